What follows belongs to an exercise in optimizing a design on an open flow for small area, a short achievable clock period and few clock cycles; a production flow would make more cautious choices.
At most, simulation tests tie the RTL to the original design; equivalence was not proved.
Order is by start time. A run may have started before the one above it ended, and the first run may already hold edits.
The series may have gaps, and a smaller design here may also do less where the tests do not look.
Function not checked in runs 2 and 3: the RTL went through the layout flow alone.
Power is estimated from default activity; no workload was simulated.

<file path="design.v">
package pps_pkg;
  localparam int MAX_NODES = 16;
  localparam int SLOT_W    = 4;
  localparam int CNT_W     = 5;
  localparam int TIME_W    = 32;
  localparam int RB_DEPTH  = 34;
  localparam int RB_AW     = 6;
  localparam int PADDR_W   = 3;
  localparam int REC_W     = 23;
  localparam logic [2:0] OP_REG  = 3'd0;
  localparam logic [2:0] OP_SHUT = 3'd1;
  localparam logic [2:0] OP_CUT  = 3'd2;
  localparam logic [2:0] OP_BOOT = 3'd3;
  localparam logic [2:0] OP_TICK = 3'd4;
  localparam logic [3:0] EV_REGD     = 4'd0;
  localparam logic [3:0] EV_DUP      = 4'd1;
  localparam logic [3:0] EV_FULL     = 4'd2;
  localparam logic [3:0] EV_REJ      = 4'd3;
  localparam logic [3:0] EV_SHUT     = 4'd4;
  localparam logic [3:0] EV_DN_START = 4'd5;
  localparam logic [3:0] EV_DN_DONE  = 4'd6;
  localparam logic [3:0] EV_CUT      = 4'd7;
  localparam logic [3:0] EV_OFF      = 4'd8;
  localparam logic [3:0] EV_BOOT     = 4'd9;
  localparam logic [3:0] EV_UP_START = 4'd10;
  localparam logic [3:0] EV_UP_DONE  = 4'd11;
  localparam logic [3:0] EV_ON       = 4'd12;
  localparam logic [1:0] MODE_ON   = 2'd0;
  localparam logic [1:0] MODE_DOWN = 2'd1;
  localparam logic [1:0] MODE_OFF  = 2'd2;
  localparam logic [1:0] MODE_BOOT = 2'd3;
  localparam logic [0:0] REG_BOOT_DELAY = 1'b0;
  typedef struct packed {
    logic [2:0]  op;
    logic [31:0] now;
    logic [15:0] node_id;
    logic [2:0]  priority_req;
    logic [31:0] batt_life;
    logic [15:0] fail_mask;
  } in_t;
  typedef struct packed {
    logic [3:0]  event_res;
    logic [15:0] node_id_res;
    logic        node_valid;
    logic [31:0] time_res;
    logic        clean;
    logic        forced;
    logic [31:0] detail_value;
    logic [1:0]  system_state;
    logic [15:0] graceful_count;
    logic [15:0] cutoff_count;
    logic        last;
  } out_t;
  typedef struct packed {
    logic [3:0]  ev;
    logic [15:0] id;
    logic        valid;
    logic        clean;
    logic        forced;
  } rec_t;
  typedef struct packed {
    logic             we;
    logic [RB_AW-1:0] waddr;
    rec_t             wdata;
    logic [RB_AW-1:0] raddr;
  } rb_ctl_t;
  typedef enum logic [2:0] {
    WK_SCHED = 3'd0,
    WK_BOOT  = 3'd1,
    WK_CUT   = 3'd2,
    WK_DOWN  = 3'd3,
    WK_UP    = 3'd4
  } walk_t;
  typedef enum logic [8:0] {
    ST_IDLE   = 9'b000000001,
    ST_DEC    = 9'b000000010,
    ST_SEARCH = 9'b000000100,
    ST_ADD    = 9'b000001000,
    ST_DIV    = 9'b000010000,
    ST_WALK   = 9'b000100000,
    ST_FIN    = 9'b001000000,
    ST_DRD    = 9'b010000000,
    ST_DWR    = 9'b100000000
  } state_t;
endpackage
import pps_pkg::*;
module pps_div (
  input  logic        clk,
  input  logic        rst_n,
  input  logic        start,
  input  logic [31:0] dividend,
  input  logic [3:0]  divisor,
  output logic        done,
  output logic [31:0] quotient
);
  logic [31:0] q_r, q_nxt;
  logic [3:0]  rem_r, rem_nxt;
  logic [3:0]  d_r, d_nxt;
  logic [4:0]  cnt_r, cnt_nxt;
  logic        busy_r, busy_nxt;
  logic        done_r, done_nxt;
  logic [4:0]  trial;
  logic        ge;
  always_comb begin
    trial    = {rem_r, q_r[31]};
    ge       = trial >= {1'b0, d_r};
    q_nxt    = q_r;
    rem_nxt  = rem_r;
    d_nxt    = d_r;
    cnt_nxt  = cnt_r;
    busy_nxt = busy_r;
    done_nxt = 1'b0;
    if (start) begin
      q_nxt    = dividend;
      rem_nxt  = '0;
      d_nxt    = divisor;
      cnt_nxt  = '0;
      busy_nxt = 1'b1;
    end else if (busy_r) begin
      rem_nxt = ge ? 4'(trial - {1'b0, d_r}) : trial[3:0];
      q_nxt   = {q_r[30:0], ge};
      cnt_nxt = 5'(cnt_r + 5'd1);
      if (cnt_r == 5'd31) begin
        busy_nxt = 1'b0;
        done_nxt = 1'b1;
      end
    end
  end
  always_ff @(posedge clk) begin
    q_r   <= q_nxt;
    rem_r <= rem_nxt;
    d_r   <= d_nxt;
    cnt_r <= cnt_nxt;
    if (!rst_n) begin
      busy_r <= 1'b0;
      done_r <= 1'b0;
    end else begin
      busy_r <= busy_nxt;
      done_r <= done_nxt;
    end
  end
  assign done     = done_r;
  assign quotient = q_r;
endmodule
import pps_pkg::*;
module pps_rbuf (
  input  logic            clk,
  input  pps_pkg::rb_ctl_t ctl,
  output pps_pkg::rec_t   rdata
);
  logic [pps_pkg::REC_W-1:0] mem [RB_DEPTH];
  logic [pps_pkg::REC_W-1:0] rdata_r;
  always_ff @(posedge clk) begin
    if (ctl.we) begin
      mem[ctl.waddr] <= ctl.wdata;
    end
    rdata_r <= mem[ctl.raddr];
  end
  assign rdata = rdata_r;
endmodule
import pps_pkg::*;
module priority_power_sequencer (
  input  logic                  clk,
  input  logic                  rst_n,
  input  logic                  in_valid,
  output logic                  in_stall,
  input  pps_pkg::in_t          in_data,
  output logic                  out_valid,
  input  logic                  out_stall,
  output pps_pkg::out_t         out_data,
  input  logic                  psel,
  input  logic                  penable,
  input  logic                  pwrite,
  input  logic [pps_pkg::PADDR_W-1:0] paddr,
  input  logic [31:0]           pwdata,
  output logic [31:0]           prdata,
  output logic                  pready
);
  pps_pkg::state_t state_r, state_nxt;
  logic [1:0]  mode_r, mode_nxt;
  logic [CNT_W-1:0] cnt_r, cnt_nxt;
  logic [7:0]  present_r, present_nxt;
  logic [31:0] start_r, start_nxt;
  logic [31:0] life_r, life_nxt;
  logic [15:0] grace_r, grace_nxt;
  logic [15:0] cut_r, cut_nxt;
  logic [31:0] delay_r;
  pps_pkg::in_t         req_r;
  logic [15:0] ids_r [MAX_NODES];
  logic [2:0]  pri_r [MAX_NODES];
  logic        on_r  [MAX_NODES];
  logic [31:0] due_r [MAX_NODES];
  pps_pkg::walk_t       wk_r, wk_nxt;
  logic [2:0]  p_r, p_nxt;
  logic [SLOT_W-1:0] s_r, s_nxt;
  logic        pend_r, pend_nxt;
  logic        all_r, all_nxt;
  logic        gfirst_r, gfirst_nxt;
  logic [35:0] acc_r, acc_nxt;
  logic [31:0] inc_r, inc_nxt;
  logic [RB_AW-1:0] nres_r, nres_nxt;
  logic [RB_AW-1:0] rd_r, rd_nxt;
  logic        out_valid_r, out_valid_nxt;
  pps_pkg::out_t        out_r, out_nxt;
  logic        add_we, due_we, on_we, on_wd;
  logic [31:0] due_wd;
  logic        div_start, div_done;
  logic [31:0] div_q;
  pps_pkg::rb_ctl_t     rb;
  logic                 rb_we;
  logic [RB_AW-1:0]     rb_waddr, rb_raddr;
  pps_pkg::rec_t        rb_wdata;
  pps_pkg::rec_t        rb_q;
  logic        asc, slot_hit, slot_end, p_end, out_free, time_due;
  logic [31:0] elapsed, acc_sat;
  pps_div u_div (
    .clk(clk), .rst_n(rst_n), .start(div_start), .dividend(req_r.batt_life),
    .divisor(4'($countones(present_r) + 1)), .done(div_done), .quotient(div_q)
  );
  assign rb = {rb_we, rb_waddr, rb_wdata, rb_raddr};
  pps_rbuf u_rbuf (.clk(clk), .ctl(rb), .rdata(rb_q));
  assign pready = 1'b1;
  assign prdata = (paddr[2] == REG_BOOT_DELAY) ? delay_r : 32'd0;
  always_ff @(posedge clk) begin
    if (!rst_n) begin
      delay_r <= 32'd1000;
    end else if (psel && penable && pwrite && paddr[2] == REG_BOOT_DELAY) begin
      delay_r <= pwdata;
    end
  end
  always_comb begin
    asc      = (wk_r == WK_SCHED) || (wk_r == WK_CUT) || (wk_r == WK_DOWN);
    slot_hit = pri_r[s_r] == p_r;
    slot_end = {1'b0, s_r} == 5'(cnt_r - 5'd1);
    p_end    = asc ? (p_r == 3'd7) : (p_r == 3'd0);
    out_free = !out_valid_r || !out_stall;
    time_due = req_r.now >= due_r[s_r];
    elapsed  = (req_r.now >= start_r) ? 32'(req_r.now - start_r) : 32'd0;
    acc_sat  = (acc_r[35:32] != 4'd0) ? 32'hFFFF_FFFF : acc_r[31:0];
  end
  always_comb begin
    state_nxt   = state_r;
    mode_nxt    = mode_r;
    cnt_nxt     = cnt_r;
    present_nxt = present_r;
    start_nxt   = start_r;
    life_nxt    = life_r;
    grace_nxt   = grace_r;
    cut_nxt     = cut_r;
    wk_nxt      = wk_r;
    p_nxt       = p_r;
    s_nxt       = s_r;
    pend_nxt    = pend_r;
    all_nxt     = all_r;
    gfirst_nxt  = gfirst_r;
    acc_nxt     = acc_r;
    inc_nxt     = inc_r;
    nres_nxt    = nres_r;
    rd_nxt      = rd_r;
    out_valid_nxt = out_valid_r && out_stall;
    out_nxt     = out_r;
    add_we      = 1'b0;
    due_we      = 1'b0;
    due_wd      = acc_sat;
    on_we       = 1'b0;
    on_wd       = 1'b0;
    div_start   = 1'b0;
    rb_we       = 1'b0;
    rb_waddr    = nres_r;
    rb_wdata    = '0;
    rb_raddr    = rd_r;
    unique case (state_r)
      ST_IDLE: begin
        if (in_valid) begin
          state_nxt = ST_DEC;
          nres_nxt  = '0;
          rd_nxt    = '0;
        end
      end
      ST_DEC: begin
        state_nxt  = ST_DRD;
        p_nxt      = 3'd0;
        s_nxt      = '0;
        pend_nxt   = 1'b0;
        gfirst_nxt = 1'b1;
        all_nxt    = 1'b1;
        acc_nxt    = {4'd0, req_r.now};
        rb_wdata.ev = EV_REJ;
        unique case (req_r.op)
          OP_REG: begin
            state_nxt = (cnt_r == '0) ? ST_ADD : ST_SEARCH;
          end
          OP_SHUT: begin
            rb_we = 1'b1;
            if (mode_r == MODE_ON) begin
              rb_wdata.ev = EV_SHUT;
              mode_nxt    = MODE_DOWN;
              start_nxt   = req_r.now;
              life_nxt    = req_r.batt_life;
              if (present_r != 8'd0) begin
                div_start = 1'b1;
                state_nxt = ST_DIV;
              end
            end
          end
          OP_CUT: begin
            if (mode_r == MODE_OFF) begin
              rb_we = 1'b1;
            end else begin
              wk_nxt    = WK_CUT;
              state_nxt = ST_WALK;
            end
          end
          OP_BOOT: begin
            rb_we = 1'b1;
            if (mode_r == MODE_OFF) begin
              rb_wdata.ev = EV_BOOT;
              mode_nxt    = MODE_BOOT;
              wk_nxt      = WK_BOOT;
              inc_nxt     = delay_r;
              p_nxt       = 3'd7;
              state_nxt   = ST_WALK;
            end
          end
          OP_TICK: begin
            if (mode_r == MODE_DOWN) begin
              wk_nxt    = (elapsed >= life_r) ? WK_CUT : WK_DOWN;
              state_nxt = ST_WALK;
            end else if (mode_r == MODE_BOOT) begin
              wk_nxt    = WK_UP;
              p_nxt     = 3'd7;
              state_nxt = ST_WALK;
            end else begin
              state_nxt = ST_IDLE;
            end
          end
          default: begin
            rb_we = 1'b1;
          end
        endcase
        if (rb_we) begin
          nres_nxt = 6'(nres_r + 6'd1);
        end
      end
      ST_SEARCH: begin
        if (ids_r[s_r] == req_r.node_id) begin
          rb_we       = 1'b1;
          rb_wdata.ev = EV_DUP;
          rb_wdata.id = req_r.node_id;
          rb_wdata.valid = 1'b1;
          nres_nxt    = 6'(nres_r + 6'd1);
          state_nxt   = ST_DRD;
        end else if (slot_end) begin
          state_nxt = ST_ADD;
        end else begin
          s_nxt = 4'(s_r + 4'd1);
        end
      end
      ST_ADD: begin
        rb_we          = 1'b1;
        rb_wdata.id    = req_r.node_id;
        rb_wdata.valid = 1'b1;
        nres_nxt       = 6'(nres_r + 6'd1);
        state_nxt      = ST_DRD;
        if (cnt_r[CNT_W-1]) begin
          rb_wdata.ev = EV_FULL;
        end else begin
          rb_wdata.ev = EV_REGD;
          add_we      = 1'b1;
          cnt_nxt     = 5'(cnt_r + 5'd1);
          present_nxt = present_r | (8'd1 << req_r.priority_req);
        end
      end
      ST_DIV: begin
        if (div_done) begin
          inc_nxt   = div_q;
          wk_nxt    = WK_SCHED;
          state_nxt = ST_WALK;
        end
      end
      ST_WALK: begin
        if (pend_r) begin
          rb_we          = 1'b1;
          rb_wdata.id    = ids_r[s_r];
          rb_wdata.valid = 1'b1;
          nres_nxt       = 6'(nres_r + 6'd1);
          pend_nxt       = 1'b0;
          if (wk_r == WK_DOWN) begin
            rb_wdata.ev    = EV_DN_DONE;
            rb_wdata.clean = !req_r.fail_mask[s_r];
          end else begin
            rb_wdata.ev = EV_UP_DONE;
          end
        end else if (!present_r[p_r]) begin
        end else if (gfirst_r) begin
          gfirst_nxt = 1'b0;
          acc_nxt    = 36'(acc_r + {4'd0, inc_r});
        end else if (slot_hit) begin
          unique case (wk_r)
            WK_SCHED, WK_BOOT: begin
              due_we = 1'b1;
            end
            WK_CUT: begin
              if (on_r[s_r]) begin
                on_we          = 1'b1;
                rb_we          = 1'b1;
                rb_wdata.ev    = EV_CUT;
                rb_wdata.id    = ids_r[s_r];
                rb_wdata.valid = 1'b1;
                nres_nxt       = 6'(nres_r + 6'd1);
                if (cut_r != 16'hFFFF) cut_nxt = 16'(cut_r + 16'd1);
              end
            end
            WK_DOWN: begin
              if (on_r[s_r] && time_due) begin
                on_we          = 1'b1;
                rb_we          = 1'b1;
                rb_wdata.ev    = EV_DN_START;
                rb_wdata.id    = ids_r[s_r];
                rb_wdata.valid = 1'b1;
                nres_nxt       = 6'(nres_r + 6'd1);
                pend_nxt       = 1'b1;
                if (grace_r != 16'hFFFF) grace_nxt = 16'(grace_r + 16'd1);
              end else if (on_r[s_r]) begin
                all_nxt = 1'b0;
              end
            end
            default: begin
              if (!on_r[s_r] && time_due) begin
                on_we          = 1'b1;
                on_wd          = 1'b1;
                rb_we          = 1'b1;
                rb_wdata.ev    = EV_UP_START;
                rb_wdata.id    = ids_r[s_r];
                rb_wdata.valid = 1'b1;
                nres_nxt       = 6'(nres_r + 6'd1);
                pend_nxt       = 1'b1;
              end else if (!on_r[s_r]) begin
                all_nxt = 1'b0;
              end
            end
          endcase
        end
        if (!pend_nxt && !(present_r[p_r] && gfirst_r && !pend_r)) begin
          if (!present_r[p_r] || slot_end) begin
            s_nxt      = '0;
            gfirst_nxt = 1'b1;
            if (p_end) begin
              state_nxt = ST_FIN;
            end else begin
              p_nxt = asc ? 3'(p_r + 3'd1) : 3'(p_r - 3'd1);
            end
          end else begin
            s_nxt = 4'(s_r + 4'd1);
          end
        end
      end
      ST_FIN: begin
        state_nxt = (nres_r == '0) ? ST_IDLE : ST_DRD;
        if (wk_r == WK_CUT || (wk_r == WK_DOWN && all_r)) begin
          rb_we          = 1'b1;
          rb_wdata.ev    = EV_OFF;
          rb_wdata.forced = wk_r == WK_CUT;
          nres_nxt       = 6'(nres_r + 6'd1);
          mode_nxt       = MODE_OFF;
          state_nxt      = ST_DRD;
        end else if (wk_r == WK_UP && all_r) begin
          rb_we       = 1'b1;
          rb_wdata.ev = EV_ON;
          nres_nxt    = 6'(nres_r + 6'd1);
          mode_nxt    = MODE_ON;
          state_nxt   = ST_DRD;
        end
      end
      ST_DRD: begin
        state_nxt = ST_DWR;
      end
      ST_DWR: begin
        if (out_free) begin
          out_valid_nxt          = 1'b1;
          out_nxt.event_res      = rb_q.ev;
          out_nxt.node_id_res    = rb_q.id;
          out_nxt.node_valid     = rb_q.valid;
          out_nxt.time_res       = req_r.now;
          out_nxt.clean          = rb_q.clean;
          out_nxt.forced         = rb_q.forced;
          out_nxt.detail_value   = (rb_q.ev == EV_SHUT) ? req_r.batt_life : 32'd0;
          out_nxt.system_state   = mode_r;
          out_nxt.graceful_count = grace_r;
          out_nxt.cutoff_count   = cut_r;
          out_nxt.last           = 6'(rd_r + 6'd1) == nres_r;
          rd_nxt                 = 6'(rd_r + 6'd1);
          state_nxt              = out_nxt.last ? ST_IDLE : ST_DRD;
        end
      end
      default: begin
        state_nxt = ST_IDLE;
      end
    endcase
  end
  always_ff @(posedge clk) begin
    if (state_r == ST_IDLE && in_valid) begin
      req_r <= in_data;
    end
    if (add_we) begin
      ids_r[cnt_r[SLOT_W-1:0]] <= req_r.node_id;
      pri_r[cnt_r[SLOT_W-1:0]] <= req_r.priority_req;
      on_r[cnt_r[SLOT_W-1:0]]  <= mode_r == MODE_ON;
      due_r[cnt_r[SLOT_W-1:0]] <= 32'd0;
    end
    if (due_we) begin
      due_r[s_r] <= due_wd;
    end
    if (on_we) begin
      on_r[s_r] <= on_wd;
    end
    wk_r     <= wk_nxt;
    p_r      <= p_nxt;
    s_r      <= s_nxt;
    pend_r   <= pend_nxt;
    all_r    <= all_nxt;
    gfirst_r <= gfirst_nxt;
    acc_r    <= acc_nxt;
    inc_r    <= inc_nxt;
    nres_r   <= nres_nxt;
    rd_r     <= rd_nxt;
    out_r    <= out_nxt;
    if (!rst_n) begin
      state_r     <= ST_IDLE;
      mode_r      <= MODE_ON;
      cnt_r       <= '0;
      present_r   <= '0;
      start_r     <= '0;
      life_r      <= '0;
      grace_r     <= '0;
      cut_r       <= '0;
      out_valid_r <= 1'b0;
    end else begin
      state_r     <= state_nxt;
      mode_r      <= mode_nxt;
      cnt_r       <= cnt_nxt;
      present_r   <= present_nxt;
      start_r     <= start_nxt;
      life_r      <= life_nxt;
      grace_r     <= grace_nxt;
      cut_r       <= cut_nxt;
      out_valid_r <= out_valid_nxt;
    end
  end
  assign in_stall  = state_r != ST_IDLE;
  assign out_valid = out_valid_r;
  assign out_data  = out_r;
endmodule
</file>
<file path="run.sh">
#!/bin/bash
# synth_recipe.tcl (not shown) runs the flow's synth.tcl, then flattens the netlist and writes it again
# the make line also repeats each setting of config.mk as NAME=value (left out here)
make -C /OpenROAD-flow-scripts/flow DESIGN_CONFIG=/design/flow/config.mk WORK_HOME=/design/flow/orfs CLKGATE_MAP_FILE= SYNTH_SCRIPT=/design/flow/synth_recipe.tcl finish
</file>
<file path="config.mk">
export PLATFORM = sky130hd
export DESIGN_NAME = priority_power_sequencer
export DESIGN_NICKNAME = priority_power_sequencer
export VERILOG_FILES = /design/flow/design.v
export SDC_FILE = /design/flow/constraint.sdc
export NUM_CORES = 4
export LEC_CHECK = 0
export CAP_MARGIN = 20
export CORE_MARGIN = 2
export CORE_UTILIZATION = 40
export SLEW_MARGIN = 20
</file>
<file path="constraint.sdc">
create_clock -name core_clock -period 8.0 [get_ports {clk}]
set_input_delay 1.6000 -clock core_clock [delete_from_list [all_inputs] [get_ports {clk}]]
set_output_delay 1.6000 -clock core_clock [all_outputs]
set_load 0.01 [all_outputs]
</file>
==> results of run 1 <==
[worst reg2reg max path, stage by stage (launching register included)]
cell	delay, ps
dfxtp_4	1000
buf_4	530
mux4_2	390
mux4_2	480
ha_1	280
nand2b_1	90
a21oi_1	60
o21ai_0	330
nand3_1	140
a41oi_1	820
o21bai_1	300
a21oi_1	300
o21a_1	400
o311ai_2	330
nor2_2	640
buf_12	240
[cell usage in the layout (no fill, tap or decap), drive strengths merged, types with 82 or more instances in the layout]
cell           instances
mux4                 464
clkdlybuf4s50        297
edfxtp              1967
clkinv               109
nor2                 208
ha                   148
dfxtp                191
mux2i                 82
inv                  174
nor2b                 83
o21ai                103
nand2                529
clkbuf               267
a21oi                247
buf                  153
[final cells by class]
class / instances / area [um^2] / area share
Timing Repair Buffer: 450 / 4230 / 0.0411
Clock inverter: 147 / 1630 / 0.0158
Clock buffer: 267 / 5810 / 0.0565
Sequential cell: 2158 / 62900 / 0.611
Tap cell: 2871 / 3590 / 0.0349
Multi-Input combinational cell: 2580 / 24100 / 0.234
Inverter: 170 / 644 / 0.00626
Antenna cell: 8 / 20.0 / 0.000195
[metal layers]
metal / vias up / GRT usage / part of all wire
met1: 25209 / 0.284 / 0.44
met2: 1518 / 0.323 / 0.48
met3: 302 / 0.0268 / 0.055
met4: 4 / 0.0596 / 0.027
met5: - / 0 / 0.00010
li1: 21027 / - / -
[state kept, by name, summed over array words and instances (netlist names), 23 cells and up, named ones only]
signal,flops
inc_r,32
due_r,512
delay_r,32
u_div.q_r,32
ids_r,256
start_r,32
req_r,102
u_rbuf.mem,782
acc_r,36
pri_r,48
u_rbuf.rdata_r,23
out_r,122
life_r,32
[per-stage QoR]
stage	cells	hold WS (ps)	utilization
after floorplan	5150	386	-
after global placement	8228	391	0.435
after detailed placement	8229	389	0.435
after CTS	8643	402	0.469
after global routing	8644	407	0.469
final	8651	403	0.469
[power breakdown]
group / internal, W / switching [W] / leakage, nW / total, W
clock network: 0.00601 / 0.00446 / 3.63 / 0.0105
logic: 0.00167 / 0.00232 / 10.1 / 0.00399
registers: 0.0127 / 0.000519 / 17.0 / 0.0132
total: 0.0204 / 0.00730 / 30.7 / 0.0277
[how the worst max path moves through the flow]
| stage | from | endpoint | slack, ps | cells past startpoint |
|---|---|---|---|---|
| finish | flop | u_rbuf.mem[10][3] | 1410 | 15 |
| global route | flop | u_rbuf.mem[10][3] | 1100 | 15 |
| CTS | flop | u_rbuf.mem[10][3] | 1320 | 15 |
| detailed placement | flop | u_rbuf.mem[10][7] | 1310 | 15 |
| global placement | flop | u_rbuf.mem[10][7] | 1310 | 15 |
| floorplan | out_stall | out_r[0] | 10 | 1 |
[cell families after synthesis]
kind of cell | synth area share
flip-flops | 0.713
AND/OR/NAND/NOR | 0.0579
AO/OA/AOI/OAI | 0.0442
multiplexers | 0.131
buffers and inverters | 0.0185
adder cells (fa/ha/maj) | 0.0228
XOR/XNOR | 0.0126
other | 0.0000425
==> results.cfg, run 1 <==
[outcome]
status = finished clean

[clock_tree]
clockBufferDepth = 3
ctsResizeCount = 0
cts_root_buf = clkbuf_16
htreeDepth = 4
ctsHoldBuffers = 0
insertion_delay_ps = 890
post-cts-setup-buffers = 0
cts_buffers = 218
cts_tree = done
clock_sinks = 2158
path_clk_slew_ps = 60

[power_and_ir_drop]
ir_worst_vdd_v = 0.000253
totalPowerFinal_w = 0.0277
p_leak_nw = 30.7
powerDensity_nw_per_um2 = 269

[worst_setup_path]
crit_slowest_cell = dfxtp_4
crit_type = flop to flop
worst_setup_path_end_kind = flop
crit_path_max_incr_delay_ps = 1000
cp_max_fo = 61
start_kind = flop
critical_path.cell_chain = buf_4 > mux4_2 > mux4_2 > ha_1 > nand2b_1 > a21oi_1 > o21ai_0 > nand3_1 > a41oi_1 > o21bai_1 > a21oi_1 > o21a_1 > o311ai_2 > nor2_2 > buf_12
r2r_slack_ps = 1410
critPathBufInv = 2
rr_worst_depth = 15
crit_family = compound AO/OA/AOI/OAI gates
worst_ep_required_time_ps = 8590
critPathArrivalTime_ps = 7180
rr_endpoint = u_rbuf.mem[10][3]

[floorplanning]
start_util = 0.402
die_y_um = 473
core-area_um2 = 219000
die_area_um2 = 224000
die_w_um = 473
io_pins = 301
fp-row-count = 172

[place]
place_hpwl_um = 141000
gp_congestion = 0.887
place_ws_ps = 1310
port-buffer-count = 297
dpl-instance-area_um2 = 95500

[synth]
ys_seq_area_frac = 0.713
synth_top_area_share = 0.670
ys_types = 77
synth_edf_count = 1967
yosysMostFrequentCell = edfxtp_1
synth.area.top_cells = edfxtp_1 67%, mux4_2 12%, dfxtp_1 4.3%, nand2_1 2.3%, ha_1 2.1%
ys_ff_latch = 2158
synth_cells = 5150
syn_nets = 5450
syn_area_um2 = 88200
synth.avg_cell_area_um2 = 17.1
yosys.area.top_type = edfxtp_1
synthTopCellsByCount = 1,967 x edfxtp_1, 529 x nand2_1, 464 x mux4_2
yosysWarningCount = 3
synth-main-ff-cell = edfxtp_1
synthArstFlopShare = 0

[finish]
n_fill_cell = 18437
final_cell_area_um2 = 103000
area_delta_synth_final_pct = 16.7
nets = 5878
drive_above_1_share = 0.190

[sta]
slew_viol_final = 0
setup_viol = 0
post-route-period-util = 0.824
tightest_slew_ps = 1110
period_needed_ps = 6590
finClkSkew_ps = 70.5
tns_ps = 0
final.setup.worst_slack_ps = 1410
relSlewSlack = 0.261
max_clock_freq_mhz = 152
hold_violations = 0
rsz0062_at_grt = false

[worst_hold_path]
hold_start = u_rbuf.rdata_r[7]
hp-class = flop to flop
hold_depth = 0
whs_endpoint = out_r[106]

[grt]
antenna_found_initial = 9
grt_pass1_vias = 47746
grt_pass1_wl_um = 328000
grt_max_degree = 115
overflow = 0
grtUsageTotal = 0.200

[drt]
wl_per_cell_um = 26.3
totalWireLength_um = 227000
first_iter_violations = 4701
dr.pass1.iters = 6
num_vias = 48060
drc = 0
ant_nets = 0
vias_per_cell = 5.56

[run]
cap_violations = 0
Testbench counts, summed over its fixed seeds: cycles 165,940.
==> run 2, diff against run 1 <==
==> design.v (replaced) <==
package pps_pkg;
  localparam int MAX_NODES = 16;
  localparam int TIME_W    = 32;
  localparam int PADDR_W   = 3;
  localparam int DIV_BITS  = 4;    
  localparam logic [2:0] OP_REG  = 3'd0;
  localparam logic [2:0] OP_SHUT = 3'd1;
  localparam logic [2:0] OP_CUT  = 3'd2;
  localparam logic [2:0] OP_BOOT = 3'd3;
  localparam logic [2:0] OP_TICK = 3'd4;
  localparam logic [3:0] EV_REGD     = 4'd0;
  localparam logic [3:0] EV_DUP      = 4'd1;
  localparam logic [3:0] EV_FULL     = 4'd2;
  localparam logic [3:0] EV_REJ      = 4'd3;
  localparam logic [3:0] EV_SHUT     = 4'd4;
  localparam logic [3:0] EV_DN_START = 4'd5;
  localparam logic [3:0] EV_DN_DONE  = 4'd6;
  localparam logic [3:0] EV_CUT      = 4'd7;
  localparam logic [3:0] EV_OFF      = 4'd8;
  localparam logic [3:0] EV_BOOT     = 4'd9;
  localparam logic [3:0] EV_UP_START = 4'd10;
  localparam logic [3:0] EV_UP_DONE  = 4'd11;
  localparam logic [3:0] EV_ON       = 4'd12;
  localparam logic [1:0] MODE_ON   = 2'd0;
  localparam logic [1:0] MODE_DOWN = 2'd1;
  localparam logic [1:0] MODE_OFF  = 2'd2;
  localparam logic [1:0] MODE_BOOT = 2'd3;
  localparam logic [0:0] REG_BOOT_DELAY = 1'b0;
  localparam logic [1:0] WK_CUT  = 2'd0;
  localparam logic [1:0] WK_DOWN = 2'd1;
  localparam logic [1:0] WK_UP   = 2'd2;
  typedef struct packed {
    logic [2:0]  op;
    logic [31:0] now;
    logic [15:0] node_id;
    logic [2:0]  priority_req;
    logic [31:0] batt_life;
    logic [15:0] fail_mask;
  } in_t;
  typedef struct packed {
    logic [3:0]  event_res;
    logic [15:0] node_id_res;
    logic        node_valid;
    logic [31:0] time_res;
    logic        clean;
    logic        forced;
    logic [31:0] detail_value;
    logic [1:0]  system_state;
    logic [15:0] graceful_count;
    logic [15:0] cutoff_count;
    logic        last;
  } out_t;
endpackage
import pps_pkg::*;
module pps_div (
  input  logic [3:0]  rem_i,
  input  logic [DIV_BITS-1:0] dbits_i,    
  input  logic [3:0]  divisor,
  output logic [3:0]  rem_o,
  output logic [DIV_BITS-1:0] qbits_o
);
  logic [4:0] trial;
  logic [3:0] r;
  always_comb begin
    r = rem_i;
    for (int k = DIV_BITS - 1; k >= 0; k--) begin
      trial = {r, dbits_i[k]};
      if (trial >= {1'b0, divisor}) begin
        qbits_o[k] = 1'b1;
        r = 4'(trial - {1'b0, divisor});
      end else begin
        qbits_o[k] = 1'b0;
        r = trial[3:0];
      end
    end
    rem_o = r;
  end
endmodule
import pps_pkg::*;
module pps_rbuf (
  input  logic [15:0]      mask,
  input  logic             desc,
  input  logic [7:0][15:0] lvl,      
  output logic [15:0]      sel
);
  logic [7:0]  la, f, hi, lo;
  logic [15:0] cand;
  always_comb begin
    for (int p = 0; p < 8; p++) la[p] = |(mask & lvl[p]);
    for (int p = 0; p < 8; p++) begin
      hi[p] = 1'b0;
      lo[p] = 1'b0;
      for (int q = 0; q < 8; q++) begin
        if (q > p) hi[p] = hi[p] | la[q];
        if (q < p) lo[p] = lo[p] | la[q];
      end
      f[p] = la[p] & (desc ? !hi[p] : !lo[p]);
    end
    cand = '0;
    for (int p = 0; p < 8; p++) cand = cand | (lvl[p] & {16{f[p]}});
    cand = cand & mask;
    sel = cand & (~cand + 16'd1);
  end
endmodule
import pps_pkg::*;
module priority_power_sequencer (
  input  logic                  clk,
  input  logic                  rst_n,
  input  logic                  in_valid,
  output logic                  in_stall,
  input  pps_pkg::in_t          in_data,
  output logic                  out_valid,
  input  logic                  out_stall,
  output pps_pkg::out_t         out_data,
  input  logic                  psel,
  input  logic                  penable,
  input  logic                  pwrite,
  input  logic [pps_pkg::PADDR_W-1:0] paddr,
  input  logic [31:0]           pwdata,
  output logic [31:0]           prdata,
  output logic                  pready
);
  localparam int DIV_STEPS = 32 / DIV_BITS;
  logic [15:0] ids_r [MAX_NODES];
  logic [2:0]  pri_r [MAX_NODES];
  logic [15:0] up_r;           
  logic [15:0] zd_r;           
  logic [4:0]  cnt_r;
  logic [7:0]  present_r;
  logic [1:0]  mode_r;
  logic [15:0] grace_r, cut_r;
  logic [31:0] delay_r;
  logic [31:0] base_r;         
  logic [31:0] step_r;         
  logic [31:0] life_r;         
  logic [7:0]  pmask_r;        
  logic        div_busy_r;
  logic        acc_pend_r;     
  logic [3:0]  drem_r;
  logic [$clog2(DIV_STEPS+1)-1:0] dcnt_r;
  logic        ov_r;
  logic [3:0]  oev_r;
  logic [15:0] oid_r;
  logic        ovld_r, ocln_r, ofrc_r, olast_r, oshut_r;
  logic [31:0] now_r;
  logic [15:0] pend_r, nsel_r, fail_r;
  logic [1:0]  ekind_r;
  logic        half_r, etrl_r, cclean_r;
  localparam logic [1:0] PL_IDLE = 2'd0, PL_LOOP = 2'd1, PL_DONE = 2'd3;
  logic [1:0]  pl_r;
  logic        pcut_r;         
  logic [32:0] acc_r;
  logic [7:0]  rl_r, ld_r;
  logic [15:0] pm_r, pn_r;
  logic        ptrl_r;
  assign pready = 1'b1;
  assign prdata = (paddr[2] == REG_BOOT_DELAY) ? delay_r : 32'd0;
  always_ff @(posedge clk) begin
    if (!rst_n) begin
      delay_r <= 32'd1000;
    end else if (psel && penable && pwrite && paddr[2] == REG_BOOT_DELAY) begin
      delay_r <= pwdata;
    end
  end
  logic [15:0]      vmask;
  logic [7:0][15:0] lvl;
  logic [15:0]      match;
  logic [3:0]       gcount;
  always_comb begin
    for (int i = 0; i < MAX_NODES; i++) begin
      vmask[i] = 5'(i) < cnt_r;
      match[i] = ids_r[i] == in_data.node_id;
      for (int p = 0; p < 8; p++) lvl[p][i] = pri_r[i] == 3'(p);
    end
    gcount = 4'($countones(pmask_r));
  end
  logic        op_walk;        
  logic        desc_pl;
  logic [31:0] elapsed;
  logic        cutoff_now, due_now;
  logic [7:0]  fb, fb_hi, fb_lo;
  logic [15:0] lvd, pm_fin, pick_up, pick_fin;
  logic        ptrl_fin;
  logic [32:0] acc_add;
  logic        sched_ok;
  always_comb begin
    op_walk = (in_data.op == OP_CUT && mode_r != MODE_OFF) ||
              (in_data.op == OP_TICK && (mode_r == MODE_DOWN || mode_r == MODE_BOOT));
    desc_pl = mode_r == MODE_BOOT;
    elapsed = (in_data.now >= base_r) ? 32'(in_data.now - base_r) : 32'd0;
    cutoff_now = in_data.op == OP_CUT || (mode_r == MODE_DOWN && elapsed >= life_r);
    sched_ok = !div_busy_r && !acc_pend_r;
    acc_add  = acc_r[32] ? acc_r : ({1'b0, acc_r[31:0]} + {1'b0, step_r});
    due_now  = (rl_r != 8'd0) &&
               ((in_data.now == 32'hFFFF_FFFF) || (!acc_r[32] && in_data.now >= acc_r[31:0]));
    fb = '0;
    for (int p = 0; p < 8; p++) begin
      fb_hi[p] = 1'b0;
      fb_lo[p] = 1'b0;
      for (int q = 0; q < 8; q++) begin
        if (q > p) fb_hi[p] = fb_hi[p] | rl_r[q];
        if (q < p) fb_lo[p] = fb_lo[p] | rl_r[q];
      end
      fb[p] = rl_r[p] & (desc_pl ? !fb_hi[p] : !fb_lo[p]);
    end
    for (int i = 0; i < MAX_NODES; i++) lvd[i] = ld_r[pri_r[i]];
    if (mode_r == MODE_DOWN) begin
      pm_fin   = up_r & lvd;
      ptrl_fin = (up_r & ~lvd) == 16'd0;
    end else begin
      pm_fin   = vmask & ~up_r & (zd_r | lvd);
      ptrl_fin = (vmask & ~up_r & ~(zd_r | lvd)) == 16'd0;
    end
  end
  pps_rbuf u_pick_up  (.mask(up_r),   .desc(1'b0),    .lvl(lvl), .sel(pick_up));
  pps_rbuf u_pick_fin (.mask(pm_fin), .desc(desc_pl), .lvl(lvl), .sel(pick_fin));
  logic [15:0] pend_nx, pick_nx, nsel_src, pend_src;
  logic        desc_em;
  logic        em_idle, out_free;
  logic [15:0] id_sel;
  logic        ready, zero_rec, accept;
  logic        dup, full;
  logic [1:0]  kind_a;
  logic        trl_a;
  logic [4:0]  pc_a;
  always_comb begin
    em_idle  = !half_r && pend_r == 16'd0 && !etrl_r;
    out_free = !ov_r || !out_stall;
    ready    = !op_walk || pl_r == PL_DONE;
    kind_a   = pcut_r ? WK_CUT : (mode_r == MODE_DOWN ? WK_DOWN : WK_UP);
    trl_a    = ptrl_r;
    zero_rec = (in_data.op == OP_TICK) &&
               ((mode_r == MODE_ON || mode_r == MODE_OFF) ||
                (pm_r == 16'd0 && !ptrl_r));
    accept   = in_valid && ready && (zero_rec || (em_idle && out_free));
    dup      = |(vmask & match);
    full     = cnt_r[4];
    pc_a     = 5'($countones(pm_r));
  end
  assign in_stall = !(ready && (zero_rec || (em_idle && out_free)));
  always_comb begin
    nsel_src = (accept && !zero_rec) ? pn_r : nsel_r;
    pend_src = (accept && !zero_rec) ? pm_r : pend_r;
    pend_nx  = pend_src & ~nsel_src;
    desc_em  = (accept && !zero_rec) ? (kind_a == WK_UP) : (ekind_r == WK_UP);
    id_sel   = '0;
    for (int i = 0; i < MAX_NODES; i++) id_sel = id_sel | (ids_r[i] & {16{nsel_src[i]}});
  end
  pps_rbuf u_pick_nx (.mask(pend_nx), .desc(desc_em), .lvl(lvl), .sel(pick_nx));
  logic [16:0] cut_sum, grace_sum;
  logic [15:0] cut_sat, grace_sat;
  always_comb begin
    cut_sum   = {1'b0, cut_r} + {12'd0, pc_a};
    grace_sum = {1'b0, grace_r} + {12'd0, pc_a};
    cut_sat   = cut_sum[16] ? 16'hFFFF : cut_sum[15:0];
    grace_sat = grace_sum[16] ? 16'hFFFF : grace_sum[15:0];
  end
  logic [3:0]          drem_nx;
  logic [DIV_BITS-1:0] dq_nx;
  pps_div u_div (.rem_i(drem_r), .dbits_i(step_r[31 -: DIV_BITS]), .divisor(gcount + 4'd1),
                 .rem_o(drem_nx), .qbits_o(dq_nx));
  always_ff @(posedge clk) begin
    if (pl_r != PL_DONE && in_valid && op_walk) begin
      if (cutoff_now) begin
        pcut_r <= 1'b1;
        pm_r   <= up_r;
        pn_r   <= pick_up;
        ptrl_r <= 1'b1;
        pl_r   <= PL_DONE;
      end else if (sched_ok) begin
        pcut_r <= 1'b0;
        if (due_now) begin
          ld_r  <= ld_r | fb;
          rl_r  <= rl_r & ~fb;
          acc_r <= acc_add;
          pl_r  <= PL_LOOP;
        end else begin
          pm_r   <= pm_fin;
          pn_r   <= pick_fin;
          ptrl_r <= ptrl_fin;
          pl_r   <= PL_DONE;
        end
      end
    end
    if (accept) pl_r <= PL_IDLE;
    if (div_busy_r) begin
      drem_r <= drem_nx;
      step_r <= {step_r[31-DIV_BITS:0], dq_nx};
      dcnt_r <= dcnt_r - 1'b1;
      if (dcnt_r == 1) begin
        div_busy_r <= 1'b0;
        acc_pend_r <= 1'b1;
      end
    end
    if (acc_pend_r) begin
      acc_r      <= {1'b0, base_r} + {1'b0, step_r};
      acc_pend_r <= 1'b0;
    end
    if (out_free) ov_r <= 1'b0;
    if (accept && !zero_rec) begin
      now_r   <= in_data.now;
      fail_r  <= in_data.fail_mask;
      ov_r    <= 1'b1;
      oid_r   <= 16'd0;
      ovld_r  <= 1'b0;
      ocln_r  <= 1'b0;
      ofrc_r  <= 1'b0;
      olast_r <= 1'b1;
      oshut_r <= 1'b0;
      oev_r   <= EV_REJ;
      half_r  <= 1'b0;
      etrl_r  <= 1'b0;
      pend_r  <= 16'd0;
      unique case (in_data.op)
        OP_REG: begin
          oid_r  <= in_data.node_id;
          ovld_r <= 1'b1;
          oev_r  <= dup ? EV_DUP : (full ? EV_FULL : EV_REGD);
        end
        OP_SHUT: begin
          if (mode_r == MODE_ON) begin
            oev_r   <= EV_SHUT;
            oshut_r <= 1'b1;
          end
        end
        OP_BOOT: begin
          if (mode_r == MODE_OFF) oev_r <= EV_BOOT;
        end
        OP_CUT, OP_TICK: begin
          if (op_walk) begin
            ekind_r <= kind_a;
            if (pm_r != 16'd0) begin
              oid_r    <= id_sel;
              ovld_r   <= 1'b1;
              oev_r    <= (kind_a == WK_CUT) ? EV_CUT : (kind_a == WK_DOWN ? EV_DN_START : EV_UP_START);
              half_r   <= kind_a != WK_CUT;
              cclean_r <= !(|(in_data.fail_mask & pn_r));
              pend_r   <= pend_nx;
              nsel_r   <= pick_nx;
              etrl_r   <= trl_a;
              olast_r  <= 1'b0;
            end else begin
              oev_r    <= (kind_a == WK_UP) ? EV_ON : EV_OFF;
              ofrc_r   <= kind_a == WK_CUT;
            end
          end
        end
        default: ;
      endcase
    end else if (!em_idle && out_free) begin
      ov_r <= 1'b1;
      if (half_r) begin
        oev_r   <= 4'(oev_r + 4'd1);
        ocln_r  <= (ekind_r == WK_DOWN) && cclean_r;
        half_r  <= 1'b0;
        olast_r <= pend_r == 16'd0 && !etrl_r;
      end else if (pend_r != 16'd0) begin
        oid_r    <= id_sel;
        ovld_r   <= 1'b1;
        ocln_r   <= 1'b0;
        oev_r    <= (ekind_r == WK_CUT) ? EV_CUT : (ekind_r == WK_DOWN ? EV_DN_START : EV_UP_START);
        half_r   <= ekind_r != WK_CUT;
        cclean_r <= !(|(fail_r & nsel_r));
        pend_r   <= pend_nx;
        nsel_r   <= pick_nx;
        olast_r  <= (ekind_r == WK_CUT) && pend_nx == 16'd0 && !etrl_r;
      end else begin
        oid_r   <= 16'd0;
        ovld_r  <= 1'b0;
        ocln_r  <= 1'b0;
        oev_r   <= (ekind_r == WK_UP) ? EV_ON : EV_OFF;
        ofrc_r  <= ekind_r == WK_CUT;
        olast_r <= 1'b1;
        etrl_r  <= 1'b0;
      end
    end
    if (accept && !zero_rec) begin
      unique case (in_data.op)
        OP_REG: begin
          if (!dup && !full) begin
            ids_r[cnt_r[3:0]] <= in_data.node_id;
            pri_r[cnt_r[3:0]] <= in_data.priority_req;
            up_r[cnt_r[3:0]]  <= mode_r == MODE_ON;
            zd_r[cnt_r[3:0]]  <= 1'b1;
            cnt_r             <= 5'(cnt_r + 5'd1);
            present_r         <= present_r | (8'd1 << in_data.priority_req);
          end
        end
        OP_SHUT: begin
          if (mode_r == MODE_ON) begin
            mode_r     <= MODE_DOWN;
            base_r     <= in_data.now;
            life_r     <= in_data.batt_life;
            step_r     <= in_data.batt_life;
            pmask_r    <= present_r;
            zd_r       <= 16'd0;
            drem_r     <= 4'd0;
            dcnt_r     <= DIV_STEPS;
            div_busy_r <= present_r != 8'd0;
            acc_pend_r <= 1'b0;
            rl_r       <= present_r;
            ld_r       <= 8'd0;
          end
        end
        OP_BOOT: begin
          if (mode_r == MODE_OFF) begin
            mode_r  <= MODE_BOOT;
            base_r  <= in_data.now;
            step_r  <= delay_r;
            pmask_r <= present_r;
            zd_r    <= 16'd0;
            div_busy_r <= 1'b0;
            acc_pend_r <= 1'b0;
            acc_r   <= {1'b0, in_data.now} + {1'b0, delay_r};
            rl_r    <= present_r;
            ld_r    <= 8'd0;
          end
        end
        OP_CUT, OP_TICK: begin
          if (op_walk) begin
            unique case (kind_a)
              WK_CUT: begin
                up_r   <= 16'd0;
                cut_r  <= cut_sat;
                mode_r <= MODE_OFF;
              end
              WK_DOWN: begin
                up_r  <= up_r & ~pm_r;
                grace_r <= grace_sat;
                if (trl_a) mode_r <= MODE_OFF;
              end
              default: begin
                up_r <= up_r | pm_r;
                if (trl_a) mode_r <= MODE_ON;
              end
            endcase
          end
        end
        default: ;
      endcase
    end
    if (!rst_n) begin
      pl_r       <= PL_IDLE;
      div_busy_r <= 1'b0;
      acc_pend_r <= 1'b0;
      ov_r       <= 1'b0;
      half_r     <= 1'b0;
      etrl_r     <= 1'b0;
      pend_r     <= 16'd0;
      mode_r     <= MODE_ON;
      cnt_r      <= 5'd0;
      present_r  <= 8'd0;
      up_r       <= 16'd0;
      grace_r    <= 16'd0;
      cut_r      <= 16'd0;
    end
  end
  assign out_valid = ov_r;
  always_comb begin
    out_data.event_res      = oev_r;
    out_data.node_id_res    = oid_r;
    out_data.node_valid     = ovld_r;
    out_data.time_res       = now_r;
    out_data.clean          = ocln_r;
    out_data.forced         = ofrc_r;
    out_data.detail_value   = oshut_r ? life_r : 32'd0;
    out_data.system_state   = mode_r;
    out_data.graceful_count = grace_r;
    out_data.cutoff_count   = cut_r;
    out_data.last           = olast_r;
  end
endmodule
==> results.cfg, run 2 <==
[outcome]
status = complete, but fails checks
check.faults = negative setup slack

[drt]
drc = 0
ant_nets = 0
vias_per_cell = 6.90
wl_per_cell_um = 39.9
dr.pass1.iters = 10
totalWireLength_um = 336000
num_vias = 58138
first_iter_violations = 9548

[sta]
period_needed_ps = 8130
slew_viol_final = 0
setup_viol = 29
finClkSkew_ps = 46.4
max_clock_freq_mhz = 123
relSlewSlack = 0.0928
tightest_slew_ps = 1350
post-route-period-util = 1.02
tns_ps = -1720
rsz0062_at_grt = true
final.setup.worst_slack_ps = -132
timing.hold.ws_ps = 472
hold_violations = 0

[worst_setup_path]
rr_worst_depth = 34
r2r_slack_ps = 250
cp_common_cell = buf_6
rr_endpoint = drem_r[1]
worst_setup_path_end_kind = flop
critPathArrivalTime_ps = 8680
cp_max_fo = 8
start_kind = input pin
worst_ep_required_time_ps = 8550
crit_type = input pin to flop
crit_slowest_cell = or4_4
crit_path_max_incr_delay_ps = 550
r2r-start = pmask_r[4]

[place]
dpl-instance-area_um2 = 62400
place_hpwl_um = 263000
port-buffer-count = 297
gp_congestion = 1.16

[finish]
final_cell_area_um2 = 66800
mostFrequentLayoutCell = buf_4
n_fill_cell = 12262
area_delta_synth_final_pct = 26.4
layout_common_cells = 686 x buf_4, 517 x edfxtp_1, 476 x nor2_1
drive_above_1_share = 0.186
largest_reg_flops = 256
nets = 6992

[synth]
ys_types = 122
synthArstFlopShare = 0
synth.avg_cell_area_um2 = 9.06
yosys.area.top_type = edfxtp_1
yosysMostFrequentCell = edfxtp_1
syn_area_um2 = 52900
syn_nets = 6238
synth_top_area_share = 0.294
synth.area.top_cells = edfxtp_1 29%, dfxtp_1 7.9%, ha_1 5.6%, xor2_1 3.9%, nor2_1 3.6%
yosysWarningCount = 3
synth_cells = 5835
synth-main-ff-cell = edfxtp_1
ys_ff_latch = 725
ys_seq_area_frac = 0.373
synth_edf_count = 517
synthTopCellsByCount = 517 x edfxtp_1, 513 x nor2_1, 456 x nand2_1

[floorplanning]
start_util = 0.403
die_w_um = 368
die_y_um = 368
die_area_um2 = 135000
io_pins = 301
fp-row-count = 133
core-area_um2 = 131000

[run]
cap_violations = 0

[grt]
grt_pass1_wl_um = 451000
grtUsageTotal = 0.480
overflow = 0
grt_max_degree = 64
grt_pass1_vias = 54325
antenna_found_initial = 46

[worst_hold_path]
whs_endpoint = pl_r[0]
hp-class = flop to flop
hold_depth = 2
hold_start = pl_r[0]

[clock_tree]
clockBufferDepth = 3
cts_tree = done
ctsHoldBuffers = 0
htreeDepth = 3
path_clk_slew_ps = 60
insertion_delay_ps = 720
cts_buffers = 83
clock_sinks = 725
cts_root_buf = clkbuf_16

[power_and_ir_drop]
p_leak_nw = 25.5
powerDensity_nw_per_um2 = 326
ir_worst_vdd_v = 0.000744
==> run 2: cell types whose count changed after synthesis, moves of 111 or more <==
cell / change
a22oi_1: +111
mux4_2: -429
xor2_1: +187
edfxtp_1: -1450
nor3_1: +138
nor2_1: +305
clkbuf_1: +132
o21ai_0: +136
==> run 2: routing by layer <==
metal  GRT usage  vias up  part of all wire
met5           0        -           0.00066
met4       0.356       32             0.094
met3       0.174     1338              0.13
met2       0.693     4843              0.41
li1            -    23522                 -
met1       0.584    28403              0.36
==> run 2: critical path, delay by kind of cell <==
kind	cells	cell delay (ps)
AO/OA/AOI/OAI	15	2340
adder cells (fa/ha/maj)	2	680
buffers and inverters	8	1200
AND/OR/NAND/NOR	13	2830
==> run 2: cell families after synthesis <==
group                    count (synthesis)  share of synthesized area
AND/OR/NAND/NOR                       2070                      0.202
AO/OA/AOI/OAI                         1597                      0.211
flip-flops                             725                      0.373
buffers and inverters                  641                     0.0474
XOR/XNOR                               397                     0.0658
adder cells (fa/ha/maj)                259                     0.0647
multiplexers                           145                     0.0363
other                                    1                  0.0000709
==> run 2: where the power goes <==
group	leakage, nW	total [W]	switching (W)	internal, W
clock network	1.41	0.00417	0.00172	0.00244
registers	6.41	0.00532	0.000619	0.00470
logic	17.7	0.0123	0.00727	0.00503
==> run 2: worst max-delay path by stage <==
stage	cells past startpoint	endpoint	startpoint
6_report	38	pn_r[14]	in_data[68]
3_3_place_gp	42	pn_r[15]	in_data[67]
3_5_place_dp	42	pn_r[15]	in_data[67]
4_1_cts	40	pn_r[10]	in_data[67]
2_1_floorplan	38	pn_r[10]	in_data[67]
5_1_grt	44	acc_r[8]	in_data[67]
==> run 2: cell type report <==
type / count / area, um^2 / share of cell area
Multi-Input combinational cell: 4469 / 31800 / 0.476
Clock buffer: 111 / 2330 / 0.0348
Tap cell: 1755 / 2200 / 0.0329
Clock inverter: 44 / 589 / 0.00882
Antenna cell: 17 / 42.5 / 0.000637
Timing Repair Buffer: 1039 / 9130 / 0.137
Sequential cell: 725 / 19700 / 0.295
Inverter: 271 / 1040 / 0.0155
==> run 2: repair_timing <==
item,CTS,global route
setup buffers,30,22
endpoints found under the hold margin,0,0
endpoints found under the setup margin,110,102
pin swaps,87,106
gates resized for setup,135,106
cloned,7,0
==> run 2: through the flow <==
stage	worst slack, ps	total power, W	utilization	std cells
after floorplan	-124	0.0107	-	5835
after global placement	-1500	0.0158	0.475	8203
after detailed placement	-1560	0.0160	0.475	8204
after CTS	-262	0.0205	0.504	8395
after global routing	-318	0.0225	0.509	8415
final	-132	0.0218	0.509	8431
==> run 3, diff against run 2 <==
==> design.v (replaced) <==
package pps_pkg;
  localparam int MAX_NODES = 16;
  localparam int TIME_W    = 32;
  localparam int PADDR_W   = 3;
  localparam int DIV_BITS  = 4;    
  localparam logic [2:0] OP_REG  = 3'd0;
  localparam logic [2:0] OP_SHUT = 3'd1;
  localparam logic [2:0] OP_CUT  = 3'd2;
  localparam logic [2:0] OP_BOOT = 3'd3;
  localparam logic [2:0] OP_TICK = 3'd4;
  localparam logic [3:0] EV_REGD     = 4'd0;
  localparam logic [3:0] EV_DUP      = 4'd1;
  localparam logic [3:0] EV_FULL     = 4'd2;
  localparam logic [3:0] EV_REJ      = 4'd3;
  localparam logic [3:0] EV_SHUT     = 4'd4;
  localparam logic [3:0] EV_DN_START = 4'd5;
  localparam logic [3:0] EV_DN_DONE  = 4'd6;
  localparam logic [3:0] EV_CUT      = 4'd7;
  localparam logic [3:0] EV_OFF      = 4'd8;
  localparam logic [3:0] EV_BOOT     = 4'd9;
  localparam logic [3:0] EV_UP_START = 4'd10;
  localparam logic [3:0] EV_UP_DONE  = 4'd11;
  localparam logic [3:0] EV_ON       = 4'd12;
  localparam logic [1:0] MODE_ON   = 2'd0;
  localparam logic [1:0] MODE_DOWN = 2'd1;
  localparam logic [1:0] MODE_OFF  = 2'd2;
  localparam logic [1:0] MODE_BOOT = 2'd3;
  localparam logic [0:0] REG_BOOT_DELAY = 1'b0;
  localparam logic [1:0] WK_CUT  = 2'd0;
  localparam logic [1:0] WK_DOWN = 2'd1;
  localparam logic [1:0] WK_UP   = 2'd2;
  typedef struct packed {
    logic [2:0]  op;
    logic [31:0] now;
    logic [15:0] node_id;
    logic [2:0]  priority_req;
    logic [31:0] batt_life;
    logic [15:0] fail_mask;
  } in_t;
  typedef struct packed {
    logic [3:0]  event_res;
    logic [15:0] node_id_res;
    logic        node_valid;
    logic [31:0] time_res;
    logic        clean;
    logic        forced;
    logic [31:0] detail_value;
    logic [1:0]  system_state;
    logic [15:0] graceful_count;
    logic [15:0] cutoff_count;
    logic        last;
  } out_t;
endpackage
import pps_pkg::*;
module pps_div (
  input  logic [3:0]  rem_i,
  input  logic [DIV_BITS-1:0] dbits_i,    
  input  logic [3:0]  divisor,
  output logic [3:0]  rem_o,
  output logic [DIV_BITS-1:0] qbits_o
);
  logic [4:0] trial;
  logic [3:0] r;
  always_comb begin
    r = rem_i;
    for (int k = DIV_BITS - 1; k >= 0; k--) begin
      trial = {r, dbits_i[k]};
      if (trial >= {1'b0, divisor}) begin
        qbits_o[k] = 1'b1;
        r = 4'(trial - {1'b0, divisor});
      end else begin
        qbits_o[k] = 1'b0;
        r = trial[3:0];
      end
    end
    rem_o = r;
  end
endmodule
import pps_pkg::*;
module pps_rbuf (
  input  logic [15:0]      mask,
  input  logic             desc,
  input  logic [7:0][15:0] lvl,      
  output logic [15:0]      sel
);
  logic [7:0]  la, f, hi, lo;
  logic [15:0] cand, below;
  always_comb begin
    for (int p = 0; p < 8; p++) la[p] = |(mask & lvl[p]);
    for (int p = 0; p < 8; p++) begin
      hi[p] = 1'b0;
      lo[p] = 1'b0;
      for (int q = 0; q < 8; q++) begin
        if (q > p) hi[p] = hi[p] | la[q];
        if (q < p) lo[p] = lo[p] | la[q];
      end
      f[p] = la[p] & (desc ? !hi[p] : !lo[p]);
    end
    cand = '0;
    for (int p = 0; p < 8; p++) cand = cand | (lvl[p] & {16{f[p]}});
    cand = cand & mask;
    below[0] = 1'b0;
    for (int i = 1; i < 16; i++) below[i] = below[i-1] | cand[i-1];
    sel = cand & ~below;
  end
endmodule
import pps_pkg::*;
module priority_power_sequencer (
  input  logic                  clk,
  input  logic                  rst_n,
  input  logic                  in_valid,
  output logic                  in_stall,
  input  pps_pkg::in_t          in_data,
  output logic                  out_valid,
  input  logic                  out_stall,
  output pps_pkg::out_t         out_data,
  input  logic                  psel,
  input  logic                  penable,
  input  logic                  pwrite,
  input  logic [pps_pkg::PADDR_W-1:0] paddr,
  input  logic [31:0]           pwdata,
  output logic [31:0]           prdata,
  output logic                  pready
);
  localparam int DIV_STEPS = 32 / DIV_BITS;
  localparam logic [1:0] TR_NONE = 2'd0, TR_OFF = 2'd1, TR_OFFF = 2'd2, TR_ON = 2'd3;
  localparam logic [1:0] PL_IDLE = 2'd0, PL_LOOP = 2'd1, PL_PLAN = 2'd2, PL_LOAD = 2'd3;
  logic [15:0] ids_r [MAX_NODES];
  logic [2:0]  pri_r [MAX_NODES];
  logic [15:0] up_r;           
  logic [15:0] zd_r;           
  logic [4:0]  cnt_r;
  logic [7:0]  present_r;
  logic [1:0]  mode_r;
  logic [15:0] grace_r, cut_r;
  logic [31:0] delay_r;
  logic [32:0] acc_r;          
  logic [7:0]  rl_r;           
  logic [7:0]  ld_r;           
  logic [31:0] step_r;         
  logic [32:0] dl_r;           
  logic        lz_r;           
  logic [31:0] life_r;         
  logic        div_busy_r;
  logic        acc_pend_r;     
  logic        dspec_r;        
  logic [3:0]  dsor_r;         
  logic [3:0]  drem_r;
  logic [$clog2(DIV_STEPS+1)-1:0] dcnt_r;
  logic        ov_r;
  logic [3:0]  oev_r;
  logic [15:0] oid_r;
  logic        ovld_r, ocln_r, ofrc_r, olast_r, oshut_r;
  logic [31:0] now_r;
  logic [15:0] pend_r;         
  logic [15:0] nsel_r;         
  logic [15:0] fail_r;
  logic [1:0]  ekind_r;
  logic        half_r;         
  logic        cclean_r;
  logic [1:0]  etrl_r;
  logic [1:0]  pl_r;
  logic        pcut_r;
  logic [1:0]  pkind_r;
  logic [1:0]  ptrl_r;
  logic        pzero_r;
  assign pready = 1'b1;
  assign prdata = (paddr[2] == REG_BOOT_DELAY) ? delay_r : 32'd0;
  always_ff @(posedge clk) begin
    if (!rst_n) begin
      delay_r <= 32'd1000;
    end else if (psel && penable && pwrite && paddr[2] == REG_BOOT_DELAY) begin
      delay_r <= pwdata;
    end
  end
  logic [15:0]      vmask;
  logic [7:0][15:0] lvl;
  logic [15:0]      match;
  logic [3:0]       gnow;
  always_comb begin
    for (int i = 0; i < MAX_NODES; i++) begin
      vmask[i] = 5'(i) < cnt_r;
      match[i] = ids_r[i] == in_data.node_id;
      for (int p = 0; p < 8; p++) lvl[p][i] = pri_r[i] == 3'(p);
    end
    gnow = 4'($countones(present_r));
  end
  logic        op_walk;        
  logic        desc_pl;
  logic        sched_ok;
  logic        cutoff_now, due_now;
  logic [7:0]  fb, fb_hi, fb_lo;
  logic [15:0] lvd, pm_fin, pm_sel, pick_pl;
  logic [1:0]  ptrl_fin;
  logic        pzero_fin;
  logic [32:0] acc_add;
  always_comb begin
    op_walk  = (in_data.op == OP_CUT && mode_r != MODE_OFF) ||
               (in_data.op == OP_TICK && (mode_r == MODE_DOWN || mode_r == MODE_BOOT));
    desc_pl  = mode_r == MODE_BOOT;
    sched_ok = !div_busy_r && !acc_pend_r;
    cutoff_now = in_data.op == OP_CUT ||
                 (mode_r == MODE_DOWN && (lz_r || {1'b0, in_data.now} >= dl_r));
    acc_add  = acc_r[32] ? acc_r : ({1'b0, acc_r[31:0]} + {1'b0, step_r});
    due_now  = (rl_r != 8'd0) &&
               ((in_data.now == 32'hFFFF_FFFF) || (!acc_r[32] && in_data.now >= acc_r[31:0]));
    for (int p = 0; p < 8; p++) begin
      fb_hi[p] = 1'b0;
      fb_lo[p] = 1'b0;
      for (int q = 0; q < 8; q++) begin
        if (q > p) fb_hi[p] = fb_hi[p] | rl_r[q];
        if (q < p) fb_lo[p] = fb_lo[p] | rl_r[q];
      end
      fb[p] = rl_r[p] & (desc_pl ? !fb_hi[p] : !fb_lo[p]);
    end
    for (int i = 0; i < MAX_NODES; i++) lvd[i] = ld_r[pri_r[i]];
    if (mode_r == MODE_DOWN) begin
      pm_fin   = up_r & lvd;
      ptrl_fin = ((up_r & ~lvd) == 16'd0) ? TR_OFF : TR_NONE;
    end else begin
      pm_fin   = vmask & ~up_r & (zd_r | lvd);
      ptrl_fin = ((vmask & ~up_r & ~(zd_r | lvd)) == 16'd0) ? TR_ON : TR_NONE;
    end
    pzero_fin = pm_fin == 16'd0 && ptrl_fin == TR_NONE;
    pm_sel    = (pl_r == PL_PLAN && pcut_r) ? up_r : pm_fin;
  end
  pps_rbuf u_pick_pl (.mask(pm_sel), .desc(desc_pl && !(pl_r == PL_PLAN && pcut_r)),
                      .lvl(lvl), .sel(pick_pl));
  logic        em_idle, out_free, node_ok;
  logic [15:0] pend_nx, pick_nx, id_sel;
  logic [3:0]  ev_node;
  always_comb begin
    node_ok  = pend_r != 16'd0 && pl_r != PL_LOAD;
    em_idle  = !half_r && etrl_r == TR_NONE && !node_ok;
    out_free = !ov_r || !out_stall;
    pend_nx  = pend_r & ~nsel_r;
    id_sel   = '0;
    for (int i = 0; i < MAX_NODES; i++) id_sel = id_sel | (ids_r[i] & {16{nsel_r[i]}});
  end
  pps_rbuf u_pick_nx (.mask(pend_nx), .desc(ekind_r == WK_UP), .lvl(lvl), .sel(pick_nx));
  logic        ready, zero_rec, accept, take;
  logic        dup, full;
  logic [4:0]  pc_a;
  logic [16:0] cut_sum, grace_sum;
  logic [15:0] cut_sat, grace_sat;
  always_comb begin
    ready    = !op_walk || pl_r == PL_LOAD || (pl_r == PL_PLAN && pzero_r);
    zero_rec = (in_data.op == OP_TICK) &&
               ((mode_r == MODE_ON || mode_r == MODE_OFF) || pzero_r);
    accept   = in_valid && ready && (zero_rec || (em_idle && out_free));
    take     = accept && !zero_rec;
    dup      = |(vmask & match);
    full     = cnt_r[4];
    pc_a     = 5'($countones(pend_r));
    cut_sum   = {1'b0, cut_r} + {12'd0, pc_a};
    grace_sum = {1'b0, grace_r} + {12'd0, pc_a};
    cut_sat   = cut_sum[16] ? 16'hFFFF : cut_sum[15:0];
    grace_sat = grace_sum[16] ? 16'hFFFF : grace_sum[15:0];
    ev_node  = (ekind_r == WK_CUT) ? EV_CUT : (ekind_r == WK_DOWN ? EV_DN_START : EV_UP_START);
  end
  assign in_stall = !(ready && (zero_rec || (em_idle && out_free)));
  logic [3:0]          drem_nx;
  logic [DIV_BITS-1:0] dq_nx;
  pps_div u_div (.rem_i(drem_r), .dbits_i(step_r[31 -: DIV_BITS]), .divisor(dsor_r),
                 .rem_o(drem_nx), .qbits_o(dq_nx));
  always_ff @(posedge clk) begin
    if ((pl_r == PL_IDLE || pl_r == PL_LOOP) && in_valid && op_walk) begin
      if (cutoff_now) begin
        pcut_r  <= 1'b1;
        pkind_r <= WK_CUT;
        ptrl_r  <= TR_OFFF;
        pzero_r <= 1'b0;
        pl_r    <= PL_PLAN;
      end else if (sched_ok) begin
        pcut_r  <= 1'b0;
        if (due_now) begin
          ld_r  <= ld_r | fb;
          rl_r  <= rl_r & ~fb;
          acc_r <= acc_add;
          pl_r  <= PL_LOOP;
        end else begin
          pkind_r <= desc_pl ? WK_UP : WK_DOWN;
          ptrl_r  <= ptrl_fin;
          pzero_r <= pzero_fin;
          pl_r    <= PL_PLAN;
          if (!pzero_fin && pend_r == 16'd0) begin
            pend_r  <= pm_fin;
            nsel_r  <= pick_pl;
            ekind_r <= desc_pl ? WK_UP : WK_DOWN;
            pl_r    <= PL_LOAD;
          end
        end
      end
    end
    if (pl_r == PL_PLAN && !pzero_r && pend_r == 16'd0) begin
      pend_r  <= pm_sel;
      nsel_r  <= pick_pl;
      ekind_r <= pkind_r;
      pl_r    <= PL_LOAD;
    end
    if (accept) pl_r <= PL_IDLE;
    if (div_busy_r) begin
      drem_r <= drem_nx;
      step_r <= {step_r[31-DIV_BITS:0], dq_nx};
      dcnt_r <= dcnt_r - 1'b1;
      if (dcnt_r == 1) begin
        div_busy_r <= 1'b0;
        acc_pend_r <= 1'b1;
      end
    end
    if (acc_pend_r && mode_r == MODE_DOWN) begin
      acc_r      <= acc_add;
      acc_pend_r <= 1'b0;
    end
    if (in_valid && in_data.op == OP_SHUT && mode_r == MODE_ON && present_r != 8'd0 && !dspec_r) begin
      step_r     <= in_data.batt_life;
      drem_r     <= 4'd0;
      dsor_r     <= 4'(gnow + 4'd1);
      dcnt_r     <= DIV_STEPS;
      div_busy_r <= 1'b1;
      acc_pend_r <= 1'b0;
      dspec_r    <= 1'b1;
    end
    if (accept) dspec_r <= 1'b0;
    if (out_free) ov_r <= 1'b0;
    if (take) begin
      now_r   <= in_data.now;
      fail_r  <= in_data.fail_mask;
      ov_r    <= 1'b1;
      oid_r   <= 16'd0;
      ovld_r  <= 1'b0;
      ocln_r  <= 1'b0;
      ofrc_r  <= 1'b0;
      olast_r <= 1'b1;
      oshut_r <= 1'b0;
      oev_r   <= EV_REJ;
      half_r  <= 1'b0;
      etrl_r  <= TR_NONE;
      unique case (in_data.op)
        OP_REG: begin
          oid_r  <= in_data.node_id;
          ovld_r <= 1'b1;
          oev_r  <= dup ? EV_DUP : (full ? EV_FULL : EV_REGD);
        end
        OP_SHUT: begin
          if (mode_r == MODE_ON) begin
            oev_r   <= EV_SHUT;
            oshut_r <= 1'b1;
          end
        end
        OP_BOOT: begin
          if (mode_r == MODE_OFF) oev_r <= EV_BOOT;
        end
        OP_CUT, OP_TICK: begin
          if (op_walk) begin
            if (pend_r != 16'd0) begin
              oid_r    <= id_sel;
              ovld_r   <= 1'b1;
              oev_r    <= ev_node;
              half_r   <= ekind_r != WK_CUT;
              cclean_r <= !(|(in_data.fail_mask & nsel_r));
              pend_r   <= pend_nx;
              nsel_r   <= pick_nx;
              etrl_r   <= ptrl_r;
              olast_r  <= 1'b0;
            end else begin
              oev_r    <= (ptrl_r == TR_ON) ? EV_ON : EV_OFF;
              ofrc_r   <= ptrl_r == TR_OFFF;
            end
          end
        end
        default: ;
      endcase
    end else if (!em_idle && out_free) begin
      ov_r <= 1'b1;
      if (half_r) begin
        oev_r   <= 4'(oev_r + 4'd1);
        ocln_r  <= (oev_r == EV_DN_START) && cclean_r;
        half_r  <= 1'b0;
        olast_r <= !node_ok && etrl_r == TR_NONE;
      end else if (node_ok) begin
        oid_r    <= id_sel;
        ovld_r   <= 1'b1;
        ocln_r   <= 1'b0;
        oev_r    <= ev_node;
        half_r   <= ekind_r != WK_CUT;
        cclean_r <= !(|(fail_r & nsel_r));
        pend_r   <= pend_nx;
        nsel_r   <= pick_nx;
        olast_r  <= (ekind_r == WK_CUT) && pend_nx == 16'd0 && etrl_r == TR_NONE;
      end else begin
        oid_r   <= 16'd0;
        ovld_r  <= 1'b0;
        ocln_r  <= 1'b0;
        oev_r   <= (etrl_r == TR_ON) ? EV_ON : EV_OFF;
        ofrc_r  <= etrl_r == TR_OFFF;
        olast_r <= 1'b1;
        etrl_r  <= TR_NONE;
      end
    end
    if (take) begin
      unique case (in_data.op)
        OP_REG: begin
          if (!dup && !full) begin
            ids_r[cnt_r[3:0]] <= in_data.node_id;
            pri_r[cnt_r[3:0]] <= in_data.priority_req;
            up_r[cnt_r[3:0]]  <= mode_r == MODE_ON;
            zd_r[cnt_r[3:0]]  <= 1'b1;
            cnt_r             <= 5'(cnt_r + 5'd1);
            present_r         <= present_r | (8'd1 << in_data.priority_req);
          end
        end
        OP_SHUT: begin
          if (mode_r == MODE_ON) begin
            mode_r  <= MODE_DOWN;
            acc_r   <= {1'b0, in_data.now};
            dl_r    <= {1'b0, in_data.now} + {1'b0, in_data.batt_life};
            lz_r    <= in_data.batt_life == 32'd0;
            life_r  <= in_data.batt_life;
            rl_r    <= present_r;
            ld_r    <= 8'd0;
            zd_r    <= 16'd0;
            if (present_r == 8'd0) begin
              div_busy_r <= 1'b0;
              acc_pend_r <= 1'b0;
            end
          end
        end
        OP_BOOT: begin
          if (mode_r == MODE_OFF) begin
            mode_r     <= MODE_BOOT;
            acc_r      <= {1'b0, in_data.now} + {1'b0, delay_r};
            step_r     <= delay_r;
            rl_r       <= present_r;
            ld_r       <= 8'd0;
            zd_r       <= 16'd0;
            div_busy_r <= 1'b0;
            acc_pend_r <= 1'b0;
          end
        end
        OP_CUT, OP_TICK: begin
          if (op_walk) begin
            unique case (ekind_r)
              WK_CUT: begin
                up_r   <= 16'd0;
                cut_r  <= cut_sat;
                mode_r <= MODE_OFF;
              end
              WK_DOWN: begin
                up_r    <= up_r & ~pend_r;
                grace_r <= grace_sat;
                if (ptrl_r != TR_NONE) mode_r <= MODE_OFF;
              end
              default: begin
                up_r <= up_r | pend_r;
                if (ptrl_r != TR_NONE) mode_r <= MODE_ON;
              end
            endcase
          end
        end
        default: ;
      endcase
    end
    if (!rst_n) begin
      pl_r       <= PL_IDLE;
      div_busy_r <= 1'b0;
      acc_pend_r <= 1'b0;
      dspec_r    <= 1'b0;
      ov_r       <= 1'b0;
      half_r     <= 1'b0;
      etrl_r     <= TR_NONE;
      pend_r     <= 16'd0;
      mode_r     <= MODE_ON;
      cnt_r      <= 5'd0;
      present_r  <= 8'd0;
      up_r       <= 16'd0;
      grace_r    <= 16'd0;
      cut_r      <= 16'd0;
    end
  end
  assign out_valid = ov_r;
  always_comb begin
    out_data.event_res      = oev_r;
    out_data.node_id_res    = oid_r;
    out_data.node_valid     = ovld_r;
    out_data.time_res       = now_r;
    out_data.clean          = ocln_r;
    out_data.forced         = ofrc_r;
    out_data.detail_value   = oshut_r ? life_r : 32'd0;
    out_data.system_state   = mode_r;
    out_data.graceful_count = grace_r;
    out_data.cutoff_count   = cut_r;
    out_data.last           = olast_r;
  end
endmodule
==> results.cfg, run 3 <==
[outcome]
status = finished clean

[power_and_ir_drop]
p_int_w = 0.00791
power_frac_seq = 0.367
clockPowerShare = 0.303
switchingPower_w = 0.00431
totalPowerFinal_w = 0.0122
p_leak_nw = 19.3
combPwrFrac = 0.330
ir_worst_vdd_v = 0.000196
swShare = 0.352
powerDensity_nw_per_um2 = 228

[finish]
largest_reg_flops = 256
stdcell_count = 6715
drive_above_1_share = 0.0944
n_fill_cell = 10878
layout_common_cells = 471 x edfxtp_1, 400 x nand2_1, 339 x nor2_1
area_delta_synth_final_pct = 17.4
final_cell_area_um2 = 53700
nets = 5507
mostFrequentLayoutCell = edfxtp_1

[sta]
tns_ps = 0
relSlewSlack = 0.203
period_needed_ps = 7290
setup_viol = 0
hold_violations = 0
post-route-period-util = 0.911
timing.hold.ws_ps = 477
tightest_slew_ps = 1190
finClkSkew_ps = 25.1
max_clock_freq_mhz = 137
rsz0062_at_grt = false
slew_viol_final = 0

[drt]
totalWireLength_um = 206000
ant_nets = 0
drc = 0
num_vias = 42846
first_iter_violations = 5401
vias_per_cell = 6.38
dr.pass1.iters = 7
wl_per_cell_um = 30.7

[grt]
grt_pass1_vias = 39994
grt_pass1_wl_um = 291000
grt_max_degree = 62
antenna_found_initial = 12
grtUsageTotal = 0.343
overflow = 0

[floorplanning]
io_pins = 301
die_w_um = 342
start_util = 0.402
die_y_um = 342
core-area_um2 = 114000
fp-row-count = 124
die_area_um2 = 117000

[clock_tree]
cts_root_buf = clkbuf_16
clock_sinks = 697
cts_buffers = 82
path_clk_slew_ps = 60
cts_tree = done
post-cts-setup-buffers = 0
insertion_delay_ps = 660
ctsHoldBuffers = 0
clockBufferDepth = 3
htreeDepth = 3
ctsResizeCount = 0

[worst_setup_path]
critPathArrivalTime_ps = 7860
crit_type = flop to flop
start_kind = flop
worst_setup_path_end_kind = flop
worst_ep_required_time_ps = 8570
cp_max_fo = 17

[place]
port-buffer-count = 297
gp_congestion = 1.10
place_hpwl_um = 155000
placed_cells = 6563
dpl-instance-area_um2 = 51100

[synth]
synthTopCellsByCount = 471 x edfxtp_1, 400 x nand2_1, 355 x nor2_1
yosysMostFrequentCell = edfxtp_1
synthXorXnorAreaFrac = 0.0705
synth.avg_cell_area_um2 = 9.45
muxShareOfSynthArea = 0.0426
ys_ff_latch = 697
synth_edf_count = 471
yosysWarningCount = 3
synth-main-ff-cell = edfxtp_1
synth_top_area_share = 0.309
synth_comb_area_leader = compound AO/OA/AOI/OAI gates
yosys.area_share.simple = 0.178
ys_seq_area_frac = 0.408
syn_nets = 5212
synth_cells = 4841
synthArstFlopShare = 0
synth-compound-area-share = 0.194
syn_area_um2 = 45700
synth.area.top_cells = edfxtp_1 31%, dfxtp_1 9.9%, ha_1 5.6%, xor2_1 3.7%, xnor2_1 3.3%
ys_types = 104
yosys.area.top_type = edfxtp_1
synth-adder-area-share = 0.0659

[worst_hold_path]
hp-class = flop to flop

[run]
cap_violations = 0
==> run 3: cell count changes after synthesis, moves of 40 or more <==
cell	change
a211oi_1	-40
nand2_1	-56
clkbuf_1	-70
inv_1	-68
edfxtp_1	-46
xor2_1	-44
nor3_1	-51
nor2_1	-158
==> run 3: critical path: stages (launching register included) <==
cell	delay, ps
edfxtp_1	870
mux2_2	420
o22ai_1	510
o21bai_1	240
a221o_1	490
nand2_1	300
o221ai_1	160
nor4b_1	680
nand2_1	340
and3b_1	310
a21oi_1	850
mux4_2	430
o22ai_1	190
a2111o_1	480
nor4b_4	440
nand4_2	190
o31ai_1	260
==> run 3: final timing paths <==
kind / start / endpoint / slack (ps) / depth (start not counted)
max: pri_r[14][1] / nsel_r[15] / 710 / 16
min: present_r[2] / present_r[2] / 480 / 2
max reg2reg: pri_r[14][1] / nsel_r[15] / 710 / 16
min reg2reg: present_r[2] / present_r[2] / 480 / 2
==> run 3: logic make-up (layout without fill, tap and decap cells) <==
logic type,Yosys count,after routing
simple gates,1608,1608
compound gates,1311,1311
flops,697,697
buf+inv,486,846
xor+xnor,368,368
fa+ha+maj,227,227
mux,143,143
other cells,1,3
==> run 3: power by group through the flow <==
stage	Sequential (W)	Clock, W	Combinational, W
detailed placement	0.00456	0	0.00394
floorplan	0.00446	0	0.00251
global route	0.00451	0.00389	0.00439
finish	0.00449	0.00370	0.00403
global placement	0.00456	0	0.00390
CTS	0.00449	0.00374	0.00396
==> run 3: cell type report <==
type                            count  area, um^2  share of cell area
Antenna cell                        2        5.00           0.0000932
Clock buffer                      110        2220              0.0413
Clock inverter                     39         369             0.00687
Inverter                          201         757              0.0141
Multi-Input combinational cell   3658       25300               0.471
Sequential cell                   697       18700               0.348
Tap cell                         1512        1890              0.0352
Timing Repair Buffer              496        4470              0.0832
==> run 3: routing by layer <==
metal  wire length (um)  up-vias  track usage  share of wire
met1              83500    20847        0.463           0.40
met3              23600      534       0.0880           0.11
met4              10100        8        0.147          0.049
met5                 55        -            0        0.00027
met2              88900     2663        0.518           0.43
li1                   -    18794            -              -
==> run 3: stage by stage <==
stage	worst slack [ps]	util
CTS	677	0.471
global route	269	0.472
floorplan	1620	-
global placement	792	0.449
detailed placement	703	0.449
finish	711	0.472
==> run 4, diff against run 3 <==
--- a/design.v
+++ b/design.v
@@ -55,25 +55,33 @@
 module pps_div (
   input  logic [3:0]  rem_i,
   input  logic [DIV_BITS-1:0] dbits_i,    
-  input  logic [3:0]  divisor,
+  input  logic [3:0]  d1,
+  input  logic [4:0]  d2,
+  input  logic [5:0]  d3,
   output logic [3:0]  rem_o,
   output logic [DIV_BITS-1:0] qbits_o
 );
-  logic [4:0] trial;
-  logic [3:0] r;
+  logic [5:0] trial [DIV_BITS/2];
+  logic [3:0] r [DIV_BITS/2+1];
   always_comb begin
-    r = rem_i;
-    for (int k = DIV_BITS - 1; k >= 0; k--) begin
-      trial = {r, dbits_i[k]};
-      if (trial >= {1'b0, divisor}) begin
-        qbits_o[k] = 1'b1;
-        r = 4'(trial - {1'b0, divisor});
+    r[0] = rem_i;
+    for (int k = 0; k < DIV_BITS / 2; k++) begin
+      trial[k] = {r[k], dbits_i[DIV_BITS-1-2*k -: 2]};
+      if (trial[k] >= d3) begin
+        qbits_o[DIV_BITS-1-2*k -: 2] = 2'd3;
+        r[k+1] = 4'(trial[k] - d3);
+      end else if (trial[k] >= {1'b0, d2}) begin
+        qbits_o[DIV_BITS-1-2*k -: 2] = 2'd2;
+        r[k+1] = 4'(trial[k] - {1'b0, d2});
+      end else if (trial[k] >= {2'b0, d1}) begin
+        qbits_o[DIV_BITS-1-2*k -: 2] = 2'd1;
+        r[k+1] = 4'(trial[k] - {2'b0, d1});
       end else begin
-        qbits_o[k] = 1'b0;
-        r = trial[3:0];
+        qbits_o[DIV_BITS-1-2*k -: 2] = 2'd0;
+        r[k+1] = trial[k][3:0];
       end
     end
-    rem_o = r;
+    rem_o = r[DIV_BITS/2];
   end
 endmodule
 import pps_pkg::*;
@@ -134,19 +142,21 @@
   logic [1:0]  mode_r;
   logic [15:0] grace_r, cut_r;
   logic [31:0] delay_r;
-  logic [32:0] acc_r;          
+  logic [32:0] a1_r, a2_r;     
+  logic        init_r;         
   logic [7:0]  rl_r;           
-  logic [7:0]  ld_r;           
+  logic [15:0] lvd_r;          
   logic [31:0] step_r;         
   logic [32:0] dl_r;           
   logic        lz_r;           
-  logic [31:0] life_r;         
+  logic        dlp_r;          
   logic        div_busy_r;
-  logic        acc_pend_r;     
   logic        dspec_r;        
   logic [3:0]  dsor_r;         
+  logic [4:0]  dsor2_r;
+  logic [5:0]  dsor3_r;
   logic [3:0]  drem_r;
-  logic [$clog2(DIV_STEPS+1)-1:0] dcnt_r;
+  logic [4:0]  dcnt_r;
   logic        ov_r;
   logic [3:0]  oev_r;
   logic [15:0] oid_r;
@@ -164,6 +174,8 @@
   logic [1:0]  pkind_r;
   logic [1:0]  ptrl_r;
   logic        pzero_r;
+  logic        pown_r;         
+  logic [4:0]  pcnt_r;         
   assign pready = 1'b1;
   assign prdata = (paddr[2] == REG_BOOT_DELAY) ? delay_r : 32'd0;
   always_ff @(posedge clk) begin
@@ -188,22 +200,25 @@
   logic        op_walk;        
   logic        desc_pl;
   logic        sched_ok;
-  logic        cutoff_now, due_now;
-  logic [7:0]  fb, fb_hi, fb_lo;
-  logic [15:0] lvd, pm_fin, pm_sel, pick_pl;
+  logic        cutoff_now, due1, due2;
+  logic [7:0]  fb, fb_hi, fb_lo, rl2, fb2, fb2_hi, fb2_lo;
+  logic [15:0] pm_fin, pm_sel, pick_pl, f1x, f2x;
   logic [1:0]  ptrl_fin;
   logic        pzero_fin;
-  logic [32:0] acc_add;
+  logic [4:0]  pc_sel;
+  logic [33:0] t1, t2;
+  logic [32:0] t1_sat, t2_sat;
   always_comb begin
     op_walk  = (in_data.op == OP_CUT && mode_r != MODE_OFF) ||
                (in_data.op == OP_TICK && (mode_r == MODE_DOWN || mode_r == MODE_BOOT));
     desc_pl  = mode_r == MODE_BOOT;
-    sched_ok = !div_busy_r && !acc_pend_r;
+    sched_ok = !div_busy_r && !init_r;
     cutoff_now = in_data.op == OP_CUT ||
                  (mode_r == MODE_DOWN && (lz_r || {1'b0, in_data.now} >= dl_r));
-    acc_add  = acc_r[32] ? acc_r : ({1'b0, acc_r[31:0]} + {1'b0, step_r});
-    due_now  = (rl_r != 8'd0) &&
-               ((in_data.now == 32'hFFFF_FFFF) || (!acc_r[32] && in_data.now >= acc_r[31:0]));
+    t1 = {1'b0, a2_r} + {2'b0, step_r};
+    t2 = {1'b0, a2_r} + {1'b0, step_r, 1'b0};
+    t1_sat = (a2_r[32] || t1[33:32] != 2'd0) ? {1'b1, 32'd0} : t1[32:0];
+    t2_sat = (a2_r[32] || t2[33:32] != 2'd0) ? {1'b1, 32'd0} : t2[32:0];
     for (int p = 0; p < 8; p++) begin
       fb_hi[p] = 1'b0;
       fb_lo[p] = 1'b0;
@@ -213,31 +228,54 @@
       end
       fb[p] = rl_r[p] & (desc_pl ? !fb_hi[p] : !fb_lo[p]);
     end
-    for (int i = 0; i < MAX_NODES; i++) lvd[i] = ld_r[pri_r[i]];
+    rl2 = rl_r & ~fb;
+    for (int p = 0; p < 8; p++) begin
+      fb2_hi[p] = 1'b0;
+      fb2_lo[p] = 1'b0;
+      for (int q = 0; q < 8; q++) begin
+        if (q > p) fb2_hi[p] = fb2_hi[p] | rl2[q];
+        if (q < p) fb2_lo[p] = fb2_lo[p] | rl2[q];
+      end
+      fb2[p] = rl2[p] & (desc_pl ? !fb2_hi[p] : !fb2_lo[p]);
+    end
+    due1 = (rl_r != 8'd0) &&
+           ((in_data.now == 32'hFFFF_FFFF) || (!a1_r[32] && in_data.now >= a1_r[31:0]));
+    due2 = (rl2 != 8'd0) &&
+           ((in_data.now == 32'hFFFF_FFFF) || (!a2_r[32] && in_data.now >= a2_r[31:0]));
+    for (int i = 0; i < MAX_NODES; i++) begin
+      f1x[i] = fb[pri_r[i]];
+      f2x[i] = fb[pri_r[i]] | fb2[pri_r[i]];
+    end
     if (mode_r == MODE_DOWN) begin
-      pm_fin   = up_r & lvd;
-      ptrl_fin = ((up_r & ~lvd) == 16'd0) ? TR_OFF : TR_NONE;
+      pm_fin   = up_r & lvd_r;
+      ptrl_fin = ((up_r & ~lvd_r) == 16'd0) ? TR_OFF : TR_NONE;
     end else begin
-      pm_fin   = vmask & ~up_r & (zd_r | lvd);
-      ptrl_fin = ((vmask & ~up_r & ~(zd_r | lvd)) == 16'd0) ? TR_ON : TR_NONE;
+      pm_fin   = vmask & ~up_r & (zd_r | lvd_r);
+      ptrl_fin = ((vmask & ~up_r & ~(zd_r | lvd_r)) == 16'd0) ? TR_ON : TR_NONE;
     end
     pzero_fin = pm_fin == 16'd0 && ptrl_fin == TR_NONE;
     pm_sel    = (pl_r == PL_PLAN && pcut_r) ? up_r : pm_fin;
+    pc_sel    = 5'($countones(pm_sel));
   end
-  pps_rbuf u_pick_pl (.mask(pm_sel), .desc(desc_pl && !(pl_r == PL_PLAN && pcut_r)),
-                      .lvl(lvl), .sel(pick_pl));
   logic        em_idle, out_free, node_ok;
   logic [15:0] pend_nx, pick_nx, id_sel;
   logic [3:0]  ev_node;
   always_comb begin
-    node_ok  = pend_r != 16'd0 && pl_r != PL_LOAD;
+    node_ok  = pend_r != 16'd0 && !pown_r;
     em_idle  = !half_r && etrl_r == TR_NONE && !node_ok;
     out_free = !ov_r || !out_stall;
     pend_nx  = pend_r & ~nsel_r;
     id_sel   = '0;
     for (int i = 0; i < MAX_NODES; i++) id_sel = id_sel | (ids_r[i] & {16{nsel_r[i]}});
   end
-  pps_rbuf u_pick_nx (.mask(pend_nx), .desc(ekind_r == WK_UP), .lvl(lvl), .sel(pick_nx));
+  logic        pick_pl_sel;
+  logic [15:0] pick_out;
+  assign pick_pl_sel = !node_ok && pl_r != PL_LOAD;
+  pps_rbuf u_pick (.mask(pick_pl_sel ? pm_sel : pend_nx),
+                   .desc(pick_pl_sel ? (desc_pl && !(pl_r == PL_PLAN && pcut_r)) : (ekind_r == WK_UP)),
+                   .lvl(lvl), .sel(pick_out));
+  assign pick_pl = pick_out;
+  assign pick_nx = pick_out;
   logic        ready, zero_rec, accept, take;
   logic        dup, full;
   logic [4:0]  pc_a;
@@ -251,20 +289,20 @@
     take     = accept && !zero_rec;
     dup      = |(vmask & match);
     full     = cnt_r[4];
-    pc_a     = 5'($countones(pend_r));
+    pc_a     = pcnt_r;
     cut_sum   = {1'b0, cut_r} + {12'd0, pc_a};
     grace_sum = {1'b0, grace_r} + {12'd0, pc_a};
     cut_sat   = cut_sum[16] ? 16'hFFFF : cut_sum[15:0];
     grace_sat = grace_sum[16] ? 16'hFFFF : grace_sum[15:0];
     ev_node  = (ekind_r == WK_CUT) ? EV_CUT : (ekind_r == WK_DOWN ? EV_DN_START : EV_UP_START);
   end
-  assign in_stall = !(ready && (zero_rec || (em_idle && out_free)));
+  assign in_stall = in_valid && !(ready && (zero_rec || (em_idle && out_free)));
   logic [3:0]          drem_nx;
   logic [DIV_BITS-1:0] dq_nx;
-  pps_div u_div (.rem_i(drem_r), .dbits_i(step_r[31 -: DIV_BITS]), .divisor(dsor_r),
+  pps_div u_div (.rem_i(drem_r), .dbits_i(step_r[31 -: DIV_BITS]), .d1(dsor_r), .d2(dsor2_r), .d3(dsor3_r),
                  .rem_o(drem_nx), .qbits_o(dq_nx));
   always_ff @(posedge clk) begin
-    if ((pl_r == PL_IDLE || pl_r == PL_LOOP) && in_valid && op_walk) begin
+    if ((pl_r == PL_IDLE || pl_r == PL_LOOP) && in_valid && op_walk && !dlp_r) begin
       if (cutoff_now) begin
         pcut_r  <= 1'b1;
         pkind_r <= WK_CUT;
@@ -273,52 +311,61 @@
         pl_r    <= PL_PLAN;
       end else if (sched_ok) begin
         pcut_r  <= 1'b0;
-        if (due_now) begin
-          ld_r  <= ld_r | fb;
-          rl_r  <= rl_r & ~fb;
-          acc_r <= acc_add;
+        if (due2) begin
+          lvd_r <= lvd_r | f2x;
+          rl_r  <= rl2 & ~fb2;
+          a1_r  <= t1_sat;
+          a2_r  <= t2_sat;
+          pl_r  <= PL_LOOP;
+        end else if (due1) begin
+          lvd_r <= lvd_r | f1x;
+          rl_r  <= rl2;
+          a1_r  <= a2_r;
+          a2_r  <= t1_sat;
           pl_r  <= PL_LOOP;
         end else begin
           pkind_r <= desc_pl ? WK_UP : WK_DOWN;
           ptrl_r  <= ptrl_fin;
           pzero_r <= pzero_fin;
-          pl_r    <= PL_PLAN;
-          if (!pzero_fin && pend_r == 16'd0) begin
-            pend_r  <= pm_fin;
-            nsel_r  <= pick_pl;
-            ekind_r <= desc_pl ? WK_UP : WK_DOWN;
-            pl_r    <= PL_LOAD;
-          end
+          pl_r    <= (!pzero_fin && !node_ok) ? PL_LOAD : PL_PLAN;
         end
       end
     end
-    if (pl_r == PL_PLAN && !pzero_r && pend_r == 16'd0) begin
+    if (pl_r == PL_PLAN && !pzero_r && !node_ok) pl_r <= PL_LOAD;
+    if (pl_r != PL_LOAD && !node_ok && in_valid && op_walk) begin
       pend_r  <= pm_sel;
+      pcnt_r  <= pc_sel;
       nsel_r  <= pick_pl;
-      ekind_r <= pkind_r;
-      pl_r    <= PL_LOAD;
+      ekind_r <= (pl_r == PL_PLAN) ? pkind_r : (desc_pl ? WK_UP : WK_DOWN);
+      pown_r  <= 1'b1;
+    end
+    if (accept) begin
+      pl_r   <= PL_IDLE;
+      pown_r <= 1'b0;
     end
-    if (accept) pl_r <= PL_IDLE;
     if (div_busy_r) begin
       drem_r <= drem_nx;
       step_r <= {step_r[31-DIV_BITS:0], dq_nx};
       dcnt_r <= dcnt_r - 1'b1;
-      if (dcnt_r == 1) begin
-        div_busy_r <= 1'b0;
-        acc_pend_r <= 1'b1;
-      end
+      if (dcnt_r == 1) div_busy_r <= 1'b0;
     end
-    if (acc_pend_r && mode_r == MODE_DOWN) begin
-      acc_r      <= acc_add;
-      acc_pend_r <= 1'b0;
+    if (dlp_r && !(ov_r && oshut_r)) begin
+      dl_r  <= {1'b0, a2_r[31:0]} + {1'b0, dl_r[31:0]};
+      dlp_r <= 1'b0;
+    end
+    if (init_r && !div_busy_r && !dlp_r) begin
+      a1_r   <= t1_sat;
+      a2_r   <= t2_sat;
+      init_r <= 1'b0;
     end
     if (in_valid && in_data.op == OP_SHUT && mode_r == MODE_ON && present_r != 8'd0 && !dspec_r) begin
       step_r     <= in_data.batt_life;
       drem_r     <= 4'd0;
       dsor_r     <= 4'(gnow + 4'd1);
-      dcnt_r     <= DIV_STEPS;
+      dsor2_r    <= 5'({gnow, 1'b0} + 5'd2);
+      dsor3_r    <= 6'(3 * gnow + 3);
+      dcnt_r     <= 5'(DIV_STEPS);
       div_busy_r <= 1'b1;
-      acc_pend_r <= 1'b0;
       dspec_r    <= 1'b1;
     end
     if (accept) dspec_r <= 1'b0;
@@ -413,29 +460,30 @@
         OP_SHUT: begin
           if (mode_r == MODE_ON) begin
             mode_r  <= MODE_DOWN;
-            acc_r   <= {1'b0, in_data.now};
-            dl_r    <= {1'b0, in_data.now} + {1'b0, in_data.batt_life};
+            a2_r    <= {1'b0, in_data.now};
+            init_r  <= 1'b1;
+            dlp_r   <= 1'b1;
+            dl_r    <= {1'b0, in_data.batt_life};
             lz_r    <= in_data.batt_life == 32'd0;
-            life_r  <= in_data.batt_life;
             rl_r    <= present_r;
-            ld_r    <= 8'd0;
+            lvd_r   <= 16'd0;
             zd_r    <= 16'd0;
             if (present_r == 8'd0) begin
               div_busy_r <= 1'b0;
-              acc_pend_r <= 1'b0;
             end
           end
         end
         OP_BOOT: begin
           if (mode_r == MODE_OFF) begin
             mode_r     <= MODE_BOOT;
-            acc_r      <= {1'b0, in_data.now} + {1'b0, delay_r};
+            a2_r       <= {1'b0, in_data.now};
+            init_r     <= 1'b1;
             step_r     <= delay_r;
             rl_r       <= present_r;
-            ld_r       <= 8'd0;
+            lvd_r      <= 16'd0;
             zd_r       <= 16'd0;
             div_busy_r <= 1'b0;
-            acc_pend_r <= 1'b0;
+            dlp_r      <= 1'b0;
           end
         end
         OP_CUT, OP_TICK: begin
@@ -464,8 +512,10 @@
     if (!rst_n) begin
       pl_r       <= PL_IDLE;
       div_busy_r <= 1'b0;
-      acc_pend_r <= 1'b0;
       dspec_r    <= 1'b0;
+      init_r     <= 1'b0;
+      dlp_r      <= 1'b0;
+      pown_r     <= 1'b0;
       ov_r       <= 1'b0;
       half_r     <= 1'b0;
       etrl_r     <= TR_NONE;
@@ -486,7 +536,7 @@
     out_data.time_res       = now_r;
     out_data.clean          = ocln_r;
     out_data.forced         = ofrc_r;
-    out_data.detail_value   = oshut_r ? life_r : 32'd0;
+    out_data.detail_value   = oshut_r ? dl_r[31:0] : 32'd0;
     out_data.system_state   = mode_r;
     out_data.graceful_count = grace_r;
     out_data.cutoff_count   = cut_r;
--- a/config.mk
+++ b/config.mk
@@ -7,5 +7,6 @@
 export LEC_CHECK = 0
 export CAP_MARGIN = 20
 export CORE_MARGIN = 2
-export CORE_UTILIZATION = 40
+export CORE_UTILIZATION = 50
+export SETUP_SLACK_MARGIN = 3.6
 export SLEW_MARGIN = 20
==> results.cfg, run 4 <==
[outcome]
status = finished clean

[finish]
nets = 6135
n_fill_cell = 8262
regArea_um2 = 19000
largest_reg_flops = 256
layout_common_cells = 472 x nand2_1, 449 x edfxtp_1, 397 x nor2_1
mostFrequentLayoutCell = nand2_1
final_cell_area_um2 = 60000
multi_input_area_um2 = 29600
drive_above_1_share = 0.158
area_delta_synth_final_pct = 23.2

[worst_setup_path]
rr_endpoint = nsel_r[15]
crit_start = pri_r[7][0]
critPathArrivalTime_ps = 5990
worst_ep_required_time_ps = 8620
r2r_slack_ps = 2630
rr_worst_depth = 15
start_kind = flop
cp_max_fo = 15
crit_type = flop to flop
worst_setup_path_end_kind = flop
cp-endpoint = nsel_r[15]
r2r-start = pri_r[7][0]

[clock_tree]
insertion_delay_ps = 710
clockBufferDepth = 3
ctsHoldBuffers = 0
clock_sinks = 719
htreeDepth = 3
path_clk_slew_ps = 60
cts_tree = done
cts_root_buf = clkbuf_16
cts_buffers = 81

[power_and_ir_drop]
p_leak_nw = 22.2
ir_worst_vdd_v = 0.000226
totalPowerFinal_w = 0.0159
powerDensity_nw_per_um2 = 265

[grt]
grt_pass1_wl_um = 302000
grtUsageTotal = 0.414
overflow = 0
grt_max_degree = 69
antenna_found_initial = 2
grt_pass1_vias = 44136

[sta]
rsz0062_at_grt = true
tightest_slew_ps = 1180
tns_ps = 0
max_clock_freq_mhz = 186
slew_viol_final = 0
post-route-period-util = 0.671
relSlewSlack = 0.209
period_needed_ps = 5370
setup_viol = 0
finClkSkew_ps = 45.8
timing.hold.ws_ps = 468
hold_violations = 0

[synth]
ys_types = 101
synth-main-ff-cell = edfxtp_1
synthArstFlopShare = 0
synth.avg_cell_area_um2 = 9.16
syn_nets = 5737
syn_area_um2 = 48700
ys_ff_latch = 719
yosysMostFrequentCell = nand2_1
synth.area.top_cells = edfxtp_1 28%, dfxtp_1 11%, ha_1 6.5%, a21oi_1 4.3%, nand2_1 3.8%
synth_edf_count = 449
yosys.area.top_type = edfxtp_1
ys_seq_area_frac = 0.388
yosysWarningCount = 5
synth_top_area_share = 0.277
synthTopCellsByCount = 491 x nand2_1, 449 x edfxtp_1, 435 x nor2_1
synth_cells = 5314

[drt]
dr.pass1.iters = 9
vias_per_cell = 6.70
totalWireLength_um = 215000
ant_nets = 0
first_iter_violations = 6020
drc = 0
wl_per_cell_um = 30.5
num_vias = 47256

[worst_hold_path]
hold_start = delay_r[19]
hp-class = flop to flop

[floorplanning]
fp-row-count = 114
die_w_um = 316
core-area_um2 = 96600
io_pins = 301
start_util = 0.504
die_y_um = 316
die_area_um2 = 99800

[run]
cap_violations = 0

[place]
gp_congestion = 1.04
place_hpwl_um = 155000
dpl-instance-area_um2 = 53400
port-buffer-count = 297
==> run 4: logic make-up after synthesis <==
group                      Yosys count  synth area share
xor gates and xnor gates           385            0.0693
DFF                                719             0.388
other                                1         0.0000771
AOI/OAI and AO/OA                 1511             0.204
and+or+nand+nor                   1745             0.175
buffers and inverters              550            0.0433
adders and majority gates          280            0.0758
muxes                              123            0.0440
==> run 4: final cells by class <==
class / count / share of cell area
multi-input combinational: 4051 / 0.494
tap: 1276 / 0.0266
clock inverter: 38 / 0.00843
inverter: 241 / 0.0161
timing repair inverter: 1 / 0.000125
antenna: 1 / 0.0000417
sequential: 719 / 0.316
clock buffer: 111 / 0.0374
timing repair buffer: 617 / 0.101
==> run 4: timing repair <==
item / 4_1_cts / 5_1_grt
pin swaps: 74 / 81
gates resized for setup: 358 / 226
gates cloned: 7 / 7
endpoints found under the setup margin: 617 / 506
setup buffers: 104 / 70
==> run 4: how the worst min path moves through the flow <==
stage | end | slack, ps | depth (start not counted)
2_1_floorplan | ocln_r | 440 | 2
5_1_grt | delay_r[11] | 500 | 2
6_report | delay_r[19] | 470 | 2
4_1_cts | ocln_r | 470 | 2
3_5_place_dp | ocln_r | 450 | 2
3_3_place_gp | ocln_r | 450 | 2
==> run 4: power by group <==
part           switching (W)  internal (W)
Sequential          0.000732       0.00435
Clock                0.00169       0.00219
Combinational        0.00399       0.00296
Total                0.00641       0.00950
==> run 4: metrics by stage <==
| step | utilization | std cells | setup slack, ps |
|---|---|---|---|
| after floorplan | - | 5314 | 3390 |
| after global placement | 0.553 | 6716 | 1570 |
| after detailed placement | 0.553 | 6716 | 1540 |
| after CTS | 0.605 | 6976 | 2730 |
| after global routing | 0.621 | 7054 | 2640 |
| final | 0.621 | 7055 | 2630 |
==> run 4: metal layers <==
| layer | vias to the layer above | track usage | wire length, um |
|---|---|---|---|
| li1 | 20586 | - | - |
| met1 | 22500 | 0.503 | 76400 |
| met2 | 3258 | 0.651 | 95700 |
| met3 | 910 | 0.0925 | 23400 |
| met4 | 2 | 0.300 | 19500 |
| met5 | - | 0 | 12 |
==> run 4: worst max-delay path: stages (launching register included) <==
cell and delay (ps):
edfxtp_1 1010, nor2b_1 670, nand2_1 150, a21oi_1 300, a211o_1 200, o41ai_4 120, o2111ai_4 160, and4bb_4 300
and3_1 210, o21ai_0 520, nand2b_1 130, a32oi_1 480, a211o_1 270, nand4bb_4 140, nand4bb_4 330, o31ai_4 280
Testbench counts for the RTL of run 4, summed over its fixed seeds: cycles 16,209.
==> run 5, diff against run 4 <==
--- a/config.mk
+++ b/config.mk
@@ -8,5 +8,5 @@
 export CAP_MARGIN = 20
 export CORE_MARGIN = 2
 export CORE_UTILIZATION = 50
-export SETUP_SLACK_MARGIN = 3.6
+export SETUP_SLACK_MARGIN = 2.5
 export SLEW_MARGIN = 20
==> results.cfg, run 5 <==
[synth]
yosysWarningCount = 5
synthArstFlopShare = 0
synth_top_area_share = 0.277
synth_cells = 5314
yosys.area.top_type = edfxtp_1
syn_nets = 5737
yosysMostFrequentCell = nand2_1
synth.avg_cell_area_um2 = 9.16
syn_area_um2 = 48700
synth-main-ff-cell = edfxtp_1
ys_seq_area_frac = 0.388
synth_edf_count = 449
ys_ff_latch = 719
ys_types = 101
synthTopCellsByCount = 491 x nand2_1, 449 x edfxtp_1, 435 x nor2_1
synth.area.top_cells = edfxtp_1 28%, dfxtp_1 11%, ha_1 6.5%, a21oi_1 4.3%, nand2_1 3.8%

[power_and_ir_drop]
powerDensity_nw_per_um2 = 266
combPwrFrac = 0.419
ir_worst_vdd_v = 0.000213
switchingPower_w = 0.00609
p_int_w = 0.00911
clockPowerShare = 0.249
p_leak_nw = 21.1
power_frac_seq = 0.332
swShare = 0.401

[sta]
finClkSkew_ps = 45.8
tns_ps = 0
hold_violations = 0
relSlewSlack = 0.198
setup_viol = 0
rsz0062_at_grt = true
tightest_slew_ps = 1190
slew_viol_final = 0
max_clock_freq_mhz = 181
period_needed_ps = 5510
post-route-period-util = 0.689

[place]
gp_congestion = 1.02
place_hpwl_um = 156000
placed_cells = 6738
port-buffer-count = 297

[floorplanning]
start_util = 0.504
die_w_um = 316
die_y_um = 316
io_pins = 301
core-area_um2 = 96600
fp-row-count = 114
die_area_um2 = 99800

[clock_tree]
htreeDepth = 3
clock_sinks = 719
cts_tree = done
insertion_delay_ps = 690
clockBufferDepth = 3
path_clk_slew_ps = 60
cts_root_buf = clkbuf_16
cts_buffers = 82

[grt]
grtUsageTotal = 0.407
grt_pass1_vias = 43231
grt_pass1_wl_um = 297000
overflow = 0
grt_max_degree = 99
antenna_found_initial = 7

[worst_setup_path]
worst_ep_required_time_ps = 8560
worst_setup_path_end_kind = flop
cp_max_fo = 14
critPathArrivalTime_ps = 6070
start_kind = flop
crit_type = flop to flop

[finish]
area_delta_synth_final_pct = 17.4
stdcell_count = 6932
layout_common_cells = 484 x nand2_1, 449 x edfxtp_1, 406 x nor2_1, 406 x a21oi_1, 291 x o21ai_0
nets = 6014
largest_reg_flops = 256
n_fill_cell = 8517
drive_above_1_share = 0.109
mostFrequentLayoutCell = nand2_1

[drt]
ant_nets = 0
totalWireLength_um = 210000
drc = 0
dr.pass1.iters = 7
vias_per_cell = 6.68
wl_per_cell_um = 30.3
first_iter_violations = 6224
num_vias = 46327

[worst_hold_path]
hp-class = flop to flop

[outcome]
status = finished clean

[run]
cap_violations = 0
## run 5: cell counts after synthesis
No cell type changed its count.
## run 5: area by class of cell
| class | instances | area, um^2 | area share |
|---|---|---|---|
| clock buffers | 107 | 2200 | 0.0385 |
| flip-flops and latches | 719 | 18900 | 0.331 |
| repair buffers | 501 | 4630 | 0.0811 |
| well taps | 1276 | 1600 | 0.0279 |
| clock inverters | 41 | 410 | 0.00718 |
| diodes | 1 | 2.50 | 0.0000438 |
| multi-input cells | 4046 | 28400 | 0.498 |
| inverters | 241 | 933 | 0.0163 |
## run 5: logic make-up (layout without fill, tap and decap cells)
logic type / Yosys count / count (layout) / synth area share
AND/OR/NAND/NOR: 1745 / 1746 / 0.175
AO/OA/AOI/OAI: 1511 / 1511 / 0.204
flip-flops: 719 / 719 / 0.388
buffers and inverters: 550 / 890 / 0.0433
XOR/XNOR: 385 / 385 / 0.0693
adder cells (fa/ha/maj): 280 / 280 / 0.0758
multiplexers: 123 / 123 / 0.0440
other: 1 / 2 / 0.0000771
## run 5: power by group through the flow
stage / Sequential [W] / Combinational [W] / Clock (W)
CTS: 0.00503 / 0.00622 / 0.00380
global placement: 0.00511 / 0.00606 / 0
global route: 0.00505 / 0.00700 / 0.00393
floorplan: 0.00472 / 0.00458 / 0
finish: 0.00505 / 0.00636 / 0.00379
detailed placement: 0.00511 / 0.00618 / 0
## run 5: repair_timing
item | 4_1_cts | 5_1_grt
setup endpoints to repair | 223 | 284
pin swaps | 8 | 17
gates resized for setup | 103 | 84
gates cloned | 1 | 1
setup buffers | 26 | 15
hold buffers | 0 | 0
## run 5: final timing paths
path | start | endpoint | slack [ps] | depth (start not counted)
worst min-delay path | ocln_r | ocln_r | 460 | 2
worst min register to register | ocln_r | ocln_r | 460 | 2
worst max-delay path | pend_r[11] | nsel_r[12] | 2490 | 14
worst max register to register | pend_r[11] | nsel_r[12] | 2490 | 14
## run 5: layer usage
layer | part of all wire | global-route usage
met5 | 0.00037 | 0
met4 | 0.078 | 0.255
met3 | 0.11 | 0.0868
met2 | 0.45 | 0.651
met1 | 0.36 | 0.502
## run 5: worst max-delay path, stage by stage (launching register included)
cell and delay (ps):
dfxtp_2 370, or4_4 580, o41a_1 490, nor2_4 240, buf_12 210, o311ai_2 200
o41a_1 180, a2111o_1 490, or4_4 600, nor4_4 230, o21a_1 510, o22ai_1 220
o31ai_1 660, nand4bb_4 310, o31ai_1 80
## run 5: metrics by stage
stage               utilization  hold slack (ps)  cell area, um^2  total power (W)  setup WS, ps
finish                    0.592              462            57100           0.0152          2490
detailed placement        0.553              456            53400           0.0113          1290
floorplan                     -              437            48700          0.00931          2720
global placement          0.553              452            53400           0.0112          1300
global route              0.592              488            57100           0.0160          2480
CTS                       0.587              464            56600           0.0151          2510
==> run 6, diff against run 5 <==
--- a/design.v
+++ b/design.v
@@ -163,6 +163,7 @@
   logic        ovld_r, ocln_r, ofrc_r, olast_r, oshut_r;
   logic [31:0] now_r;
   logic [15:0] pend_r;         
+  logic        pnz_r;          
   logic [15:0] nsel_r;         
   logic [15:0] fail_r;
   logic [1:0]  ekind_r;
@@ -261,7 +262,7 @@
   logic [15:0] pend_nx, pick_nx, id_sel;
   logic [3:0]  ev_node;
   always_comb begin
-    node_ok  = pend_r != 16'd0 && !pown_r;
+    node_ok  = pnz_r && !pown_r;
     em_idle  = !half_r && etrl_r == TR_NONE && !node_ok;
     out_free = !ov_r || !out_stall;
     pend_nx  = pend_r & ~nsel_r;
@@ -334,6 +335,7 @@
     if (pl_r == PL_PLAN && !pzero_r && !node_ok) pl_r <= PL_LOAD;
     if (pl_r != PL_LOAD && !node_ok && in_valid && op_walk) begin
       pend_r  <= pm_sel;
+      pnz_r   <= pm_sel != 16'd0;
       pcnt_r  <= pc_sel;
       nsel_r  <= pick_pl;
       ekind_r <= (pl_r == PL_PLAN) ? pkind_r : (desc_pl ? WK_UP : WK_DOWN);
@@ -400,13 +402,15 @@
         end
         OP_CUT, OP_TICK: begin
           if (op_walk) begin
-            if (pend_r != 16'd0) begin
+            if (pnz_r) begin
               oid_r    <= id_sel;
               ovld_r   <= 1'b1;
               oev_r    <= ev_node;
               half_r   <= ekind_r != WK_CUT;
               cclean_r <= !(|(in_data.fail_mask & nsel_r));
               pend_r   <= pend_nx;
+        pnz_r    <= pend_nx != 16'd0;
+              pnz_r    <= pend_nx != 16'd0;
               nsel_r   <= pick_nx;
               etrl_r   <= ptrl_r;
               olast_r  <= 1'b0;
@@ -433,6 +437,7 @@
         half_r   <= ekind_r != WK_CUT;
         cclean_r <= !(|(fail_r & nsel_r));
         pend_r   <= pend_nx;
+        pnz_r    <= pend_nx != 16'd0;
         nsel_r   <= pick_nx;
         olast_r  <= (ekind_r == WK_CUT) && pend_nx == 16'd0 && etrl_r == TR_NONE;
       end else begin
@@ -520,6 +525,7 @@
       half_r     <= 1'b0;
       etrl_r     <= TR_NONE;
       pend_r     <= 16'd0;
+      pnz_r      <= 1'b0;
       mode_r     <= MODE_ON;
       cnt_r      <= 5'd0;
       present_r  <= 8'd0;
--- a/config.mk
+++ b/config.mk
@@ -8,5 +8,5 @@
 export CAP_MARGIN = 20
 export CORE_MARGIN = 2
 export CORE_UTILIZATION = 50
-export SETUP_SLACK_MARGIN = 2.5
+export SETUP_SLACK_MARGIN = 1.5
 export SLEW_MARGIN = 20
==> results.cfg, run 6 <==
[grt]
met3_usage = 0.0769
antenna_found_initial = 8
grt_max_degree = 67
globalRouteMet2Util = 0.620
overflow = 0
grtUsageTotal = 0.388
grt-busiest-layer = met2
grt_pass1_wl_um = 286000
met1_usage = 0.477
grt_pass1_vias = 42600

[worst_setup_path]
rr_worst_depth = 16
start_kind = flop
crit_family = simple AND/OR/NAND/NOR gates
crit_slowest_cell = dfxtp_1
rr_endpoint = nsel_r[8]
r2r_slack_ps = 1510
worst_setup_path_end_kind = flop
cp_max_fo = 17
worst_ep_required_time_ps = 8630
critPathArrivalTime_ps = 7110
r2r-start = mode_r[0]
critPathBufInv = 1
critical_path.cell_chain = nor2b_1 > buf_4 > o311ai_1 > a32oi_1 > nor4b_1 > nor3_1 > nand4_1 > nor4_4 > and3_1 > a22o_1 > nand2_1 > mux4_2 > mux2i_1 > nand2_1 > nor3_1 > a22o_1
crit_path_max_incr_delay_ps = 720
crit_type = flop to flop

[place]
place_hpwl_um = 149000
port-buffer-count = 297
gp_congestion = 1.03

[synth]
synth.area.top_cells = edfxtp_1 28%, dfxtp_1 11%, ha_1 6.5%, a21oi_1 4.1%, nand2_1 3.8%
yosysWarningCount = 5
ys_types = 117
yosys.area.top_type = edfxtp_1
syn_area_um2 = 49000
synthArstFlopShare = 0
synth_edf_count = 449
syn_nets = 5824
ys_seq_area_frac = 0.386
synth_cells = 5400
synth.avg_cell_area_um2 = 9.07
synth_top_area_share = 0.275
ys_ff_latch = 720
synth-main-ff-cell = edfxtp_1
synthTopCellsByCount = 499 x nand2_1, 449 x edfxtp_1, 446 x nor2_1
yosysMostFrequentCell = nand2_1

[sta]
finClkSkew_ps = 43.7
setup_viol = 0
max_clock_freq_mhz = 154
rsz0062_at_grt = false
tightest_slew_ps = 1240
relSlewSlack = 0.170
post-route-period-util = 0.811
slew_viol_final = 0
tns_ps = 0
period_needed_ps = 6490
hold_violations = 0

[drt]
num_vias = 45366
vias_per_cell = 6.54
wl_per_cell_um = 28.9
drc = 0
ant_nets = 0
totalWireLength_um = 200000
dr.pass1.iters = 6
first_iter_violations = 5556

[finish]
n_fill_cell = 8702
multi_input_area_um2 = 27900
area_delta_synth_final_pct = 15.0
mostFrequentLayoutCell = nand2_1
largest_reg_flops = 256
regArea_um2 = 18900
drive_above_1_share = 0.0803
nets = 6013
layout_common_cells = 497 x nand2_1, 449 x edfxtp_1, 431 x nor2_1

[floorplanning]
die_y_um = 317
die_area_um2 = 100000
start_util = 0.505
die_w_um = 317
io_pins = 301
fp-row-count = 114
core-area_um2 = 96900

[worst_hold_path]
hp-class = flop to flop
hold_start = ocln_r
hold_depth = 2
whs_endpoint = ocln_r

[power_and_ir_drop]
totalPowerFinal_w = 0.0159
ir_worst_vdd_v = 0.000188
powerDensity_nw_per_um2 = 283
p_leak_nw = 20.9

[clock_tree]
insertion_delay_ps = 700
htreeDepth = 3
ctsHoldBuffers = 0
clockBufferDepth = 3
ctsResizeCount = 0
cts_root_buf = clkbuf_16
cts_buffers = 82
cts_tree = done
post-cts-setup-buffers = 0
clock_sinks = 720
path_clk_slew_ps = 60

[run]
cap_violations = 0

[outcome]
status = finished clean
[run 6: cell types whose count changed in the layout (fill, tap and decap cells not counted), sizes merged, moves of 11 or more]
cell | previous run | this run
xor2 | 198 | 212
xnor2 | 187 | 171
or3 | 31 | 47
nor2 | 437 | 450
clkdlybuf4s50 | 282 | 296
buf | 208 | 150
a21oi | 420 | 403
mux4 | 72 | 42
o211ai | 32 | 51
o221ai | 16 | 27
nand4 | 84 | 95
nand2b | 82 | 65
[run 6: logic make-up (layout without fill, tap and decap cells)]
group,count (synthesis),after routing,synth area share
other,1,4,0.0000766
AND/OR/NAND/NOR,1806,1806,0.181
flip-flops,720,720,0.386
buffers and inverters,574,829,0.0467
adder cells (fa/ha/maj),281,281,0.0756
XOR/XNOR,383,383,0.0685
multiplexers,100,100,0.0314
AO/OA/AOI/OAI,1535,1535,0.210
[run 6: report_power, final]
part	switching (W)	leakage (nW)	internal [W]
Sequential	0.000714	6.30	0.00438
Clock	0.00170	1.40	0.00235
Combinational	0.00400	13.2	0.00279
[run 6: tightest hold or removal path, delay by kind of cell (launching register included)]
family / cells / cell delay [ps]
AOI/OAI and AO/OA: 1 / 50
DFF: 1 / 310
and+or+nand+nor: 1 / 50
[run 6: cell type report]
class,instances,area share
Tap cell,1276,0.0283
Inverter,233,0.0156
Clock buffer,100,0.0398
Antenna cell,3,0.000133
Sequential cell,720,0.336
Clock inverter,50,0.0116
Multi-Input combinational cell,4106,0.496
Timing Repair Buffer,446,0.0730
[run 6: metal layers]
metal / up-vias / routed length (um)
met5: - / 57
met4: 8 / 15600
met3: 616 / 19300
met2: 2574 / 90600
met1: 21763 / 74800
li1: 20405 / -
[run 6: worst max-delay path by stage]
stage / start / to / slack, ps / cells past startpoint
floorplan: in_data[100] / oev_r[1] / 2300 / 11
global placement: in_data[65] / ids_r[12][11] / 1440 / 13
detailed placement: in_data[101] / grace_r[14] / 1340 / 18
CTS: pl_r[1] / nsel_r[8] / 1530 / 15
global route: mode_r[0] / nsel_r[13] / 1510 / 18
finish: mode_r[0] / nsel_r[8] / 1510 / 16
[run 6: metrics by stage]
step | cells | worst slack [ps] | hold slack, ps | util | cell area (um^2)
after CTS | 6931 | 1530 | 459 | 0.581 | 56300
after global routing | 6933 | 1510 | 496 | 0.581 | 56300
after floorplan | 5400 | 2300 | 437 | - | 49000
after detailed placement | 6781 | 1340 | 451 | 0.551 | 53400
after global placement | 6781 | 1440 | 451 | 0.551 | 53400
final | 6934 | 1510 | 460 | 0.581 | 56300
Testbench counts for the RTL of run 6, summed over its fixed seeds: cycles 16,209.
==> run 7, diff against run 6 <==
--- a/config.mk
+++ b/config.mk
@@ -8,5 +8,5 @@
 export CAP_MARGIN = 20
 export CORE_MARGIN = 2
 export CORE_UTILIZATION = 50
-export SETUP_SLACK_MARGIN = 1.5
+export SETUP_SLACK_MARGIN = 2.5
 export SLEW_MARGIN = 20
==> results.cfg, run 7 <==
[worst_setup_path]
crit_path_max_incr_delay_ps = 640
critPathArrivalTime_ps = 6090
r2r-start = cnt_r[3]
start_kind = flop
crit_slowest_cell = or4_1
worst_setup_path_end_kind = flop
crit_type = flop to flop
rr_worst_depth = 15
cp_max_fo = 18
worst_ep_required_time_ps = 8580
critical_path.cell_chain = a31oi_2 > or3_1 > nor3_1 > or2_1 > a32oi_1 > o311ai_1 > or4_1 > nor2_4 > a22o_2 > nand2_1 > o221ai_1 > a211o_1 > nand3b_1 > nor2_1 > a32o_1
r2r_slack_ps = 2490
rr_endpoint = nsel_r[5]

[grt]
overflow = 0
grtUsageTotal = 0.390
grt_pass1_wl_um = 288000
antenna_found_initial = 5
grt_max_degree = 67
grt_pass1_vias = 42859

[floorplanning]
core-area_um2 = 96900
start_util = 0.505
die_w_um = 317
die_area_um2 = 100000
io_pins = 301
die_y_um = 317
fp-row-count = 114

[synth]
syn_area_um2 = 49000
ys_seq_area_frac = 0.386
synth.avg_cell_area_um2 = 9.07
yosys.area.top_type = edfxtp_1
syn_nets = 5824
synth-main-ff-cell = edfxtp_1
synth_edf_count = 449
synth_top_area_share = 0.275
yosysWarningCount = 5
synth.area.top_cells = edfxtp_1 28%, dfxtp_1 11%, ha_1 6.5%, a21oi_1 4.1%, nand2_1 3.8%
ys_types = 117
synthArstFlopShare = 0
yosysMostFrequentCell = nand2_1
ys_ff_latch = 720
synthTopCellsByCount = 499 x nand2_1, 449 x edfxtp_1, 446 x nor2_1
synth_cells = 5400

[clock_tree]
ctsHoldBuffers = 0
cts_buffers = 84
cts_root_buf = clkbuf_16
path_clk_slew_ps = 60
cts_tree = done
clock_sinks = 720
clockBufferDepth = 3
htreeDepth = 3
insertion_delay_ps = 690

[sta]
tns_ps = 0
slew_viol_final = 0
max_clock_freq_mhz = 181
post-route-period-util = 0.689
hold_violations = 0
setup_viol = 0
relSlewSlack = 0.234
period_needed_ps = 5510
finClkSkew_ps = 39.7
rsz0062_at_grt = true
tightest_slew_ps = 1140

[drt]
totalWireLength_um = 201000
drc = 0
num_vias = 45618
wl_per_cell_um = 28.9
ant_nets = 0
vias_per_cell = 6.57
dr.pass1.iters = 6
first_iter_violations = 5525

[finish]
layout_common_cells = 494 x nand2_1, 449 x edfxtp_1, 428 x nor2_1
drive_above_1_share = 0.0951
mostFrequentLayoutCell = nand2_1
regArea_um2 = 18900
antenna_cells = 0
multi_input_area_um2 = 28400
nets = 6032
area_delta_synth_final_pct = 16.0
n_fill_cell = 8697
largest_reg_flops = 256
utilization = 0.587

[worst_hold_path]
hold_start = ocln_r
hp-class = flop to flop
hold_depth = 2
whs_endpoint = ocln_r

[place]
place_hpwl_um = 149000
gp_congestion = 1.05
port-buffer-count = 297

[power_and_ir_drop]
p_leak_nw = 21.1
ir_worst_vdd_v = 0.000184
powerDensity_nw_per_um2 = 279

[run]
cap_violations = 0

[outcome]
status = finished clean
run 7: worst max-delay path by stage:
stage               slack [ps]        start  cells past startpoint          end
detailed placement        1210  in_data[56]                     14  ids_r[0][3]
global route              2500    mode_r[0]                     18    nsel_r[5]
finish                    2490     cnt_r[3]                     15    nsel_r[5]
floorplan                 2800  in_data[68]                     18      a2_r[1]
global placement          1270  in_data[56]                     14  ids_r[0][2]
CTS                       2480      pl_r[1]                     16   nsel_r[14]
run 7: critical path, delay by kind of cell (launching register included):
kind / cells / cell delay [ps]
simple gates: 8 / 2560
compound gates: 7 / 2380
flops: 1 / 450
run 7: final cells by class:
type                    count  share of cell area
multi-input cells        4109               0.499
repair buffers            460              0.0744
flip-flops and latches    720               0.333
clock inverters            37             0.00806
clock buffers             111              0.0413
inverters                 233              0.0155
well taps                1276              0.0281
run 7: where the power goes:
part	leakage (nW)	total (W)	internal (W)	switching, W
Clock	1.36	0.00393	0.00227	0.00166
Combinational	13.4	0.00680	0.00280	0.00401
Sequential	6.30	0.00509	0.00438	0.000711
run 7: kinds of logic after synthesis:
family | synth area share
buffers and inverters | 0.0467
muxes | 0.0314
adders and majority gates | 0.0756
AOI/OAI and AO/OA | 0.210
xor gates and xnor gates | 0.0685
DFF | 0.386
other | 0.0000766
and+or+nand+nor | 0.181
run 7: metrics by stage:
step	total power (W)	area (um^2)	cells	setup WS, ps	hold WS (ps)
global placement	0.0117	53300	6765	1270	448
floorplan	0.00952	49000	5400	2800	437
global route	0.0167	56800	6946	2500	490
detailed placement	0.0118	53200	6765	1210	448
finish	0.0158	56800	6946	2490	460
CTS	0.0157	56500	6931	2480	459
run 7: per-layer routing:
metal / track usage / routed length [um] / vias to the layer above / share of wire
li1: - / - / 20447 / -
met1: 0.480 / 74100 / 21825 / 0.37
met2: 0.622 / 91200 / 2700 / 0.45
met3: 0.0807 / 19800 / 640 / 0.099
met4: 0.252 / 15500 / 6 / 0.077
met5: 0 / 40 / - / 0.00020
run 7: repair_timing:
| action | 4_1_cts | 5_1_grt |
|---|---|---|
| resized for setup | 95 | 57 |
| cloned | 1 | 2 |
| setup buffers | 17 | 13 |
| pin swaps | 12 | 11 |
| setup endpoints to repair | 348 | 90 |
==> run 8, diff against run 7 <==
--- a/config.mk
+++ b/config.mk
@@ -7,6 +7,6 @@
 export LEC_CHECK = 0
 export CAP_MARGIN = 20
 export CORE_MARGIN = 2
-export CORE_UTILIZATION = 50
+export CORE_UTILIZATION = 65
 export SETUP_SLACK_MARGIN = 2.5
 export SLEW_MARGIN = 20
==> results.cfg, run 8 <==
[drt]
ant_nets = 0
dr.pass1.iters = 12
totalWireLength_um = 201000
vias_per_cell = 7.33
wl_per_cell_um = 30.3
first_iter_violations = 7548
num_vias = 48636
drc = 0

[finish]
multi_input_area_um2 = 28400
area_delta_synth_final_pct = 15.0
drive_above_1_share = 0.0920
layout_common_cells = 495 x nand2_1, 449 x edfxtp_1, 428 x nor2_1
largest_reg_flops = 256
regArea_um2 = 18900
n_fill_cell = 5075
mostFrequentLayoutCell = nand2_1
nets = 6018

[worst_setup_path]
critPathArrivalTime_ps = 6320
start_kind = flop
r2r_slack_ps = 2290
r2r-start = cnt_r[0]
worst_setup_path_end_kind = flop
worst_ep_required_time_ps = 8620
cp_max_fo = 19
crit_type = flop to flop
rr_worst_depth = 15
crit_start = cnt_r[0]
rr_endpoint = nsel_r[8]
cp-endpoint = nsel_r[8]

[sta]
relSlewSlack = 0.203
period_needed_ps = 5710
final.setup.worst_slack_ps = 2290
slew_viol_final = 0
tightest_slew_ps = 1190
tns_ps = 0
max_clock_freq_mhz = 175
hold_violations = 0
rsz0062_at_grt = true
finClkSkew_ps = 58.1
setup_viol = 0
post-route-period-util = 0.713

[grt]
grt_pass1_vias = 46567
grt_max_degree = 67
overflow = 0
grtUsageTotal = 0.503
grt_pass1_wl_um = 292000
antenna_found_initial = 17

[run]
cap_violations = 0

[power_and_ir_drop]
power_frac_seq = 0.322
switchingPower_w = 0.00655
clockPowerShare = 0.240
ir_worst_vdd_v = 0.000226
swShare = 0.412
p_int_w = 0.00934
combPwrFrac = 0.438
powerDensity_nw_per_um2 = 282
p_leak_nw = 21.0

[clock_tree]
htreeDepth = 3
clock_sinks = 720
cts_buffers = 79
cts_root_buf = clkbuf_16
clockBufferDepth = 3
ctsHoldBuffers = 0
cts_tree = done
insertion_delay_ps = 700
path_clk_slew_ps = 70

[synth]
synth_cells = 5400
yosys.area_share.simple = 0.181
synth-compound-area-share = 0.210
yosysWarningCount = 5
yosysMostFrequentCell = nand2_1
ys_seq_area_frac = 0.386
ys_types = 117
yosys.area.top_type = edfxtp_1
synthXorXnorAreaFrac = 0.0685
ys_ff_latch = 720
synth-adder-area-share = 0.0756
synthTopCellsByCount = 499 x nand2_1, 449 x edfxtp_1, 446 x nor2_1
syn_nets = 5824
synth-main-ff-cell = edfxtp_1
synth_comb_area_leader = compound AO/OA/AOI/OAI gates
syn_area_um2 = 49000
synthArstFlopShare = 0
synth.avg_cell_area_um2 = 9.07
synth_top_area_share = 0.275
muxShareOfSynthArea = 0.0314
synth.area.top_cells = edfxtp_1 28%, dfxtp_1 11%, ha_1 6.5%, a21oi_1 4.1%, nand2_1 3.8%
synth_edf_count = 449

[floorplanning]
die_y_um = 278
fp-row-count = 100
start_util = 0.658
die_area_um2 = 77500
die_w_um = 278
core-area_um2 = 74400
io_pins = 301

[place]
port-buffer-count = 297
gp_congestion = 1.09
place_hpwl_um = 142000
place_ws_ps = 1430

[worst_hold_path]
hold_depth = 2
hp-class = flop to flop

[outcome]
status = finished clean
-- run 8: cells by family after synthesis --
family | Yosys count
muxes | 100
buffers and inverters | 574
xor gates and xnor gates | 383
other | 1
AOI/OAI and AO/OA | 1535
adders and majority gates | 281
DFF | 720
and+or+nand+nor | 1806
-- run 8: cell type report --
cell class,instances,area share
clock buffer,100,0.0378
multi-input combinational,4108,0.504
inverter,233,0.0157
clock inverter,47,0.00987
antenna,6,0.000267
timing repair buffer,452,0.0748
sequential,720,0.336
tap,969,0.0215
-- run 8: critical path: stages (launching register included) --
cell,delay [ps]
dfxtp_2,480
o21ai_1,840
a211oi_4,240
a21oi_4,400
o311a_1,230
nand4_1,120
a2111oi_1,580
nand3_2,300
nand2b_1,350
o32a_2,470
or2_4,330
mux4_2,480
mux2i_2,260
nand2_1,110
nor3_1,260
a22o_1,170
-- run 8: worst min-delay path by stage --
stage          slack (ps)   start  endpoint
6_report              460  ocln_r    ocln_r
5_1_grt               480  ocln_r    ocln_r
4_1_cts               460  ocln_r    ocln_r
3_5_place_dp          450  ocln_r    ocln_r
3_3_place_gp          450  ocln_r    ocln_r
2_1_floorplan         440  ocln_r    ocln_r
-- run 8: power groups by stage --
stage | registers (W) | logic (W) | clock network (W)
global route | 0.00512 | 0.00756 | 0.00391
CTS | 0.00505 | 0.00665 | 0.00377
finish | 0.00512 | 0.00696 | 0.00381
floorplan | 0.00478 | 0.00475 | 0
detailed placement | 0.00512 | 0.00655 | 0
global placement | 0.00512 | 0.00640 | 0
-- run 8: routing by layer --
layer,wire length (um),GRT usage,vias to the layer above
met2,85700,0.765,4452
met1,63300,0.562,22336
met3,28700,0.168,1411
met4,23500,0.451,14
met5,151,0.00563,-
li1,-,-,20423
-- run 8: timing repair --
action / 4_1_cts / 5_1_grt
pin swaps: 13 / 11
endpoints found under the setup margin: 352 / 267
gates cloned: 0 / 2
setup buffers: 22 / 9
gates resized for setup: 69 / 69
-- run 8: per-stage QoR --
stage | hold WS (ps) | cell area [um^2] | utilization | cells | power (W)
3_3_place_gp | 445 | 52800 | 0.709 | 6449 | 0.0115
5_1_grt | 480 | 56300 | 0.756 | 6632 | 0.0166
3_5_place_dp | 448 | 52800 | 0.709 | 6449 | 0.0117
4_1_cts | 456 | 55900 | 0.751 | 6618 | 0.0155
2_1_floorplan | 437 | 49000 | - | 5400 | 0.00952
6_report | 455 | 56300 | 0.756 | 6635 | 0.0159
==> run 9, diff against run 8 <==
--- a/config.mk
+++ b/config.mk
@@ -7,6 +7,6 @@
 export LEC_CHECK = 0
 export CAP_MARGIN = 20
 export CORE_MARGIN = 2
-export CORE_UTILIZATION = 65
-export SETUP_SLACK_MARGIN = 2.5
+export CORE_UTILIZATION = 50
+export SETUP_SLACK_MARGIN = 3.0
 export SLEW_MARGIN = 20
==> results.cfg, run 9 <==
[synth]
syn_nets = 5824
synth_edf_count = 449
synthTopCellsByCount = 499 x nand2_1, 449 x edfxtp_1, 446 x nor2_1
ys_seq_area_frac = 0.386
synthArstFlopShare = 0
synth_cells = 5400
yosys.area.top_type = edfxtp_1
synth.area.top_cells = edfxtp_1 28%, dfxtp_1 11%, ha_1 6.5%, a21oi_1 4.1%, nand2_1 3.8%
syn_area_um2 = 49000
ys_types = 117
synth_top_area_share = 0.275
synth.avg_cell_area_um2 = 9.07
yosysWarningCount = 5
ys_ff_latch = 720
yosysMostFrequentCell = nand2_1
synth-main-ff-cell = edfxtp_1

[floorplanning]
die_y_um = 317
die_w_um = 317
core-area_um2 = 96900
fp-row-count = 114
die_area_um2 = 100000
io_pins = 301
start_util = 0.505

[worst_setup_path]
worst_ep_required_time_ps = 8590
critical_path.cell_chain = buf_4 > and3b_1 > o21ai_4 > o41ai_4 > buf_12 > a21oi_4 > o22a_1 > and4_1 > nand4_1 > buf_6 > or3_4 > o31a_4 > or3b_2 > a31oi_1 > o41ai_2 > buf_4 > nand3b_1 > buf_4 > nor4_4 > a22o_1
crit_slowest_cell = or3b_2
crit_family = compound AO/OA/AOI/OAI gates
cp_common_cell = buf_4
worst_setup_path_end_kind = flop
start_kind = flop
critPathArrivalTime_ps = 5670
crit_path_max_incr_delay_ps = 470
critPathBufInv = 5
cp_max_fo = 30
crit_type = flop to flop

[grt]
grt_pass1_wl_um = 291000
grtUsageTotal = 0.395
grt_max_degree = 69
overflow = 0
grt_pass1_vias = 43331
antenna_found_initial = 7

[clock_tree]
cts_root_buf = clkbuf_16
cts_tree = done
clockBufferDepth = 3
htreeDepth = 3
clock_sinks = 720
insertion_delay_ps = 720
path_clk_slew_ps = 60
cts_buffers = 83

[finish]
drive_above_1_share = 0.117
stdcell_count = 7026
layout_common_cells = 493 x nand2_1, 449 x edfxtp_1, 422 x nor2_1
mostFrequentLayoutCell = nand2_1
largest_reg_flops = 256
nets = 6101
area_delta_synth_final_pct = 18.8

[drt]
vias_per_cell = 6.59
ant_nets = 0
met3_length_um = 20600
num_vias = 46270
wl_per_cell_um = 29.1
totalWireLength_um = 204000
first_iter_violations = 6070
top_layer = met5
wl_met1_um = 74500
drc = 0
dr.pass1.iters = 7
dr_wl_met2_um = 93000

[sta]
max_clock_freq_mhz = 197
period_needed_ps = 5080
relSlewSlack = 0.225
setup_viol = 0
tns_ps = 0
hold_violations = 0
rsz0062_at_grt = true
slew_viol_final = 0
post-route-period-util = 0.635
finClkSkew_ps = 62.1
tightest_slew_ps = 1150

[run]
cap_violations = 0

[outcome]
status = finished clean

[place]
port-buffer-count = 297
gp_congestion = 1.06
placed_cells = 6772
place_hpwl_um = 150000

[worst_hold_path]
hp-class = flop to flop

[power_and_ir_drop]
p_leak_nw = 21.8
powerDensity_nw_per_um2 = 276
ir_worst_vdd_v = 0.000214
run 9: cell counts after synthesis:
No cell type changed its count.
run 9: layout make-up:
type / count / area, um^2
Clock buffer: 108 / 2260
Sequential cell: 720 / 18900
Timing Repair Buffer: 531 / 5030
Clock inverter: 47 / 523
Tap cell: 1276 / 1600
Timing Repair inverter: 1 / 7.51
Inverter: 233 / 885
Fill cell: 8587 / 38700
Multi-Input combinational cell: 4107 / 28900
Antenna cell: 3 / 7.51
run 9: power breakdown:
part	internal, W	switching (W)
combinational	0.00293	0.00411
sequential	0.00438	0.000725
clock	0.00222	0.00171
total	0.00952	0.00654
run 9: worst paths after layout:
path             start         to  slack [ps]  cells past startpoint
min reg2reg     ocln_r     ocln_r         460                      2
min             ocln_r     ocln_r         460                      2
max reg2reg  mode_r[0]  nsel_r[6]        2920                     20
max          mode_r[0]  nsel_r[6]        2920                     20
run 9: cell families after synthesis:
family,after synthesis,share of synthesized area
multiplexers,100,0.0314
XOR/XNOR,383,0.0685
AO/OA/AOI/OAI,1535,0.210
adder cells (fa/ha/maj),281,0.0756
flip-flops,720,0.386
buffers and inverters,574,0.0467
other,1,0.0000766
AND/OR/NAND/NOR,1806,0.181
run 9: repair_timing:
action                                 4_1_cts  5_1_grt
setup endpoints to repair                  610      462
hold buffers                                 0        0
setup buffers                               57       36
resized for setup                          213      107
gates cloned                                 1        2
pin swaps                                   31       34
endpoints found under the hold margin        0        0
run 9: metal layers:
metal | GRT usage | vias up
met5 | 0 | -
met2 | 0.628 | 2815
li1 | - | 20578
met1 | 0.487 | 22215
met4 | 0.266 | 6
met3 | 0.0770 | 656
run 9: metrics by stage:
stage | util | area [um^2] | setup slack, ps | hold slack (ps) | total power (W)
finish | 0.600 | 58200 | 2920 | 456 | 0.0161
global route | 0.600 | 58100 | 2920 | 478 | 0.0169
CTS | 0.592 | 57400 | 2980 | 458 | 0.0158
detailed placement | 0.551 | 53300 | 1350 | 451 | 0.0118
global placement | 0.551 | 53300 | 1380 | 447 | 0.0118
floorplan | - | 49000 | 2910 | 437 | 0.00953
run 9: worst register-to-register path, delay by kind of cell, from the launching register on:
| kind | cells | cell delay [ps] |
|---|---|---|
| AO/OA/AOI/OAI | 8 | 1950 |
| flip-flops | 1 | 310 |
| AND/OR/NAND/NOR | 7 | 1760 |
| buffers and inverters | 5 | 970 |
==> run 10, diff against run 9 <==
--- a/config.mk
+++ b/config.mk
@@ -8,5 +8,5 @@
 export CAP_MARGIN = 20
 export CORE_MARGIN = 2
 export CORE_UTILIZATION = 50
-export SETUP_SLACK_MARGIN = 3.0
+export SETUP_SLACK_MARGIN = 3.3
 export SLEW_MARGIN = 20
==> results.cfg, run 10 <==
[worst_setup_path]
r2r_slack_ps = 3100
rr_worst_depth = 16
r2r-start = pcut_r
rr_endpoint = nsel_r[11]
worst_setup_path_end_kind = flop
critPathArrivalTime_ps = 5520
critical_path.cell_chain = and3b_2 > buf_12 > o21ai_4 > buf_4 > o32a_1 > o211ai_1 > nor3_1 > nand4_1 > or4_4 > or4_4 > o41a_4 > mux4_2 > nand2_1 > o211ai_1 > nand2b_1 > o21ai_1
start_kind = flop
worst_ep_required_time_ps = 8620
crit_slowest_cell = or4_4
crit_path_max_incr_delay_ps = 580
crit_type = flop to flop
cp_max_fo = 13

[place]
port-buffer-count = 297
place_hpwl_um = 150000
place_ws_ps = 1250
gp_congestion = 1.04

[finish]
area_delta_synth_final_pct = 22.0
n_fill_cell = 8438
largest_reg_flops = 256
nets = 6197
mostFrequentLayoutCell = nand2_1
layout_common_cells = 487 x nand2_1, 449 x edfxtp_1, 422 x nor2_1
drive_above_1_share = 0.149

[synth]
syn_nets = 5824
synth_cells = 5400
yosysWarningCount = 5
yosys.area.top_type = edfxtp_1
synth_top_area_share = 0.275
synthTopCellsByCount = 499 x nand2_1, 449 x edfxtp_1, 446 x nor2_1
synth.area.top_cells = edfxtp_1 28%, dfxtp_1 11%, ha_1 6.5%, a21oi_1 4.1%, nand2_1 3.8%
synth_edf_count = 449
ys_seq_area_frac = 0.386
ys_ff_latch = 720
synthArstFlopShare = 0
synth.avg_cell_area_um2 = 9.07
yosysMostFrequentCell = nand2_1
synth-main-ff-cell = edfxtp_1
ys_types = 117
syn_area_um2 = 49000

[sta]
tns_ps = 0
slew_viol_final = 0
post-route-period-util = 0.613
setup_viol = 0
relSlewSlack = 0.174
hold_violations = 0
finClkSkew_ps = 31.7
rsz0062_at_grt = true
max_clock_freq_mhz = 204
period_needed_ps = 4900
final.setup.worst_slack_ps = 3100
tightest_slew_ps = 1230

[grt]
grt_pass1_vias = 43641
overflow = 0
antenna_found_initial = 5
grt_pass1_wl_um = 295000
grtUsageTotal = 0.400
grt_max_degree = 62

[drt]
wl_per_cell_um = 29.1
dr.pass1.iters = 6
totalWireLength_um = 207000
ant_nets = 0
num_vias = 47014
vias_per_cell = 6.60
first_iter_violations = 6192
drc = 0

[floorplanning]
io_pins = 301
die_y_um = 317
die_area_um2 = 100000
start_util = 0.505
fp-row-count = 114
die_w_um = 317
core-area_um2 = 96900

[outcome]
status = finished clean

[clock_tree]
clock_sinks = 720
clockBufferDepth = 3
cts_root_buf = clkbuf_16
htreeDepth = 3
cts_buffers = 82
cts_tree = done
path_clk_slew_ps = 70
insertion_delay_ps = 700

[worst_hold_path]
hold_start = delay_r[24]
hp-class = flop to flop
hold_depth = 2
whs_endpoint = delay_r[24]

[power_and_ir_drop]
ir_worst_vdd_v = 0.000210
p_leak_nw = 22.4
powerDensity_nw_per_um2 = 275

[run]
cap_violations = 0
[run 10: worst max path at each step]
stage / cells past startpoint / startpoint / slack, ps / to
final: 16 / pcut_r / 3100 / nsel_r[11]
after global routing: 18 / cnt_r[3] / 3010 / nsel_r[14]
after CTS: 18 / cnt_r[3] / 3150 / nsel_r[10]
after detailed placement: 14 / in_data[58] / 1250 / ids_r[0][3]
after global placement: 14 / in_data[58] / 1250 / ids_r[0][3]
after floorplan: 14 / in_data[60] / 3300 / ids_r[3][0]
[run 10: worst max-delay path, delay by kind of cell (launching register included)]
family / cells / cell delay, ps
buffers and inverters: 2 / 340
AND/OR/NAND/NOR: 7 / 2250
flip-flops: 1 / 490
multiplexers: 1 / 480
AO/OA/AOI/OAI: 6 / 1260
[run 10: layer usage]
metal  up-vias  routed length (um)  track usage
li1      20756                   -            -
met1     22716               76100        0.493
met2      2860               93900        0.638
met3       676               21000       0.0790
met4         6               16300        0.267
met5         -                  35            0
[run 10: timing repair]
item | CTS | global route
setup buffers | 105 | 74
resized for setup | 338 | 173
gates cloned | 5 | 5
pin swaps | 85 | 77
endpoints found under the setup margin | 624 | 492
hold buffers | 0 | 0
[run 10: final cells by class]
type | count | area, um^2 | share of cell area
Antenna cell | 2 | 5.00 | 0.0000838
Clock buffer | 114 | 2360 | 0.0395
Clock inverter | 39 | 502 | 0.00840
Inverter | 233 | 893 | 0.0150
Multi-Input combinational cell | 4110 | 29500 | 0.494
Sequential cell | 720 | 19000 | 0.317
Tap cell | 1276 | 1600 | 0.0267
Timing Repair Buffer | 624 | 5880 | 0.0984
Timing Repair inverter | 2 | 15.0 | 0.000251
[run 10: cells by family after synthesis]
kind of cell | synth area share
xor gates and xnor gates | 0.0685
adders and majority gates | 0.0756
AOI/OAI and AO/OA | 0.210
and+or+nand+nor | 0.181
buffers and inverters | 0.0467
muxes | 0.0314
DFF | 0.386
other | 0.0000766
[run 10: stage by stage]
stage | hold slack (ps) | cell area (um^2) | total power, W | utilization | instances
after floorplan | 437 | 49100 | 0.00954 | - | 5400
after global placement | 455 | 53400 | 0.0118 | 0.551 | 6775
after detailed placement | 460 | 53400 | 0.0118 | 0.552 | 6776
after CTS | 468 | 58400 | 0.0160 | 0.603 | 7039
after global routing | 490 | 59700 | 0.0172 | 0.617 | 7119
final | 465 | 59700 | 0.0164 | 0.617 | 7120
[run 10: power by group]
part	switching, W	total [W]	internal, W
sequential	0.000758	0.00514	0.00438
combinational	0.00418	0.00722	0.00303
clock	0.00168	0.00404	0.00237
total	0.00662	0.0164	0.00978
==> run 11, diff against run 10 <==
--- a/config.mk
+++ b/config.mk
@@ -8,5 +8,6 @@
 export CAP_MARGIN = 20
 export CORE_MARGIN = 2
 export CORE_UTILIZATION = 50
-export SETUP_SLACK_MARGIN = 3.3
+export SETUP_SLACK_MARGIN = 3.0
 export SLEW_MARGIN = 20
+export TNS_END_PERCENT = 100
==> results.cfg, run 11 <==
[synth]
yosys.area.top_type = edfxtp_1
synth.avg_cell_area_um2 = 9.07
synth-compound-area-share = 0.210
synth-adder-area-share = 0.0756
yosysWarningCount = 5
syn_area_um2 = 49000
synth.area.top_cells = edfxtp_1 28%, dfxtp_1 11%, ha_1 6.5%, a21oi_1 4.1%, nand2_1 3.8%
synth-main-ff-cell = edfxtp_1
synthXorXnorAreaFrac = 0.0685
synthTopCellsByCount = 499 x nand2_1, 449 x edfxtp_1, 446 x nor2_1
synth_top_area_share = 0.275
muxShareOfSynthArea = 0.0314
ys_seq_area_frac = 0.386
ys_types = 117
synth_edf_count = 449
ys_ff_latch = 720
yosysMostFrequentCell = nand2_1
synth_cells = 5400
synthArstFlopShare = 0
syn_nets = 5824
yosys.area_share.simple = 0.181
synth_comb_area_leader = compound AO/OA/AOI/OAI gates

[sta]
max_clock_freq_mhz = 197
finClkSkew_ps = 62.1
rsz0062_at_grt = true
final.setup.worst_slack_ps = 2920
setup_viol = 0
post-route-period-util = 0.635
tns_ps = 0
period_needed_ps = 5080
hold_violations = 0
relSlewSlack = 0.225
slew_viol_final = 0
tightest_slew_ps = 1150
timing.hold.ws_ps = 456

[power_and_ir_drop]
totalPowerFinal_w = 0.0161
ir_worst_vdd_v = 0.000214
switchingPower_w = 0.00654
combPwrFrac = 0.438
clockPowerShare = 0.244
powerDensity_nw_per_um2 = 276
swShare = 0.407
p_leak_nw = 21.8
p_int_w = 0.00952
power_frac_seq = 0.318

[drt]
first_iter_violations = 6070
vias_per_cell = 6.59
num_vias = 46270
ant_nets = 0
wl_per_cell_um = 29.1
dr.pass1.iters = 7
totalWireLength_um = 204000
drc = 0

[grt]
overflow = 0
globalRouteMet2Util = 0.628
grt_pass1_vias = 43331
met1_usage = 0.487
grt_pass1_wl_um = 291000
antenna_found_initial = 7
grt_max_degree = 69
grt-busiest-layer = met2
met3_usage = 0.0770
grtUsageTotal = 0.395

[worst_setup_path]
cp_max_fo = 30
start_kind = flop
critPathArrivalTime_ps = 5670
crit_type = flop to flop
worst_ep_required_time_ps = 8590
worst_setup_path_end_kind = flop

[finish]
multi_input_area_um2 = 28900
mostFrequentLayoutCell = nand2_1
n_fill_cell = 8587
nets = 6101
largest_reg_flops = 256
area_delta_synth_final_pct = 18.8
regArea_um2 = 18900
drive_above_1_share = 0.117
layout_common_cells = 493 x nand2_1, 449 x edfxtp_1, 422 x nor2_1
stdcell_count = 7026

[floorplanning]
die_y_um = 317
die_area_um2 = 100000
io_pins = 301
core-area_um2 = 96900
die_w_um = 317
start_util = 0.505
fp-row-count = 114

[place]
placed_cells = 6772
place_ws_ps = 1350
place_hpwl_um = 150000
gp_congestion = 1.06
port-buffer-count = 297

[clock_tree]
cts_buffers = 83
clock_sinks = 720
path_clk_slew_ps = 60
cts_tree = done
insertion_delay_ps = 720
htreeDepth = 3
clockBufferDepth = 3
ctsHoldBuffers = 0
cts_root_buf = clkbuf_16

[worst_hold_path]
hp-class = flop to flop

[outcome]
status = finished clean

[run]
cap_violations = 0
## run 11: changes by cell type in the layout (fill, tap and decap cells not counted), moves of 7 or more
cell	before	now
nand2_2	12	5
buf_6	31	16
o21ai_0	272	284
o21ai_2	17	10
dlymetal6s2s_1	3	10
nor4_2	11	4
nor4_1	64	71
buf_4	265	197
## run 11: worst paths after layout
check	start	depth (start not counted)	end	slack, ps
min reg2reg	ocln_r	2	ocln_r	460
max	mode_r[0]	20	nsel_r[6]	2920
min	ocln_r	2	ocln_r	460
max reg2reg	mode_r[0]	20	nsel_r[6]	2920
## run 11: critical path, cell delays in order (launching register included)
cell,delay [ps]
dfxtp_1,310
buf_4,250
and3b_1,270
o21ai_4,310
o41ai_4,160
buf_12,160
a21oi_4,290
o22a_1,270
and4_1,220
nand4_1,190
buf_6,230
or3_4,440
o31a_4,440
or3b_2,470
a31oi_1,190
o41ai_2,80
buf_4,180
nand3b_1,120
buf_4,150
nor4_4,40
a22o_1,200
## run 11: what timing repair did
action / in CTS / in global routing
endpoints found under the setup margin: 610 / 462
gates cloned: 1 / 2
setup buffers: 57 / 36
pin swaps: 31 / 34
resized for setup: 213 / 107
## run 11: power by group through the flow
stage / clock network [W] / registers (W) / logic (W)
2_1_floorplan: 0 / 0.00478 / 0.00475
3_3_place_gp: 0 / 0.00516 / 0.00660
3_5_place_dp: 0 / 0.00517 / 0.00667
4_1_cts: 0.00395 / 0.00509 / 0.00680
5_1_grt: 0.00411 / 0.00512 / 0.00769
6_report: 0.00392 / 0.00511 / 0.00703
## run 11: per-stage QoR
step	area [um^2]	utilization
2_1_floorplan	49000	-
3_3_place_gp	53300	0.551
3_5_place_dp	53300	0.551
4_1_cts	57400	0.592
5_1_grt	58100	0.600
6_report	58200	0.600
## run 11: cell families (layout without fill, tap and decap cells)
group                      count (synthesis)  count (layout)
AOI/OAI and AO/OA                       1535            1535
xor gates and xnor gates                 383             383
adders and majority gates                281             281
buffers and inverters                    574             920
DFF                                      720             720
muxes                                    100             100
other                                      1               4
and+or+nand+nor                         1806            1807
## run 11: final cells by class
| cell class | instances | share of cell area |
|---|---|---|
| antenna | 3 | 0.000129 |
| clock buffer | 108 | 0.0389 |
| clock inverter | 47 | 0.00899 |
| inverter | 233 | 0.0152 |
| multi-input combinational | 4107 | 0.497 |
| sequential | 720 | 0.326 |
| tap | 1276 | 0.0275 |
| timing repair buffer | 531 | 0.0866 |
| timing repair inverter | 1 | 0.000129 |
## run 11: metal layers
| layer | up-vias | share of wire |
|---|---|---|
| li1 | 20578 | - |
| met1 | 22215 | 0.36 |
| met2 | 2815 | 0.46 |
| met3 | 656 | 0.10 |
| met4 | 6 | 0.079 |
| met5 | - | 0.00019 |
==> run 12, diff against run 11 <==
--- a/config.mk
+++ b/config.mk
@@ -7,7 +7,6 @@
 export LEC_CHECK = 0
 export CAP_MARGIN = 20
 export CORE_MARGIN = 2
-export CORE_UTILIZATION = 50
+export CORE_UTILIZATION = 40
 export SETUP_SLACK_MARGIN = 3.0
 export SLEW_MARGIN = 20
-export TNS_END_PERCENT = 100
==> results.cfg, run 12 <==
[outcome]
status = finished clean

[clock_tree]
cts_tree = done
htreeDepth = 3
clock_sinks = 720
path_clk_slew_ps = 60
cts_buffers = 86
clockBufferDepth = 3
ctsHoldBuffers = 0
cts_root_buf = clkbuf_16
insertion_delay_ps = 720

[floorplanning]
die_y_um = 354
start_util = 0.403
io_pins = 301
fp-row-count = 128
core-area_um2 = 122000
die_area_um2 = 125000
die_w_um = 354

[worst_setup_path]
start_kind = flop
worst_setup_path_end_kind = flop
r2r-start = pcut_r
worst_ep_required_time_ps = 8600
crit_start = pcut_r
cp_max_fo = 5
crit_type = flop to flop
critPathArrivalTime_ps = 5700

[synth]
yosysWarningCount = 5
synth-main-ff-cell = edfxtp_1
syn_area_um2 = 49000
synth.avg_cell_area_um2 = 9.07
synth_cells = 5400
synth_edf_count = 449
synthArstFlopShare = 0
yosys.area.top_type = edfxtp_1
synthTopCellsByCount = 499 x nand2_1, 449 x edfxtp_1, 446 x nor2_1
synth_top_area_share = 0.275
ys_ff_latch = 720
yosysMostFrequentCell = nand2_1
syn_nets = 5824
ys_types = 117
synth.area.top_cells = edfxtp_1 28%, dfxtp_1 11%, ha_1 6.5%, a21oi_1 4.1%, nand2_1 3.8%
ys_seq_area_frac = 0.386

[finish]
n_fill_cell = 11330
largest_reg_flops = 256
layout_common_cells = 490 x nand2_1, 449 x edfxtp_1, 429 x nor2_1
drive_above_1_share = 0.127
mostFrequentLayoutCell = nand2_1
nets = 6135
utilization = 0.485
area_delta_synth_final_pct = 20.3

[power_and_ir_drop]
ir_worst_vdd_v = 0.000220
p_leak_nw = 21.9
powerDensity_nw_per_um2 = 271
totalPowerFinal_w = 0.0160

[drt]
dr.pass1.iters = 6
num_vias = 46190
totalWireLength_um = 208000
ant_nets = 0
vias_per_cell = 6.23
first_iter_violations = 6078
drc = 0
wl_per_cell_um = 28.1

[grt]
grt_pass1_vias = 43209
antenna_found_initial = 7
grt_max_degree = 63
grt_pass1_wl_um = 296000
overflow = 0
grtUsageTotal = 0.317

[sta]
rsz0062_at_grt = true
tns_ps = 0
post-route-period-util = 0.638
slew_viol_final = 0
max_clock_freq_mhz = 196
setup_viol = 0
tightest_slew_ps = 1310
period_needed_ps = 5100
finClkSkew_ps = 52.9
hold_violations = 0
relSlewSlack = 0.117

[place]
port-buffer-count = 297
gp_congestion = 1.01
place_hpwl_um = 151000

[worst_hold_path]
hp-class = flop to flop
hold_start = delay_r[16]

[run]
cap_violations = 0
## run 12: cell count changes in the layout (fill, tap and decap cells not counted), moves of 5 or more
cell           change
dlygate4sd2_1     -10
buf_4             +29
nor2_4             -7
nor4_2             +6
bufinv_16          -5
nor4_1             -5
clkbuf_2           +6
nor2_1             +7
clkbuf_1          +13
## run 12: where the power goes
part,switching [W],total [W],internal [W]
Clock,0.00174,0.00389,0.00215
Combinational,0.00402,0.00694,0.00291
Sequential,0.000766,0.00515,0.00438
## run 12: final timing paths
kind,endpoint,slack [ps],cells after the start
max,nsel_r[8],2900,20
min,delay_r[16],460,2
max reg2reg,nsel_r[8],2900,20
min reg2reg,delay_r[16],460,2
## run 12: critical path: stages, from the launching register on
cell	delay, ps
edfxtp_1	510
and3b_2	350
buf_6	170
o2111ai_4	250
o311a_4	280
nand3b_1	200
o2111ai_2	190
nor4_4	440
nand3_2	130
or3_4	440
o32a_1	420
buf_4	160
or2_4	230
buf_6	130
buf_12	120
mux2i_1	170
a211o_4	240
nand3b_1	170
buf_4	140
nor4_4	40
a22o_1	220
## run 12: per-stage QoR
| step | area [um^2] | hold slack (ps) | setup slack (ps) | instances |
|---|---|---|---|---|
| global placement | 53700 | 448 | 1460 | 7118 |
| global route | 58900 | 489 | 2810 | 7411 |
| CTS | 57800 | 466 | 2970 | 7353 |
| floorplan | 49000 | 437 | 2910 | 5400 |
| finish | 58900 | 464 | 2900 | 7411 |
| detailed placement | 53700 | 457 | 1440 | 7118 |
## run 12: repair_timing
item / in CTS / in global routing
setup endpoints to repair: 609 / 553
setup buffers: 71 / 54
gates resized for setup: 184 / 158
gates cloned: 3 / 2
pin swaps: 36 / 66
## run 12: cells by family (layout without fill, tap and decap cells)
group	after synthesis	in the layout	synth area share
and+or+nand+nor	1806	1807	0.181
muxes	100	100	0.0314
buffers and inverters	574	956	0.0467
xor gates and xnor gates	383	383	0.0685
adders and majority gates	281	281	0.0756
DFF	720	720	0.386
other	1	3	0.0000766
AOI/OAI and AO/OA	1535	1536	0.210
## run 12: layer usage
metal / up-vias / GRT usage / part of all wire
met5: - / 0 / 0.00028
met4: 10 / 0.158 / 0.059
met3: 600 / 0.0642 / 0.098
met2: 2671 / 0.511 / 0.46
met1: 22269 / 0.405 / 0.39
li1: 20640 / - / -
## run 12: area by class of cell
| class | instances | area [um^2] | area share |
|---|---|---|---|
| multi-input cells | 4108 | 29000 | 0.493 |
| flip-flops and latches | 720 | 18900 | 0.321 |
| repair buffers | 561 | 5230 | 0.0888 |
| clock buffers | 126 | 2410 | 0.0409 |
| well taps | 1625 | 2030 | 0.0345 |
| inverters | 233 | 885 | 0.0150 |
| clock inverters | 35 | 354 | 0.00601 |
| repair inverters | 1 | 7.51 | 0.000127 |
| diodes | 2 | 5.00 | 0.0000850 |

[static timing again, ports no longer ideal]
The flow's constraints put no driver on any port. The routed layouts listed below were extracted and timed again, unchanged, in two steps. Step 1 sets driving cells, clkbuf_16 on the clock port and buf_2 on the other inputs (assumed; they add their load-dependent delay and slew). Step 2 also shifts input and output timing later by t, the mid clock arrival at the registers, as if the neighbouring blocks saw the same clock. Three values: ideal, step 1, step 2; two values: the first two.
run | shift t [ns] | setup slack, ns | hold WS [ns] | worst register clock-pin slew, ns | worst slew at a driven data input, ns
run 1 | 0.945 | 1.406 / 1.406 / 1.406 | 0.403 / 0.403 / 0.403 | 0.07 / 0.07 | 0.14
run 2 | 0.780 | -0.132 / -0.094 / -0.874 | 0.472 / 0.472 / 0.472 | 0.07 / 0.07 | 0.08
run 3 | 0.728 | 0.711 / 0.711 / 0.700 | 0.477 / 0.477 / 0.477 | 0.06 / 0.06 | 0.11
run 4 | 0.766 | 2.632 / 2.632 / 2.632 | 0.468 / 0.468 / 0.468 | 0.07 / 0.07 | 0.14
run 5 | 0.750 | 2.488 / 2.488 / 1.883 | 0.462 / 0.462 / 0.462 | 0.07 / 0.07 | 0.12
run 6 | 0.750 | 1.515 / 1.515 / 1.193 | 0.460 / 0.460 / 0.460 | 0.07 / 0.07 | 0.13
run 7 | 0.746 | 2.490 / 2.490 / 1.832 | 0.460 / 0.460 / 0.460 | 0.07 / 0.07 | 0.14
run 8 | 0.746 | 2.295 / 2.295 / 1.782 | 0.455 / 0.455 / 0.455 | 0.07 / 0.07 | 0.16
run 9 | 0.760 | 2.922 / 2.922 / 2.347 | 0.456 / 0.456 / 0.456 | 0.07 / 0.07 | 0.14
run 10 | 0.756 | 3.099 / 3.099 / 2.622 | 0.465 / 0.465 / 0.465 | 0.07 / 0.07 | 0.13
run 11 | 0.760 | 2.922 / 2.922 / 2.347 | 0.456 / 0.456 / 0.456 | 0.07 / 0.07 | 0.14
run 12 | 0.776 | 2.895 / 2.895 / 2.268 | 0.464 / 0.464 / 0.464 | 0.07 / 0.07 | 0.19
The setup slack of run 2, which loses most, moves by +0.038 ns with the drivers and by -0.742 ns with both steps.
